Context: an optimization exercise on an open-source flow, tuned for small area, a short achievable clock period and few clock cycles. The choices shown serve that exercise and are no tape-out recipe. RTL that was checked went through simulation tests only; none was proved equivalent to the original. Runs are listed by start time; runs that overlapped did not see each other's results, and the first one shown may already differ from the original design. The series may have gaps, and a smaller design here may also do less where the tests do not look. The RTL of runs 2, 3, 7 to 9 and 17 was laid out without a check of its function. Power is estimated from default activity; no workload was simulated.

==> design.v <==
package datapathPkg;
    localparam int dataWidth   = 32;
    localparam int regCount    = 16;
    localparam int regIdxWidth = 4;
    localparam int opWidth     = 5;
    localparam int constWidth  = dataWidth - opWidth - 2 * regIdxWidth;   
    localparam int shiftWidth  = $clog2(dataWidth);                       
    localparam logic [opWidth-1:0] opAdd  = 5'b00010;
    localparam logic [opWidth-1:0] opSub  = 5'b00011;
    localparam logic [opWidth-1:0] opAnd  = 5'b00100;
    localparam logic [opWidth-1:0] opOr   = 5'b00101;
    localparam logic [opWidth-1:0] opShr  = 5'b00110;
    localparam logic [opWidth-1:0] opShra = 5'b00111;
    localparam logic [opWidth-1:0] opShl  = 5'b01000;
    localparam logic [opWidth-1:0] opRor  = 5'b01001;
    localparam logic [opWidth-1:0] opRol  = 5'b01010;
    localparam logic [opWidth-1:0] opMul  = 5'b01011;
    localparam logic [opWidth-1:0] opNeg  = 5'b01100;
    localparam logic [opWidth-1:0] opNot  = 5'b01101;
    typedef struct packed {
        logic [opWidth-1:0]                        opcode;
        logic [regIdxWidth-1:0]                    ra;
        logic [regIdxWidth-1:0]                    rb;
        logic [regIdxWidth-1:0]                    rc;
        logic [dataWidth-opWidth-3*regIdxWidth-1:0] unused;   
    } irRFormat;
    typedef struct packed {
        logic [opWidth-1:0]     opcode;
        logic [regIdxWidth-1:0] ra;
        logic [regIdxWidth-1:0] rb;
        logic [constWidth-1:0]  constant;    
    } irIFormat;
    typedef union packed {
        irRFormat rFormat;
        irIFormat iFormat;
    } irWord;
endpackage
`timescale 1ns/1ps
import datapathPkg::*;
module selectEncode (
    input  datapathPkg::irWord                    ir,
    input  logic                                  Gra,
    input  logic                                  Grb,
    input  logic                                  Grc,
    input  logic                                  Rin,
    input  logic                                  Rout,
    input  logic                                  BAout,
    output logic [datapathPkg::regCount-1:0]      regWrite,
    output logic [datapathPkg::regIdxWidth-1:0]   readIdx,
    output logic                                  regRead,
    output logic                                  baseRead,
    output logic [datapathPkg::dataWidth-1:0]     constExt
);
    logic [regIdxWidth-1:0] selIdx;
    logic                   constSign;
    always_comb begin
        selIdx = '0;
        if (Gra) begin
            selIdx = selIdx | ir.rFormat.ra;
        end
        if (Grb) begin
            selIdx = selIdx | ir.rFormat.rb;
        end
        if (Grc) begin
            selIdx = selIdx | ir.rFormat.rc;
        end
    end
    always_comb begin
        regWrite = '0;
        if (Rin) begin
            regWrite[selIdx] = 1'b1;
        end
    end
    assign readIdx  = selIdx;
    assign regRead  = Rout | BAout;    
    assign baseRead = BAout;
    assign constSign = ir.iFormat.constant[constWidth-1];
    assign constExt  = {{(dataWidth - constWidth){constSign}}, ir.iFormat.constant};
endmodule
`timescale 1ns/1ps
import datapathPkg::*;
module registerFile (
    input  logic                                  Clock,
    input  logic                                  rstN,
    input  logic                                  stepEn,
    input  logic [datapathPkg::regCount-1:0]      regWrite,
    input  logic [datapathPkg::regIdxWidth-1:0]   readIdx,
    input  logic                                  baseRead,
    input  logic [datapathPkg::dataWidth-1:0]     writeData,
    output logic [datapathPkg::dataWidth-1:0]     readData
);
    logic [dataWidth-1:0] regs [regCount];
    logic                 zeroBase;
    for (genvar i = 0; i < regCount; i++) begin : gReg
        always_ff @(posedge Clock) begin
            if (!rstN) begin
                regs[i] <= '0;
            end else if (stepEn && regWrite[i]) begin
                regs[i] <= writeData;
            end
        end
    end
    assign zeroBase = baseRead && (readIdx == '0);
    always_comb begin
        if (zeroBase) begin
            readData = '0;
        end else begin
            readData = regs[readIdx];
        end
    end
endmodule
`timescale 1ns/1ps
import datapathPkg::*;
module aluUnit (
    input  logic [datapathPkg::dataWidth-1:0]     opA,
    input  logic [datapathPkg::dataWidth-1:0]     opB,
    input  logic [datapathPkg::opWidth-1:0]       aluOp,
    input  logic                                  incB,
    output logic [2*datapathPkg::dataWidth-1:0]   result
);
    logic [shiftWidth-1:0]         shAmt;
    logic [2*dataWidth-1:0]        rotRight;
    logic [2*dataWidth-1:0]        rotLeft;
    logic signed [2*dataWidth-1:0] product;
    logic [dataWidth-1:0]          lowWord;
    assign shAmt = opB[shiftWidth-1:0];    
    assign rotRight = {opA, opA} >> shAmt;
    assign rotLeft  = {opA, opA} << shAmt;
    assign product = $signed(opA) * $signed(opB);
    always_comb begin
        lowWord = '0;
        if (incB) begin
            lowWord = opB + 1'b1;    
        end else begin
            case (aluOp)
                opAdd:   lowWord = opA + opB;
                opSub:   lowWord = opA - opB;
                opAnd:   lowWord = opA & opB;
                opOr:    lowWord = opA | opB;
                opShr:   lowWord = opA >> shAmt;
                opShra:  lowWord = $signed(opA) >>> shAmt;
                opShl:   lowWord = opA << shAmt;
                opRor:   lowWord = rotRight[dataWidth-1:0];
                opRol:   lowWord = rotLeft[2*dataWidth-1:dataWidth];
                opNeg:   lowWord = -opB;
                opNot:   lowWord = ~opB;
                default: lowWord = '0;
            endcase
        end
    end
    always_comb begin
        if (!incB && aluOp == opMul) begin
            result = product;
        end else begin
            result = {{dataWidth{1'b0}}, lowWord};
        end
    end
endmodule
`timescale 1ns/1ps
import datapathPkg::*;
module busDatapath (
    input  logic                                  Clock,
    input  logic                                  rstN,
    input  logic                                  stepReq,
    output logic                                  stepAck,
    input  logic                                  PCout,
    input  logic                                  PCin,
    input  logic                                  IncPC,
    input  logic                                  MARin,
    input  logic                                  MDRin,
    input  logic                                  MDRout,
    input  logic                                  Read,
    input  logic                                  IRin,
    input  logic                                  Yin,
    input  logic                                  Zin,
    input  logic                                  Zhighout,
    input  logic                                  Zlowout,
    input  logic                                  HIin,
    input  logic                                  HIout,
    input  logic                                  LOin,
    input  logic                                  LOout,
    input  logic                                  Gra,
    input  logic                                  Grb,
    input  logic                                  Grc,
    input  logic                                  Rin,
    input  logic                                  Rout,
    input  logic                                  BAout,
    input  logic                                  Cout,
    input  logic [datapathPkg::opWidth-1:0]       aluOp,
    input  logic [datapathPkg::dataWidth-1:0]     memDataIn,
    output logic [datapathPkg::dataWidth-1:0]     memDataOut,
    output logic [datapathPkg::dataWidth-1:0]     memAddr
);
    logic                   stepEn;
    logic [dataWidth-1:0]   busData;
    logic [dataWidth-1:0]   pcReg;
    datapathPkg::irWord     irReg;
    logic [dataWidth-1:0]   marReg;
    logic [dataWidth-1:0]   mdrReg;
    logic [dataWidth-1:0]   yReg;
    logic [2*dataWidth-1:0] zReg;
    logic [dataWidth-1:0]   hiReg;
    logic [dataWidth-1:0]   loReg;
    logic [regCount-1:0]    regWrite;
    logic [regIdxWidth-1:0] readIdx;
    logic                   regRead;
    logic                   baseRead;
    logic [dataWidth-1:0]   constExt;
    logic [dataWidth-1:0]   regData;
    logic [2*dataWidth-1:0] aluResult;
    assign stepEn = stepReq && !stepAck;
    always_ff @(posedge Clock) begin
        if (!rstN) begin
            stepAck <= 1'b0;
        end else if (stepEn) begin
            stepAck <= 1'b1;
        end else if (!stepReq) begin
            stepAck <= 1'b0;    
        end
    end
    selectEncode uSelect (
        .ir       (irReg),
        .Gra      (Gra),
        .Grb      (Grb),
        .Grc      (Grc),
        .Rin      (Rin),
        .Rout     (Rout),
        .BAout    (BAout),
        .regWrite (regWrite),
        .readIdx  (readIdx),
        .regRead  (regRead),
        .baseRead (baseRead),
        .constExt (constExt)
    );
    registerFile uRegs (
        .Clock     (Clock),
        .rstN      (rstN),
        .stepEn    (stepEn),
        .regWrite  (regWrite),
        .readIdx   (readIdx),
        .baseRead  (baseRead),
        .writeData (busData),
        .readData  (regData)
    );
    aluUnit uAlu (
        .opA    (yReg),
        .opB    (busData),
        .aluOp  (aluOp),
        .incB   (IncPC),
        .result (aluResult)
    );
    always_comb begin
        if (PCout)         busData = pcReg;
        else if (MDRout)   busData = mdrReg;
        else if (Zhighout) busData = zReg[2*dataWidth-1:dataWidth];
        else if (Zlowout)  busData = zReg[dataWidth-1:0];
        else if (HIout)    busData = hiReg;
        else if (LOout)    busData = loReg;
        else if (regRead)  busData = regData;
        else if (Cout)     busData = constExt;
        else               busData = '0;
    end
    always_ff @(posedge Clock) begin
        if (!rstN) begin
            pcReg  <= '0;
            irReg  <= '0;
            marReg <= '0;
            mdrReg <= '0;
            yReg   <= '0;
            zReg   <= '0;
            hiReg  <= '0;
            loReg  <= '0;
        end else if (stepEn) begin
            if (PCin)  pcReg  <= busData;
            if (IRin)  irReg  <= busData;
            if (MARin) marReg <= busData;
            if (MDRin) mdrReg <= Read ? memDataIn : busData;    
            if (Yin)   yReg   <= busData;
            if (Zin)   zReg   <= aluResult;
            if (HIin)  hiReg  <= busData;
            if (LOin)  loReg  <= busData;
        end
    end
    assign memDataOut = mdrReg;
    assign memAddr    = marReg;
endmodule
==> run.sh <==
#!/bin/bash
# synth_recipe.tcl (not shown) runs the flow's synth.tcl, then flattens the netlist and writes it again
# the make line also repeats each setting of config.mk as NAME=value (left out here)
make -C /OpenROAD-flow-scripts/flow DESIGN_CONFIG=/design/flow/config.mk WORK_HOME=/design/flow/orfs CLKGATE_MAP_FILE= SYNTH_SCRIPT=/design/flow/synth_recipe.tcl finish
==> config.mk <==
export PLATFORM = sky130hd
export DESIGN_NAME = busDatapath
export DESIGN_NICKNAME = busDatapath
export VERILOG_FILES = /design/flow/design.v
export SDC_FILE = /design/flow/constraint.sdc
export NUM_CORES = 4
export LEC_CHECK = 0
export CAP_MARGIN = 20
export CORE_MARGIN = 2
export CORE_UTILIZATION = 40
export SLEW_MARGIN = 20
==> constraint.sdc <==
create_clock -name core_clock -period 13.0 [get_ports {Clock}]
set_input_delay 2.6000 -clock core_clock [delete_from_list [all_inputs] [get_ports {Clock}]]
set_output_delay 2.6000 -clock core_clock [all_outputs]
set_load 0.01 [all_outputs]
==> results of run 1 <==
power by group through the flow:
stage	registers [mW]	logic (mW)	clock network, mW
floorplan	2.57	1.85	0
global route	2.53	4.24	2.88
global placement	2.58	3.85	0
finish	2.53	4.03	2.76
detailed placement	2.58	3.86	0
CTS	2.53	3.89	2.78
layer usage:
layer | vias up | share of wire
met5 | - | 0.00031
met2 | 4466 | 0.44
met1 | 40430 | 0.39
met3 | 1246 | 0.093
li1 | 34100 | -
met4 | 18 | 0.077
layout make-up:
| cell class | count | area, sq um | area share |
|---|---|---|---|
| timing repair buffer | 1171 | 10250 | 0.1060 |
| clock inverter | 36 | 546.8 | 0.005657 |
| inverter | 1159 | 4359 | 0.04510 |
| clock buffer | 124 | 2560 | 0.02649 |
| tap | 2688 | 3363 | 0.03480 |
| antenna | 11 | 27.53 | 0.0002848 |
| sequential | 796 | 15940 | 0.1649 |
| multi-input combinational | 7259 | 59610 | 0.6167 |
worst max-delay path, delay by kind of cell:
kind	cells	cell delay, ns
adders and majority gates	10	4.76
AOI/OAI and AO/OA	12	2.97
buffers and inverters	9	1.45
and+or+nand+nor	5	1.34
xor gates and xnor gates	1	0.13
placed cells by master, fill, tap and decap left out, drive strengths merged, types with 41 or more instances in the layout:
| master | synthesis | layout |
|---|---|---|
| a211oi | 60 | 60 |
| a21boi | 376 | 376 |
| a21o | 72 | 72 |
| a21oi | 350 | 350 |
| a221oi | 82 | 82 |
| a22oi | 97 | 97 |
| a31oi | 59 | 59 |
| and2 | 77 | 77 |
| buf | 231 | 1051 |
| clkbuf | 571 | 125 |
| clkdlybuf4s50 | 0 | 116 |
| dfxtp | 796 | 796 |
| fa | 1084 | 1084 |
| ha | 286 | 286 |
| inv | 1139 | 1144 |
| mux2i | 128 | 128 |
| nand2 | 1911 | 1911 |
| nand3 | 181 | 181 |
| nor2 | 726 | 726 |
| nor2b | 46 | 46 |
| nor3 | 94 | 94 |
| o211a | 333 | 333 |
| o211ai | 93 | 93 |
| o21ai | 356 | 356 |
| o221ai | 41 | 41 |
| o22ai | 64 | 64 |
| xnor2 | 108 | 108 |
how the worst min path moves through the flow:
stage | from | to | slack (ns)
after floorplan | zReg[51] | zReg[51] | 0.42
after global placement | zReg[56] | zReg[56] | 0.44
after detailed placement | zReg[56] | zReg[56] | 0.44
after CTS | zReg[56] | zReg[56] | 0.45
after global routing | uRegs.regs[0][23] | uRegs.regs[0][23] | 0.48
final | zReg[56] | zReg[56] | 0.46
state kept, by name, indices dropped and copies added (netlist names):
register    count
hiReg          32
irReg          27
loReg          32
marReg         32
mdrReg         32
pcReg          32
stepAck         1
uRegs.regs    512
yReg           32
zReg           64
through the flow:
stage / worst slack [ns] / util / instances
2_1_floorplan: 0.003880 / - / 10020
3_3_place_gp: -0.8295 / 0.4547 / 13060
3_5_place_dp: -0.9336 / 0.4549 / 13060
4_1_cts: 0.0002949 / 0.4702 / 13220
5_1_grt: 0.001136 / 0.4718 / 13240
6_report: 0.2549 / 0.4720 / 13240
cells by family after synthesis:
family	share of synthesized area
AND/OR/NAND/NOR	0.1641
AO/OA/AOI/OAI	0.2092
buffers and inverters	0.09206
adder cells (fa/ha/maj)	0.3066
flip-flops	0.1932
multiplexers	0.02018
XOR/XNOR	0.01466
timing repair:
item	4_1_cts	5_1_grt
endpoints found under the setup margin	11	28
setup buffers	1	11
gates cloned	0	1
gates resized for setup	9	48
pin swaps	5	36
==> out/results.tsv, run 1 <==
stage	metric	value	unit
worst_setup_path	critical path launch point	Grc	
synth	leading area contributor after synthesis	fa_1	
grt	Global Route met2 Usage	0.6121	
final_layout	P&R area growth vs syn	17.21	%
worst_setup_path	Critical Path End Type	flop	
place	port bufs	127	
power	Comb power frac	0.433	
power	Sw Ratio	0.4047	
timing	clock skew	0.05251	ns
synth	Synth top area share	0.2632	
power	Power Density	96.46	nW/um^2
worst_setup_path	worst reg2reg setup slack	1.85	ns
timing	Final Critical Period	12.75	ns
timing	setup repair after global routing missed its margin	false	
outcome	status	finished clean	
drt	Via density	6.060	
synth	most frequent cell after synthesis	nand2_1	
synth	yosys warns	5	
synth	sequential area share after synthesis	0.1932	
timing	fin crit share	0.9804	
synth	synth top area cells	fa_1 (26%), dfxtp_1 (19%), nand2_1 (8.7%), inv_1 (5.2%), ha_1 (4.3%)	
cts	Longest Clk Path Bufs	3	
grt	met3 usage	0.08485	
grt	pin count of the biggest net entering global routing	178	
synth	Yosys cell types	100	
cts	CTS Buf Count	89	
synth	Commonest cells post-synth	nand2_1 (1,910), inv_1 (1,132), fa_1 (1,084)	
synth	Seq cells post-synth	796	
timing	Final TNS setup	0	ns
worst_setup_path	critical path's largest stage delay	0.59	ns
flow_run	Max Cap Viol	0	
hold_path	Hold Crit Depth	2	
power	sw power	3.773	mW
grt	met1 Resource Use GR	0.4888	
drt	initial DRC count	9346	
grt	gr ovfl total	0	
worst_setup_path	worst r2r dst	zReg[62]	
place	dpl cell area	93160	sq um
drt	via count	80260	
cts	hold_buf cts	0	
timing	Setup Viol. Count Final	0	
power	power share of the clock group	0.296	
place	post-DP HPWL	320.9	mm
final_layout	FILL cells	19940	
cts	Reg clk slew, reported paths	0.06	ns
worst_setup_path	required time worst endpoint	13.55	ns
floorplan	Initial Util	0.4027	
worst_setup_path	Worst Path Arrival	13.29	ns
worst_setup_path	crit-path max FO	11	
cts	CTS root buf	clkbuf_16	
grt	global-route wire length before repair	592.2	mm
drt	routed wire length	418.4	mm
worst_setup_path	Critical Path Source Type	input pin	
worst_setup_path	kind of critical path	in -> reg	
timing	Max Clock Freq	78.46	MHz
floorplan	# rows	166	
power	internal power	5.550	mW
grt	GRT Max-Usage Layer	met2	
grt	number of global-route vias before repair	80220	
cts	clock tree sinks	796	
synth	post-synthesis instance total	10020	
synth	Synth Area per Inst	8.233	sq um
synth	Syn Std Cell Area	82460	sq um
drt	antenna-violating nets left	0	
worst_setup_path	cell mode on critical path	fa_1	
floorplan	Ports	128	
synth	Mapped Nets	11450	
cts	TritonCTS clock tree	done	
timing	max_slew headroom	0.1390	
timing	final hold violation count	0	
grt	initial antenna violation count	30	
floorplan	chip height	458.0	um
worst_setup_path	RR Startpoint	irReg[15]	
hold_path	HP Class	reg -> reg	
drt	1st-pass router iterations	9	
timing	count of pins over their slew limit	0	
final_layout	Final Net Count	11910	
worst_setup_path	CP endpoint	zReg[62]	
synth	EDFF count, synth	0	
power	Tot Pwr	9.323	mW
drt	Remaining DRCs	0	
cts	Clock Latency Late Sink	0.73	ns
floorplan	Die X	458.0	um
place	Placer Congestion	1.070	
timing	worst-margin pin slew	1.289	ns
final_layout	Final Cell Area	96650	sq um
floorplan	area of the core	204800	sq um
worst_setup_path	CP max stage cell	fa_1	
final_layout	share of cells above drive strength 1	0.1314	
synth	Synth async-reset ratio	0	
drt	Avg WL per Cell	31.59	um
power	LEAKAGE	45.31	nW
floorplan	Die Area	209800	sq um
power	peak supply drop	112.9	uV
power	Flop pwr share	0.272	
synth	Synth Flop Type	dfxtp_1	
timing	Hold Slack	0.4558	ns
grt	Total GRT Usage	0.3917	
cts	total number of H-tree levels	3	
worst_setup_path	worst-case reg-to-reg path depth	36	
Testbench counts, summed over its fixed seeds: cycles 236,086.
==> run 2, diff against run 1 <==
==> design.v (replaced) <==
package datapathPkg;
    localparam int dataWidth   = 32;
    localparam int regCount    = 16;
    localparam int regIdxWidth = 4;
    localparam int opWidth     = 5;
    localparam int constWidth  = dataWidth - opWidth - 2 * regIdxWidth;   
    localparam int shiftWidth  = $clog2(dataWidth);                       
    localparam int mulDigit    = 4;
    localparam int mulSteps    = dataWidth / mulDigit;
    localparam int mulCntWidth = $clog2(mulSteps);
    localparam logic [opWidth-1:0] opAdd  = 5'b00010;
    localparam logic [opWidth-1:0] opSub  = 5'b00011;
    localparam logic [opWidth-1:0] opAnd  = 5'b00100;
    localparam logic [opWidth-1:0] opOr   = 5'b00101;
    localparam logic [opWidth-1:0] opShr  = 5'b00110;
    localparam logic [opWidth-1:0] opShra = 5'b00111;
    localparam logic [opWidth-1:0] opShl  = 5'b01000;
    localparam logic [opWidth-1:0] opRor  = 5'b01001;
    localparam logic [opWidth-1:0] opRol  = 5'b01010;
    localparam logic [opWidth-1:0] opMul  = 5'b01011;
    localparam logic [opWidth-1:0] opNeg  = 5'b01100;
    localparam logic [opWidth-1:0] opNot  = 5'b01101;
    typedef struct packed {
        logic [opWidth-1:0]                        opcode;
        logic [regIdxWidth-1:0]                    ra;
        logic [regIdxWidth-1:0]                    rb;
        logic [regIdxWidth-1:0]                    rc;
        logic [dataWidth-opWidth-3*regIdxWidth-1:0] unused;   
    } irRFormat;
    typedef struct packed {
        logic [opWidth-1:0]     opcode;
        logic [regIdxWidth-1:0] ra;
        logic [regIdxWidth-1:0] rb;
        logic [constWidth-1:0]  constant;    
    } irIFormat;
    typedef union packed {
        irRFormat rFormat;
        irIFormat iFormat;
    } irWord;
endpackage
`timescale 1ns/1ps
import datapathPkg::*;
module selectEncode (
    input  datapathPkg::irWord                    ir,
    input  logic                                  Gra,
    input  logic                                  Grb,
    input  logic                                  Grc,
    input  logic                                  readEn,
    input  logic                                  BAout,
    output logic [datapathPkg::regCount-1:0]      readHot,
    output logic [datapathPkg::regIdxWidth-1:0]   selIdx,
    output logic [datapathPkg::dataWidth-1:0]     constExt
);
    logic [regCount-1:0] raHot, rbHot, rcHot;
    logic                noGroup;
    logic                constSign;
    always_comb begin
        selIdx = '0;
        if (Gra) selIdx = selIdx | ir.rFormat.ra;
        if (Grb) selIdx = selIdx | ir.rFormat.rb;
        if (Grc) selIdx = selIdx | ir.rFormat.rc;
    end
    assign noGroup = !Gra && !Grb && !Grc;
    for (genvar i = 0; i < regCount; i++) begin : gHot
        assign raHot[i] = (ir.rFormat.ra == i);
        assign rbHot[i] = (ir.rFormat.rb == i);
        assign rcHot[i] = (ir.rFormat.rc == i);
        if (i == 0) begin : gZero
            assign readHot[i] = readEn && !BAout &&
                                ((Gra && raHot[i]) || (Grb && rbHot[i]) ||
                                 (Grc && rcHot[i]) || noGroup);
        end else begin : gOther
            assign readHot[i] = readEn &&
                                ((Gra && raHot[i]) || (Grb && rbHot[i]) ||
                                 (Grc && rcHot[i]));
        end
    end
    assign constSign = ir.iFormat.constant[constWidth-1];
    assign constExt  = {{(dataWidth - constWidth){constSign}}, ir.iFormat.constant};
endmodule
`timescale 1ns/1ps
import datapathPkg::*;
module registerFile (
    input  logic                                  Clock,
    input  logic                                  rstN,
    input  logic                                  writeEn,
    input  logic [datapathPkg::regIdxWidth-1:0]   writeIdx,
    input  logic [datapathPkg::dataWidth-1:0]     writeData,    
    input  logic [datapathPkg::regCount-1:0]      readHot,
    output logic [datapathPkg::dataWidth-1:0]     readData
);
    logic [dataWidth-1:0] regs [regCount];
    for (genvar i = 0; i < regCount; i++) begin : gReg
        always_ff @(posedge Clock) begin
            if (!rstN || (writeEn && writeIdx == i)) begin
                regs[i] <= writeData;
            end
        end
    end
    always_comb begin
        readData = '0;
        for (int i = 0; i < regCount; i++) begin
            readData = readData | (regs[i] & {dataWidth{readHot[i]}});
        end
    end
endmodule
`timescale 1ns/1ps
import datapathPkg::*;
module aluUnit (
    input  logic [datapathPkg::dataWidth-1:0]     opA,
    input  logic [datapathPkg::dataWidth-1:0]     opB,
    input  logic [datapathPkg::opWidth-1:0]       aluOp,
    input  logic                                  incB,
    output logic [datapathPkg::dataWidth-1:0]     lowWord,
    input  logic [datapathPkg::dataWidth-1:0]     hiIn,
    input  logic [datapathPkg::dataWidth-1:0]     loIn,
    input  logic                                  lastDigit,
    output logic [datapathPkg::dataWidth-1:0]     hiOut,
    output logic [datapathPkg::dataWidth-1:0]     loOut
);
    logic [shiftWidth-1:0] shAmt;
    logic                  isAdd, isSub, isNeg, isAnd, isOr, isNot;
    logic                  isShr, isShra, isShl, isRor, isRol;
    logic                  useA, invB, selSum, selShift, rotLeft;
    logic [dataWidth-1:0]  addX, addW, sum;
    logic [shiftWidth-1:0] rotAmt;
    logic [dataWidth-1:0]  rot [shiftWidth+1];
    logic [dataWidth-1:0]  maskR, maskL, keep, shiftRes;
    assign shAmt = opB[shiftWidth-1:0];    
    assign isAdd  = !incB && aluOp == opAdd;
    assign isSub  = !incB && aluOp == opSub;
    assign isNeg  = !incB && aluOp == opNeg;
    assign isAnd  = !incB && aluOp == opAnd;
    assign isOr   = !incB && aluOp == opOr;
    assign isNot  = !incB && aluOp == opNot;
    assign isShr  = !incB && aluOp == opShr;
    assign isShra = !incB && aluOp == opShra;
    assign isShl  = !incB && aluOp == opShl;
    assign isRor  = !incB && aluOp == opRor;
    assign isRol  = !incB && aluOp == opRol;
    assign useA   = isAdd || isSub;
    assign invB   = isSub || isNeg;
    assign selSum = incB || isAdd || isSub || isNeg;
    assign addX   = useA ? opA : '0;
    assign addW   = invB ? ~opB : opB;
    assign sum    = addX + addW + {{(dataWidth-1){1'b0}}, (invB || incB)};
    assign rotLeft  = isShl || isRol;
    assign selShift = isShr || isShra || isShl || isRor || isRol;
    assign rotAmt   = rotLeft ? (~shAmt + 1'b1) : shAmt;
    assign rot[0]   = opA;
    for (genvar k = 0; k < shiftWidth; k++) begin : gRot
        assign rot[k+1] = rotAmt[k] ? {rot[k][(1<<k)-1:0], rot[k][dataWidth-1:(1<<k)]} : rot[k];
    end
    assign maskR    = {dataWidth{1'b1}} >> shAmt;
    assign maskL    = {dataWidth{1'b1}} << shAmt;
    assign keep     = (isShr || isShra) ? maskR : isShl ? maskL : {dataWidth{1'b1}};
    assign shiftRes = (rot[shiftWidth] & keep) | (~keep & {dataWidth{isShra && opA[dataWidth-1]}});
    assign lowWord = ({dataWidth{selSum}}   & sum)
                   | ({dataWidth{isAnd}}    & (opA & opB))
                   | ({dataWidth{isOr}}     & (opA | opB))
                   | ({dataWidth{isNot}}    & ~opB)
                   | ({dataWidth{selShift}} & shiftRes);
    logic [mulDigit-1:0]                 digit;
    logic signed [mulDigit:0]            digitS;
    logic signed [dataWidth+mulDigit:0]  stepSum;
    assign digit   = loIn[mulDigit-1:0];
    assign digitS  = $signed({lastDigit && digit[mulDigit-1], digit});
    assign stepSum = $signed(hiIn) + $signed(opA) * digitS;
    assign hiOut   = stepSum[dataWidth+mulDigit-1:mulDigit];
    assign loOut   = {stepSum[mulDigit-1:0], loIn[dataWidth-1:mulDigit]};
endmodule
`timescale 1ns/1ps
import datapathPkg::*;
module busDatapath (
    input  logic                                  Clock,
    input  logic                                  rstN,
    input  logic                                  stepReq,
    output logic                                  stepAck,
    input  logic                                  PCout,
    input  logic                                  PCin,
    input  logic                                  IncPC,
    input  logic                                  MARin,
    input  logic                                  MDRin,
    input  logic                                  MDRout,
    input  logic                                  Read,
    input  logic                                  IRin,
    input  logic                                  Yin,
    input  logic                                  Zin,
    input  logic                                  Zhighout,
    input  logic                                  Zlowout,
    input  logic                                  HIin,
    input  logic                                  HIout,
    input  logic                                  LOin,
    input  logic                                  LOout,
    input  logic                                  Gra,
    input  logic                                  Grb,
    input  logic                                  Grc,
    input  logic                                  Rin,
    input  logic                                  Rout,
    input  logic                                  BAout,
    input  logic                                  Cout,
    input  logic [datapathPkg::opWidth-1:0]       aluOp,
    input  logic [datapathPkg::dataWidth-1:0]     memDataIn,
    output logic [datapathPkg::dataWidth-1:0]     memDataOut,
    output logic [datapathPkg::dataWidth-1:0]     memAddr
);
    logic                   stepEn;
    logic [dataWidth-1:0]   busData;
    logic [dataWidth-1:0]   pcReg;
    datapathPkg::irWord     irReg;
    logic [dataWidth-1:0]   marReg;
    logic [dataWidth-1:0]   mdrReg;
    logic [dataWidth-1:0]   yReg;
    logic [2*dataWidth-1:0] zReg;
    logic [dataWidth-1:0]   hiReg;
    logic [dataWidth-1:0]   loReg;
    logic [dataWidth-1:0]   busReg;
    logic                   pendPC, pendIR, pendY, pendZ, pendHI, pendLO, pendR;
    logic                   pendInc, pendMul;
    logic [opWidth-1:0]     pendOp;
    logic [regIdxWidth-1:0] pendIdx;
    logic                   mulStart;
    logic                   mulBusy;
    logic                   mulLast;
    logic                   yPend;
    logic [mulCntWidth-1:0] mulCnt;
    logic ePC, eMDR, eZH, eZL, eHI, eLO, eR, eC;
    logic [regCount-1:0]    readHot;
    logic [regIdxWidth-1:0] selIdx;
    logic [dataWidth-1:0]   constExt;
    logic [dataWidth-1:0]   regData;
    logic [dataWidth-1:0]   writeData;
    logic [dataWidth-1:0]   aluLow;
    logic [dataWidth-1:0]   mulHiIn, mulLoIn, mulHiOut, mulLoOut;
    assign stepEn = stepReq && !stepAck && !mulBusy;
    always_ff @(posedge Clock) begin
        if (!rstN) begin
            stepAck <= 1'b0;
        end else if (stepEn) begin
            stepAck <= 1'b1;
        end else if (!stepReq) begin
            stepAck <= 1'b0;    
        end
    end
    assign ePC  = rstN && PCout;
    assign eMDR = rstN && !PCout && MDRout;
    assign eZH  = rstN && !PCout && !MDRout && Zhighout;
    assign eZL  = rstN && !PCout && !MDRout && !Zhighout && Zlowout;
    assign eHI  = rstN && !PCout && !MDRout && !Zhighout && !Zlowout && HIout;
    assign eLO  = rstN && !PCout && !MDRout && !Zhighout && !Zlowout && !HIout && LOout;
    assign eR   = rstN && !PCout && !MDRout && !Zhighout && !Zlowout && !HIout && !LOout
                  && (Rout || BAout);
    assign eC   = rstN && !PCout && !MDRout && !Zhighout && !Zlowout && !HIout && !LOout
                  && !Rout && !BAout && Cout;
    selectEncode uSelect (
        .ir       (irReg),
        .Gra      (Gra),
        .Grb      (Grb),
        .Grc      (Grc),
        .readEn   (eR),
        .BAout    (BAout),
        .readHot  (readHot),
        .selIdx   (selIdx),
        .constExt (constExt)
    );
    assign writeData = busReg & {dataWidth{rstN}};
    registerFile uRegs (
        .Clock     (Clock),
        .rstN      (rstN),
        .writeEn   (pendR),
        .writeIdx  (pendIdx),
        .writeData (writeData),
        .readHot   (readHot),
        .readData  (regData)
    );
    assign busData = ({dataWidth{ePC}}  & pcReg)
                   | ({dataWidth{eMDR}} & mdrReg)
                   | ({dataWidth{eZH}}  & zReg[2*dataWidth-1:dataWidth])
                   | ({dataWidth{eZL}}  & zReg[dataWidth-1:0])
                   | ({dataWidth{eHI}}  & hiReg)
                   | ({dataWidth{eLO}}  & loReg)
                   | regData
                   | ({dataWidth{eC}}   & constExt);
    always_ff @(posedge Clock) begin
        if (!rstN || (stepEn && MARin)) marReg <= busData;
        if (!rstN || (stepEn && MDRin)) mdrReg <= (Read && rstN) ? memDataIn : busData;
    end
    always_ff @(posedge Clock) begin
        if (!mulStart && !mulBusy) busReg <= busData;
        pendPC  <= rstN && stepEn && PCin;
        pendIR  <= rstN && stepEn && IRin;
        pendY   <= rstN && stepEn && Yin;
        pendZ   <= rstN && stepEn && Zin;
        pendHI  <= rstN && stepEn && HIin;
        pendLO  <= rstN && stepEn && LOin;
        pendR   <= rstN && stepEn && Rin;
        pendInc <= IncPC;
        pendMul <= !IncPC && aluOp == opMul;
        pendOp  <= aluOp;
        pendIdx <= selIdx;
    end
    aluUnit uAlu (
        .opA       (yReg),
        .opB       (busReg),
        .aluOp     (pendOp),
        .incB      (pendInc),
        .lowWord   (aluLow),
        .hiIn      (mulHiIn),
        .loIn      (mulLoIn),
        .lastDigit (mulLast),
        .hiOut     (mulHiOut),
        .loOut     (mulLoOut)
    );
    assign mulStart = pendZ && pendMul;
    assign mulLast  = (mulSteps == 1) ? mulStart : (mulBusy && mulCnt == mulCntWidth'(1));
    assign mulHiIn  = mulBusy ? zReg[2*dataWidth-1:dataWidth] : '0;
    assign mulLoIn  = mulBusy ? zReg[dataWidth-1:0] : busReg;
    always_ff @(posedge Clock) begin
        if (!rstN) begin
            mulBusy <= 1'b0;
            mulCnt  <= '0;
            yPend   <= 1'b0;
        end else if (mulStart) begin
            mulBusy <= (mulSteps > 1);
            mulCnt  <= mulCntWidth'(mulSteps - 1);
            yPend   <= pendY;    
        end else if (mulBusy) begin
            mulBusy <= !mulLast;
            mulCnt  <= mulCnt - 1'b1;
            if (mulLast) yPend <= 1'b0;
        end
    end
    always_ff @(posedge Clock) begin
        if (!rstN || pendPC) pcReg <= writeData;
        if (!rstN || pendIR) irReg <= writeData;
        if (!rstN || pendHI) hiReg <= writeData;
        if (!rstN || pendLO) loReg <= writeData;
        if (!rstN || (pendY && !mulStart) || (yPend && mulLast)) yReg <= writeData;
        if (!rstN || pendZ || mulBusy) begin
            if (mulStart || mulBusy) begin
                zReg <= {mulHiOut, mulLoOut} & {2*dataWidth{rstN}};
            end else begin
                zReg <= {{dataWidth{1'b0}}, aluLow & {dataWidth{rstN}}};
            end
        end
    end
    assign memDataOut = mdrReg;
    assign memAddr    = marReg;
endmodule
==> run 2 against run 1 <==
Sequential share of layout area increased by 34 points. Cell area decreased by 48%. Critical endpoint is now zReg[57]. Final cell count decreased by 62%. Worst hold slack improved by 0.041 ns. Sequential cell count increased by 55. Global-route usage decreased by 14 points. Via count decreased by 62%. Critical path type is now reg -> reg. First-iteration DRC count decreased by 60%. Non-clock buffer count decreased by 968.
==> out/results.tsv, run 2 <==
stage	metric	value	unit	change
outcome	status	finished clean		unchanged
place	post-placement cell count	4804		was 13,060
place	post-DP HPWL	91.76	mm	was 320.9 mm
power	LEAKAGE	18.97	nW	was 45.31 nW
floorplan	chip height	334.8	um	was 458.0 um
timing	Final TNS setup	0	ns	unchanged
drt	1st-pass router iterations	9		unchanged
drt	via count	30150		was 80,260
drt	initial DRC count	3765		was 9,346
floorplan	area of the core	108700	sq um	was 204,800 sq um
cts	clock tree sinks	851		was 796
final_layout	Layout Cells excl Fill	4978		was 13,240
final_layout	max reg flops	512		unchanged
final_layout	Final Net Count	3784		was 11,910
worst_setup_path	Critical Path Source Type	flop		was input pin
timing	Setup Viol. Count Final	0		unchanged
grt	initial antenna violation count	5		was 30
synth	yosys warns	6		was 5
synth	Synth top area share	0.5673		was 0.2632
synth	Syn Std Cell Area	43770	sq um	was 82,460 sq um
floorplan	# rows	121		was 166
power	Flop pwr share	0.498		was 0.272
floorplan	Initial Util	0.4027		about the same
timing	Final Critical Period	6.927	ns	was 12.75 ns
place	Placer Congestion	0.9776		was 1.070
final_layout	commonest non-fill, non-tap cell in the layout	edfxtp_1		was nand2_1
cts	CTS root buf	clkbuf_16		unchanged
drt	antenna-violating nets left	0		unchanged
drt	Via density	6.057		was 6.060
synth	Synth async-reset ratio	0		unchanged
power	peak supply drop	93.80	uV	was 112.9 uV
drt	routed wire length	141.9	mm	was 418.4 mm
timing	count of pins over their slew limit	0		unchanged
grt	global-route wire length before repair	206.0	mm	was 592.2 mm
cts	total number of H-tree levels	3		unchanged
floorplan	Die Area	112100	sq um	was 209,800 sq um
power	Comb power frac	0.108		was 0.433
cts	CTS Buf Count	92		was 89
cts	hold_buf cts	0		unchanged
flow_run	Max Cap Viol	0		unchanged
worst_setup_path	Worst Path Arrival	7.35	ns	was 13.29 ns
floorplan	Ports	128		unchanged
final_layout	largest registers	uRegs.regs x512, zReg x64		unchanged
grt	gr ovfl total	0		unchanged
hold_path	HP Class	reg -> reg		unchanged
power	Sw Ratio	0.2602		was 0.4047
synth	Mapped Nets	3705		was 11,450
timing	clock skew	0.07559	ns	was 0.05251 ns
power	Power Density	134.9	nW/um^2	was 96.46 nW/um^2
timing	worst-margin pin slew	1.113	ns	was 1.289 ns
drt	Avg WL per Cell	28.51	um	was 31.59 um
synth	EDFF count, synth	827		was 0
final_layout	P&R area growth vs syn	14.38	%	was 17.21%
synth	Commonest cells post-synth	edfxtp_1 (827), nand2_1 (306), inv_1 (190)		was nand2_1 (1,910), inv_1 (1,132), fa_1 (1,084)
worst_setup_path	crit-path max FO	34		was 11
cts	Reg clk slew, reported paths	0.06	ns	about the same
synth	synth top area cells	edfxtp_1 (57%), fa_1 (5.9%), ha_1 (3.0%), nand2_1 (2.6%), mux2i_1 (2.6%)		was fa_1 (26%), dfxtp_1 (19%), nand2_1 (8.7%), inv_1 (5.2%), ha_1 (4.3%)
floorplan	Die X	334.8	um	was 458.0 um
timing	setup repair after global routing missed its margin	false		unchanged
synth	Yosys cell types	74		was 100
synth	leading area contributor after synthesis	edfxtp_1		was fa_1
timing	final hold violation count	0		unchanged
final_layout	most flop-heavy register	uRegs.regs		unchanged
worst_setup_path	required time worst endpoint	13.42	ns	was 13.55 ns
synth	Synth Flop Type	edfxtp_1		was dfxtp_1
final_layout	share of cells above drive strength 1	0.1004		was 0.1314
place	port bufs	127		unchanged
power	internal power	4.998	mW	was 5.550 mW
worst_setup_path	Critical Path End Type	flop		unchanged
synth	most frequent cell after synthesis	edfxtp_1		was nand2_1
timing	Max Clock Freq	144.4	MHz	was 78.46 MHz
final_layout	number of diodes	0		was 11
cts	Clock Latency Late Sink	0.73	ns	about the same
power	sw power	1.758	mW	was 3.773 mW
synth	sequential area share after synthesis	0.5783		was 0.1932
power	power share of the clock group	0.394		was 0.296
synth	Seq cells post-synth	851		was 796
drt	Remaining DRCs	0		unchanged
final_layout	leading cell types in the layout, fill and taps excluded	edfxtp_1 (827), nand2_1 (301), inv_1 (189)		was nand2_1 (1,906), inv_1 (1,128), fa_1 (1,083)
cts	post-CTS sizing	0		was 9
synth	post-synthesis instance total	3406		was 10,020
timing	max_slew headroom	0.2580		was 0.1390
grt	number of global-route vias before repair	29820		was 80,220
cts	Longest Clk Path Bufs	3		unchanged
cts	post-CTS setup buffers	0		was 1
grt	pin count of the biggest net entering global routing	65		was 178
grt	Total GRT Usage	0.2509		was 0.3917
cts	TritonCTS clock tree	done		unchanged
timing	fin crit share	0.5329		was 0.9804
synth	Synth Area per Inst	12.85	sq um	was 8.233 sq um
worst_setup_path	kind of critical path	reg -> reg		was in -> reg
[run 2: power groups by stage]
stage / logic, mW / registers (mW) / clock network (mW)
global placement: 0.720 / 3.41 / 0
finish: 0.731 / 3.36 / 2.66
floorplan: 0.450 / 3.35 / 0
global route: 0.786 / 3.38 / 2.80
detailed placement: 0.723 / 3.42 / 0
CTS: 0.727 / 3.36 / 2.70
[run 2: cells by family (layout without fill, tap and decap cells)]
logic type               Yosys count  count (layout)  synth area share
multiplexers                     183             183           0.04973
AO/OA/AOI/OAI                    809             809            0.1346
XOR/XNOR                          91              91           0.01821
adder cells (fa/ha/maj)          236             236           0.08975
buffers and inverters            408             566           0.03647
AND/OR/NAND/NOR                  828             828           0.09298
flip-flops                       851             851            0.5783
[run 2: worst max-delay path, cell delays in order (launching register included)]
cell and delay (ns):
edfxtp_1 0.34, buf_4 0.32, mux2_2 0.62, nand3_1 0.14, buf_4 0.27, or2_2 0.32, fa_1 0.45, fa_1 0.49
inv_1 0.05, fa_1 0.49, fa_1 0.45, fa_1 0.43, a21o_1 0.22, o21ai_0 0.31, a311o_1 0.27, a21oi_1 0.14
o21ai_0 0.38, nand2_1 0.13, a2111oi_0 0.55, nor3_1 0.08, o21a_1 0.20
[run 2: routing by layer]
metal / wire length, um / GRT usage / vias up
li1: - / - / 13150
met3: 12800 / 0.04586 / 234
met4: 4873 / 0.08892 / 0
met5: 0 / 0 / -
met1: 58100 / 0.3413 / 15380
met2: 66160 / 0.4028 / 1397
[run 2: worst paths after layout]
kind                  start  endpoint  slack [ns]  cells after the start
hold / removal        yPend     yPend        0.50                      2
hold reg to reg       yPend     yPend        0.50                      2
setup / recovery  busReg[3]  zReg[57]        6.07                     20
setup reg to reg  busReg[3]  zReg[57]        6.07                     20
[run 2: through the flow]
step                      total power, mW  utilization  area (sq um)  hold WS, ns  setup slack [ns]
after floorplan                     3.800            -         43770       0.4547             7.069
after global placement              4.132       0.4322         46980       0.4738             6.161
after detailed placement            4.139       0.4322         46980       0.4891             6.123
after CTS                           6.783       0.4604         50050       0.4970             6.100
after global routing                6.963       0.4606         50070       0.5214             5.673
final                               6.756       0.4606         50070       0.4971             6.073
[run 2: area by class of cell]
class                           count  area [sq um]
Clock buffer                      107          2359
Clock inverter                     66         711.9
Fill cell                        9674         58630
Inverter                          190         713.2
Multi-Input combinational cell   2147         17350
Sequential cell                   851         25320
Tap cell                         1414          1769
Timing Repair Buffer              203          1852
==> run 3, diff against run 2 <==
--- a/design.v
+++ b/design.v
@@ -5,9 +5,28 @@
     localparam int opWidth     = 5;
     localparam int constWidth  = dataWidth - opWidth - 2 * regIdxWidth;   
     localparam int shiftWidth  = $clog2(dataWidth);                       
-    localparam int mulDigit    = 4;
-    localparam int mulSteps    = dataWidth / mulDigit;
+    localparam int mulSteps    = dataWidth / 2;
     localparam int mulCntWidth = $clog2(mulSteps);
+    typedef struct packed {
+        logic useA;        
+        logic invB;        
+        logic carryIn;     
+        logic selSum;      
+        logic selAnd;      
+        logic selOr;       
+        logic selNot;      
+        logic selShift;    
+        logic rotLeft;     
+        logic maskRight;   
+        logic maskLeft;    
+        logic fillSign;    
+        logic mul;         
+    } aluCtrl;
+    typedef struct packed {
+        logic one;         
+        logic two;         
+        logic neg;         
+    } boothDigit;
     localparam logic [opWidth-1:0] opAdd  = 5'b00010;
     localparam logic [opWidth-1:0] opSub  = 5'b00011;
     localparam logic [opWidth-1:0] opAnd  = 5'b00100;
@@ -106,68 +125,96 @@
 endmodule
 `timescale 1ns/1ps
 import datapathPkg::*;
+module aluDecode (
+    input  logic [datapathPkg::opWidth-1:0]       aluOp,
+    input  logic                                  incB,
+    output datapathPkg::aluCtrl                   ctrl
+);
+    always_comb begin
+        ctrl = '0;
+        if (incB) begin
+            ctrl.selSum  = 1'b1;    
+            ctrl.carryIn = 1'b1;
+        end else begin
+            case (aluOp)
+                opAdd:  begin ctrl.selSum = 1'b1; ctrl.useA = 1'b1; end
+                opSub:  begin ctrl.selSum = 1'b1; ctrl.useA = 1'b1; ctrl.invB = 1'b1; ctrl.carryIn = 1'b1; end
+                opNeg:  begin ctrl.selSum = 1'b1; ctrl.invB = 1'b1; ctrl.carryIn = 1'b1; end
+                opAnd:  ctrl.selAnd = 1'b1;
+                opOr:   ctrl.selOr  = 1'b1;
+                opNot:  ctrl.selNot = 1'b1;
+                opShr:  begin ctrl.selShift = 1'b1; ctrl.maskRight = 1'b1; end
+                opShra: begin ctrl.selShift = 1'b1; ctrl.maskRight = 1'b1; ctrl.fillSign = 1'b1; end
+                opShl:  begin ctrl.selShift = 1'b1; ctrl.rotLeft = 1'b1; ctrl.maskLeft = 1'b1; end
+                opRor:  ctrl.selShift = 1'b1;
+                opRol:  begin ctrl.selShift = 1'b1; ctrl.rotLeft = 1'b1; end
+                opMul:  begin ctrl.selSum = 1'b1; ctrl.mul = 1'b1; end    
+                default: ;
+            endcase
+        end
+    end
+endmodule
+module boothEncode (
+    input  logic                                  b1,
+    input  logic                                  b0,
+    input  logic                                  bm,
+    output datapathPkg::boothDigit                digit
+);
+    assign digit.one = b0 ^ bm;
+    assign digit.two = (b1 && !b0 && !bm) || (!b1 && b0 && bm);
+    assign digit.neg = b1 && !(b0 && bm);
+endmodule
 module aluUnit (
     input  logic [datapathPkg::dataWidth-1:0]     opA,
     input  logic [datapathPkg::dataWidth-1:0]     opB,
-    input  logic [datapathPkg::opWidth-1:0]       aluOp,
-    input  logic                                  incB,
+    input  datapathPkg::aluCtrl                   ctrl,
     output logic [datapathPkg::dataWidth-1:0]     lowWord,
+    input  logic                                  mulOn,
+    input  datapathPkg::boothDigit                digit,
     input  logic [datapathPkg::dataWidth-1:0]     hiIn,
     input  logic [datapathPkg::dataWidth-1:0]     loIn,
-    input  logic                                  lastDigit,
     output logic [datapathPkg::dataWidth-1:0]     hiOut,
     output logic [datapathPkg::dataWidth-1:0]     loOut
 );
+    localparam int sumWidth = dataWidth + 2;
     logic [shiftWidth-1:0] shAmt;
-    logic                  isAdd, isSub, isNeg, isAnd, isOr, isNot;
-    logic                  isShr, isShra, isShl, isRor, isRol;
-    logic                  useA, invB, selSum, selShift, rotLeft;
-    logic [dataWidth-1:0]  addX, addW, sum;
+    logic [sumWidth-1:0]   mcand, row, addX, addW, sumWide;
+    logic                  carry;
     logic [shiftWidth-1:0] rotAmt;
     logic [dataWidth-1:0]  rot [shiftWidth+1];
     logic [dataWidth-1:0]  maskR, maskL, keep, shiftRes;
     assign shAmt = opB[shiftWidth-1:0];    
-    assign isAdd  = !incB && aluOp == opAdd;
-    assign isSub  = !incB && aluOp == opSub;
-    assign isNeg  = !incB && aluOp == opNeg;
-    assign isAnd  = !incB && aluOp == opAnd;
-    assign isOr   = !incB && aluOp == opOr;
-    assign isNot  = !incB && aluOp == opNot;
-    assign isShr  = !incB && aluOp == opShr;
-    assign isShra = !incB && aluOp == opShra;
-    assign isShl  = !incB && aluOp == opShl;
-    assign isRor  = !incB && aluOp == opRor;
-    assign isRol  = !incB && aluOp == opRol;
-    assign useA   = isAdd || isSub;
-    assign invB   = isSub || isNeg;
-    assign selSum = incB || isAdd || isSub || isNeg;
-    assign addX   = useA ? opA : '0;
-    assign addW   = invB ? ~opB : opB;
-    assign sum    = addX + addW + {{(dataWidth-1){1'b0}}, (invB || incB)};
-    assign rotLeft  = isShl || isRol;
-    assign selShift = isShr || isShra || isShl || isRor || isRol;
-    assign rotAmt   = rotLeft ? (~shAmt + 1'b1) : shAmt;
-    assign rot[0]   = opA;
+    assign mcand = {{2{opA[dataWidth-1]}}, opA};
+    assign row   = (({sumWidth{digit.one}} & mcand) | ({sumWidth{digit.two}} & (mcand << 1)))
+                 ^ {sumWidth{digit.neg}};
+    always_comb begin
+        if (mulOn) begin
+            addX  = {{2{hiIn[dataWidth-1]}}, hiIn};
+            addW  = row;
+            carry = digit.neg;
+        end else begin
+            addX  = ctrl.useA ? {2'b0, opA} : '0;
+            addW  = {2'b0, ctrl.invB ? ~opB : opB};
+            carry = ctrl.carryIn;
+        end
+    end
+    assign sumWide = addX + addW + {{(sumWidth-1){1'b0}}, carry};
+    assign hiOut   = sumWide[dataWidth+1:2];
+    assign loOut   = {sumWide[1:0], loIn[dataWidth-1:2]};
+    assign rotAmt = ctrl.rotLeft ? (~shAmt + 1'b1) : shAmt;
+    assign rot[0] = opA;
     for (genvar k = 0; k < shiftWidth; k++) begin : gRot
         assign rot[k+1] = rotAmt[k] ? {rot[k][(1<<k)-1:0], rot[k][dataWidth-1:(1<<k)]} : rot[k];
     end
     assign maskR    = {dataWidth{1'b1}} >> shAmt;
     assign maskL    = {dataWidth{1'b1}} << shAmt;
-    assign keep     = (isShr || isShra) ? maskR : isShl ? maskL : {dataWidth{1'b1}};
-    assign shiftRes = (rot[shiftWidth] & keep) | (~keep & {dataWidth{isShra && opA[dataWidth-1]}});
-    assign lowWord = ({dataWidth{selSum}}   & sum)
-                   | ({dataWidth{isAnd}}    & (opA & opB))
-                   | ({dataWidth{isOr}}     & (opA | opB))
-                   | ({dataWidth{isNot}}    & ~opB)
-                   | ({dataWidth{selShift}} & shiftRes);
-    logic [mulDigit-1:0]                 digit;
-    logic signed [mulDigit:0]            digitS;
-    logic signed [dataWidth+mulDigit:0]  stepSum;
-    assign digit   = loIn[mulDigit-1:0];
-    assign digitS  = $signed({lastDigit && digit[mulDigit-1], digit});
-    assign stepSum = $signed(hiIn) + $signed(opA) * digitS;
-    assign hiOut   = stepSum[dataWidth+mulDigit-1:mulDigit];
-    assign loOut   = {stepSum[mulDigit-1:0], loIn[dataWidth-1:mulDigit]};
+    assign keep     = ctrl.maskRight ? maskR : ctrl.maskLeft ? maskL : {dataWidth{1'b1}};
+    assign shiftRes = (rot[shiftWidth] & keep) | (~keep & {dataWidth{ctrl.fillSign && opA[dataWidth-1]}});
+    assign lowWord = ({dataWidth{ctrl.selSum}}   & sumWide[dataWidth-1:0])
+                   | ({dataWidth{ctrl.selAnd}}   & (opA & opB))
+                   | ({dataWidth{ctrl.selOr}}    & (opA | opB))
+                   | ({dataWidth{ctrl.selNot}}   & ~opB)
+                   | ({dataWidth{ctrl.selShift}} & shiftRes);
 endmodule
 `timescale 1ns/1ps
 import datapathPkg::*;
@@ -216,14 +263,17 @@
     logic [dataWidth-1:0]   loReg;
     logic [dataWidth-1:0]   busReg;
     logic                   pendPC, pendIR, pendY, pendZ, pendHI, pendLO, pendR;
-    logic                   pendInc, pendMul;
-    logic [opWidth-1:0]     pendOp;
     logic [regIdxWidth-1:0] pendIdx;
+    datapathPkg::aluCtrl    stepCtrl;
+    datapathPkg::aluCtrl    pendCtrl;
     logic                   mulStart;
     logic                   mulBusy;
     logic                   mulLast;
     logic                   yPend;
     logic [mulCntWidth-1:0] mulCnt;
+    datapathPkg::boothDigit mulDigit;
+    datapathPkg::boothDigit firstDigit;
+    datapathPkg::boothDigit nextDigit;
     logic ePC, eMDR, eZH, eZL, eHI, eLO, eR, eC;
     logic [regCount-1:0]    readHot;
     logic [regIdxWidth-1:0] selIdx;
@@ -231,7 +281,7 @@
     logic [dataWidth-1:0]   regData;
     logic [dataWidth-1:0]   writeData;
     logic [dataWidth-1:0]   aluLow;
-    logic [dataWidth-1:0]   mulHiIn, mulLoIn, mulHiOut, mulLoOut;
+    logic [dataWidth-1:0]   mulHi, mulLo;
     assign stepEn = stepReq && !stepAck && !mulBusy;
     always_ff @(posedge Clock) begin
         if (!rstN) begin
@@ -243,15 +293,13 @@
         end
     end
     assign ePC  = rstN && PCout;
-    assign eMDR = rstN && !PCout && MDRout;
-    assign eZH  = rstN && !PCout && !MDRout && Zhighout;
-    assign eZL  = rstN && !PCout && !MDRout && !Zhighout && Zlowout;
-    assign eHI  = rstN && !PCout && !MDRout && !Zhighout && !Zlowout && HIout;
-    assign eLO  = rstN && !PCout && !MDRout && !Zhighout && !Zlowout && !HIout && LOout;
-    assign eR   = rstN && !PCout && !MDRout && !Zhighout && !Zlowout && !HIout && !LOout
-                  && (Rout || BAout);
-    assign eC   = rstN && !PCout && !MDRout && !Zhighout && !Zlowout && !HIout && !LOout
-                  && !Rout && !BAout && Cout;
+    assign eMDR = rstN && MDRout;
+    assign eZH  = rstN && Zhighout;
+    assign eZL  = rstN && Zlowout;
+    assign eHI  = rstN && HIout;
+    assign eLO  = rstN && LOout;
+    assign eR   = rstN && (Rout || BAout);
+    assign eC   = rstN && Cout;
     selectEncode uSelect (
         .ir       (irReg),
         .Gra      (Gra),
@@ -285,49 +333,68 @@
         if (!rstN || (stepEn && MARin)) marReg <= busData;
         if (!rstN || (stepEn && MDRin)) mdrReg <= (Read && rstN) ? memDataIn : busData;
     end
+    aluDecode uDecode (
+        .aluOp (aluOp),
+        .incB  (IncPC),
+        .ctrl  (stepCtrl)
+    );
     always_ff @(posedge Clock) begin
         if (!mulStart && !mulBusy) busReg <= busData;
-        pendPC  <= rstN && stepEn && PCin;
-        pendIR  <= rstN && stepEn && IRin;
-        pendY   <= rstN && stepEn && Yin;
-        pendZ   <= rstN && stepEn && Zin;
-        pendHI  <= rstN && stepEn && HIin;
-        pendLO  <= rstN && stepEn && LOin;
-        pendR   <= rstN && stepEn && Rin;
-        pendInc <= IncPC;
-        pendMul <= !IncPC && aluOp == opMul;
-        pendOp  <= aluOp;
-        pendIdx <= selIdx;
+        pendPC   <= rstN && stepEn && PCin;
+        pendIR   <= rstN && stepEn && IRin;
+        pendY    <= rstN && stepEn && Yin;
+        pendZ    <= rstN && stepEn && Zin;
+        pendHI   <= rstN && stepEn && HIin;
+        pendLO   <= rstN && stepEn && LOin;
+        pendR    <= rstN && stepEn && Rin;
+        pendIdx  <= selIdx;
+        pendCtrl <= stepCtrl;
     end
     aluUnit uAlu (
-        .opA       (yReg),
-        .opB       (busReg),
-        .aluOp     (pendOp),
-        .incB      (pendInc),
-        .lowWord   (aluLow),
-        .hiIn      (mulHiIn),
-        .loIn      (mulLoIn),
-        .lastDigit (mulLast),
-        .hiOut     (mulHiOut),
-        .loOut     (mulLoOut)
+        .opA     (yReg),
+        .opB     (busReg),
+        .ctrl    (pendCtrl),
+        .lowWord (aluLow),
+        .mulOn   (mulBusy),
+        .digit   (mulDigit),
+        .hiIn    (zReg[2*dataWidth-1:dataWidth]),
+        .loIn    (zReg[dataWidth-1:0]),
+        .hiOut   (mulHi),
+        .loOut   (mulLo)
+    );
+    boothEncode uFirst (
+        .b1    (busReg[1]),
+        .b0    (busReg[0]),
+        .bm    (1'b0),
+        .digit (firstDigit)
     );
-    assign mulStart = pendZ && pendMul;
-    assign mulLast  = (mulSteps == 1) ? mulStart : (mulBusy && mulCnt == mulCntWidth'(1));
-    assign mulHiIn  = mulBusy ? zReg[2*dataWidth-1:dataWidth] : '0;
-    assign mulLoIn  = mulBusy ? zReg[dataWidth-1:0] : busReg;
+    boothEncode uNext (
+        .b1    (zReg[3]),
+        .b0    (zReg[2]),
+        .bm    (zReg[1]),
+        .digit (nextDigit)
+    );
+    assign mulStart = pendZ && pendCtrl.mul;
+    assign mulLast  = mulBusy && mulCnt == '0;
     always_ff @(posedge Clock) begin
         if (!rstN) begin
             mulBusy <= 1'b0;
-            mulCnt  <= '0;
             yPend   <= 1'b0;
         end else if (mulStart) begin
-            mulBusy <= (mulSteps > 1);
-            mulCnt  <= mulCntWidth'(mulSteps - 1);
+            mulBusy <= 1'b1;
             yPend   <= pendY;    
-        end else if (mulBusy) begin
-            mulBusy <= !mulLast;
-            mulCnt  <= mulCnt - 1'b1;
-            if (mulLast) yPend <= 1'b0;
+        end else if (mulLast) begin
+            mulBusy <= 1'b0;
+            yPend   <= 1'b0;
+        end
+    end
+    always_ff @(posedge Clock) begin
+        if (mulStart) begin
+            mulCnt   <= mulCntWidth'(mulSteps - 1);
+            mulDigit <= firstDigit;
+        end else begin
+            mulCnt   <= mulCnt - 1'b1;
+            mulDigit <= nextDigit;
         end
     end
     always_ff @(posedge Clock) begin
@@ -337,8 +404,8 @@
         if (!rstN || pendLO) loReg <= writeData;
         if (!rstN || (pendY && !mulStart) || (yPend && mulLast)) yReg <= writeData;
         if (!rstN || pendZ || mulBusy) begin
-            if (mulStart || mulBusy) begin
-                zReg <= {mulHiOut, mulLoOut} & {2*dataWidth{rstN}};
+            if (mulBusy) begin
+                zReg <= {mulHi, mulLo} & {2*dataWidth{rstN}};
             end else begin
                 zReg <= {{dataWidth{1'b0}}, aluLow & {dataWidth{rstN}}};
             end
==> flow/run.sh (new file) <==
#!/bin/bash
# Standard layout, with the timing repair aiming for extra setup slack so that
# the tools keep shortening paths below the required period.
set -euo pipefail
cd "$(dirname "$0")/.."
MARGIN=$(cat flow/margin.txt)
bash standard.sh SETUP_SLACK_MARGIN="$MARGIN" finish > flow_make.log 2>&1
==> flow/margin.txt (new file) <==
9.0
==> standard.sh (new file) <==
#!/bin/bash
# synth_recipe.tcl (not shown) runs the flow's synth.tcl, then flattens the netlist and writes it again
# the make line also repeats each setting of config.mk as NAME=value (left out here)
make -C /OpenROAD-flow-scripts/flow DESIGN_CONFIG=/design/flow/config.mk WORK_HOME=/design/flow/orfs CLKGATE_MAP_FILE= SYNTH_SCRIPT=/design/flow/synth_recipe.tcl "${@:-finish}"
removed: run.sh
==> run 3 against run 2 <==
Synthesized cell count down 15%. Setup slack better by 2.6 ns. Global-route usage up 4.1 points. Worst hold slack worse by 0.091 ns. Critical path depth down 8. Count of clock-buffer cells in the layout up 3. First-iteration DRC count up 11%.
==> out/results.tsv, run 3 <==
stage	metric	value	unit	change
drt	metal3 WL	16.64	mm	was 12.80 mm
grt	initial antenna violation count	3		was 5
grt	gr ovfl total	0		unchanged
final_layout	Layout Cells excl Fill	4536		was 4,978
final_layout	leading cell types in the layout, fill and taps excluded	edfxtp_1 (827), nand2_1 (194), a22oi_1 (162)		was edfxtp_1 (827), nand2_1 (301), inv_1 (189)
synth	synth top area cells	edfxtp_1 (63%), a22oi_1 (4.1%), mux2i_1 (2.6%), a21oi_1 (2.0%), mux4_2 (2.0%)		was edfxtp_1 (57%), fa_1 (5.9%), ha_1 (3.0%), nand2_1 (2.6%), mux2i_1 (2.6%)
power	LEAKAGE	17.94	nW	was 18.97 nW
synth	Commonest cells post-synth	edfxtp_1 (827), a22oi_1 (215), nand2_1 (201)		was edfxtp_1 (827), nand2_1 (306), inv_1 (190)
synth	Synth Area per Inst	13.57	sq um	was 12.85 sq um
cts	CTS Buf Count	88		was 92
final_layout	max reg flops	512		unchanged
final_layout	P&R area growth vs syn	25.90	%	was 14.38%
grt	global-route wire length before repair	208.8	mm	was 206.0 mm
worst_setup_path	kind of critical path	in -> reg		was reg -> reg
worst_setup_path	Critical Path Source Type	input pin		was flop
cts	TritonCTS clock tree	done		unchanged
worst_setup_path	critical path launch point	Grb		was busReg[3]
worst_setup_path	Worst Path Arrival	4.74	ns	was 7.35 ns
power	internal power	5.750	mW	was 4.998 mW
drt	metal1 wirelength	57.52	mm	was 58.10 mm
place	post-DP HPWL	85.51	mm	was 91.76 mm
drt	Remaining DRCs	0		unchanged
hold_path	Hold Path Sink	mulCnt[0]		was yPend
synth	EDFF count, synth	827		unchanged
final_layout	largest registers	uRegs.regs x512, zReg x64		unchanged
synth	post-synthesis instance total	2883		was 3,406
floorplan	area of the core	96850	sq um	was 108,700 sq um
floorplan	# rows	114		was 121
drt	Via density	6.444		was 6.057
place	port bufs	127		unchanged
drt	1st-pass router iterations	8		was 9
synth	Synth Flop Type	edfxtp_1		unchanged
synth	yosys warns	7		was 6
worst_setup_path	worst-case reg-to-reg path depth	14		was 20
worst_setup_path	worst reg2reg setup slack	9.07	ns	was 6.07 ns
timing	clock skew	0.03889	ns	was 0.07559 ns
synth	Syn Std Cell Area	39130	sq um	was 43,770 sq um
cts	hold_buf cts	0		unchanged
outcome	status	finished clean		unchanged
floorplan	Die X	316.8	um	was 334.8 um
timing	Final Critical Period	4.335	ns	was 6.927 ns
flow_run	Max Cap Viol	0		unchanged
power	sw power	2.532	mW	was 1.758 mW
final_layout	commonest non-fill, non-tap cell in the layout	edfxtp_1		unchanged
timing	Max Clock Freq	230.7	MHz	was 144.4 MHz
place	post-placement cell count	4149		was 4,804
worst_setup_path	worst r2r dst	zReg[28]		was zReg[57]
timing	setup repair after global routing missed its margin	true		was false
hold_path	hold_sp	mulCnt[0]		was yPend
cts	Longest Clk Path Bufs	3		unchanged
drt	antenna-violating nets left	0		unchanged
power	peak supply drop	109.0	uV	was 93.80 uV
synth	Mapped Nets	2988		was 3,705
synth	Synth async-reset ratio	0		unchanged
final_layout	share of cells above drive strength 1	0.2342		was 0.1004
power	Sw Ratio	0.3058		was 0.2602
cts	Reg clk slew, reported paths	0.06	ns	about the same
timing	worst-margin pin slew	1.114	ns	was 1.113 ns
final_layout	Final Net Count	3293		was 3,784
final_layout	most flop-heavy register	uRegs.regs		unchanged
floorplan	Ports	128		unchanged
grt	Total GRT Usage	0.2915		was 0.2509
drt	via count	29230		was 30,150
drt	metal2 WL	70.34	mm	was 66.16 mm
power	Power Density	168.1	nW/um^2	was 134.9 nW/um^2
synth	leading area contributor after synthesis	edfxtp_1		unchanged
cts	CTS root buf	clkbuf_16		unchanged
synth	most frequent cell after synthesis	edfxtp_1		unchanged
timing	final hold violation count	0		unchanged
power	Flop pwr share	0.465		was 0.498
grt	number of global-route vias before repair	27990		was 29,820
drt	Avg WL per Cell	33.11	um	was 28.51 um
floorplan	Initial Util	0.4041		was 0.4027
cts	Clock Latency Late Sink	0.67	ns	was 0.73 ns
timing	max_slew headroom	0.2572		was 0.2580
worst_setup_path	crit-path max FO	6		was 34
timing	count of pins over their slew limit	0		unchanged
drt	initial DRC count	4172		was 3,765
timing	fin crit share	0.3335		was 0.5329
timing	Final TNS setup	0	ns	unchanged
synth	Seq cells post-synth	861		was 851
drt	routed wire length	150.2	mm	was 141.9 mm
floorplan	Die Area	100400	sq um	was 112,100 sq um
worst_setup_path	RR Startpoint	pendCtrl[12]		was busReg[3]
drt	highest routing layer actually used	met4		unchanged
timing	Hold Slack	0.4065	ns	was 0.4971 ns
worst_setup_path	required time worst endpoint	13.40	ns	was 13.42 ns
timing	Setup Viol. Count Final	0		unchanged
hold_path	HP Class	reg -> reg		unchanged
place	Placer Congestion	0.9946		was 0.9776
synth	Yosys cell types	79		was 74
power	power share of the clock group	0.308		was 0.394
cts	total number of H-tree levels	3		unchanged
cts	clock tree sinks	861		was 851
synth	sequential area share after synthesis	0.6520		was 0.5783
floorplan	chip height	316.8	um	was 334.8 um
hold_path	Hold Crit Depth	1		was 2
worst_setup_path	Critical Path End Type	flop		unchanged
synth	Synth top area share	0.6346		was 0.5673
power	Comb power frac	0.227		was 0.108
grt	pin count of the biggest net entering global routing	81		was 65
## run 3: changes by cell type in the layout (fill, tap and decap cells not counted), sizes merged, moves of 66 or more
cell and delta:
buf +225, nand2 -105, and2 -73, clkdlybuf4s50 -77, ha -66, inv -155, a22oi +82, fa -128
## run 3: kinds of logic (layout without fill, tap and decap cells)
kind of cell / after synthesis / in the layout / share of synthesized area
muxes: 177 / 177 / 0.05774
AOI/OAI and AO/OA: 837 / 838 / 0.1517
DFF: 861 / 861 / 0.6520
buffers and inverters: 246 / 620 / 0.02510
and+or+nand+nor: 628 / 628 / 0.07904
xor gates and xnor gates: 92 / 92 / 0.02059
other: 0 / 2 / 0
adders and majority gates: 42 / 42 / 0.01381
## run 3: cell type report
| type | count | area [sq um] |
|---|---|---|
| Tap cell | 1276 | 1597 |
| Clock buffer | 110 | 2347 |
| Timing Repair Buffer | 421 | 4926 |
| Multi-Input combinational cell | 1777 | 14170 |
| Antenna cell | 2 | 5.005 |
| Inverter | 39 | 153.9 |
| Fill cell | 8013 | 47580 |
| Sequential cell | 861 | 25530 |
| Clock inverter | 50 | 536.8 |
## run 3: how the worst max path moves through the flow
| stage | end | slack [ns] | cells past startpoint |
|---|---|---|---|
| 3_5_place_dp | mdrReg[9] | 7.17 | 10 |
| 4_1_cts | mdrReg[9] | 8.71 | 10 |
| 6_report | mdrReg[20] | 8.67 | 12 |
| 2_1_floorplan | mdrReg[11] | 8.37 | 9 |
| 5_1_grt | mdrReg[11] | 8.62 | 9 |
| 3_3_place_gp | mdrReg[13] | 7.18 | 10 |
## run 3: repair_timing
item                                   4_1_cts  5_1_grt
setup endpoints to repair                  889      423
gates cloned                                27        8
gates resized for setup                    447       90
pin swaps                                  128       85
endpoints found under the hold margin        0        0
setup buffers                              148       42
## run 3: worst max-delay path, cell delays in order
cell	delay (ns)
buf_8	0.11
and3b_2	0.24
buf_6	0.12
nand3_4	0.07
a31oi_4	0.19
buf_6	0.19
buf_12	0.12
buf_16	0.14
a22oi_1	0.21
nand3_1	0.18
or2_4	0.30
mux2_2	0.26
## run 3: layer usage
metal  vias up  global-route usage
li1      12150                   -
met1     14860              0.3946
met2      1958              0.4711
met3       264             0.05752
met4         0             0.09820
met5         -                   0
## run 3: power by group through the flow
stage	Clock, mW	Sequential (mW)	Combinational [mW]
finish	2.55	3.85	1.88
global placement	0	3.89	1.56
detailed placement	0	3.90	1.59
floorplan	0	3.74	1.03
global route	2.68	3.87	1.98
CTS	2.56	3.83	1.77
## run 3: through the flow
step | setup slack [ns] | instance area [sq um] | util | power [mW]
2_1_floorplan | 8.375 | 39890 | - | 4.773
3_3_place_gp | 7.179 | 42370 | 0.4375 | 5.452
3_5_place_dp | 7.174 | 42370 | 0.4375 | 5.483
4_1_cts | 8.706 | 48380 | 0.4995 | 8.164
5_1_grt | 8.624 | 49270 | 0.5087 | 8.530
6_report | 8.665 | 49270 | 0.5087 | 8.282
==> run 4, diff against run 3 <==
--- a/design.v
+++ b/design.v
@@ -5,28 +5,9 @@
     localparam int opWidth     = 5;
     localparam int constWidth  = dataWidth - opWidth - 2 * regIdxWidth;   
     localparam int shiftWidth  = $clog2(dataWidth);                       
-    localparam int mulSteps    = dataWidth / 2;
+    localparam int mulDigit    = 2;
+    localparam int mulSteps    = dataWidth / mulDigit;
     localparam int mulCntWidth = $clog2(mulSteps);
-    typedef struct packed {
-        logic useA;        
-        logic invB;        
-        logic carryIn;     
-        logic selSum;      
-        logic selAnd;      
-        logic selOr;       
-        logic selNot;      
-        logic selShift;    
-        logic rotLeft;     
-        logic maskRight;   
-        logic maskLeft;    
-        logic fillSign;    
-        logic mul;         
-    } aluCtrl;
-    typedef struct packed {
-        logic one;         
-        logic two;         
-        logic neg;         
-    } boothDigit;
     localparam logic [opWidth-1:0] opAdd  = 5'b00010;
     localparam logic [opWidth-1:0] opSub  = 5'b00011;
     localparam logic [opWidth-1:0] opAnd  = 5'b00100;
@@ -125,96 +106,82 @@
 endmodule
 `timescale 1ns/1ps
 import datapathPkg::*;
-module aluDecode (
-    input  logic [datapathPkg::opWidth-1:0]       aluOp,
-    input  logic                                  incB,
-    output datapathPkg::aluCtrl                   ctrl
-);
-    always_comb begin
-        ctrl = '0;
-        if (incB) begin
-            ctrl.selSum  = 1'b1;    
-            ctrl.carryIn = 1'b1;
-        end else begin
-            case (aluOp)
-                opAdd:  begin ctrl.selSum = 1'b1; ctrl.useA = 1'b1; end
-                opSub:  begin ctrl.selSum = 1'b1; ctrl.useA = 1'b1; ctrl.invB = 1'b1; ctrl.carryIn = 1'b1; end
-                opNeg:  begin ctrl.selSum = 1'b1; ctrl.invB = 1'b1; ctrl.carryIn = 1'b1; end
-                opAnd:  ctrl.selAnd = 1'b1;
-                opOr:   ctrl.selOr  = 1'b1;
-                opNot:  ctrl.selNot = 1'b1;
-                opShr:  begin ctrl.selShift = 1'b1; ctrl.maskRight = 1'b1; end
-                opShra: begin ctrl.selShift = 1'b1; ctrl.maskRight = 1'b1; ctrl.fillSign = 1'b1; end
-                opShl:  begin ctrl.selShift = 1'b1; ctrl.rotLeft = 1'b1; ctrl.maskLeft = 1'b1; end
-                opRor:  ctrl.selShift = 1'b1;
-                opRol:  begin ctrl.selShift = 1'b1; ctrl.rotLeft = 1'b1; end
-                opMul:  begin ctrl.selSum = 1'b1; ctrl.mul = 1'b1; end    
-                default: ;
-            endcase
-        end
-    end
-endmodule
-module boothEncode (
-    input  logic                                  b1,
-    input  logic                                  b0,
-    input  logic                                  bm,
-    output datapathPkg::boothDigit                digit
-);
-    assign digit.one = b0 ^ bm;
-    assign digit.two = (b1 && !b0 && !bm) || (!b1 && b0 && bm);
-    assign digit.neg = b1 && !(b0 && bm);
-endmodule
 module aluUnit (
     input  logic [datapathPkg::dataWidth-1:0]     opA,
     input  logic [datapathPkg::dataWidth-1:0]     opB,
-    input  datapathPkg::aluCtrl                   ctrl,
+    input  logic [datapathPkg::opWidth-1:0]       aluOp,
+    input  logic                                  incB,
     output logic [datapathPkg::dataWidth-1:0]     lowWord,
-    input  logic                                  mulOn,
-    input  datapathPkg::boothDigit                digit,
     input  logic [datapathPkg::dataWidth-1:0]     hiIn,
     input  logic [datapathPkg::dataWidth-1:0]     loIn,
+    input  logic                                  prevIn,
+    input  logic                                  mulOn,
     output logic [datapathPkg::dataWidth-1:0]     hiOut,
     output logic [datapathPkg::dataWidth-1:0]     loOut
 );
-    localparam int sumWidth = dataWidth + 2;
     logic [shiftWidth-1:0] shAmt;
-    logic [sumWidth-1:0]   mcand, row, addX, addW, sumWide;
-    logic                  carry;
+    logic                  isAdd, isSub, isNeg, isAnd, isOr, isNot;
+    logic                  isShr, isShra, isShl, isRor, isRol;
+    logic                  useA, invB, selSum, selShift, rotLeft;
+    logic [dataWidth-1:0]  sum;
     logic [shiftWidth-1:0] rotAmt;
     logic [dataWidth-1:0]  rot [shiftWidth+1];
     logic [dataWidth-1:0]  maskR, maskL, keep, shiftRes;
     assign shAmt = opB[shiftWidth-1:0];    
-    assign mcand = {{2{opA[dataWidth-1]}}, opA};
-    assign row   = (({sumWidth{digit.one}} & mcand) | ({sumWidth{digit.two}} & (mcand << 1)))
-                 ^ {sumWidth{digit.neg}};
+    assign isAdd  = !incB && aluOp == opAdd;
+    assign isSub  = !incB && aluOp == opSub;
+    assign isNeg  = !incB && aluOp == opNeg;
+    assign isAnd  = !incB && aluOp == opAnd;
+    assign isOr   = !incB && aluOp == opOr;
+    assign isNot  = !incB && aluOp == opNot;
+    assign isShr  = !incB && aluOp == opShr;
+    assign isShra = !incB && aluOp == opShra;
+    assign isShl  = !incB && aluOp == opShl;
+    assign isRor  = !incB && aluOp == opRor;
+    assign isRol  = !incB && aluOp == opRol;
+    localparam int sumWidth = dataWidth + 3;
+    logic                  bLo, bHi, one, two, neg;
+    logic [sumWidth-1:0]   mcand, row, addX, addW, sumWide;
+    assign bLo   = loIn[0];
+    assign bHi   = loIn[1];
+    assign one   = bLo ^ prevIn;
+    assign two   = (bHi && !bLo && !prevIn) || (!bHi && bLo && prevIn);
+    assign neg   = bHi && !(bLo && prevIn);
+    assign mcand = {{3{opA[dataWidth-1]}}, opA};
+    assign row   = (({sumWidth{one}} & mcand) | ({sumWidth{two}} & (mcand << 1)))
+                 ^ {sumWidth{neg}};
+    assign useA   = isAdd || isSub;
+    assign invB   = isSub || isNeg;
+    assign selSum = incB || isAdd || isSub || isNeg;
     always_comb begin
         if (mulOn) begin
-            addX  = {{2{hiIn[dataWidth-1]}}, hiIn};
-            addW  = row;
-            carry = digit.neg;
+            addX = {{3{hiIn[dataWidth-1]}}, hiIn};
+            addW = row;
         end else begin
-            addX  = ctrl.useA ? {2'b0, opA} : '0;
-            addW  = {2'b0, ctrl.invB ? ~opB : opB};
-            carry = ctrl.carryIn;
+            addX = useA ? {3'b0, opA} : '0;
+            addW = {3'b0, invB ? ~opB : opB};
         end
     end
-    assign sumWide = addX + addW + {{(sumWidth-1){1'b0}}, carry};
+    assign sumWide = addX + addW + {{(sumWidth-1){1'b0}}, mulOn ? neg : (invB || incB)};
+    assign sum     = sumWide[dataWidth-1:0];
     assign hiOut   = sumWide[dataWidth+1:2];
     assign loOut   = {sumWide[1:0], loIn[dataWidth-1:2]};
-    assign rotAmt = ctrl.rotLeft ? (~shAmt + 1'b1) : shAmt;
-    assign rot[0] = opA;
+    assign rotLeft  = isShl || isRol;
+    assign selShift = isShr || isShra || isShl || isRor || isRol;
+    assign rotAmt   = rotLeft ? (~shAmt + 1'b1) : shAmt;
+    assign rot[0]   = opA;
     for (genvar k = 0; k < shiftWidth; k++) begin : gRot
         assign rot[k+1] = rotAmt[k] ? {rot[k][(1<<k)-1:0], rot[k][dataWidth-1:(1<<k)]} : rot[k];
     end
     assign maskR    = {dataWidth{1'b1}} >> shAmt;
     assign maskL    = {dataWidth{1'b1}} << shAmt;
-    assign keep     = ctrl.maskRight ? maskR : ctrl.maskLeft ? maskL : {dataWidth{1'b1}};
-    assign shiftRes = (rot[shiftWidth] & keep) | (~keep & {dataWidth{ctrl.fillSign && opA[dataWidth-1]}});
-    assign lowWord = ({dataWidth{ctrl.selSum}}   & sumWide[dataWidth-1:0])
-                   | ({dataWidth{ctrl.selAnd}}   & (opA & opB))
-                   | ({dataWidth{ctrl.selOr}}    & (opA | opB))
-                   | ({dataWidth{ctrl.selNot}}   & ~opB)
-                   | ({dataWidth{ctrl.selShift}} & shiftRes);
+    assign keep     = (isShr || isShra) ? maskR : isShl ? maskL : {dataWidth{1'b1}};
+    assign shiftRes = (rot[shiftWidth] & keep) | (~keep & {dataWidth{isShra && opA[dataWidth-1]}});
+    assign lowWord = ({dataWidth{selSum}}   & sum)
+                   | ({dataWidth{isAnd}}    & (opA & opB))
+                   | ({dataWidth{isOr}}     & (opA | opB))
+                   | ({dataWidth{isNot}}    & ~opB)
+                   | ({dataWidth{selShift}} & shiftRes);
 endmodule
 `timescale 1ns/1ps
 import datapathPkg::*;
@@ -263,17 +230,15 @@
     logic [dataWidth-1:0]   loReg;
     logic [dataWidth-1:0]   busReg;
     logic                   pendPC, pendIR, pendY, pendZ, pendHI, pendLO, pendR;
+    logic                   pendInc, pendMul;
+    logic [opWidth-1:0]     pendOp;
     logic [regIdxWidth-1:0] pendIdx;
-    datapathPkg::aluCtrl    stepCtrl;
-    datapathPkg::aluCtrl    pendCtrl;
     logic                   mulStart;
     logic                   mulBusy;
     logic                   mulLast;
     logic                   yPend;
+    logic                   mulPrev;
     logic [mulCntWidth-1:0] mulCnt;
-    datapathPkg::boothDigit mulDigit;
-    datapathPkg::boothDigit firstDigit;
-    datapathPkg::boothDigit nextDigit;
     logic ePC, eMDR, eZH, eZL, eHI, eLO, eR, eC;
     logic [regCount-1:0]    readHot;
     logic [regIdxWidth-1:0] selIdx;
@@ -281,7 +246,7 @@
     logic [dataWidth-1:0]   regData;
     logic [dataWidth-1:0]   writeData;
     logic [dataWidth-1:0]   aluLow;
-    logic [dataWidth-1:0]   mulHi, mulLo;
+    logic [dataWidth-1:0]   mulHiIn, mulLoIn, mulHiOut, mulLoOut;
     assign stepEn = stepReq && !stepAck && !mulBusy;
     always_ff @(posedge Clock) begin
         if (!rstN) begin
@@ -293,13 +258,15 @@
         end
     end
     assign ePC  = rstN && PCout;
-    assign eMDR = rstN && MDRout;
-    assign eZH  = rstN && Zhighout;
-    assign eZL  = rstN && Zlowout;
-    assign eHI  = rstN && HIout;
-    assign eLO  = rstN && LOout;
-    assign eR   = rstN && (Rout || BAout);
-    assign eC   = rstN && Cout;
+    assign eMDR = rstN && !PCout && MDRout;
+    assign eZH  = rstN && !PCout && !MDRout && Zhighout;
+    assign eZL  = rstN && !PCout && !MDRout && !Zhighout && Zlowout;
+    assign eHI  = rstN && !PCout && !MDRout && !Zhighout && !Zlowout && HIout;
+    assign eLO  = rstN && !PCout && !MDRout && !Zhighout && !Zlowout && !HIout && LOout;
+    assign eR   = rstN && !PCout && !MDRout && !Zhighout && !Zlowout && !HIout && !LOout
+                  && (Rout || BAout);
+    assign eC   = rstN && !PCout && !MDRout && !Zhighout && !Zlowout && !HIout && !LOout
+                  && !Rout && !BAout && Cout;
     selectEncode uSelect (
         .ir       (irReg),
         .Gra      (Gra),
@@ -333,68 +300,53 @@
         if (!rstN || (stepEn && MARin)) marReg <= busData;
         if (!rstN || (stepEn && MDRin)) mdrReg <= (Read && rstN) ? memDataIn : busData;
     end
-    aluDecode uDecode (
-        .aluOp (aluOp),
-        .incB  (IncPC),
-        .ctrl  (stepCtrl)
-    );
     always_ff @(posedge Clock) begin
         if (!mulStart && !mulBusy) busReg <= busData;
-        pendPC   <= rstN && stepEn && PCin;
-        pendIR   <= rstN && stepEn && IRin;
-        pendY    <= rstN && stepEn && Yin;
-        pendZ    <= rstN && stepEn && Zin;
-        pendHI   <= rstN && stepEn && HIin;
-        pendLO   <= rstN && stepEn && LOin;
-        pendR    <= rstN && stepEn && Rin;
-        pendIdx  <= selIdx;
-        pendCtrl <= stepCtrl;
+        pendPC  <= rstN && stepEn && PCin;
+        pendIR  <= rstN && stepEn && IRin;
+        pendY   <= rstN && stepEn && Yin;
+        pendZ   <= rstN && stepEn && Zin;
+        pendHI  <= rstN && stepEn && HIin;
+        pendLO  <= rstN && stepEn && LOin;
+        pendR   <= rstN && stepEn && Rin;
+        pendInc <= IncPC;
+        pendMul <= !IncPC && aluOp == opMul;
+        pendOp  <= aluOp;
+        pendIdx <= selIdx;
     end
     aluUnit uAlu (
-        .opA     (yReg),
-        .opB     (busReg),
-        .ctrl    (pendCtrl),
-        .lowWord (aluLow),
-        .mulOn   (mulBusy),
-        .digit   (mulDigit),
-        .hiIn    (zReg[2*dataWidth-1:dataWidth]),
-        .loIn    (zReg[dataWidth-1:0]),
-        .hiOut   (mulHi),
-        .loOut   (mulLo)
-    );
-    boothEncode uFirst (
-        .b1    (busReg[1]),
-        .b0    (busReg[0]),
-        .bm    (1'b0),
-        .digit (firstDigit)
-    );
-    boothEncode uNext (
-        .b1    (zReg[3]),
-        .b0    (zReg[2]),
-        .bm    (zReg[1]),
-        .digit (nextDigit)
+        .opA       (yReg),
+        .opB       (busReg),
+        .aluOp     (pendOp),
+        .incB      (pendInc),
+        .lowWord   (aluLow),
+        .hiIn      (mulHiIn),
+        .loIn      (mulLoIn),
+        .prevIn    (mulBusy && mulPrev),
+        .mulOn     (mulStart || mulBusy),
+        .hiOut     (mulHiOut),
+        .loOut     (mulLoOut)
     );
-    assign mulStart = pendZ && pendCtrl.mul;
-    assign mulLast  = mulBusy && mulCnt == '0;
+    assign mulStart = pendZ && pendMul;
+    assign mulLast  = (mulSteps == 1) ? mulStart : (mulBusy && mulCnt == mulCntWidth'(1));
+    assign mulHiIn  = mulBusy ? zReg[2*dataWidth-1:dataWidth] : '0;
+    assign mulLoIn  = mulBusy ? zReg[dataWidth-1:0] : busReg;
     always_ff @(posedge Clock) begin
         if (!rstN) begin
             mulBusy <= 1'b0;
+            mulCnt  <= '0;
+            mulPrev <= 1'b0;
             yPend   <= 1'b0;
         end else if (mulStart) begin
-            mulBusy <= 1'b1;
+            mulBusy <= (mulSteps > 1);
+            mulCnt  <= mulCntWidth'(mulSteps - 1);
+            mulPrev <= mulLoIn[mulDigit-1];
             yPend   <= pendY;    
-        end else if (mulLast) begin
-            mulBusy <= 1'b0;
-            yPend   <= 1'b0;
-        end
-    end
-    always_ff @(posedge Clock) begin
-        if (mulStart) begin
-            mulCnt   <= mulCntWidth'(mulSteps - 1);
-            mulDigit <= firstDigit;
-        end else begin
-            mulCnt   <= mulCnt - 1'b1;
-            mulDigit <= nextDigit;
+        end else if (mulBusy) begin
+            mulBusy <= !mulLast;
+            mulCnt  <= mulCnt - 1'b1;
+            mulPrev <= mulLoIn[mulDigit-1];
+            if (mulLast) yPend <= 1'b0;
         end
     end
     always_ff @(posedge Clock) begin
@@ -404,8 +356,8 @@
         if (!rstN || pendLO) loReg <= writeData;
         if (!rstN || (pendY && !mulStart) || (yPend && mulLast)) yReg <= writeData;
         if (!rstN || pendZ || mulBusy) begin
-            if (mulBusy) begin
-                zReg <= {mulHi, mulLo} & {2*dataWidth{rstN}};
+            if (mulStart || mulBusy) begin
+                zReg <= {mulHiOut, mulLoOut} & {2*dataWidth{rstN}};
             end else begin
                 zReg <= {{dataWidth{1'b0}}, aluLow & {dataWidth{rstN}}};
             end
==> flow/margin.txt (replaced) <==
8.5
==> run 4 against run 3 <==
Still clean. Core utilization is 0.64 points lower. Routed wire length up 5.4%. Critical path depth up 2. Sequential power shrank 12%. Synthesized cell count rose by 6.2%. Final cell count rose by 3.2%. Area after synthesis is 2.2% higher. Via count grew 5.7%. Die area rose by 2.2%. Power fell by 19%. Critical path type unchanged. Critical endpoint is now busReg[17]. Largest cell class unchanged.
==> out/results.tsv, run 4 <==
stage	metric	value	unit	change
outcome	status	finished clean		unchanged
worst_setup_path	required time worst endpoint	13.53	ns	was 13.40 ns
timing	clock skew	0.05160	ns	was 0.03889 ns
final_layout	largest registers	uRegs.regs x512, zReg x64		unchanged
worst_setup_path	critical path's largest stage delay	0.62	ns	was 0.30 ns
final_layout	commonest non-fill, non-tap cell in the layout	edfxtp_1		unchanged
worst_setup_path	worst-case reg-to-reg path depth	17		was 14
timing	Final TNS setup	0	ns	unchanged
place	Placer Congestion	0.9635		was 0.9946
synth	EDFF count, synth	827		unchanged
timing	fin crit share	0.3603		was 0.3335
drt	metal3 WL	17.59	mm	was 16.64 mm
power	LEAKAGE	17.65	nW	was 17.94 nW
cts	Clock Latency Late Sink	0.68	ns	was 0.67 ns
drt	highest routing layer actually used	met4		unchanged
worst_setup_path	Critical Path Source Type	input pin		unchanged
timing	count of pins over their slew limit	0		unchanged
cts	clock tree sinks	853		was 861
grt	initial antenna violation count	8		was 3
synth	Seq cells post-synth	853		was 861
final_layout	leading cell types in the layout, fill and taps excluded	edfxtp_1 (827), nand2_1 (253), buf_4 (160)		was edfxtp_1 (827), nand2_1 (194), a22oi_1 (162)
worst_setup_path	crit-path cells	buf_6 > or4b_4 > nor4_4 > buf_6 > o21ai_4 > buf_12 > buf_4 > a21oi_4 > buf_12 > a22o_1 > a221oi_2 > and3_1 > nand4_1 > buf_4		was buf_8 > and3b_2 > buf_6 > nand3_4 > a31oi_4 > buf_6 > buf_12 > buf_16 > a22oi_1 > nand3_1 > or2_4 > mux2_2
cts	hold_buf cts	0		unchanged
power	Comb power frac	0.121		was 0.227
floorplan	Initial Util	0.4019		was 0.4041
cts	Reg clk slew, reported paths	0.06	ns	about the same
cts	total number of H-tree levels	3		unchanged
drt	Via density	6.595		was 6.444
timing	worst-margin pin slew	1.092	ns	was 1.114 ns
hold_path	Hold Crit Depth	2		was 1
timing	max_slew headroom	0.2691		was 0.2572
timing	Max Clock Freq	213.5	MHz	was 230.7 MHz
synth	yosys warns	6		was 7
final_layout	Layout Cells excl Fill	4683		was 4,536
drt	routed wire length	158.2	mm	was 150.2 mm
synth	Synth async-reset ratio	0		unchanged
grt	gr ovfl total	0		unchanged
floorplan	# rows	116		was 114
synth	most frequent cell after synthesis	edfxtp_1		unchanged
final_layout	FILL cells	8346		was 8,013
floorplan	Die Area	102600	sq um	was 100,400 sq um
drt	antenna-violating nets left	0		unchanged
synth	Synth top area share	0.6207		was 0.6346
worst_setup_path	Worst Path Arrival	5.21	ns	was 4.74 ns
worst_setup_path	Critical Path End Type	flop		unchanged
final_layout	most flop-heavy register	uRegs.regs		unchanged
timing	Final Critical Period	4.683	ns	was 4.335 ns
synth	Yosys cell types	72		was 79
final_layout	Final Net Count	3418		was 3,293
place	post-DP HPWL	89.78	mm	was 85.51 mm
drt	1st-pass router iterations	8		unchanged
power	Sw Ratio	0.2595		was 0.3058
final_layout	P&R area growth vs syn	25.01	%	was 25.90%
synth	post-synthesis instance total	3061		was 2,883
power	sw power	1.734	mW	was 2.532 mW
grt	pin count of the biggest net entering global routing	65		was 81
hold_path	HP Class	reg -> reg		unchanged
drt	initial DRC count	4592		was 4,172
flow_run	Max Cap Viol	0		unchanged
place	port bufs	127		unchanged
worst_setup_path	CP bufs+invs	6		was 5
synth	sequential area share after synthesis	0.6337		was 0.6520
synth	Mapped Nets	3165		was 2,988
drt	metal2 WL	72.60	mm	was 70.34 mm
drt	metal1 wirelength	60.84	mm	was 57.52 mm
floorplan	area of the core	99570	sq um	was 96,850 sq um
power	Flop pwr share	0.506		was 0.465
power	peak supply drop	96.56	uV	was 109.0 uV
worst_setup_path	crit-path max FO	8		was 6
synth	Commonest cells post-synth	edfxtp_1 (827), nand2_1 (261), clkbuf_1 (180)		was edfxtp_1 (827), a22oi_1 (215), nand2_1 (201)
synth	Synth Flop Type	edfxtp_1		unchanged
grt	number of global-route vias before repair	29500		was 27,990
place	dpl cell area	43120	sq um	was 42,370 sq um
cts	TritonCTS clock tree	done		unchanged
final_layout	footprint of the multi-input gates	15230	sq um	was 14,170 sq um
final_layout	Sequential Area	25370	sq um	was 25,530 sq um
worst_setup_path	number of cells on the critical path	14		was 12
floorplan	Die X	320.3	um	was 316.8 um
floorplan	chip height	320.3	um	was 316.8 um
synth	Synth Area per Inst	13.07	sq um	was 13.57 sq um
grt	Total GRT Usage	0.2980		was 0.2915
power	Power Density	133.6	nW/um^2	was 168.1 nW/um^2
synth	leading area contributor after synthesis	edfxtp_1		unchanged
hold_path	hold_sp	yPend		was mulCnt[0]
grt	global-route wire length before repair	219.7	mm	was 208.8 mm
power	internal power	4.949	mW	was 5.750 mW
drt	via count	30880		was 29,230
power	power share of the clock group	0.372		was 0.308
timing	setup repair after global routing missed its margin	true		unchanged
final_layout	share of cells above drive strength 1	0.2165		was 0.2342
worst_setup_path	RR Startpoint	pendMul		was pendCtrl[12]
worst_setup_path	delay-heaviest family, CP	simple AND/OR/NAND/NOR gates		unchanged
place	post-placement cell count	4321		was 4,149
cts	Longest Clk Path Bufs	3		unchanged
cts	CTS root buf	clkbuf_16		unchanged
final_layout	Final Cell Area	50020	sq um	was 49,270 sq um
synth	synth top area cells	edfxtp_1 (62%), a22oi_1 (3.2%), a22o_1 (2.5%), nand2_1 (2.4%), mux4_2 (2.4%)		was edfxtp_1 (63%), a22oi_1 (4.1%), mux2i_1 (2.6%), a21oi_1 (2.0%), mux4_2 (2.0%)
worst_setup_path	kind of critical path	in -> reg		unchanged
worst_setup_path	CP max stage cell	or4b_4		was or2_4
drt	Remaining DRCs	0		unchanged
floorplan	Ports	128		unchanged
worst_setup_path	critical path launch point	Zhighout		was Grb
timing	Setup Viol. Count Final	0		unchanged
cts	CTS Buf Count	88		unchanged
final_layout	max reg flops	512		unchanged
synth	Syn Std Cell Area	40010	sq um	was 39,130 sq um
drt	Avg WL per Cell	33.79	um	was 33.11 um
timing	final hold violation count	0		unchanged
[run 4: cell types whose count changed after synthesis, sizes merged, moves of 27 or more]
cell     change
a221oi      +27
xnor2       +35
a2111oi     +29
mux2i       -58
a222oi      -30
nand2b      +42
xor2        -30
a22oi       -44
nand2       +61
nor3        +51
and3        +28
a22o        +50
[run 4: power groups by stage]
stage	clock network (mW)	logic, mW	registers [mW]
floorplan	0	0.418	3.35
global placement	0	0.677	3.42
detailed placement	0	0.686	3.43
CTS	2.50	0.756	3.37
global route	2.61	0.845	3.39
finish	2.49	0.810	3.38
[run 4: final cells by class]
cell class,count,area share
antenna,4,0.0002001
clock buffer,104,0.04523
clock inverter,53,0.01058
inverter,25,0.002426
multi-input combinational,1941,0.3046
sequential,853,0.5071
tap,1298,0.03247
timing repair buffer,405,0.09743
[run 4: kinds of logic after synthesis]
group           count (synthesis)  share of synthesized area
simple gates                  786                    0.09731
fa+ha+maj                      41                    0.01320
xor+xnor                       97                    0.02142
flops                         853                     0.6337
compound gates                883                     0.1596
buf+inv                       268                    0.02699
mux                           133                    0.04784
[run 4: routing by layer]
metal	track usage	up-vias
li1	-	12730
met1	0.4029	15680
met2	0.4746	2099
met3	0.05677	375
met4	0.1188	0
met5	0	-
[run 4: repair_timing]
item,in CTS,in global routing
resized for setup,288,103
setup buffers,117,47
endpoints found under the setup margin,394,134
pin swaps,92,86
cloned,31,6
hold endpoints to repair,0,0
[run 4: per-stage QoR]
step                setup WS, ns  utilization  power [mW]  hold slack, ns
finish                     8.317       0.5024       6.683          0.4941
CTS                        8.313       0.4920       6.629          0.4879
detailed placement         6.442       0.4330       4.112          0.4796
global placement           6.557       0.4328       4.099          0.4628
floorplan                  8.236            -       3.770          0.4525
global route               8.251       0.5023       6.848          0.5195
[run 4: path summary, 6_finish.rpt]
path / endpoint / slack, ns
worst max-delay path: busReg[17] / 8.32
worst min-delay path: yPend / 0.49
worst max register to register: zReg[24] / 8.57
worst min register to register: yPend / 0.49
[run 4: worst reg2reg max path: cells and delay by family, from the launching register on]
family | cells | cell delay, ns
AOI/OAI and AO/OA | 8 | 1.52
adders and majority gates | 2 | 0.86
and+or+nand+nor | 4 | 0.78
buffers and inverters | 3 | 0.77
DFF | 1 | 0.34
Testbench counts for the RTL of run 4, summed over its fixed seeds: cycles 250,561.
==> run 5, diff against run 4 <==
--- a/design.v
+++ b/design.v
@@ -5,9 +5,30 @@
     localparam int opWidth     = 5;
     localparam int constWidth  = dataWidth - opWidth - 2 * regIdxWidth;   
     localparam int shiftWidth  = $clog2(dataWidth);                       
-    localparam int mulDigit    = 2;
-    localparam int mulSteps    = dataWidth / mulDigit;
+    localparam int mulSteps    = dataWidth / 2;
     localparam int mulCntWidth = $clog2(mulSteps);
+    typedef struct packed {
+        logic useA;        
+        logic invB;        
+        logic carryIn;     
+        logic selSum;      
+        logic selAnd;      
+        logic selOr;       
+        logic selNot;      
+        logic selShift;    
+        logic rotLeft;     
+        logic maskRight;   
+        logic maskLeft;    
+        logic fillSign;    
+        logic noShift;     
+        logic mul;         
+        logic mulSwap;     
+    } aluCtrl;
+    typedef struct packed {
+        logic one;         
+        logic two;         
+        logic neg;         
+    } boothDigit;
     localparam logic [opWidth-1:0] opAdd  = 5'b00010;
     localparam logic [opWidth-1:0] opSub  = 5'b00011;
     localparam logic [opWidth-1:0] opAnd  = 5'b00100;
@@ -106,82 +127,104 @@
 endmodule
 `timescale 1ns/1ps
 import datapathPkg::*;
+module aluDecode (
+    input  logic [datapathPkg::opWidth-1:0]       aluOp,
+    input  logic                                  incB,
+    input  logic                                  loadA,    
+    output datapathPkg::aluCtrl                   ctrl
+);
+    always_comb begin
+        ctrl = '0;
+        if (incB) begin
+            ctrl.selSum  = 1'b1;    
+            ctrl.carryIn = 1'b1;
+        end else begin
+            case (aluOp)
+                opAdd:  begin ctrl.selSum = 1'b1; ctrl.useA = 1'b1; end
+                opSub:  begin ctrl.selSum = 1'b1; ctrl.useA = 1'b1; ctrl.invB = 1'b1; ctrl.carryIn = 1'b1; end
+                opNeg:  begin ctrl.selSum = 1'b1; ctrl.invB = 1'b1; ctrl.carryIn = 1'b1; end
+                opAnd:  ctrl.selAnd = 1'b1;
+                opOr:   ctrl.selOr  = 1'b1;
+                opNot:  ctrl.selNot = 1'b1;
+                opShr:  begin ctrl.selShift = 1'b1; ctrl.maskRight = 1'b1; end
+                opShra: begin ctrl.selShift = 1'b1; ctrl.maskRight = 1'b1; ctrl.fillSign = 1'b1; end
+                opShl:  begin ctrl.selShift = 1'b1; ctrl.rotLeft = 1'b1; ctrl.maskLeft = 1'b1; end
+                opRor:  ctrl.selShift = 1'b1;
+                opRol:  begin ctrl.selShift = 1'b1; ctrl.rotLeft = 1'b1; end
+                opMul:  begin
+                    ctrl.mul = 1'b1;
+                    if (loadA) begin
+                        ctrl.selShift = 1'b1; ctrl.noShift = 1'b1; ctrl.mulSwap = 1'b1;
+                    end else begin
+                        ctrl.selSum = 1'b1;    
+                    end
+                end
+                default: ;
+            endcase
+        end
+    end
+endmodule
+module boothEncode (
+    input  logic                                  b1,
+    input  logic                                  b0,
+    input  logic                                  bm,
+    output datapathPkg::boothDigit                digit
+);
+    assign digit.one = b0 ^ bm;
+    assign digit.two = (b1 && !b0 && !bm) || (!b1 && b0 && bm);
+    assign digit.neg = b1 && !(b0 && bm);
+endmodule
 module aluUnit (
     input  logic [datapathPkg::dataWidth-1:0]     opA,
     input  logic [datapathPkg::dataWidth-1:0]     opB,
-    input  logic [datapathPkg::opWidth-1:0]       aluOp,
-    input  logic                                  incB,
+    input  datapathPkg::aluCtrl                   ctrl,
     output logic [datapathPkg::dataWidth-1:0]     lowWord,
+    input  logic                                  mulOn,
+    input  datapathPkg::boothDigit                digit,
     input  logic [datapathPkg::dataWidth-1:0]     hiIn,
     input  logic [datapathPkg::dataWidth-1:0]     loIn,
-    input  logic                                  prevIn,
-    input  logic                                  mulOn,
     output logic [datapathPkg::dataWidth-1:0]     hiOut,
     output logic [datapathPkg::dataWidth-1:0]     loOut
 );
+    localparam int sumWidth = dataWidth + 2;
     logic [shiftWidth-1:0] shAmt;
-    logic                  isAdd, isSub, isNeg, isAnd, isOr, isNot;
-    logic                  isShr, isShra, isShl, isRor, isRol;
-    logic                  useA, invB, selSum, selShift, rotLeft;
-    logic [dataWidth-1:0]  sum;
+    logic [sumWidth-1:0]   mcand, row, addX, addW, sumWide;
+    logic                  carry;
     logic [shiftWidth-1:0] rotAmt;
     logic [dataWidth-1:0]  rot [shiftWidth+1];
     logic [dataWidth-1:0]  maskR, maskL, keep, shiftRes;
     assign shAmt = opB[shiftWidth-1:0];    
-    assign isAdd  = !incB && aluOp == opAdd;
-    assign isSub  = !incB && aluOp == opSub;
-    assign isNeg  = !incB && aluOp == opNeg;
-    assign isAnd  = !incB && aluOp == opAnd;
-    assign isOr   = !incB && aluOp == opOr;
-    assign isNot  = !incB && aluOp == opNot;
-    assign isShr  = !incB && aluOp == opShr;
-    assign isShra = !incB && aluOp == opShra;
-    assign isShl  = !incB && aluOp == opShl;
-    assign isRor  = !incB && aluOp == opRor;
-    assign isRol  = !incB && aluOp == opRol;
-    localparam int sumWidth = dataWidth + 3;
-    logic                  bLo, bHi, one, two, neg;
-    logic [sumWidth-1:0]   mcand, row, addX, addW, sumWide;
-    assign bLo   = loIn[0];
-    assign bHi   = loIn[1];
-    assign one   = bLo ^ prevIn;
-    assign two   = (bHi && !bLo && !prevIn) || (!bHi && bLo && prevIn);
-    assign neg   = bHi && !(bLo && prevIn);
-    assign mcand = {{3{opA[dataWidth-1]}}, opA};
-    assign row   = (({sumWidth{one}} & mcand) | ({sumWidth{two}} & (mcand << 1)))
-                 ^ {sumWidth{neg}};
-    assign useA   = isAdd || isSub;
-    assign invB   = isSub || isNeg;
-    assign selSum = incB || isAdd || isSub || isNeg;
+    assign mcand = {{2{opA[dataWidth-1]}}, opA};
+    assign row   = (({sumWidth{digit.one}} & mcand) | ({sumWidth{digit.two}} & (mcand << 1)))
+                 ^ {sumWidth{digit.neg}};
     always_comb begin
         if (mulOn) begin
-            addX = {{3{hiIn[dataWidth-1]}}, hiIn};
-            addW = row;
+            addX  = {{2{hiIn[dataWidth-1]}}, hiIn};
+            addW  = row;
+            carry = digit.neg;
         end else begin
-            addX = useA ? {3'b0, opA} : '0;
-            addW = {3'b0, invB ? ~opB : opB};
+            addX  = ctrl.useA ? {2'b0, opA} : '0;
+            addW  = {2'b0, ctrl.invB ? ~opB : opB};
+            carry = ctrl.carryIn;
         end
     end
-    assign sumWide = addX + addW + {{(sumWidth-1){1'b0}}, mulOn ? neg : (invB || incB)};
-    assign sum     = sumWide[dataWidth-1:0];
+    assign sumWide = addX + addW + {{(sumWidth-1){1'b0}}, carry};
     assign hiOut   = sumWide[dataWidth+1:2];
     assign loOut   = {sumWide[1:0], loIn[dataWidth-1:2]};
-    assign rotLeft  = isShl || isRol;
-    assign selShift = isShr || isShra || isShl || isRor || isRol;
-    assign rotAmt   = rotLeft ? (~shAmt + 1'b1) : shAmt;
-    assign rot[0]   = opA;
+    assign rotAmt = ctrl.noShift ? '0 : ctrl.rotLeft ? (~shAmt + 1'b1) : shAmt;
+    assign rot[0] = opA;
     for (genvar k = 0; k < shiftWidth; k++) begin : gRot
         assign rot[k+1] = rotAmt[k] ? {rot[k][(1<<k)-1:0], rot[k][dataWidth-1:(1<<k)]} : rot[k];
     end
     assign maskR    = {dataWidth{1'b1}} >> shAmt;
     assign maskL    = {dataWidth{1'b1}} << shAmt;
-    assign keep     = (isShr || isShra) ? maskR : isShl ? maskL : {dataWidth{1'b1}};
-    assign shiftRes = (rot[shiftWidth] & keep) | (~keep & {dataWidth{isShra && opA[dataWidth-1]}});
-    assign lowWord = ({dataWidth{selSum}}   & sum)
-                   | ({dataWidth{isAnd}}    & (opA & opB))
-                   | ({dataWidth{isOr}}     & (opA | opB))
-                   | ({dataWidth{isNot}}    & ~opB)
-                   | ({dataWidth{selShift}} & shiftRes);
+    assign keep     = ctrl.maskRight ? maskR : ctrl.maskLeft ? maskL : {dataWidth{1'b1}};
+    assign shiftRes = (rot[shiftWidth] & keep) | (~keep & {dataWidth{ctrl.fillSign && opA[dataWidth-1]}});
+    assign lowWord = ({dataWidth{ctrl.selSum}}   & sumWide[dataWidth-1:0])
+                   | ({dataWidth{ctrl.selAnd}}   & (opA & opB))
+                   | ({dataWidth{ctrl.selOr}}    & (opA | opB))
+                   | ({dataWidth{ctrl.selNot}}   & ~opB)
+                   | ({dataWidth{ctrl.selShift}} & shiftRes);
 endmodule
 `timescale 1ns/1ps
 import datapathPkg::*;
@@ -230,15 +273,16 @@
     logic [dataWidth-1:0]   loReg;
     logic [dataWidth-1:0]   busReg;
     logic                   pendPC, pendIR, pendY, pendZ, pendHI, pendLO, pendR;
-    logic                   pendInc, pendMul;
-    logic [opWidth-1:0]     pendOp;
     logic [regIdxWidth-1:0] pendIdx;
+    datapathPkg::aluCtrl    stepCtrl;
+    datapathPkg::aluCtrl    pendCtrl;
     logic                   mulStart;
     logic                   mulBusy;
     logic                   mulLast;
-    logic                   yPend;
-    logic                   mulPrev;
     logic [mulCntWidth-1:0] mulCnt;
+    datapathPkg::boothDigit mulDigit;
+    datapathPkg::boothDigit firstDigit;
+    datapathPkg::boothDigit nextDigit;
     logic ePC, eMDR, eZH, eZL, eHI, eLO, eR, eC;
     logic [regCount-1:0]    readHot;
     logic [regIdxWidth-1:0] selIdx;
@@ -246,7 +290,7 @@
     logic [dataWidth-1:0]   regData;
     logic [dataWidth-1:0]   writeData;
     logic [dataWidth-1:0]   aluLow;
-    logic [dataWidth-1:0]   mulHiIn, mulLoIn, mulHiOut, mulLoOut;
+    logic [dataWidth-1:0]   mulHi, mulLo;
     assign stepEn = stepReq && !stepAck && !mulBusy;
     always_ff @(posedge Clock) begin
         if (!rstN) begin
@@ -258,15 +302,13 @@
         end
     end
     assign ePC  = rstN && PCout;
-    assign eMDR = rstN && !PCout && MDRout;
-    assign eZH  = rstN && !PCout && !MDRout && Zhighout;
-    assign eZL  = rstN && !PCout && !MDRout && !Zhighout && Zlowout;
-    assign eHI  = rstN && !PCout && !MDRout && !Zhighout && !Zlowout && HIout;
-    assign eLO  = rstN && !PCout && !MDRout && !Zhighout && !Zlowout && !HIout && LOout;
-    assign eR   = rstN && !PCout && !MDRout && !Zhighout && !Zlowout && !HIout && !LOout
-                  && (Rout || BAout);
-    assign eC   = rstN && !PCout && !MDRout && !Zhighout && !Zlowout && !HIout && !LOout
-                  && !Rout && !BAout && Cout;
+    assign eMDR = rstN && MDRout;
+    assign eZH  = rstN && Zhighout;
+    assign eZL  = rstN && Zlowout;
+    assign eHI  = rstN && HIout;
+    assign eLO  = rstN && LOout;
+    assign eR   = rstN && (Rout || BAout);
+    assign eC   = rstN && Cout;
     selectEncode uSelect (
         .ir       (irReg),
         .Gra      (Gra),
@@ -296,57 +338,76 @@
                    | ({dataWidth{eLO}}  & loReg)
                    | regData
                    | ({dataWidth{eC}}   & constExt);
+    logic marLoad, mdrBus, mdrMem, mdrHold;
+    assign marLoad = !rstN || (stepEn && MARin);
+    assign mdrBus  = !rstN || (stepEn && MDRin && !Read);
+    assign mdrMem  = rstN && stepEn && MDRin && Read;
+    assign mdrHold = rstN && !(stepEn && MDRin);
     always_ff @(posedge Clock) begin
-        if (!rstN || (stepEn && MARin)) marReg <= busData;
-        if (!rstN || (stepEn && MDRin)) mdrReg <= (Read && rstN) ? memDataIn : busData;
+        marReg <= ({dataWidth{marLoad}} & busData) | ({dataWidth{!marLoad}} & marReg);
+        mdrReg <= ({dataWidth{mdrBus}} & busData) | ({dataWidth{mdrMem}} & memDataIn)
+                | ({dataWidth{mdrHold}} & mdrReg);
     end
+    aluDecode uDecode (
+        .aluOp (aluOp),
+        .incB  (IncPC),
+        .loadA (Yin),
+        .ctrl  (stepCtrl)
+    );
     always_ff @(posedge Clock) begin
-        if (!mulStart && !mulBusy) busReg <= busData;
-        pendPC  <= rstN && stepEn && PCin;
-        pendIR  <= rstN && stepEn && IRin;
-        pendY   <= rstN && stepEn && Yin;
-        pendZ   <= rstN && stepEn && Zin;
-        pendHI  <= rstN && stepEn && HIin;
-        pendLO  <= rstN && stepEn && LOin;
-        pendR   <= rstN && stepEn && Rin;
-        pendInc <= IncPC;
-        pendMul <= !IncPC && aluOp == opMul;
-        pendOp  <= aluOp;
-        pendIdx <= selIdx;
+        busReg   <= busData;
+        pendPC   <= rstN && stepEn && PCin;
+        pendIR   <= rstN && stepEn && IRin;
+        pendY    <= rstN && stepEn && Yin;
+        pendZ    <= rstN && stepEn && Zin;
+        pendHI   <= rstN && stepEn && HIin;
+        pendLO   <= rstN && stepEn && LOin;
+        pendR    <= rstN && stepEn && Rin;
+        pendIdx  <= selIdx;
+        pendCtrl <= stepCtrl;
     end
     aluUnit uAlu (
-        .opA       (yReg),
-        .opB       (busReg),
-        .aluOp     (pendOp),
-        .incB      (pendInc),
-        .lowWord   (aluLow),
-        .hiIn      (mulHiIn),
-        .loIn      (mulLoIn),
-        .prevIn    (mulBusy && mulPrev),
-        .mulOn     (mulStart || mulBusy),
-        .hiOut     (mulHiOut),
-        .loOut     (mulLoOut)
+        .opA     (yReg),
+        .opB     (busReg),
+        .ctrl    (pendCtrl),
+        .lowWord (aluLow),
+        .mulOn   (mulBusy),
+        .digit   (mulDigit),
+        .hiIn    (zReg[2*dataWidth-1:dataWidth]),
+        .loIn    (zReg[dataWidth-1:0]),
+        .hiOut   (mulHi),
+        .loOut   (mulLo)
+    );
+    boothEncode uFirst (
+        .b1    (pendCtrl.mulSwap ? yReg[1] : busReg[1]),
+        .b0    (pendCtrl.mulSwap ? yReg[0] : busReg[0]),
+        .bm    (1'b0),
+        .digit (firstDigit)
     );
-    assign mulStart = pendZ && pendMul;
-    assign mulLast  = (mulSteps == 1) ? mulStart : (mulBusy && mulCnt == mulCntWidth'(1));
-    assign mulHiIn  = mulBusy ? zReg[2*dataWidth-1:dataWidth] : '0;
-    assign mulLoIn  = mulBusy ? zReg[dataWidth-1:0] : busReg;
+    boothEncode uNext (
+        .b1    (zReg[3]),
+        .b0    (zReg[2]),
+        .bm    (zReg[1]),
+        .digit (nextDigit)
+    );
+    assign mulStart = pendZ && pendCtrl.mul;
+    assign mulLast  = mulBusy && mulCnt == '0;
     always_ff @(posedge Clock) begin
         if (!rstN) begin
             mulBusy <= 1'b0;
-            mulCnt  <= '0;
-            mulPrev <= 1'b0;
-            yPend   <= 1'b0;
         end else if (mulStart) begin
-            mulBusy <= (mulSteps > 1);
-            mulCnt  <= mulCntWidth'(mulSteps - 1);
-            mulPrev <= mulLoIn[mulDigit-1];
-            yPend   <= pendY;    
-        end else if (mulBusy) begin
-            mulBusy <= !mulLast;
-            mulCnt  <= mulCnt - 1'b1;
-            mulPrev <= mulLoIn[mulDigit-1];
-            if (mulLast) yPend <= 1'b0;
+            mulBusy <= 1'b1;
+        end else if (mulLast) begin
+            mulBusy <= 1'b0;
+        end
+    end
+    always_ff @(posedge Clock) begin
+        if (mulStart) begin
+            mulCnt   <= mulCntWidth'(mulSteps - 1);
+            mulDigit <= firstDigit;
+        end else begin
+            mulCnt   <= mulCnt - 1'b1;
+            mulDigit <= nextDigit;
         end
     end
     always_ff @(posedge Clock) begin
@@ -354,10 +415,10 @@
         if (!rstN || pendIR) irReg <= writeData;
         if (!rstN || pendHI) hiReg <= writeData;
         if (!rstN || pendLO) loReg <= writeData;
-        if (!rstN || (pendY && !mulStart) || (yPend && mulLast)) yReg <= writeData;
+        if (!rstN || pendY) yReg <= writeData;
         if (!rstN || pendZ || mulBusy) begin
-            if (mulStart || mulBusy) begin
-                zReg <= {mulHiOut, mulLoOut} & {2*dataWidth{rstN}};
+            if (mulBusy) begin
+                zReg <= {mulHi, mulLo} & {2*dataWidth{rstN}};
             end else begin
                 zReg <= {{dataWidth{1'b0}}, aluLow & {dataWidth{rstN}}};
             end
==> flow/run.sh (replaced) <==
#!/bin/bash
# The standard layout (standard.sh), with the extra make settings listed in
# flow/knobs.txt: the timing repair aims for extra setup slack, so that the
# tools keep shortening paths below the required period.
set -euo pipefail
cd "$(dirname "$0")/.."
args=()
while IFS= read -r line; do
    [[ -n "$line" && "$line" != \#* ]] && args+=("$line")
done < flow/knobs.txt
bash standard.sh "${args[@]}" finish > flow_make.log 2>&1
==> flow/knobs.txt (new file) <==
SETUP_SLACK_MARGIN=9.0
CTS_ARGS=-sink_clustering_enable -repair_clock_nets -dont_use_dummy_load
removed: flow/margin.txt
==> run 5 against run 4 <==
Synthesized cell count shrank 5.5%. Sequential cell count grew 8. Worst hold slack lost 0.094 ns. Global-route usage shrank 0.46 points. Routed wire length shrank 5.4%. Count of clock-buffer cells in the layout shrank 15. Sequential share of layout area grew 1.5 points. Die area shrank 3.6%. Core utilization shrank 0.087 points.
==> out/results.tsv, run 5 <==
stage	metric	value	unit	change
synth	Syn Std Cell Area	38570	sq um	was 40,010 sq um
grt	number of global-route vias before repair	27930		was 29,500
drt	Avg WL per Cell	33.83	um	was 33.79 um
final_layout	leading cell types in the layout, fill and taps excluded	edfxtp_1 (763), nand2_1 (153), a21oi_1 (142)		was edfxtp_1 (827), nand2_1 (253), buf_4 (160)
timing	max_slew headroom	0.2497		was 0.2691
synth	leading area contributor after synthesis	edfxtp_1		unchanged
floorplan	Die Area	98910	sq um	was 102,600 sq um
worst_setup_path	required time worst endpoint	13.52	ns	was 13.53 ns
timing	clock skew	0.05891	ns	was 0.05160 ns
worst_setup_path	delay-heaviest family, CP	compound AO/OA/AOI/OAI gates		was simple AND/OR/NAND/NOR gates
timing	setup repair after global routing missed its margin	true		unchanged
final_layout	P&R area growth vs syn	23.92	%	was 25.01%
timing	fin crit share	0.3293		was 0.3603
cts	CTS root buf	clkbuf_16		unchanged
cts	TritonCTS clock tree	done		unchanged
worst_setup_path	crit-path max FO	7		was 8
flow_run	Max Cap Viol	0		unchanged
timing	Final TNS setup	0	ns	unchanged
synth	Synth async-reset ratio	0		unchanged
synth	post-synthesis instance total	2894		was 3,061
final_layout	commonest non-fill, non-tap cell in the layout	edfxtp_1		unchanged
place	dpl cell area	41670	sq um	was 43,120 sq um
worst_setup_path	crit-path cells	buf_8 > nor3b_4 > a22oi_2 > a211oi_4 > buf_12 > buf_16 > a22o_1 > a221oi_2 > nand4_1 > a211o_1 > a21o_1		was buf_6 > or4b_4 > nor4_4 > buf_6 > o21ai_4 > buf_12 > buf_4 > a21oi_4 > buf_12 > a22o_1 > a221oi_2 > and3_1 > nand4_1 > buf_4
cts	total number of H-tree levels	3		unchanged
synth	sequential area share after synthesis	0.6450		was 0.6337
worst_setup_path	Worst Path Arrival	4.80	ns	was 5.21 ns
floorplan	Die X	314.5	um	was 320.3 um
synth	Yosys cell types	73		was 72
grt	gr ovfl total	0		unchanged
hold_path	HP Class	reg -> reg		unchanged
place	port bufs	127		unchanged
timing	Hold Slack	0.3997	ns	was 0.4941 ns
final_layout	Final Cell Area	47790	sq um	was 50,020 sq um
drt	via count	29170		was 30,880
drt	1st-pass router iterations	6		was 8
grt	global-route wire length before repair	208.8	mm	was 219.7 mm
cts	CTS Buf Count	89		was 88
power	Power Density	168.7	nW/um^2	was 133.6 nW/um^2
final_layout	most flop-heavy register	uRegs.regs		unchanged
final_layout	share of cells above drive strength 1	0.2059		was 0.2165
grt	pin count of the biggest net entering global routing	88		was 65
floorplan	area of the core	95290	sq um	was 99,570 sq um
drt	metal1 wirelength	55.49	mm	was 60.84 mm
power	peak supply drop	92.62	uV	was 96.56 uV
cts	clock tree sinks	861		was 853
timing	worst-margin pin slew	1.125	ns	was 1.092 ns
cts	hold_buf cts	0		unchanged
worst_setup_path	CP bufs+invs	3		was 6
worst_setup_path	Critical Path End Type	flop		unchanged
floorplan	# rows	113		was 116
cts	Clock Latency Late Sink	0.65	ns	was 0.68 ns
power	LEAKAGE	17.80	nW	was 17.65 nW
drt	Via density	6.597		was 6.595
synth	yosys warns	7		was 6
cts	Longest Clk Path Bufs	3		unchanged
worst_setup_path	CP max stage cell	a211o_1		was or4b_4
place	Placer Congestion	0.9624		was 0.9635
synth	Synth Area per Inst	13.33	sq um	was 13.07 sq um
grt	initial antenna violation count	2		was 8
final_layout	FILL cells	8030		was 8,346
timing	Max Clock Freq	233.6	MHz	was 213.5 MHz
drt	routed wire length	149.6	mm	was 158.2 mm
worst_setup_path	Critical Path Source Type	input pin		unchanged
drt	highest routing layer actually used	met5		was met4
outcome	status	finished clean		unchanged
floorplan	Initial Util	0.4047		was 0.4019
final_layout	Final Core Density	0.5015		was 0.5024
synth	Synth top area share	0.5941		was 0.6207
timing	count of pins over their slew limit	0		unchanged
synth	Commonest cells post-synth	edfxtp_1 (763), clkbuf_1 (177), a22oi_1 (168)		was edfxtp_1 (827), nand2_1 (261), clkbuf_1 (180)
synth	most frequent cell after synthesis	edfxtp_1		unchanged
synth	Seq cells post-synth	861		was 853
drt	metal3 WL	18.26	mm	was 17.59 mm
power	Tot Pwr	8.061	mW	was 6.683 mW
drt	antenna-violating nets left	0		unchanged
grt	Total GRT Usage	0.2934		was 0.2980
timing	final hold violation count	0		unchanged
synth	synth top area cells	edfxtp_1 (59%), dfxtp_1 (5.1%), a22oi_1 (3.3%), a22o_1 (2.9%), mux2i_1 (2.8%)		was edfxtp_1 (62%), a22oi_1 (3.2%), a22o_1 (2.5%), nand2_1 (2.4%), mux4_2 (2.4%)
drt	initial DRC count	5181		was 4,592
cts	Reg clk slew, reported paths	0.06	ns	about the same
synth	Mapped Nets	2998		was 3,165
drt	metal2 WL	68.32	mm	was 72.60 mm
worst_setup_path	critical path's largest stage delay	0.36	ns	was 0.62 ns
timing	Final Critical Period	4.281	ns	was 4.683 ns
worst_setup_path	kind of critical path	in -> reg		unchanged
place	post-DP HPWL	84.05	mm	was 89.78 mm
final_layout	number of diodes	0		was 4
final_layout	largest registers	uRegs.regs x512, zReg x64		unchanged
drt	Remaining DRCs	0		unchanged
floorplan	chip height	314.5	um	was 320.3 um
synth	EDFF count, synth	763		was 827
timing	Setup Viol. Count Final	0		unchanged
final_layout	Final Net Count	3263		was 3,418
synth	Synth Flop Type	edfxtp_1		unchanged
final_layout	max reg flops	512		unchanged
floorplan	Ports	128		unchanged
run 5: power by group:
group          switching [mW]  internal [mW]  total [mW]
registers               0.330           3.55        3.88
logic                    1.23          0.777        2.01
clock network           0.980           1.20        2.18
total                    2.54           5.52        8.06
run 5: what timing repair did:
| item | 4_1_cts | 5_1_grt |
|---|---|---|
| cloned | 35 | 4 |
| pin swaps | 140 | 88 |
| resized for setup | 414 | 82 |
| setup buffers | 108 | 46 |
| setup endpoints to repair | 1117 | 228 |
run 5: metrics by stage:
step / setup slack (ns) / std cells
floorplan: 8.665 / 2894
global placement: 6.983 / 4140
detailed placement: 6.963 / 4140
CTS: 8.803 / 4372
global route: 8.718 / 4422
finish: 8.719 / 4422
run 5: logic make-up (layout without fill, tap and decap cells):
logic type,after synthesis,in the layout,synth area share
flops,861,861,0.6450
simple gates,565,566,0.07199
xor+xnor,90,90,0.02044
buf+inv,253,515,0.02563
mux,146,146,0.04704
fa+ha+maj,41,41,0.01369
compound gates,938,938,0.1762
run 5: per-layer routing:
layer,up-vias,GRT usage
li1,12070,-
met1,14670,0.3938
met2,2044,0.4611
met3,389,0.06397
met4,2,0.1232
met5,-,0
run 5: final timing paths:
kind / from / end / slack (ns) / depth (start not counted)
setup / recovery: Gra / mdrReg[5] / 8.72 / 11
hold / removal: mulCnt[0] / mulCnt[0] / 0.40 / 1
setup reg to reg: busReg[1] / zReg[25] / 9.10 / 13
hold reg to reg: mulCnt[0] / mulCnt[0] / 0.40 / 1
run 5: area by class of cell:
type	count	area (sq um)	area share
clock buffers	89	2227	0.04660
multi-input cells	1781	14060	0.2941
well taps	1265	1583	0.03312
repair buffers	390	4843	0.1013
flip-flops and latches	861	24940	0.5218
inverters	36	141.4	0.002958
Testbench counts for the RTL of run 5, summed over its fixed seeds: cycles 251,526.
==> run 6, diff against run 5 <==
==> flow/knobs.txt (replaced) <==
SETUP_SLACK_MARGIN=8.6
CTS_ARGS=-sink_clustering_enable -repair_clock_nets -dont_use_dummy_load
==> run 6 against run 5 <==
Die area is the same. Power shrank 1.9%. Core utilization shrank 2.0 points. Setup slack lost 0.22 ns. Via count shrank 2.6%. First-iteration DRC count shrank 25%. Area after synthesis is the same. Critical path depth shrank 1. Still clean. Largest power group unchanged. Global-route usage shrank 1.6 points. Sequential cell count is the same. Register-to-register slack lost 0.33 ns.
==> out/results.tsv, run 6 <==
stage	metric	value	unit	change
cts	clock tree sinks	861		unchanged
cts	Longest Clk Path Bufs	3		unchanged
floorplan	Die X	314.5	um	unchanged
floorplan	chip height	314.5	um	unchanged
cts	CTS Buf Count	87		was 89
drt	antenna-violating nets left	0		unchanged
worst_setup_path	RR Startpoint	busReg[0]		was busReg[1]
worst_setup_path	Critical Path Source Type	input pin		unchanged
outcome	status	finished clean		unchanged
grt	pin count of the biggest net entering global routing	65		was 88
worst_setup_path	required time worst endpoint	13.50	ns	was 13.52 ns
floorplan	Die Area	98910	sq um	unchanged
worst_setup_path	Critical Path End Type	flop		unchanged
power	peak supply drop	107.2	uV	was 92.62 uV
synth	Synth async-reset ratio	0		unchanged
grt	Total GRT Usage	0.2776		was 0.2934
synth	yosys warns	7		unchanged
final_layout	most flop-heavy register	uRegs.regs		unchanged
synth	Commonest cells post-synth	edfxtp_1 (763), clkbuf_1 (177), a22oi_1 (168)		unchanged
drt	routed wire length	141.9	mm	was 149.6 mm
worst_setup_path	Worst Path Arrival	5.00	ns	was 4.80 ns
power	Tot Pwr	7.905	mW	was 8.061 mW
floorplan	Initial Util	0.4047		unchanged
drt	Via density	6.570		was 6.597
worst_setup_path	CP endpoint	mdrReg[23]		was mdrReg[5]
final_layout	commonest non-fill, non-tap cell in the layout	edfxtp_1		unchanged
floorplan	Ports	128		unchanged
synth	Syn Std Cell Area	38570	sq um	unchanged
place	post-DP HPWL	84.97	mm	was 84.05 mm
timing	Final WS setup	8.500	ns	was 8.719 ns
timing	setup repair after global routing missed its margin	true		unchanged
timing	Final TNS setup	0	ns	unchanged
grt	initial antenna violation count	2		unchanged
worst_setup_path	CP bufs+invs	4		was 3
synth	post-synthesis instance total	2894		unchanged
floorplan	# rows	113		unchanged
power	LEAKAGE	16.84	nW	was 17.80 nW
synth	Synth top area share	0.5941		unchanged
place	post-placement cell count	4142		was 4,140
worst_setup_path	worst r2r dst	zReg[25]		unchanged
drt	1st-pass router iterations	8		was 6
cts	Clock Latency Late Sink	0.66	ns	was 0.65 ns
worst_setup_path	cell mode on critical path	buf_4		
final_layout	Final Net Count	3162		was 3,263
final_layout	largest registers	uRegs.regs x512, zReg x64		unchanged
worst_setup_path	kind of critical path	in -> reg		unchanged
final_layout	P&R area growth vs syn	18.97	%	was 23.92%
worst_setup_path	CP max stage cell	a222oi_1		was a211o_1
worst_setup_path	worst reg2reg setup slack	8.77	ns	was 9.10 ns
synth	Mapped Nets	2998		unchanged
timing	fin crit share	0.3461		was 0.3293
synth	synth top area cells	edfxtp_1 (59%), dfxtp_1 (5.1%), a22oi_1 (3.3%), a22o_1 (2.9%), mux2i_1 (2.8%)		unchanged
final_layout	leading cell types in the layout, fill and taps excluded	edfxtp_1 (763), nand2_1 (159), a22oi_1 (155)		was edfxtp_1 (763), nand2_1 (153), a21oi_1 (142)
synth	leading area contributor after synthesis	edfxtp_1		unchanged
final_layout	Layout Cells excl Fill	4323		was 4,422
timing	Max Clock Freq	222.2	MHz	was 233.6 MHz
floorplan	area of the core	95290	sq um	unchanged
worst_setup_path	critical path's largest stage delay	0.72	ns	was 0.36 ns
worst_setup_path	crit-path max FO	16		was 7
timing	clock skew	0.1047	ns	was 0.05891 ns
place	port bufs	127		unchanged
place	Setup WS pre-CTS	6.578	ns	was 6.963 ns
cts	TritonCTS clock tree	done		unchanged
final_layout	max reg flops	512		unchanged
timing	Setup Viol. Count Final	0		unchanged
drt	via count	28400		was 29,170
timing	worst-margin pin slew	1.098	ns	was 1.125 ns
worst_setup_path	delay-heaviest family, CP	compound AO/OA/AOI/OAI gates		unchanged
worst_setup_path	crit-path cells	buf_8 > buf_4 > nor3b_4 > a22oi_2 > a211oi_4 > buf_4 > clkbuf_16 > a222oi_1 > nand4_1 > a21o_1		was buf_8 > nor3b_4 > a22oi_2 > a211oi_4 > buf_12 > buf_16 > a22o_1 > a221oi_2 > nand4_1 > a211o_1 > a21o_1
synth	Synth Flop Type	edfxtp_1		unchanged
place	Placer Congestion	0.9245		was 0.9624
synth	Yosys cell types	73		unchanged
cts	CTS root buf	clkbuf_16		unchanged
worst_setup_path	number of cells on the critical path	10		was 11
cts	total number of H-tree levels	3		unchanged
grt	gr ovfl total	0		unchanged
timing	final hold violation count	0		unchanged
flow_run	Max Cap Viol	0		unchanged
synth	EDFF count, synth	763		unchanged
timing	max_slew headroom	0.2681		was 0.2497
cts	Reg clk slew, reported paths	0.06	ns	about the same
synth	Seq cells post-synth	861		unchanged
synth	Synth Area per Inst	13.33	sq um	unchanged
final_layout	FILL cells	8159		was 8,030
drt	initial DRC count	3895		was 5,181
grt	global-route wire length before repair	199.1	mm	was 208.8 mm
power	Power Density	172.3	nW/um^2	was 168.7 nW/um^2
grt	number of global-route vias before repair	26990		was 27,930
final_layout	share of cells above drive strength 1	0.1459		was 0.2059
worst_setup_path	critical path launch point	Grc		was Gra
drt	Remaining DRCs	0		unchanged
worst_setup_path	worst-case reg-to-reg path depth	13		unchanged
cts	hold_buf cts	0		unchanged
timing	count of pins over their slew limit	0		unchanged
timing	Hold Slack	0.4063	ns	was 0.3997 ns
timing	Final Critical Period	4.500	ns	was 4.281 ns
synth	most frequent cell after synthesis	edfxtp_1		unchanged
hold_path	HP Class	reg -> reg		unchanged
drt	Avg WL per Cell	32.82	um	was 33.83 um
synth	sequential area share after synthesis	0.6450		unchanged
## run 6: worst reg2reg max path, delay by kind of cell, from the launching register on
family | cells | cell delay, ns
buffers and inverters | 3 | 0.73
flip-flops | 1 | 0.44
AND/OR/NAND/NOR | 3 | 0.68
AO/OA/AOI/OAI | 3 | 1.08
multiplexers | 3 | 0.68
adder cells (fa/ha/maj) | 1 | 0.32
## run 6: metal layers
layer	vias to the layer above	part of all wire	GRT usage
li1	11880	-	-
met1	14430	0.40	0.3864
met2	1853	0.47	0.4438
met3	238	0.11	0.05560
met4	2	0.028	0.07413
met5	-	0.000049	0
## run 6: layout make-up
cell class	instances	area (sq um)	share of cell area
timing repair buffer	290	3463	0.07548
tap	1265	1583	0.03450
antenna	2	5.005	0.0001091
sequential	861	24890	0.5425
clock buffer	87	2177	0.04745
multi-input combinational	1782	13620	0.2968
inverter	36	143.9	0.003136
## run 6: worst min-delay path by stage
| stage | end | slack [ns] | start | depth (start not counted) |
|---|---|---|---|---|
| 2_1_floorplan | mulCnt[0] | 0.37 | mulCnt[0] | 1 |
| 3_3_place_gp | mulCnt[0] | 0.38 | mulCnt[0] | 1 |
| 3_5_place_dp | mulCnt[0] | 0.40 | mulCnt[0] | 1 |
| 4_1_cts | mulCnt[0] | 0.41 | mulCnt[0] | 1 |
| 5_1_grt | mulCnt[0] | 0.43 | mulCnt[0] | 1 |
| 6_report | mulCnt[0] | 0.41 | mulCnt[0] | 1 |
## run 6: cells by family after synthesis
kind of cell / synth area share
xor gates and xnor gates: 0.02044
adders and majority gates: 0.01369
AOI/OAI and AO/OA: 0.1762
buffers and inverters: 0.02563
and+or+nand+nor: 0.07199
muxes: 0.04704
DFF: 0.6450
## run 6: power breakdown
part | switching (mW) | internal [mW] | leakage [nW]
Sequential | 0.308 | 3.54 | 8.57
Clock | 0.954 | 1.17 | 1.07
Combinational | 1.20 | 0.730 | 7.20
Total | 2.46 | 5.44 | 16.8
## run 6: stage by stage
| step | cell area, sq um | util |
|---|---|---|
| 6_report | 45880 | 0.4815 |
| 5_1_grt | 45880 | 0.4814 |
| 4_1_cts | 45290 | 0.4753 |
| 3_5_place_dp | 41560 | 0.4362 |
| 3_3_place_gp | 41560 | 0.4361 |
| 2_1_floorplan | 38630 | - |
## run 6: repair_timing
| action | 4_1_cts | 5_1_grt |
|---|---|---|
| gates resized for setup | 157 | 72 |
| endpoints found under the setup margin | 620 | 178 |
| gates cloned | 18 | 6 |
| pin swaps | 47 | 50 |
| setup buffers | 52 | 16 |
| hold endpoints to repair | 0 | 0 |
==> run 7, diff against run 6 <==
--- a/design.v
+++ b/design.v
@@ -66,13 +66,15 @@
     input  logic                                  Gra,
     input  logic                                  Grb,
     input  logic                                  Grc,
+    input  logic [datapathPkg::regCount-1:0]      raHot,    
+    input  logic [datapathPkg::regCount-1:0]      rbHot,    
+    input  logic [datapathPkg::regCount-1:0]      rcHot,
     input  logic                                  readEn,
     input  logic                                  BAout,
     output logic [datapathPkg::regCount-1:0]      readHot,
     output logic [datapathPkg::regIdxWidth-1:0]   selIdx,
     output logic [datapathPkg::dataWidth-1:0]     constExt
 );
-    logic [regCount-1:0] raHot, rbHot, rcHot;
     logic                noGroup;
     logic                constSign;
     always_comb begin
@@ -83,9 +85,6 @@
     end
     assign noGroup = !Gra && !Grb && !Grc;
     for (genvar i = 0; i < regCount; i++) begin : gHot
-        assign raHot[i] = (ir.rFormat.ra == i);
-        assign rbHot[i] = (ir.rFormat.rb == i);
-        assign rcHot[i] = (ir.rFormat.rc == i);
         if (i == 0) begin : gZero
             assign readHot[i] = readEn && !BAout &&
                                 ((Gra && raHot[i]) || (Grb && rbHot[i]) ||
@@ -174,6 +173,37 @@
     assign digit.two = (b1 && !b0 && !bm) || (!b1 && b0 && bm);
     assign digit.neg = b1 && !(b0 && bm);
 endmodule
+module prefixAdder #(
+    parameter int width = 32
+) (
+    input  logic [width-1:0] a,
+    input  logic [width-1:0] b,
+    input  logic             cin,
+    output logic [width-1:0] sum
+);
+    localparam int levels = $clog2(width);
+    logic [width-1:0] p, g;
+    logic [width-1:0] gl [levels+1];
+    logic [width-1:0] pl [levels+1];
+    assign p = a ^ b;
+    assign g = a & b;
+    always_comb begin
+        gl[0]    = g;
+        pl[0]    = p;
+        gl[0][0] = g[0] | (p[0] & cin);
+        for (int l = 0; l < levels; l++) begin
+            gl[l+1] = gl[l];
+            pl[l+1] = pl[l];
+            for (int i = 0; i < width; i++) begin
+                if (((i >> l) & 1) == 1) begin
+                    gl[l+1][i] = gl[l][i] | (pl[l][i] & gl[l][((i >> l) << l) - 1]);
+                    pl[l+1][i] = pl[l][i] & pl[l][((i >> l) << l) - 1];
+                end
+            end
+        end
+    end
+    assign sum = p ^ {gl[levels][width-2:0], cin};
+endmodule
 module aluUnit (
     input  logic [datapathPkg::dataWidth-1:0]     opA,
     input  logic [datapathPkg::dataWidth-1:0]     opB,
@@ -208,7 +238,12 @@
             carry = ctrl.carryIn;
         end
     end
-    assign sumWide = addX + addW + {{(sumWidth-1){1'b0}}, carry};
+    prefixAdder #(.width(sumWidth)) uAdd (
+        .a    (addX),
+        .b    (addW),
+        .cin  (carry),
+        .sum  (sumWide)
+    );
     assign hiOut   = sumWide[dataWidth+1:2];
     assign loOut   = {sumWide[1:0], loIn[dataWidth-1:2]};
     assign rotAmt = ctrl.noShift ? '0 : ctrl.rotLeft ? (~shAmt + 1'b1) : shAmt;
@@ -265,6 +300,8 @@
     logic [dataWidth-1:0]   busData;
     logic [dataWidth-1:0]   pcReg;
     datapathPkg::irWord     irReg;
+    datapathPkg::irWord     irNext;
+    logic [regCount-1:0]    raHot, rbHot, rcHot;    
     logic [dataWidth-1:0]   marReg;
     logic [dataWidth-1:0]   mdrReg;
     logic [dataWidth-1:0]   yReg;
@@ -276,6 +313,7 @@
     logic [regIdxWidth-1:0] pendIdx;
     datapathPkg::aluCtrl    stepCtrl;
     datapathPkg::aluCtrl    pendCtrl;
+    logic                   zValid;      
     logic                   mulStart;
     logic                   mulBusy;
     logic                   mulLast;
@@ -303,8 +341,8 @@
     end
     assign ePC  = rstN && PCout;
     assign eMDR = rstN && MDRout;
-    assign eZH  = rstN && Zhighout;
-    assign eZL  = rstN && Zlowout;
+    assign eZH  = rstN && zValid && Zhighout;
+    assign eZL  = rstN && zValid && Zlowout;
     assign eHI  = rstN && HIout;
     assign eLO  = rstN && LOout;
     assign eR   = rstN && (Rout || BAout);
@@ -314,6 +352,9 @@
         .Gra      (Gra),
         .Grb      (Grb),
         .Grc      (Grc),
+        .raHot    (raHot),
+        .rbHot    (rbHot),
+        .rcHot    (rcHot),
         .readEn   (eR),
         .BAout    (BAout),
         .readHot  (readHot),
@@ -394,6 +435,13 @@
     assign mulLast  = mulBusy && mulCnt == '0;
     always_ff @(posedge Clock) begin
         if (!rstN) begin
+            zValid <= 1'b0;
+        end else if (pendZ) begin
+            zValid <= 1'b1;
+        end
+    end
+    always_ff @(posedge Clock) begin
+        if (!rstN) begin
             mulBusy <= 1'b0;
         end else if (mulStart) begin
             mulBusy <= 1'b1;
@@ -410,17 +458,25 @@
             mulDigit <= nextDigit;
         end
     end
+    assign irNext = (!rstN || pendIR) ? writeData : irReg;
+    always_ff @(posedge Clock) begin
+        for (int i = 0; i < regCount; i++) begin
+            raHot[i] <= (irNext.rFormat.ra == i);
+            rbHot[i] <= (irNext.rFormat.rb == i);
+            rcHot[i] <= (irNext.rFormat.rc == i);
+        end
+    end
     always_ff @(posedge Clock) begin
         if (!rstN || pendPC) pcReg <= writeData;
-        if (!rstN || pendIR) irReg <= writeData;
+        irReg <= irNext;
         if (!rstN || pendHI) hiReg <= writeData;
         if (!rstN || pendLO) loReg <= writeData;
         if (!rstN || pendY) yReg <= writeData;
-        if (!rstN || pendZ || mulBusy) begin
+        if (pendZ || mulBusy) begin
             if (mulBusy) begin
-                zReg <= {mulHi, mulLo} & {2*dataWidth{rstN}};
+                zReg <= {mulHi, mulLo};
             end else begin
-                zReg <= {{dataWidth{1'b0}}, aluLow & {dataWidth{rstN}}};
+                zReg <= {{dataWidth{1'b0}}, aluLow};
             end
         end
     end
==> flow/knobs.txt (replaced) <==
SETUP_SLACK_MARGIN=9.0
CTS_ARGS=-sink_clustering_enable -repair_clock_nets -dont_use_dummy_load
==> run 7 against run 6 <==
First-iteration DRC count is 19% higher. Register-to-register slack worse by 0.13 ns. Area after synthesis is 2.1% higher. Maximum frequency grew 3.2%. Largest cell class unchanged. Highest routed layer unchanged.
==> out/results.tsv, run 7 <==
stage	metric	value	unit	change
final_layout	most flop-heavy register	uRegs.regs		unchanged
cts	TritonCTS clock tree	done		unchanged
timing	worst-margin pin slew	1.088	ns	was 1.098 ns
timing	final hold violation count	0		unchanged
outcome	status	finished clean		unchanged
grt	global-route wire length before repair	208.8	mm	was 199.1 mm
worst_setup_path	Critical Path Source Type	flop		was input pin
final_layout	Final Core Density	0.5041		was 0.4815
floorplan	area of the core	97990	sq um	was 95,290 sq um
worst_setup_path	critical path's largest stage delay	0.55	ns	was 0.72 ns
timing	Hold Slack	0.4002	ns	was 0.4063 ns
cts	total number of H-tree levels	3		unchanged
synth	sequential area share after synthesis	0.6535		was 0.6450
worst_setup_path	RR Startpoint	yReg[0]		was busReg[0]
floorplan	# rows	115		was 113
final_layout	footprint of the multi-input gates	14260	sq um	was 13,620 sq um
synth	synth top area cells	edfxtp_1 (57%), dfxtp_1 (8.1%), a22oi_1 (4.9%), mux2i_1 (4.7%), nand2_1 (1.8%)		was edfxtp_1 (59%), dfxtp_1 (5.1%), a22oi_1 (3.3%), a22o_1 (2.9%), mux2i_1 (2.8%)
final_layout	Final Net Count	3387		was 3,162
place	port bufs	127		unchanged
cts	clock tree sinks	910		was 861
cts	Longest Clk Path Bufs	3		unchanged
timing	Final Critical Period	4.359	ns	was 4.500 ns
timing	setup repair after global routing missed its margin	true		unchanged
worst_setup_path	Worst Path Arrival	4.80	ns	was 5.00 ns
grt	pin count of the biggest net entering global routing	76		was 65
final_layout	largest registers	uRegs.regs x512, zReg x64		unchanged
floorplan	Ports	128		unchanged
power	Power Density	151.2	nW/um^2	was 172.3 nW/um^2
final_layout	number of diodes	0		was 2
floorplan	Die Area	101000	sq um	was 98,910 sq um
floorplan	Die X	317.8	um	was 314.5 um
grt	initial antenna violation count	7		was 2
grt	number of global-route vias before repair	27740		was 26,990
synth	leading area contributor after synthesis	edfxtp_1		unchanged
synth	Synth top area share	0.5727		was 0.5941
worst_setup_path	Critical Path End Type	flop		unchanged
worst_setup_path	CP bufs+invs	4		unchanged
synth	Synth Area per Inst	13.11	sq um	was 13.33 sq um
place	Placer Congestion	0.9149		was 0.9245
synth	post-synthesis instance total	3004		was 2,894
floorplan	chip height	317.8	um	was 314.5 um
drt	initial DRC count	4620		was 3,895
cts	hold_buf cts	0		unchanged
drt	via count	29280		was 28,400
grt	Total GRT Usage	0.2873		was 0.2776
floorplan	Initial Util	0.4019		was 0.4047
drt	Avg WL per Cell	33.32	um	was 32.82 um
final_layout	share of cells above drive strength 1	0.2270		was 0.1459
synth	Commonest cells post-synth	edfxtp_1 (751), a22oi_1 (259), nand2_1 (192)		was edfxtp_1 (763), clkbuf_1 (177), a22oi_1 (168)
worst_setup_path	kind of critical path	reg -> reg		was in -> reg
place	post-DP HPWL	83.48	mm	was 84.97 mm
final_layout	leading cell types in the layout, fill and taps excluded	edfxtp_1 (751), a22oi_1 (193), mux2i_1 (185)		was edfxtp_1 (763), nand2_1 (159), a22oi_1 (155)
power	LEAKAGE	18.58	nW	was 16.84 nW
timing	fin crit share	0.3353		was 0.3461
worst_setup_path	crit-path max FO	4		was 16
synth	Seq cells post-synth	910		was 861
timing	Setup Viol. Count Final	0		unchanged
flow_run	Max Cap Viol	0		unchanged
worst_setup_path	critical path launch point	yReg[0]		was Grc
final_layout	commonest non-fill, non-tap cell in the layout	edfxtp_1		unchanged
drt	routed wire length	152.1	mm	was 141.9 mm
timing	max_slew headroom	0.2746		was 0.2681
timing	Max Clock Freq	229.4	MHz	was 222.2 MHz
drt	Via density	6.416		was 6.570
worst_setup_path	CP max stage cell	edfxtp_1		was a222oi_1
power	peak supply drop	109.8	uV	was 107.2 uV
worst_setup_path	crit-path cells	buf_4 > buf_6 > a22oi_2 > fa_2 > inv_2 > fa_2 > a211o_1 > a21oi_2 > o211ai_1 > buf_4 > nand4_1 > a21oi_2 > or2_4 > o211a_1 > o21a_1 > nor2_4 > fa_1 > nor2_1		was buf_8 > buf_4 > nor3b_4 > a22oi_2 > a211oi_4 > buf_4 > clkbuf_16 > a222oi_1 > nand4_1 > a21o_1
timing	clock skew	0.1074	ns	was 0.1047 ns
cts	CTS root buf	clkbuf_16		unchanged
hold_path	HP Class	reg -> reg		unchanged
cts	Clock Latency Late Sink	0.67	ns	was 0.66 ns
synth	Mapped Nets	3112		was 2,998
synth	EDFF count, synth	751		was 763
cts	Reg clk slew, reported paths	0.06	ns	about the same
synth	Synth Flop Type	edfxtp_1		unchanged
drt	antenna-violating nets left	0		unchanged
synth	Synth async-reset ratio	0		unchanged
synth	yosys warns	10		was 7
final_layout	FILL cells	8137		was 8,159
final_layout	Sequential Area	25800	sq um	was 24,890 sq um
timing	count of pins over their slew limit	0		unchanged
worst_setup_path	required time worst endpoint	13.44	ns	was 13.50 ns
timing	Final TNS setup	0	ns	unchanged
final_layout	max reg flops	512		unchanged
final_layout	P&R area growth vs syn	25.42	%	was 18.97%
synth	Yosys cell types	74		was 73
cts	CTS Buf Count	94		was 87
drt	1st-pass router iterations	8		unchanged
grt	gr ovfl total	0		unchanged
synth	most frequent cell after synthesis	edfxtp_1		unchanged
hold_path	hold_sp	mulCnt[0]		unchanged
drt	Remaining DRCs	0		unchanged
synth	Syn Std Cell Area	39380	sq um	was 38,570 sq um
worst_setup_path	delay-heaviest family, CP	compound AO/OA/AOI/OAI gates		unchanged
run 7: final cells by class:
cell class | count | share of cell area
Tap cell | 1287 | 0.03260
Inverter | 88 | 0.006738
Timing Repair Buffer | 390 | 0.1020
Multi-Input combinational cell | 1795 | 0.2887
Clock buffer | 94 | 0.04763
Sequential cell | 910 | 0.5224
run 7: what timing repair did:
action | in CTS | in global routing
pin swaps | 163 | 141
gates cloned | 37 | 8
resized for setup | 430 | 134
setup buffers | 113 | 38
endpoints found under the setup margin | 1201 | 211
run 7: kinds of logic (layout without fill, tap and decap cells):
| family | Yosys count | in the layout | share of synthesized area |
|---|---|---|---|
| AND/OR/NAND/NOR | 641 | 642 | 0.07737 |
| multiplexers | 199 | 199 | 0.05214 |
| flip-flops | 910 | 910 | 0.6535 |
| XOR/XNOR | 88 | 88 | 0.01957 |
| adder cells (fa/ha/maj) | 45 | 45 | 0.01582 |
| buffers and inverters | 300 | 572 | 0.03069 |
| AO/OA/AOI/OAI | 821 | 821 | 0.1509 |
run 7: worst register-to-register path: stages, from the launching register on:
cell	delay, ns
edfxtp_1	0.55
buf_4	0.21
buf_6	0.12
a22oi_2	0.15
fa_2	0.22
inv_2	0.04
fa_2	0.35
a211o_1	0.31
a21oi_2	0.21
o211ai_1	0.15
buf_4	0.21
nand4_1	0.22
a21oi_2	0.10
or2_4	0.25
o211a_1	0.24
o21a_1	0.21
nor2_4	0.14
fa_1	0.40
nor2_1	0.10
run 7: through the flow:
stage               worst slack [ns]  power, mW  instances  cell area [sq um]
floorplan                      8.642      4.487       3004              40390
global placement               6.982      5.029       4274              42770
detailed placement             6.975      5.055       4274              42770
CTS                            8.642      7.390       4518              48270
global route                   8.534      7.675       4564              49390
finish                         8.641      7.470       4564              49390
run 7: power breakdown:
| group | internal, mW | total (mW) | switching, mW |
|---|---|---|---|
| sequential | 3.56 | 3.79 | 0.235 |
| combinational | 0.516 | 1.39 | 0.870 |
| clock | 1.26 | 2.29 | 1.03 |
run 7: final timing paths:
check                            endpoint  slack [ns]  depth (start not counted)
worst min-delay path            mulCnt[0]        0.40                          1
worst max register to register   zReg[62]        8.64                         18
worst min register to register  mulCnt[0]        0.40                          1
worst max-delay path             zReg[62]        8.64                         18
run 7: metal layers:
layer  part of all wire  routed length, um  GRT usage
met5            0.00043                 66          0
met4              0.048               7263     0.1172
met3               0.11              17370    0.05592
met2               0.45              68750     0.4517
met1               0.39              58620     0.3914
==> run 8, diff against run 7 <==
--- a/design.v
+++ b/design.v
@@ -66,15 +66,13 @@
     input  logic                                  Gra,
     input  logic                                  Grb,
     input  logic                                  Grc,
-    input  logic [datapathPkg::regCount-1:0]      raHot,    
-    input  logic [datapathPkg::regCount-1:0]      rbHot,    
-    input  logic [datapathPkg::regCount-1:0]      rcHot,
     input  logic                                  readEn,
     input  logic                                  BAout,
     output logic [datapathPkg::regCount-1:0]      readHot,
     output logic [datapathPkg::regIdxWidth-1:0]   selIdx,
     output logic [datapathPkg::dataWidth-1:0]     constExt
 );
+    logic [regCount-1:0] raHot, rbHot, rcHot;
     logic                noGroup;
     logic                constSign;
     always_comb begin
@@ -85,6 +83,9 @@
     end
     assign noGroup = !Gra && !Grb && !Grc;
     for (genvar i = 0; i < regCount; i++) begin : gHot
+        assign raHot[i] = (ir.rFormat.ra == i);
+        assign rbHot[i] = (ir.rFormat.rb == i);
+        assign rcHot[i] = (ir.rFormat.rc == i);
         if (i == 0) begin : gZero
             assign readHot[i] = readEn && !BAout &&
                                 ((Gra && raHot[i]) || (Grb && rbHot[i]) ||
@@ -300,8 +301,6 @@
     logic [dataWidth-1:0]   busData;
     logic [dataWidth-1:0]   pcReg;
     datapathPkg::irWord     irReg;
-    datapathPkg::irWord     irNext;
-    logic [regCount-1:0]    raHot, rbHot, rcHot;    
     logic [dataWidth-1:0]   marReg;
     logic [dataWidth-1:0]   mdrReg;
     logic [dataWidth-1:0]   yReg;
@@ -352,9 +351,6 @@
         .Gra      (Gra),
         .Grb      (Grb),
         .Grc      (Grc),
-        .raHot    (raHot),
-        .rbHot    (rbHot),
-        .rcHot    (rcHot),
         .readEn   (eR),
         .BAout    (BAout),
         .readHot  (readHot),
@@ -458,17 +454,9 @@
             mulDigit <= nextDigit;
         end
     end
-    assign irNext = (!rstN || pendIR) ? writeData : irReg;
-    always_ff @(posedge Clock) begin
-        for (int i = 0; i < regCount; i++) begin
-            raHot[i] <= (irNext.rFormat.ra == i);
-            rbHot[i] <= (irNext.rFormat.rb == i);
-            rcHot[i] <= (irNext.rFormat.rc == i);
-        end
-    end
     always_ff @(posedge Clock) begin
         if (!rstN || pendPC) pcReg <= writeData;
-        irReg <= irNext;
+        if (!rstN || pendIR) irReg <= writeData;
         if (!rstN || pendHI) hiReg <= writeData;
         if (!rstN || pendLO) loReg <= writeData;
         if (!rstN || pendY) yReg <= writeData;
==> run 8 against run 7 <==
Clock skew decreased by 0.062 ns. Via count decreased by 5.0%. Area after synthesis decreased by 3.1%. Maximum frequency decreased by 3.4%. First-iteration DRC count decreased by 8.6%. Sequential cell count decreased by 48. Setup slack got worse by 0.15 ns. Critical path type is now in -> reg.
==> out/results.tsv, run 8 <==
stage	metric	value	unit	change
grt	number of global-route vias before repair	26650		was 27,740
cts	Longest Clk Path Bufs	3		unchanged
synth	Syn Std Cell Area	38170	sq um	was 39,380 sq um
grt	Total GRT Usage	0.2820		was 0.2873
final_layout	commonest non-fill, non-tap cell in the layout	edfxtp_1		unchanged
floorplan	Ports	128		unchanged
timing	fin crit share	0.3471		was 0.3353
timing	Max Clock Freq	221.6	MHz	was 229.4 MHz
power	power share of the clock group	0.271		was 0.307
drt	highest routing layer actually used	met4		was met5
timing	Final TNS setup	0	ns	unchanged
final_layout	leading cell types in the layout, fill and taps excluded	edfxtp_1 (763), nand2_1 (183), mux2i_1 (159)		was edfxtp_1 (751), a22oi_1 (193), mux2i_1 (185)
drt	metal2 WL	65.15	mm	was 68.75 mm
cts	Reg clk slew, reported paths	0.05	ns	was 0.06 ns
worst_setup_path	RR Startpoint	mulBusy		was yReg[0]
hold_path	hold_sp	mulCnt[0]		unchanged
timing	max_slew headroom	0.2499		was 0.2746
cts	total number of H-tree levels	3		unchanged
outcome	status	finished clean		unchanged
worst_setup_path	critical path launch point	Grc		was yReg[0]
drt	Via density	6.484		was 6.416
floorplan	Die Area	97920	sq um	was 101,000 sq um
grt	initial antenna violation count	6		was 7
drt	via count	27820		was 29,280
place	port bufs	127		unchanged
timing	count of pins over their slew limit	0		unchanged
final_layout	most flop-heavy register	uRegs.regs		unchanged
power	Comb power frac	0.245		was 0.186
cts	TritonCTS clock tree	done		unchanged
synth	most frequent cell after synthesis	edfxtp_1		unchanged
drt	routed wire length	142.7	mm	was 152.1 mm
floorplan	# rows	113		was 115
floorplan	Die X	312.9	um	was 317.8 um
final_layout	P&R area growth vs syn	22.43	%	was 25.42%
final_layout	largest registers	uRegs.regs x512, zReg x64		unchanged
worst_setup_path	worst r2r dst	zReg[62]		unchanged
power	LEAKAGE	17.45	nW	was 18.58 nW
synth	post-synthesis instance total	2789		was 3,004
drt	Avg WL per Cell	33.26	um	was 33.32 um
place	Placer Congestion	0.9502		was 0.9149
place	post-DP HPWL	80.79	mm	was 83.48 mm
synth	Commonest cells post-synth	edfxtp_1 (763), nand2_1 (187), mux2i_1 (160)		was edfxtp_1 (751), a22oi_1 (259), nand2_1 (192)
grt	global-route wire length before repair	199.0	mm	was 208.8 mm
timing	Setup Viol. Count Final	0		unchanged
grt	pin count of the biggest net entering global routing	65		was 76
worst_setup_path	kind of critical path	in -> reg		was reg -> reg
synth	Synth Area per Inst	13.69	sq um	was 13.11 sq um
synth	Mapped Nets	2897		was 3,112
synth	Synth async-reset ratio	0		unchanged
timing	setup repair after global routing missed its margin	true		unchanged
power	peak supply drop	111.8	uV	was 109.8 uV
drt	metal3 WL	16.47	mm	was 17.37 mm
final_layout	Final Core Density	0.4934		was 0.5041
cts	CTS Buf Count	90		was 94
drt	initial DRC count	4224		was 4,620
floorplan	chip height	312.9	um	was 317.8 um
floorplan	area of the core	94730	sq um	was 97,990 sq um
drt	1st-pass router iterations	8		unchanged
worst_setup_path	Critical Path End Type	flop		unchanged
drt	Remaining DRCs	0		unchanged
final_layout	FILL cells	8039		was 8,137
timing	worst-margin pin slew	1.124	ns	was 1.088 ns
drt	metal1 wirelength	55.52	mm	was 58.62 mm
hold_path	HP Class	reg -> reg		unchanged
drt	antenna-violating nets left	0		unchanged
cts	clock tree sinks	862		was 910
power	Power Density	172.1	nW/um^2	was 151.2 nW/um^2
synth	yosys warns	10		unchanged
synth	Yosys cell types	73		was 74
cts	Clock Latency Late Sink	0.64	ns	was 0.67 ns
final_layout	Final Net Count	3134		was 3,387
worst_setup_path	crit-path max FO	11		was 4
worst_setup_path	worst reg2reg setup slack	8.97	ns	was 8.64 ns
timing	clock skew	0.04537	ns	was 0.1074 ns
grt	gr ovfl total	0		unchanged
timing	final hold violation count	0		unchanged
power	Sw Ratio	0.3079		was 0.2863
synth	sequential area share after synthesis	0.6521		was 0.6535
synth	Seq cells post-synth	862		was 910
power	Flop pwr share	0.484		was 0.507
final_layout	max reg flops	512		unchanged
power	internal power	5.568	mW	was 5.332 mW
worst_setup_path	required time worst endpoint	13.26	ns	was 13.44 ns
worst_setup_path	Worst Path Arrival	4.77	ns	was 4.80 ns
synth	synth top area cells	edfxtp_1 (60%), dfxtp_1 (5.2%), mux2i_1 (4.2%), a22oi_1 (3.1%), a222oi_1 (2.3%)		was edfxtp_1 (57%), dfxtp_1 (8.1%), a22oi_1 (4.9%), mux2i_1 (4.7%), nand2_1 (1.8%)
timing	Final Critical Period	4.512	ns	was 4.359 ns
synth	Synth top area share	0.6002		was 0.5727
flow_run	Max Cap Viol	0		unchanged
power	sw power	2.477	mW	was 2.139 mW
floorplan	Initial Util	0.4030		was 0.4019
cts	hold_buf cts	0		unchanged
cts	CTS root buf	clkbuf_16		unchanged
synth	Synth Flop Type	edfxtp_1		unchanged
synth	EDFF count, synth	763		was 751
final_layout	share of cells above drive strength 1	0.1908		was 0.2270
worst_setup_path	worst-case reg-to-reg path depth	17		was 18
worst_setup_path	Critical Path Source Type	input pin		was flop
synth	leading area contributor after synthesis	edfxtp_1		unchanged
[run 8: cell types whose count changed in the layout (fill, tap and decap cells not counted), sizes merged, moves of 36 or more]
cell   change
a21o      +36
a22o      +46
a22oi    -103
buf       -58
dfxtp     -60
inv       -46
nor2      -58
[run 8: kinds of logic (layout without fill, tap and decap cells)]
kind of cell	Yosys count	in the layout	share of synthesized area
AND/OR/NAND/NOR	550	551	0.07148
multiplexers	195	195	0.05346
XOR/XNOR	87	87	0.01996
flip-flops	862	862	0.6521
adder cells (fa/ha/maj)	45	45	0.01632
AO/OA/AOI/OAI	806	806	0.1586
other	0	1	0
buffers and inverters	244	478	0.02809
[run 8: repair_timing]
item                       in CTS  in global routing
pin swaps                     116                 47
hold endpoints to repair        0                  0
gates cloned                   27                  5
setup endpoints to repair    1033                123
setup buffers                  87                 37
gates resized for setup       370                 53
[run 8: how the worst min path moves through the flow]
stage | endpoint | slack (ns) | cells after the start
floorplan | mulCnt[0] | 0.37 | 1
global placement | mulCnt[0] | 0.38 | 1
detailed placement | mulCnt[0] | 0.39 | 1
CTS | mulCnt[0] | 0.41 | 1
global route | mulCnt[0] | 0.43 | 1
finish | mulCnt[0] | 0.40 | 1
[run 8: area by class of cell]
cell class,count,area (sq um),area share
Sequential cell,862,24950,0.5339
Multi-Input combinational cell,1684,13500,0.2889
Timing Repair Buffer,346,4288,0.09174
Clock buffer,90,2252,0.04819
Tap cell,1265,1583,0.03387
Inverter,42,157.7,0.003373
Antenna cell,1,2.502,0.00005354
[run 8: through the flow]
stage          setup slack, ns  total power [mW]  instance area, sq um  hold slack, ns  cells
2_1_floorplan            8.565             4.900                 38640          0.3711   2789
3_3_place_gp             6.831             5.627                 41220          0.3768   4043
3_5_place_dp             6.801             5.659                 41220          0.3935   4043
4_1_cts                  8.618             7.948                 46070          0.4058   4247
5_1_grt                  8.461             8.307                 46730          0.4337   4289
6_report                 8.488             8.045                 46740          0.4040   4290
[run 8: power by group through the flow]
stage / logic, mW / registers, mW / clock network [mW]
after CTS: 1.88 / 3.87 / 2.20
after floorplan: 1.11 / 3.79 / 0
after detailed placement: 1.74 / 3.92 / 0
final: 1.97 / 3.89 / 2.18
after global routing: 2.09 / 3.92 / 2.30
after global placement: 1.72 / 3.91 / 0
[run 8: routing by layer]
layer	vias up	GRT usage
li1	11550	-
met5	-	0
met4	0	0.09580
met1	14040	0.3921
met2	1943	0.4436
met3	277	0.05551
[run 8: worst max-delay path: stages]
cell and delay [ns]:
buf_8 0.10, and3b_2 0.21, buf_4 0.14, a222oi_1 0.50, nor2_4 0.11, buf_12 0.18, a22o_1 0.24, a221oi_2 0.20
and3_1 0.22, nand4_1 0.27
==> run 9, diff against run 8 <==
--- a/design.v
+++ b/design.v
@@ -66,13 +66,15 @@
     input  logic                                  Gra,
     input  logic                                  Grb,
     input  logic                                  Grc,
+    input  logic [datapathPkg::regCount-1:0]      raHot,    
+    input  logic [datapathPkg::regCount-1:0]      rbHot,    
+    input  logic [datapathPkg::regCount-1:0]      rcHot,
     input  logic                                  readEn,
     input  logic                                  BAout,
     output logic [datapathPkg::regCount-1:0]      readHot,
     output logic [datapathPkg::regIdxWidth-1:0]   selIdx,
     output logic [datapathPkg::dataWidth-1:0]     constExt
 );
-    logic [regCount-1:0] raHot, rbHot, rcHot;
     logic                noGroup;
     logic                constSign;
     always_comb begin
@@ -83,9 +85,6 @@
     end
     assign noGroup = !Gra && !Grb && !Grc;
     for (genvar i = 0; i < regCount; i++) begin : gHot
-        assign raHot[i] = (ir.rFormat.ra == i);
-        assign rbHot[i] = (ir.rFormat.rb == i);
-        assign rcHot[i] = (ir.rFormat.rc == i);
         if (i == 0) begin : gZero
             assign readHot[i] = readEn && !BAout &&
                                 ((Gra && raHot[i]) || (Grb && rbHot[i]) ||
@@ -174,37 +173,6 @@
     assign digit.two = (b1 && !b0 && !bm) || (!b1 && b0 && bm);
     assign digit.neg = b1 && !(b0 && bm);
 endmodule
-module prefixAdder #(
-    parameter int width = 32
-) (
-    input  logic [width-1:0] a,
-    input  logic [width-1:0] b,
-    input  logic             cin,
-    output logic [width-1:0] sum
-);
-    localparam int levels = $clog2(width);
-    logic [width-1:0] p, g;
-    logic [width-1:0] gl [levels+1];
-    logic [width-1:0] pl [levels+1];
-    assign p = a ^ b;
-    assign g = a & b;
-    always_comb begin
-        gl[0]    = g;
-        pl[0]    = p;
-        gl[0][0] = g[0] | (p[0] & cin);
-        for (int l = 0; l < levels; l++) begin
-            gl[l+1] = gl[l];
-            pl[l+1] = pl[l];
-            for (int i = 0; i < width; i++) begin
-                if (((i >> l) & 1) == 1) begin
-                    gl[l+1][i] = gl[l][i] | (pl[l][i] & gl[l][((i >> l) << l) - 1]);
-                    pl[l+1][i] = pl[l][i] & pl[l][((i >> l) << l) - 1];
-                end
-            end
-        end
-    end
-    assign sum = p ^ {gl[levels][width-2:0], cin};
-endmodule
 module aluUnit (
     input  logic [datapathPkg::dataWidth-1:0]     opA,
     input  logic [datapathPkg::dataWidth-1:0]     opB,
@@ -239,12 +207,7 @@
             carry = ctrl.carryIn;
         end
     end
-    prefixAdder #(.width(sumWidth)) uAdd (
-        .a    (addX),
-        .b    (addW),
-        .cin  (carry),
-        .sum  (sumWide)
-    );
+    assign sumWide = addX + addW + {{(sumWidth-1){1'b0}}, carry};
     assign hiOut   = sumWide[dataWidth+1:2];
     assign loOut   = {sumWide[1:0], loIn[dataWidth-1:2]};
     assign rotAmt = ctrl.noShift ? '0 : ctrl.rotLeft ? (~shAmt + 1'b1) : shAmt;
@@ -301,6 +264,8 @@
     logic [dataWidth-1:0]   busData;
     logic [dataWidth-1:0]   pcReg;
     datapathPkg::irWord     irReg;
+    datapathPkg::irWord     irNext;
+    logic [regCount-1:0]    raHot, rbHot, rcHot;    
     logic [dataWidth-1:0]   marReg;
     logic [dataWidth-1:0]   mdrReg;
     logic [dataWidth-1:0]   yReg;
@@ -351,6 +316,9 @@
         .Gra      (Gra),
         .Grb      (Grb),
         .Grc      (Grc),
+        .raHot    (raHot),
+        .rbHot    (rbHot),
+        .rcHot    (rcHot),
         .readEn   (eR),
         .BAout    (BAout),
         .readHot  (readHot),
@@ -454,9 +422,17 @@
             mulDigit <= nextDigit;
         end
     end
+    assign irNext = (!rstN || pendIR) ? writeData : irReg;
+    always_ff @(posedge Clock) begin
+        for (int i = 0; i < regCount; i++) begin
+            raHot[i] <= (irNext.rFormat.ra == i);
+            rbHot[i] <= (irNext.rFormat.rb == i);
+            rcHot[i] <= (irNext.rFormat.rc == i);
+        end
+    end
     always_ff @(posedge Clock) begin
         if (!rstN || pendPC) pcReg <= writeData;
-        if (!rstN || pendIR) irReg <= writeData;
+        irReg <= irNext;
         if (!rstN || pendHI) hiReg <= writeData;
         if (!rstN || pendLO) loReg <= writeData;
         if (!rstN || pendY) yReg <= writeData;
==> run 9 against run 8 <==
Synthesized cell count increased by 16%. Critical path depth increased by 2. Worst hold slack got worse by 0.0012 ns. Highest routed layer is now met5. Largest power group unchanged.
==> out/results.tsv, run 9 <==
stage	metric	value	unit	change
power	LEAKAGE	18.79	nW	was 17.45 nW
cts	Longest Clk Path Bufs	3		unchanged
drt	Avg WL per Cell	33.82	um	was 33.26 um
timing	max_slew headroom	0.2665		was 0.2499
floorplan	# rows	116		was 113
worst_setup_path	crit-path max FO	32		was 11
final_layout	commonest non-fill, non-tap cell in the layout	edfxtp_1		unchanged
worst_setup_path	worst r2r dst	zReg[26]		was zReg[62]
timing	worst-margin pin slew	1.100	ns	was 1.124 ns
grt	pin count of the biggest net entering global routing	65		unchanged
grt	gr ovfl total	0		unchanged
final_layout	largest registers	uRegs.regs x512, zReg x64		unchanged
synth	Syn Std Cell Area	40440	sq um	was 38,170 sq um
timing	Final Critical Period	4.166	ns	was 4.512 ns
place	port bufs	127		unchanged
drt	Remaining DRCs	0		unchanged
timing	Final TNS setup	0	ns	unchanged
final_layout	share of cells above drive strength 1	0.2167		was 0.1908
final_layout	Final Net Count	3562		was 3,134
cts	Clock Latency Late Sink	0.66	ns	was 0.64 ns
worst_setup_path	Critical Path End Type	flop		unchanged
synth	Seq cells post-synth	910		was 862
final_layout	most flop-heavy register	uRegs.regs		unchanged
drt	routed wire length	160.9	mm	was 142.7 mm
worst_setup_path	CP max stage cell	nor3_4		was a222oi_1
worst_setup_path	CP bufs+invs	7		was 3
worst_setup_path	Critical Path Source Type	input pin		unchanged
grt	initial antenna violation count	7		was 6
power	Tot Pwr	7.522	mW	was 8.045 mW
timing	clock skew	0.06371	ns	was 0.04537 ns
synth	Commonest cells post-synth	edfxtp_1 (751), a22oi_1 (261), nand2_1 (240)		was edfxtp_1 (763), nand2_1 (187), mux2i_1 (160)
worst_setup_path	delay-heaviest family, CP	buffers and inverters		was compound AO/OA/AOI/OAI gates
worst_setup_path	worst-case reg-to-reg path depth	12		was 17
cts	clock tree sinks	910		was 862
outcome	status	finished clean		unchanged
flow_run	Max Cap Viol	0		unchanged
cts	CTS root buf	clkbuf_16		unchanged
grt	met3 usage	0.05967		was 0.05551
timing	fin crit share	0.3204		was 0.3471
floorplan	chip height	322.0	um	was 312.9 um
drt	1st-pass router iterations	8		unchanged
floorplan	Ports	128		unchanged
synth	Synth async-reset ratio	0		unchanged
drt	Via density	6.478		was 6.484
final_layout	FILL cells	8415		was 8,039
drt	via count	30820		was 27,820
synth	synth top area cells	edfxtp_1 (56%), dfxtp_1 (7.9%), a22oi_1 (4.8%), mux2i_1 (3.2%), nand2_1 (2.2%)		was edfxtp_1 (60%), dfxtp_1 (5.2%), mux2i_1 (4.2%), a22oi_1 (3.1%), a222oi_1 (2.3%)
cts	TritonCTS clock tree	done		unchanged
worst_setup_path	Worst Path Arrival	4.54	ns	was 4.77 ns
synth	yosys warns	7		was 10
power	peak supply drop	93.75	uV	was 111.8 uV
synth	Synth top area share	0.5576		was 0.6002
synth	Mapped Nets	3329		was 2,897
grt	Total GRT Usage	0.3004		was 0.2820
grt	number of global-route vias before repair	29020		was 26,650
drt	antenna-violating nets left	0		unchanged
grt	met1 Resource Use GR	0.3880		was 0.3921
hold_path	hold_sp	mulCnt[0]		unchanged
grt	global-route wire length before repair	221.3	mm	was 199.0 mm
cts	Reg clk slew, reported paths	0.06	ns	was 0.05 ns
synth	EDFF count, synth	751		was 763
floorplan	Die X	322.0	um	was 312.9 um
cts	hold_buf cts	0		unchanged
final_layout	leading cell types in the layout, fill and taps excluded	edfxtp_1 (751), nand2_1 (237), a22oi_1 (194)		was edfxtp_1 (763), nand2_1 (183), mux2i_1 (159)
grt	Global Route met2 Usage	0.4810		was 0.4436
hold_path	HP Class	reg -> reg		unchanged
timing	final hold violation count	0		unchanged
worst_setup_path	RR Startpoint	mulBusy		unchanged
final_layout	P&R area growth vs syn	24.23	%	was 22.43%
synth	leading area contributor after synthesis	edfxtp_1		unchanged
floorplan	Die Area	103700	sq um	was 97,920 sq um
cts	CTS Buf Count	91		was 90
cts	total number of H-tree levels	3		unchanged
hold_path	Hold Path Sink	mulCnt[0]		unchanged
power	Power Density	149.7	nW/um^2	was 172.1 nW/um^2
floorplan	area of the core	100100	sq um	was 94,730 sq um
place	post-DP HPWL	92.98	mm	was 80.79 mm
final_layout	max reg flops	512		unchanged
worst_setup_path	kind of critical path	in -> reg		unchanged
timing	Setup Viol. Count Final	0		unchanged
drt	initial DRC count	4480		was 4,224
worst_setup_path	crit-path cells	buf_16 > buf_4 > o21ai_4 > buf_12 > buf_16 > buf_4 > nor3_4 > buf_6 > a21oi_2 > nand3_2 > nor3_4 > inv_1		was buf_8 > and3b_2 > buf_4 > a222oi_1 > nor2_4 > buf_12 > a22o_1 > a221oi_2 > and3_1 > nand4_1
timing	setup repair after global routing missed its margin	true		unchanged
worst_setup_path	required time worst endpoint	13.37	ns	was 13.26 ns
synth	sequential area share after synthesis	0.6363		was 0.6521
synth	Synth Area per Inst	12.54	sq um	was 13.69 sq um
timing	Max Clock Freq	240.1	MHz	was 221.6 MHz
worst_setup_path	critical path's largest stage delay	0.34	ns	was 0.50 ns
synth	Yosys cell types	77		was 73
floorplan	Initial Util	0.4038		was 0.4030
synth	post-synthesis instance total	3225		was 2,789
synth	most frequent cell after synthesis	edfxtp_1		unchanged
hold_path	Hold Crit Depth	1		unchanged
timing	count of pins over their slew limit	0		unchanged
place	Placer Congestion	1.007		was 0.9502
worst_setup_path	worst reg2reg setup slack	9.02	ns	was 8.97 ns
synth	Synth Flop Type	edfxtp_1		unchanged
grt	GRT Max-Usage Layer	met2		unchanged
-- run 9: how the worst max path moves through the flow --
| stage | cells past startpoint | startpoint | endpoint | slack, ns |
|---|---|---|---|---|
| final | 12 | rstN | flop | 8.83 |
| after global routing | 10 | Gra | mdrReg[20] | 8.76 |
| after CTS | 9 | rstN | flop | 8.90 |
| after detailed placement | 9 | Gra | flop | 7.15 |
| after global placement | 10 | Gra | mdrReg[20] | 7.17 |
| after floorplan | 3 | rstN | uRegs.regs[2][0] | 8.64 |
-- run 9: logic make-up (layout without fill, tap and decap cells) --
| group | Yosys count | after routing | share of synthesized area |
|---|---|---|---|
| AO/OA/AOI/OAI | 923 | 924 | 0.1650 |
| XOR/XNOR | 95 | 95 | 0.02057 |
| adder cells (fa/ha/maj) | 41 | 41 | 0.01306 |
| buffers and inverters | 332 | 562 | 0.03233 |
| flip-flops | 910 | 910 | 0.6363 |
| multiplexers | 168 | 168 | 0.04446 |
| other | 0 | 4 | 0 |
| AND/OR/NAND/NOR | 756 | 756 | 0.08829 |
-- run 9: what timing repair did --
item                       CTS  global route
gates cloned                39             6
setup endpoints to repair  795           267
setup buffers              104            42
pin swaps                  124           107
resized for setup          451           107
-- run 9: metal layers --
metal,vias to the layer above,routed length (um),part of all wire
met5,-,26,0.00016
met3,399,16540,0.10
met4,4,9000,0.056
met1,15490,60400,0.38
met2,1980,74950,0.47
li1,12950,-,-
-- run 9: final cells by class --
cell class | count | area [sq um] | area share
diodes | 4 | 10.01 | 0.0001992
multi-input cells | 1984 | 15240 | 0.3034
flip-flops and latches | 910 | 25820 | 0.5138
clock buffers | 91 | 2277 | 0.04532
well taps | 1298 | 1624 | 0.03232
inverters | 80 | 300.3 | 0.005977
repair buffers | 391 | 4970 | 0.09892
-- run 9: report_power, final --
part | internal [mW] | switching, mW
registers | 3.56 | 0.261
logic | 0.543 | 0.919
clock network | 1.22 | 1.02
total | 5.32 | 2.20
-- run 9: through the flow --
step                        util  std cells  hold slack [ns]  setup slack [ns]  cell area [sq um]
after global placement    0.4369       4471           0.3863             7.168              43760
final                     0.5017       4758           0.4029             8.834              50240
after floorplan                -       3225           0.3711             8.642              41380
after global routing      0.5016       4754           0.4317             8.758              50230
after detailed placement  0.4372       4472           0.3894             7.151              43780
after CTS                 0.4919       4706           0.4018             8.902              49260
==> run 10, diff against run 9 <==
==> design.v: back to that of run 5 <==
==> flow/run.sh (replaced) <==
#!/bin/bash
# Standard layout, with the timing repair aiming for extra setup slack so that
# the tools keep shortening paths below the required period.
set -euo pipefail
cd "$(dirname "$0")/.."
MARGIN=$(cat flow/margin.txt)
bash standard.sh SETUP_SLACK_MARGIN="$MARGIN" finish > flow_make.log 2>&1
==> flow/margin.txt (new file) <==
9.0
removed: flow/knobs.txt
==> run 10 against run 9 <==
Die area is 4.6% lower. Power rose by 11%. Sequential cell count fell by 49. Worst hold slack better by 0.00069 ns. Final cell count decreased by 6.3%. Sequential share of layout area increased by 0.82 points. Maximum frequency down 3.3%. Largest power group unchanged.
==> out/results.tsv, run 10 <==
stage	metric	value	unit	change
outcome	status	finished clean		unchanged
cts	TritonCTS clock tree	done		unchanged
drt	Avg WL per Cell	32.95	um	was 33.82 um
power	Tot Pwr	8.370	mW	was 7.522 mW
final_layout	leading cell types in the layout, fill and taps excluded	edfxtp_1 (763), nand2_1 (151), a22oi_1 (143), a21oi_1 (143), a22o_1 (124)		was edfxtp_1 (751), nand2_1 (237), a22oi_1 (194)
grt	initial antenna violation count	2		was 7
drt	Remaining DRCs	0		unchanged
drt	via count	29090		was 30,820
synth	Synth Flop Type	edfxtp_1		unchanged
final_layout	Layout Cells excl Fill	4456		was 4,758
synth	Mapped Nets	2998		was 3,329
final_layout	P&R area growth vs syn	23.87	%	was 24.23%
flow_run	Max Cap Viol	0		unchanged
synth	Synth top area share	0.5941		was 0.5576
synth	yosys warns	7		unchanged
final_layout	FILL cells	8080		was 8,415
synth	Adder-Cell Fraction of Synth Area	0.01369		was 0.01306
timing	setup repair after global routing missed its margin	true		unchanged
drt	Via density	6.529		was 6.478
drt	antenna-violating nets left	0		unchanged
worst_setup_path	required time worst endpoint	13.54	ns	was 13.37 ns
cts	clock tree sinks	861		was 910
power	peak supply drop	98.84	uV	was 93.75 uV
floorplan	Initial Util	0.4047		was 0.4038
worst_setup_path	Worst Path Arrival	4.85	ns	was 4.54 ns
grt	gr ovfl total	0		unchanged
final_layout	Final Net Count	3220		was 3,562
synth	synth top area cells	edfxtp_1 (59%), dfxtp_1 (5.1%), a22oi_1 (3.3%), a22o_1 (2.9%), mux2i_1 (2.8%)		was edfxtp_1 (56%), dfxtp_1 (7.9%), a22oi_1 (4.8%), mux2i_1 (3.2%), nand2_1 (2.2%)
timing	worst-margin pin slew	1.093	ns	was 1.100 ns
cts	Reg clk slew, reported paths	0.06	ns	about the same
synth	largest family of logic cells by synthesized area	compound AO/OA/AOI/OAI gates		unchanged
timing	final hold violation count	0		unchanged
synth	post-synthesis instance total	2894		was 3,225
synth	Commonest cells post-synth	edfxtp_1 (763), clkbuf_1 (177), a22oi_1 (168)		was edfxtp_1 (751), a22oi_1 (261), nand2_1 (240)
timing	Final TNS setup	0	ns	unchanged
floorplan	# rows	113		was 116
synth	Seq cells post-synth	861		was 910
worst_setup_path	Critical Path End Type	flop		unchanged
grt	number of global-route vias before repair	27820		was 29,020
cts	Clock Latency Late Sink	0.66	ns	about the same
floorplan	chip height	314.5	um	was 322.0 um
floorplan	Ports	128		unchanged
final_layout	most flop-heavy register	uRegs.regs		unchanged
worst_setup_path	kind of critical path	in -> reg		unchanged
synth	most frequent cell after synthesis	edfxtp_1		unchanged
worst_setup_path	crit-path max FO	7		was 32
place	post-placement cell count	4140		was 4,472
floorplan	Die X	314.5	um	was 322.0 um
grt	global-route wire length before repair	207.2	mm	was 221.3 mm
final_layout	largest registers	uRegs.regs x512, zReg x64		unchanged
timing	clock skew	0.03076	ns	was 0.06371 ns
drt	initial DRC count	5372		was 4,480
cts	total number of H-tree levels	3		unchanged
power	Power Density	175.2	nW/um^2	was 149.7 nW/um^2
cts	Longest Clk Path Bufs	3		unchanged
floorplan	Die Area	98910	sq um	was 103,700 sq um
power	LEAKAGE	17.80	nW	was 18.79 nW
floorplan	area of the core	95290	sq um	was 100,100 sq um
hold_path	HP Class	reg -> reg		unchanged
synth	Syn Std Cell Area	38570	sq um	was 40,440 sq um
synth	sequential area share after synthesis	0.6450		was 0.6363
place	post-DP HPWL	84.05	mm	was 92.98 mm
timing	max_slew headroom	0.2714		was 0.2665
final_layout	max reg flops	512		unchanged
synth	fraction of synthesized area in multiplexers	0.04704		was 0.04446
timing	Final WS setup	8.692	ns	was 8.834 ns
final_layout	number of diodes	0		was 4
drt	1st-pass router iterations	8		unchanged
place	Placer Congestion	0.9624		was 1.007
timing	count of pins over their slew limit	0		unchanged
synth	EDFF count, synth	763		was 751
synth	leading area contributor after synthesis	edfxtp_1		unchanged
synth	Compound-Gate Fraction of Synth Area	0.1762		was 0.1650
final_layout	share of cells above drive strength 1	0.2043		was 0.2167
cts	CTS Buf Count	89		was 91
place	port bufs	127		unchanged
grt	pin count of the biggest net entering global routing	88		was 65
timing	fin crit share	0.3314		was 0.3204
synth	Synth Area per Inst	13.33	sq um	was 12.54 sq um
synth	xor/xnor share of the synthesized area	0.02044		was 0.02057
synth	Yosys cell types	73		was 77
synth	Simple-Gate Fraction of Synth Area	0.07199		was 0.08829
cts	CTS root buf	clkbuf_16		unchanged
place	Setup WS pre-CTS	6.963	ns	was 7.151 ns
timing	Final Critical Period	4.308	ns	was 4.166 ns
grt	Total GRT Usage	0.2906		was 0.3004
drt	routed wire length	146.8	mm	was 160.9 mm
timing	Max Clock Freq	232.1	MHz	was 240.1 MHz
synth	Synth async-reset ratio	0		unchanged
timing	Setup Viol. Count Final	0		unchanged
worst_setup_path	Critical Path Source Type	input pin		unchanged
final_layout	commonest non-fill, non-tap cell in the layout	edfxtp_1		unchanged
## run 10: critical path, cell delays in order
cell      delay (ns)
buf_8           0.10
buf_4           0.14
and3_4          0.17
a22oi_2         0.23
a21oi_4         0.15
buf_12          0.19
a222oi_1        0.43
nand4_1         0.28
a211o_1         0.38
a21o_1          0.18
## run 10: final timing paths
path              startpoint         end  slack (ns)  cells past startpoint
setup / recovery         Grc  mdrReg[10]        8.69                     10
hold / removal     mulCnt[0]   mulCnt[0]        0.40                      1
setup reg to reg   busReg[1]     zReg[3]        9.10                     13
hold reg to reg    mulCnt[0]   mulCnt[0]        0.40                      1
## run 10: where the power goes
part           internal [mW]  leakage [nW]  switching, mW
clock                   1.43          1.39           1.10
combinational          0.751          7.83           1.21
sequential              3.55          8.58          0.331
total                   5.73          17.8           2.64
## run 10: routing by layer
layer	global-route usage	part of all wire	up-vias	routed length, um
li1	-	-	12060	-
met1	0.3943	0.38	14720	56220
met2	0.4633	0.47	2008	68310
met3	0.05441	0.11	306	16520
met4	0.1116	0.040	0	5806
met5	0	0	-	0
## run 10: kinds of logic after synthesis
logic type	count (synthesis)
AO/OA/AOI/OAI	938
XOR/XNOR	90
adder cells (fa/ha/maj)	41
buffers and inverters	253
flip-flops	861
multiplexers	146
AND/OR/NAND/NOR	565
## run 10: metrics by stage
| stage | area [sq um] | util | hold slack [ns] |
|---|---|---|---|
| global route | 47770 | 0.5013 | 0.4076 |
| global placement | 41670 | 0.4372 | 0.3767 |
| detailed placement | 41670 | 0.4372 | 0.3879 |
| CTS | 47090 | 0.4942 | 0.4014 |
| floorplan | 39080 | - | 0.3707 |
| finish | 47770 | 0.5013 | 0.4035 |
## run 10: area by class of cell
class                           instances  area, sq um  area share
Multi-Input combinational cell       1781        14120      0.2955
Clock inverter                         41        396.6    0.008303
Inverter                               36        141.4    0.002960
Tap cell                             1265         1583     0.03313
Clock buffer                          125         2454     0.05136
Timing Repair Buffer                  347         4143     0.08672
Sequential cell                       861        24940      0.5220
## run 10: what timing repair did
item	4_1_cts	5_1_grt
pin swaps	134	91
setup buffers	78	42
resized for setup	400	92
cloned	29	1
hold buffers	0	0
endpoints found under the setup margin	1113	190
Testbench counts for the RTL of run 10, summed over its fixed seeds: cycles 251,526.
==> run 11, diff against run 10 <==
==> flow/run.sh (replaced) <==
#!/bin/bash
# The standard layout (standard.sh), with the extra make settings listed in
# flow/knobs.txt: the timing repair aims for extra setup slack, so that the
# tools keep shortening paths below the required period.
set -euo pipefail
cd "$(dirname "$0")/.."
args=()
while IFS= read -r line; do
    [[ -n "$line" && "$line" != \#* ]] && args+=("$line")
done < flow/knobs.txt
bash standard.sh "${args[@]}" finish > flow_make.log 2>&1
==> flow/knobs.txt (new file) <==
SETUP_SLACK_MARGIN=8.8
CTS_ARGS=-sink_clustering_enable -repair_clock_nets -dont_use_dummy_load -sink_clustering_size 30 -sink_clustering_max_diameter 150
removed: flow/margin.txt
==> run 11 against run 10 <==
First-iteration DRC count decreased by 17%. Die area unchanged. Sequential power is essentially flat. Largest cell class unchanged. Highest routed layer is now met5.
==> out/results.tsv, run 11 <==
stage	metric	value	unit	change
final_layout	Final Net Count	3141		was 3,220
power	internal power	4.773	mW	was 5.728 mW
drt	Via density	6.580		was 6.529
worst_setup_path	Critical Path Source Type	input pin		unchanged
synth	Syn Std Cell Area	38570	sq um	unchanged
floorplan	chip height	314.5	um	unchanged
synth	Synth Area per Inst	13.33	sq um	unchanged
final_layout	Final Core Density	0.4744		was 0.5013
final_layout	footprint of the multi-input gates	13900	sq um	was 14,120 sq um
worst_setup_path	crit-path cells	buf_8 > and3b_2 > buf_6 > a22oi_2 > a21oi_4 > buf_12 > buf_12 > a222oi_1 > nand4_1 > a211o_1 > a21o_1		was buf_8 > buf_4 > and3_4 > a22oi_2 > a21oi_4 > buf_12 > a222oi_1 > nand4_1 > a211o_1 > a21o_1
drt	1st-pass router iterations	7		was 8
drt	Remaining DRCs	0		unchanged
power	LEAKAGE	16.51	nW	was 17.80 nW
grt	Total GRT Usage	0.2829		was 0.2906
place	port bufs	127		unchanged
timing	max_slew headroom	0.1999		was 0.2714
grt	number of global-route vias before repair	26520		was 27,820
final_layout	leading cell types in the layout, fill and taps excluded	edfxtp_1 (763), nand2_1 (154), a21oi_1 (147)		was edfxtp_1 (763), nand2_1 (151), a22oi_1 (143), a21oi_1 (143), a22o_1 (124)
cts	CTS root buf	clkbuf_16		unchanged
power	power share of the clock group	0.183		was 0.302
timing	final hold violation count	0		unchanged
cts	CTS Buf Count	35		was 89
drt	initial DRC count	4439		was 5,372
drt	Avg WL per Cell	33.95	um	was 32.95 um
worst_setup_path	CP bufs+invs	4		was 3
synth	EDFF count, synth	763		unchanged
power	sw power	2.372	mW	was 2.642 mW
drt	routed wire length	146.0	mm	was 146.8 mm
timing	worst-margin pin slew	1.200	ns	was 1.093 ns
place	post-DP HPWL	88.62	mm	was 84.05 mm
synth	leading area contributor after synthesis	edfxtp_1		unchanged
flow_run	Max Cap Viol	0		unchanged
synth	Synth async-reset ratio	0		unchanged
cts	Reg clk slew, reported paths	0.12	ns	was 0.06 ns
drt	via count	28300		was 29,090
timing	Final Critical Period	4.349	ns	was 4.308 ns
timing	Setup Viol. Count Final	0		unchanged
floorplan	area of the core	95290	sq um	unchanged
synth	sequential area share after synthesis	0.6450		unchanged
outcome	status	finished clean		unchanged
cts	Clock Latency Late Sink	0.62	ns	was 0.66 ns
power	Flop pwr share	0.542		was 0.464
floorplan	Die X	314.5	um	unchanged
worst_setup_path	kind of critical path	in -> reg		unchanged
floorplan	Die Area	98910	sq um	unchanged
timing	fin crit share	0.3345		was 0.3314
final_layout	P&R area growth vs syn	17.21	%	was 23.87%
power	Comb power frac	0.274		was 0.234
worst_setup_path	CP max stage cell	a211o_1		was a222oi_1
power	peak supply drop	87.30	uV	was 98.84 uV
synth	most frequent cell after synthesis	edfxtp_1		unchanged
worst_setup_path	Worst Path Arrival	4.84	ns	was 4.85 ns
grt	pin count of the biggest net entering global routing	72		was 88
synth	Commonest cells post-synth	edfxtp_1 (763), clkbuf_1 (177), a22oi_1 (168)		unchanged
synth	Synth top area share	0.5941		unchanged
grt	global-route wire length before repair	201.2	mm	was 207.2 mm
timing	count of pins over their slew limit	0		unchanged
grt	gr ovfl total	0		unchanged
synth	Yosys cell types	73		unchanged
final_layout	max reg flops	512		unchanged
final_layout	share of cells above drive strength 1	0.1631		was 0.2043
floorplan	Ports	128		unchanged
place	Placer Congestion	0.9421		was 0.9624
worst_setup_path	cell mode on critical path	buf_12		
cts	hold_buf cts	0		unchanged
final_layout	FILL cells	8293		was 8,080
floorplan	Initial Util	0.4047		unchanged
synth	Seq cells post-synth	861		unchanged
synth	Mapped Nets	2998		unchanged
worst_setup_path	crit-path max FO	7		unchanged
hold_path	HP Class	reg -> reg		unchanged
cts	TritonCTS clock tree	done		unchanged
timing	clock skew	0.05836	ns	was 0.03076 ns
synth	yosys warns	7		unchanged
floorplan	# rows	113		unchanged
timing	setup repair after global routing missed its margin	true		unchanged
final_layout	Sequential Area	24950	sq um	was 24,940 sq um
grt	initial antenna violation count	4		was 2
final_layout	most flop-heavy register	uRegs.regs		unchanged
synth	post-synthesis instance total	2894		unchanged
final_layout	commonest non-fill, non-tap cell in the layout	edfxtp_1		unchanged
synth	Synth Flop Type	edfxtp_1		unchanged
power	Sw Ratio	0.3320		was 0.3156
final_layout	largest registers	uRegs.regs x512, zReg x64		unchanged
worst_setup_path	Critical Path End Type	flop		unchanged
worst_setup_path	delay-heaviest family, CP	compound AO/OA/AOI/OAI gates		unchanged
cts	clock tree sinks	861		unchanged
drt	antenna-violating nets left	0		unchanged
cts	Longest Clk Path Bufs	3		unchanged
synth	synth top area cells	edfxtp_1 (59%), dfxtp_1 (5.1%), a22oi_1 (3.3%), a22o_1 (2.9%), mux2i_1 (2.8%)		unchanged
timing	Max Clock Freq	229.9	MHz	was 232.1 MHz
cts	total number of H-tree levels	2		was 3
power	Tot Pwr	7.145	mW	was 8.370 mW
worst_setup_path	critical path's largest stage delay	0.40	ns	was 0.43 ns
timing	Final TNS setup	0	ns	unchanged
worst_setup_path	required time worst endpoint	13.49	ns	was 13.54 ns
power	Power Density	158.1	nW/um^2	was 175.2 nW/um^2
[run 11: cell counts after synthesis]
No cell type changed its count.
[run 11: cell families after synthesis]
family | Yosys count | synth area share
flops | 861 | 0.6450
simple gates | 565 | 0.07199
buf+inv | 253 | 0.02563
xor+xnor | 90 | 0.02044
fa+ha+maj | 41 | 0.01369
compound gates | 938 | 0.1762
mux | 146 | 0.04704
[run 11: worst paths after layout]
kind | start | endpoint | slack [ns] | depth (start not counted)
min | mulCnt[0] | mulCnt[0] | 0.42 | 1
max reg2reg | busReg[1] | zReg[31] | 8.83 | 13
min reg2reg | mulCnt[0] | mulCnt[0] | 0.42 | 1
max | Grc | mdrReg[2] | 8.65 | 11
[run 11: area by class of cell]
class | instances | share of cell area
flip-flops and latches | 861 | 0.5520
multi-input cells | 1781 | 0.3074
repair buffers | 322 | 0.08315
well taps | 1265 | 0.03501
clock buffers | 35 | 0.01938
inverters | 36 | 0.002989
diodes | 1 | 0.00005536
[run 11: what timing repair did]
| item | in CTS | in global routing |
|---|---|---|
| gates cloned | 17 | 7 |
| setup buffers | 58 | 38 |
| pin swaps | 64 | 71 |
| gates resized for setup | 225 | 96 |
| endpoints found under the setup margin | 818 | 167 |
[run 11: per-stage QoR]
step                hold slack [ns]  worst slack (ns)  cell area (sq um)  instances
finish                       0.4191             8.651              45200       4301
global route                 0.4325             8.591              45200       4300
CTS                          0.4221             8.698              44390       4255
detailed placement           0.3957             7.009              41940       4145
global placement             0.3772             7.016              41940       4145
floorplan                    0.3707             8.387              39400       2894
[run 11: per-layer routing]
| metal | GRT usage | share of wire | vias to the layer above |
|---|---|---|---|
| li1 | - | - | 11790 |
| met1 | 0.3937 | 0.39 | 14460 |
| met2 | 0.4543 | 0.47 | 1805 |
| met3 | 0.05250 | 0.11 | 241 |
| met4 | 0.07814 | 0.032 | 2 |
| met5 | 0 | 0.00014 | - |
[run 11: power groups by stage]
stage                     sequential, mW  combinational [mW]  clock, mW
after floorplan                     3.76                1.13          0
after CTS                           3.85                1.87       1.31
after global routing                3.90                2.06       1.40
final                               3.87                1.96       1.31
after detailed placement            3.91                1.79          0
after global placement              3.90                1.77          0
==> run 12, diff against run 11 <==
==> flow/knobs.txt (replaced) <==
SETUP_SLACK_MARGIN=8.8
CTS_ARGS=-sink_clustering_enable -repair_clock_nets -dont_use_dummy_load -sink_clustering_size 27 -sink_clustering_max_diameter 140
==> run 12 against run 11 <==
Area after synthesis unchanged. Count of clock-buffer cells in the layout rose by 2. Clock power is essentially flat. Sequential share of layout area rose by 0.35 points. Die area did not move. Sequential cell count is the same. Maximum frequency decreased by 1.7%. Power is 0.18% higher. Core utilization fell by 0.31 points. Non-clock buffer count fell by 16. Register-to-register slack improved by 0.08 ns. Sequential power about the same. Largest power group unchanged.
==> out/results.tsv, run 12 <==
stage	metric	value	unit	change
worst_setup_path	required time worst endpoint	13.49	ns	about the same
synth	sequential area share after synthesis	0.6450		unchanged
place	post-DP HPWL	88.62	mm	unchanged
floorplan	Die X	314.5	um	unchanged
worst_setup_path	crit-path max FO	8		was 7
cts	CTS Buf Count	37		was 35
worst_setup_path	CP endpoint	mdrReg[18]		was mdrReg[2]
floorplan	Die Area	98910	sq um	unchanged
floorplan	# rows	113		unchanged
final_layout	Final Net Count	3127		was 3,141
synth	most frequent cell after synthesis	edfxtp_1		unchanged
final_layout	share of cells above drive strength 1	0.1556		was 0.1631
power	LEAKAGE	16.41	nW	was 16.51 nW
worst_setup_path	worst reg2reg setup slack	8.91	ns	was 8.83 ns
worst_setup_path	Critical Path Source Type	input pin		unchanged
hold_path	HP Class	reg -> reg		unchanged
cts	Longest Clk Path Bufs	3		unchanged
grt	global-route wire length before repair	200.1	mm	was 201.2 mm
final_layout	Sequential Area	24950	sq um	about the same
timing	fin crit share	0.3404		was 0.3345
timing	Final Critical Period	4.425	ns	was 4.349 ns
timing	Hold Slack	0.4183	ns	was 0.4191 ns
synth	Syn Std Cell Area	38570	sq um	unchanged
floorplan	Ports	128		unchanged
worst_setup_path	CP max stage cell	a222oi_1		was a211o_1
worst_setup_path	crit-path cells	buf_8 > buf_4 > and3_4 > a22oi_2 > a21oi_4 > buf_12 > a222oi_1 > nand2_1 > a21o_1		was buf_8 > and3b_2 > buf_6 > a22oi_2 > a21oi_4 > buf_12 > buf_12 > a222oi_1 > nand4_1 > a211o_1 > a21o_1
final_layout	leading cell types in the layout, fill and taps excluded	edfxtp_1 (763), nand2_1 (156), a21oi_1 (146)		was edfxtp_1 (763), nand2_1 (154), a21oi_1 (147)
timing	Max Clock Freq	226.0	MHz	was 229.9 MHz
timing	max_slew headroom	0.2623		was 0.1999
drt	routed wire length	143.5	mm	was 146.0 mm
outcome	status	finished clean		unchanged
cts	Reg clk slew, reported paths	0.11	ns	was 0.12 ns
timing	count of pins over their slew limit	0		unchanged
synth	synth top area cells	edfxtp_1 (59%), dfxtp_1 (5.1%), a22oi_1 (3.3%), a22o_1 (2.9%), mux2i_1 (2.8%)		unchanged
worst_setup_path	critical path's largest stage delay	0.85	ns	was 0.40 ns
synth	leading area contributor after synthesis	edfxtp_1		unchanged
hold_path	Hold Crit Depth	1		unchanged
worst_setup_path	Critical Path End Type	flop		unchanged
final_layout	most flop-heavy register	uRegs.regs		unchanged
synth	Synth Flop Type	edfxtp_1		unchanged
drt	antenna-violating nets left	0		unchanged
synth	EDFF count, synth	763		unchanged
synth	Yosys cell types	73		unchanged
final_layout	commonest non-fill, non-tap cell in the layout	edfxtp_1		unchanged
flow_run	Max Cap Viol	0		unchanged
timing	Setup Viol. Count Final	0		unchanged
synth	Synth top area share	0.5941		unchanged
worst_setup_path	RR Startpoint	busReg[1]		unchanged
place	Placer Congestion	0.9421		unchanged
grt	gr ovfl total	0		unchanged
timing	setup repair after global routing missed its margin	true		unchanged
power	Power Density	159.4	nW/um^2	was 158.1 nW/um^2
cts	Clock Latency Late Sink	0.61	ns	was 0.62 ns
floorplan	chip height	314.5	um	unchanged
worst_setup_path	worst r2r dst	zReg[31]		unchanged
grt	number of global-route vias before repair	26430		was 26,520
floorplan	area of the core	95290	sq um	unchanged
timing	clock skew	0.03200	ns	was 0.05836 ns
cts	CTS root buf	clkbuf_16		unchanged
worst_setup_path	critical path launch point	Grc		unchanged
synth	Seq cells post-synth	861		unchanged
worst_setup_path	Worst Path Arrival	4.92	ns	was 4.84 ns
synth	Synth async-reset ratio	0		unchanged
worst_setup_path	worst-case reg-to-reg path depth	13		unchanged
synth	post-synthesis instance total	2894		unchanged
timing	Final TNS setup	0	ns	unchanged
drt	via count	28100		was 28,300
grt	initial antenna violation count	4		unchanged
worst_setup_path	kind of critical path	in -> reg		unchanged
cts	clock tree sinks	861		unchanged
drt	Remaining DRCs	0		unchanged
drt	Via density	6.555		was 6.580
synth	Mapped Nets	2998		unchanged
place	port bufs	127		unchanged
drt	initial DRC count	4154		was 4,439
drt	1st-pass router iterations	8		was 7
synth	yosys warns	7		unchanged
final_layout	max reg flops	512		unchanged
timing	final hold violation count	0		unchanged
synth	Commonest cells post-synth	edfxtp_1 (763), clkbuf_1 (177), a22oi_1 (168)		unchanged
cts	total number of H-tree levels	2		unchanged
grt	Total GRT Usage	0.2808		was 0.2829
final_layout	P&R area growth vs syn	16.46	%	was 17.21%
grt	pin count of the biggest net entering global routing	72		unchanged
final_layout	footprint of the multi-input gates	13860	sq um	was 13,900 sq um
floorplan	Initial Util	0.4047		unchanged
final_layout	largest registers	uRegs.regs x512, zReg x64		unchanged
timing	worst-margin pin slew	1.107	ns	was 1.200 ns
power	peak supply drop	97.12	uV	was 87.30 uV
drt	Avg WL per Cell	33.46	um	was 33.95 um
synth	Synth Area per Inst	13.33	sq um	unchanged
final_layout	FILL cells	8346		was 8,293
cts	TritonCTS clock tree	done		unchanged
==> run 12: cells by family (layout without fill, tap and decap cells) <==
logic type               Yosys count  in the layout  synth area share
buffers and inverters            253            379           0.02563
other                              0              1                 0
flip-flops                       861            861            0.6450
AO/OA/AOI/OAI                    938            938            0.1762
multiplexers                     146            146           0.04704
XOR/XNOR                          90             90           0.02044
adder cells (fa/ha/maj)           41             41           0.01369
AND/OR/NAND/NOR                  565            566           0.07199
==> run 12: repair_timing <==
action	in CTS	in global routing
endpoints found under the setup margin	827	172
setup buffers	58	30
hold buffers	0	0
pin swaps	69	62
gates cloned	13	3
gates resized for setup	218	73
==> run 12: layout make-up <==
cell class,count,share of cell area
Antenna cell,1,0.00005572
Clock buffer,37,0.02062
Inverter,36,0.003009
Multi-Input combinational cell,1781,0.3085
Sequential cell,861,0.5555
Tap cell,1265,0.03524
Timing Repair Buffer,306,0.07706
==> run 12: metrics by stage <==
stage | instance area, sq um | total power, mW | worst slack, ns | util | instances
2_1_floorplan | 39400 | 4.881 | 8.387 | - | 2894
3_5_place_dp | 41940 | 5.694 | 7.009 | 0.4401 | 4145
3_3_place_gp | 41940 | 5.666 | 7.016 | 0.4401 | 4145
6_report | 44910 | 7.158 | 8.575 | 0.4713 | 4287
5_1_grt | 44910 | 7.385 | 8.533 | 0.4713 | 4286
4_1_cts | 44320 | 7.073 | 8.645 | 0.4651 | 4253
==> run 12: how the worst min path moves through the flow <==
stage / startpoint / to
after floorplan: mulCnt[0] / mulCnt[0]
after global placement: mulCnt[0] / mulCnt[0]
after detailed placement: mulCnt[0] / mulCnt[0]
after CTS: mulCnt[0] / mulCnt[0]
after global routing: mulCnt[0] / mulCnt[0]
final: mulCnt[0] / mulCnt[0]
==> run 12: per-layer routing <==
metal / GRT usage / vias to the layer above / wire, um
li1: - / 11760 / -
met1: 0.3947 / 14360 / 57720
met2: 0.4472 / 1768 / 66260
met3: 0.05105 / 205 / 14920
met4: 0.07760 / 4 / 4529
met5: 0 / - / 30
==> run 12: critical path, delay by kind of cell <==
family,cells,cell delay (ns)
AO/OA/AOI/OAI,4,1.48
buffers and inverters,3,0.42
AND/OR/NAND/NOR,2,0.41
==> run 12: where the power goes <==
| group | leakage, nW | internal, mW | switching [mW] | total (mW) |
|---|---|---|---|---|
| Clock | 0.456 | 0.516 | 0.824 | 1.34 |
| Combinational | 7.37 | 0.733 | 1.21 | 1.94 |
| Sequential | 8.58 | 3.54 | 0.331 | 3.87 |
==> run 13, diff against run 12 <==
==> flow/knobs.txt (replaced) <==
SETUP_SLACK_MARGIN=8.8
CTS_ARGS=-sink_clustering_enable -repair_clock_nets -dont_use_dummy_load -sink_clustering_size 24 -sink_clustering_max_diameter 120
==> run 13 against run 12 <==
Final cell count fell by 0.14%. Power is 0.91% higher. Global-route usage up 0.16 points. Non-clock buffer count decreased by 12. Cell area grew 0.13%. Core utilization is 0.060 points higher. Routed wire length increased by 1.1%. First-iteration DRC count down 1.4%. Worst hold slack worse by 0.0042 ns. Largest cell class unchanged. Largest power group unchanged.
==> out/results.tsv, run 13 <==
stage	metric	value	unit	change
cts	clock tree sinks	861		unchanged
place	Setup WS pre-CTS	7.009	ns	unchanged
flow_run	Max Cap Viol	0		unchanged
drt	1st-pass router iterations	10		was 8
worst_setup_path	critical path's largest stage delay	0.34	ns	was 0.85 ns
timing	Max Clock Freq	232.3	MHz	was 226.0 MHz
worst_setup_path	crit-path max FO	8		unchanged
cts	Longest Clk Path Bufs	3		unchanged
final_layout	FILL cells	8320		was 8,346
timing	Setup Viol. Count Final	0		unchanged
place	post-DP HPWL	88.62	mm	unchanged
synth	Syn Std Cell Area	38570	sq um	unchanged
synth	most frequent cell after synthesis	edfxtp_1		unchanged
timing	count of pins over their slew limit	0		unchanged
drt	Avg WL per Cell	33.88	um	was 33.46 um
synth	Synth top area share	0.5941		unchanged
floorplan	chip height	314.5	um	unchanged
worst_setup_path	kind of critical path	in -> reg		unchanged
synth	Synth Area per Inst	13.33	sq um	unchanged
final_layout	leading cell types in the layout, fill and taps excluded	edfxtp_1 (763), nand2_1 (157), a21oi_1 (147)		was edfxtp_1 (763), nand2_1 (156), a21oi_1 (146)
final_layout	P&R area growth vs syn	16.60	%	was 16.46%
synth	leading area contributor after synthesis	edfxtp_1		unchanged
grt	pin count of the biggest net entering global routing	72		unchanged
timing	fin crit share	0.3312		was 0.3404
grt	initial antenna violation count	4		unchanged
timing	worst-margin pin slew	1.190	ns	was 1.107 ns
final_layout	most flop-heavy register	uRegs.regs		unchanged
timing	setup repair after global routing missed its margin	true		unchanged
hold_path	HP Class	reg -> reg		unchanged
synth	EDFF count, synth	763		unchanged
synth	Synth Flop Type	edfxtp_1		unchanged
synth	post-synthesis instance total	2894		unchanged
final_layout	Sequential Area	24940	sq um	was 24,950 sq um
place	port bufs	127		unchanged
timing	final hold violation count	0		unchanged
cts	CTS Buf Count	42		was 37
floorplan	area of the core	95290	sq um	unchanged
cts	TritonCTS clock tree	done		unchanged
floorplan	Die X	314.5	um	unchanged
place	Placer Congestion	0.9421		unchanged
worst_setup_path	required time worst endpoint	13.49	ns	about the same
grt	gr ovfl total	0		unchanged
drt	Remaining DRCs	0		unchanged
floorplan	Ports	128		unchanged
synth	Yosys cell types	73		unchanged
final_layout	footprint of the multi-input gates	13860	sq um	about the same
worst_setup_path	Critical Path Source Type	input pin		unchanged
cts	hold_buf cts	0		unchanged
synth	Commonest cells post-synth	edfxtp_1 (763), clkbuf_1 (177), a22oi_1 (168)		unchanged
power	peak supply drop	84.75	uV	was 97.12 uV
timing	clock skew	0.06267	ns	was 0.03200 ns
synth	yosys warns	7		unchanged
timing	Final Critical Period	4.306	ns	was 4.425 ns
power	Power Density	160.6	nW/um^2	was 159.4 nW/um^2
synth	Synth async-reset ratio	0		unchanged
synth	sequential area share after synthesis	0.6450		unchanged
worst_setup_path	Worst Path Arrival	4.80	ns	was 4.92 ns
timing	Hold Slack	0.4140	ns	was 0.4183 ns
worst_setup_path	crit-path cells	buf_8 > and3b_2 > a221oi_4 > nor2_4 > buf_12 > buf_6 > a22o_1 > a221oi_2 > nand4_1 > a211o_1 > a21o_1		was buf_8 > buf_4 > and3_4 > a22oi_2 > a21oi_4 > buf_12 > a222oi_1 > nand2_1 > a21o_1
grt	number of global-route vias before repair	26650		was 26,430
grt	Total GRT Usage	0.2823		was 0.2808
cts	CTS root buf	clkbuf_16		unchanged
timing	Final WS setup	8.694	ns	was 8.575 ns
synth	Mapped Nets	2998		unchanged
power	Tot Pwr	7.223	mW	was 7.158 mW
drt	routed wire length	145.0	mm	was 143.5 mm
synth	synth top area cells	edfxtp_1 (59%), dfxtp_1 (5.1%), a22oi_1 (3.3%), a22o_1 (2.9%), mux2i_1 (2.8%)		unchanged
drt	via count	28260		was 28,100
floorplan	# rows	113		unchanged
grt	global-route wire length before repair	201.1	mm	was 200.1 mm
worst_setup_path	Critical Path End Type	flop		unchanged
drt	antenna-violating nets left	0		unchanged
final_layout	commonest non-fill, non-tap cell in the layout	edfxtp_1		unchanged
drt	Via density	6.601		was 6.555
cts	total number of H-tree levels	2		unchanged
timing	Final TNS setup	0	ns	unchanged
power	LEAKAGE	16.44	nW	was 16.41 nW
outcome	status	finished clean		unchanged
timing	max_slew headroom	0.2066		was 0.2623
final_layout	largest registers	uRegs.regs x512, zReg x64		unchanged
cts	Reg clk slew, reported paths	0.10	ns	was 0.11 ns
synth	Seq cells post-synth	861		unchanged
cts	Clock Latency Late Sink	0.62	ns	was 0.61 ns
floorplan	Die Area	98910	sq um	unchanged
floorplan	Initial Util	0.4047		unchanged
final_layout	share of cells above drive strength 1	0.1549		was 0.1556
drt	initial DRC count	4095		was 4,154
final_layout	Final Net Count	3120		was 3,127
worst_setup_path	CP max stage cell	a221oi_4		was a222oi_1
final_layout	max reg flops	512		unchanged
run 13: cell types whose count changed in the layout (fill, tap and decap cells not counted), moves of 6 or more:
cell,before,now
buf_8,10,4
clkbuf_16,40,47
buf_6,22,13
bufbuf_16,5,11
run 13: metrics by stage:
stage	area, sq um	cells	utilization
after detailed placement	41940	4145	0.4401
after global routing	44960	4279	0.4718
after CTS	44490	4260	0.4669
after global placement	41940	4145	0.4401
final	44970	4281	0.4719
after floorplan	39400	2894	-
run 13: cells by family (layout without fill, tap and decap cells):
| family | Yosys count | after routing | synth area share |
|---|---|---|---|
| adders and majority gates | 41 | 41 | 0.01369 |
| buffers and inverters | 253 | 372 | 0.02563 |
| xor gates and xnor gates | 90 | 90 | 0.02044 |
| AOI/OAI and AO/OA | 938 | 938 | 0.1762 |
| DFF | 861 | 861 | 0.6450 |
| other | 0 | 2 | 0 |
| and+or+nand+nor | 565 | 566 | 0.07199 |
| muxes | 146 | 146 | 0.04704 |
run 13: what timing repair did:
action	CTS	global route
setup buffers	58	15
pin swaps	55	56
gates cloned	15	4
hold endpoints to repair	0	0
endpoints found under the setup margin	829	125
resized for setup	213	81
run 13: area by class of cell:
cell class | instances | share of cell area
clock buffer | 42 | 0.02337
multi-input combinational | 1781 | 0.3081
tap | 1265 | 0.03520
sequential | 861 | 0.5547
antenna | 2 | 0.0001113
inverter | 36 | 0.003005
timing repair buffer | 294 | 0.07551
run 13: final timing paths:
kind / from / endpoint / slack (ns) / cells after the start
worst max-delay path: Grc / mdrReg[15] / 8.69 / 11
worst min-delay path: mulCnt[0] / mulCnt[0] / 0.41 / 1
worst max register to register: pendCtrl[2] / zReg[8] / 8.93 / 8
worst min register to register: mulCnt[0] / mulCnt[0] / 0.41 / 1
run 13: critical path, delay by kind of cell:
| kind | cells | cell delay, ns |
|---|---|---|
| buf+inv | 3 | 0.41 |
| compound gates | 5 | 1.22 |
| simple gates | 3 | 0.55 |
run 13: power by group:
group	switching [mW]	internal [mW]
logic	1.21	0.724
clock network	0.835	0.580
registers	0.332	3.54
total	2.38	4.85
run 13: metal layers:
metal | part of all wire | vias to the layer above | track usage | routed length, um
met3 | 0.11 | 238 | 0.05784 | 16550
met4 | 0.031 | 6 | 0.07727 | 4495
li1 | - | 11760 | - | -
met2 | 0.47 | 1883 | 0.4536 | 67510
met5 | 0.00032 | - | 0 | 47
met1 | 0.39 | 14380 | 0.3894 | 56440
==> run 14, diff against run 13 <==
==> flow/knobs.txt (replaced) <==
SETUP_SLACK_MARGIN=9.0
CTS_ARGS=-sink_clustering_enable -repair_clock_nets -dont_use_dummy_load -sink_clustering_size 24 -sink_clustering_max_diameter 120
==> run 14 against run 13 <==
Synthesized cell count stayed put. Sequential share of layout area is 1.4 points lower. Global-route usage is 0.38 points higher. Critical path type unchanged. Critical path depth did not move.
==> out/results.tsv, run 14 <==
stage	metric	value	unit	change
drt	routed wire length	145.2	mm	was 145.0 mm
synth	Adder-Cell Fraction of Synth Area	0.01369		unchanged
flow_run	Max Cap Viol	0		unchanged
timing	Final TNS setup	0	ns	unchanged
cts	CTS root buf	clkbuf_16		unchanged
synth	xor/xnor share of the synthesized area	0.02044		unchanged
synth	leading area contributor after synthesis	edfxtp_1		unchanged
drt	Via density	6.629		was 6.601
synth	Synth async-reset ratio	0		unchanged
grt	Total GRT Usage	0.2861		was 0.2823
floorplan	area of the core	95290	sq um	unchanged
place	port bufs	127		unchanged
worst_setup_path	Critical Path Source Type	input pin		unchanged
synth	Seq cells post-synth	861		unchanged
synth	Synth Flop Type	edfxtp_1		unchanged
timing	Final Critical Period	4.349	ns	was 4.306 ns
place	Placer Congestion	0.9624		was 0.9421
outcome	status	finished clean		unchanged
synth	Compound-Gate Fraction of Synth Area	0.1762		unchanged
timing	setup repair after global routing missed its margin	true		unchanged
timing	worst-margin pin slew	1.076	ns	was 1.190 ns
cts	TritonCTS clock tree	done		unchanged
final_layout	commonest non-fill, non-tap cell in the layout	edfxtp_1		unchanged
power	LEAKAGE	16.95	nW	was 16.44 nW
cts	Reg clk slew, reported paths	0.10	ns	about the same
drt	Avg WL per Cell	33.47	um	was 33.88 um
floorplan	# rows	113		unchanged
synth	Simple-Gate Fraction of Synth Area	0.07199		unchanged
synth	post-synthesis instance total	2894		unchanged
synth	Commonest cells post-synth	edfxtp_1 (763), clkbuf_1 (177), a22oi_1 (168)		unchanged
worst_setup_path	Critical Path End Type	flop		unchanged
timing	clock skew	0.07268	ns	was 0.06267 ns
drt	antenna-violating nets left	0		unchanged
final_layout	Final Net Count	3178		was 3,120
hold_path	HP Class	reg -> reg		unchanged
final_layout	P&R area growth vs syn	19.66	%	was 16.60%
worst_setup_path	kind of critical path	in -> reg		unchanged
floorplan	Die X	314.5	um	unchanged
final_layout	largest registers	uRegs.regs x512, zReg x64		unchanged
synth	sequential area share after synthesis	0.6450		unchanged
synth	Synth Area per Inst	13.33	sq um	unchanged
worst_setup_path	crit-path max FO	6		was 8
drt	via count	28760		was 28,260
final_layout	share of cells above drive strength 1	0.1868		was 0.1549
cts	Clock Latency Late Sink	0.64	ns	was 0.62 ns
cts	Longest Clk Path Bufs	3		unchanged
floorplan	Ports	128		unchanged
timing	Max Clock Freq	229.9	MHz	was 232.3 MHz
synth	fraction of synthesized area in multiplexers	0.04704		unchanged
cts	total number of H-tree levels	2		unchanged
timing	final hold violation count	0		unchanged
synth	Syn Std Cell Area	38570	sq um	unchanged
power	peak supply drop	95.12	uV	was 84.75 uV
place	post-DP HPWL	84.05	mm	was 88.62 mm
synth	largest family of logic cells by synthesized area	compound AO/OA/AOI/OAI gates		unchanged
final_layout	leading cell types in the layout, fill and taps excluded	edfxtp_1 (763), nand2_1 (153), a21oi_1 (141)		was edfxtp_1 (763), nand2_1 (157), a21oi_1 (147)
synth	Mapped Nets	2998		unchanged
timing	count of pins over their slew limit	0		unchanged
timing	max_slew headroom	0.2828		was 0.2066
floorplan	chip height	314.5	um	unchanged
worst_setup_path	worst-case reg-to-reg path depth	13		was 8
final_layout	most flop-heavy register	uRegs.regs		unchanged
timing	Setup Viol. Count Final	0		unchanged
synth	Synth top area share	0.5941		unchanged
synth	synth top area cells	edfxtp_1 (59%), dfxtp_1 (5.1%), a22oi_1 (3.3%), a22o_1 (2.9%), mux2i_1 (2.8%)		unchanged
grt	number of global-route vias before repair	27310		was 26,650
grt	global-route wire length before repair	204.3	mm	was 201.1 mm
timing	fin crit share	0.3345		was 0.3312
synth	most frequent cell after synthesis	edfxtp_1		unchanged
hold_path	Hold Crit Depth	1		unchanged
final_layout	max reg flops	512		unchanged
floorplan	Initial Util	0.4047		unchanged
drt	initial DRC count	4706		was 4,095
drt	Remaining DRCs	0		unchanged
synth	EDFF count, synth	763		unchanged
synth	yosys warns	7		unchanged
power	Power Density	157.2	nW/um^2	was 160.6 nW/um^2
cts	CTS Buf Count	42		unchanged
worst_setup_path	required time worst endpoint	13.49	ns	about the same
final_layout	Final Core Density	0.4843		was 0.4719
grt	pin count of the biggest net entering global routing	88		was 72
grt	initial antenna violation count	2		was 4
grt	gr ovfl total	0		unchanged
synth	Yosys cell types	73		unchanged
drt	1st-pass router iterations	7		was 10
cts	clock tree sinks	861		unchanged
worst_setup_path	Worst Path Arrival	4.84	ns	was 4.80 ns
floorplan	Die Area	98910	sq um	unchanged
[run 14: cell counts after synthesis]
Identical to the previous run, type by type.
[run 14: final timing paths]
check / from / endpoint / slack [ns]
max: Grc / mdrReg[20] / 8.65
min: mulCnt[0] / mulCnt[0] / 0.41
max reg2reg: busReg[1] / zReg[25] / 9.11
min reg2reg: mulCnt[0] / mulCnt[0] / 0.41
[run 14: critical path, stage by stage]
cell and delay [ns]:
buf_8 0.10, and3b_2 0.26, buf_6 0.14, a22oi_2 0.20
a21oi_4 0.13, buf_12 0.18, a22o_1 0.22, a221oi_2 0.18
nand4_1 0.24, a211o_1 0.39, a21o_1 0.19
[run 14: area by class of cell]
class	count	area [sq um]
fill	8222	49150
sequential	861	24950
multi-input combinational	1781	14130
timing repair buffer	352	4284
tap	1265	1583
clock buffer	42	1051
inverter	36	141.4
antenna	1	2.502
[run 14: where the power goes]
part           leakage (nW)  internal (mW)  total (mW)  switching (mW)
clock                 0.518          0.580        1.42           0.844
combinational          7.85          0.752        1.96            1.21
sequential             8.58           3.54        3.87           0.329
total                  16.9           4.88        7.26            2.38
[run 14: logic make-up after synthesis]
family / count (synthesis)
AO/OA/AOI/OAI: 938
flip-flops: 861
AND/OR/NAND/NOR: 565
buffers and inverters: 253
multiplexers: 146
XOR/XNOR: 90
adder cells (fa/ha/maj): 41
[run 14: what timing repair did]
item                                     CTS  global route
setup buffers                             97            28
endpoints found under the setup margin  1122           249
resized for setup                        422            68
gates cloned                              29             1
hold buffers                               0             0
pin swaps                                134            65
[run 14: metal layers]
metal,global-route usage,wire (um),vias to the layer above,share of wire
li1,-,-,11890,-
met1,0.3917,55200,14560,0.38
met2,0.4556,67240,2021,0.46
met3,0.05237,16600,289,0.11
met4,0.1047,6146,2,0.042
met5,0,13,-,0.000090
[run 14: per-stage QoR]
step / hold slack [ns] / instance area (sq um) / cells / worst slack [ns] / power (mW)
6_report: 0.4100 / 46150 / 4338 / 8.651 / 7.257
5_1_grt: 0.4181 / 46150 / 4337 / 8.585 / 7.491
4_1_cts: 0.4114 / 45630 / 4308 / 8.743 / 7.167
3_5_place_dp: 0.3879 / 41670 / 4140 / 6.963 / 5.646
3_3_place_gp: 0.3767 / 41670 / 4140 / 6.983 / 5.610
2_1_floorplan: 0.3707 / 39080 / 2894 / 8.665 / 4.866
==> run 15, diff against run 14 <==
==> flow/knobs.txt (replaced) <==
SETUP_SLACK_MARGIN=8.8
CTS_ARGS=-sink_clustering_enable -repair_clock_nets -dont_use_dummy_load -sink_clustering_size 24 -sink_clustering_max_diameter 120
--- a/config.mk
+++ b/config.mk
@@ -8,4 +8,5 @@
 export CAP_MARGIN = 20
 export CORE_MARGIN = 2
 export CORE_UTILIZATION = 40
+export PLACE_DENSITY = 0.7
 export SLEW_MARGIN = 20
==> run 15 against run 14 <==
Via count decreased by 1.7%. Setup slack worse by 0.074 ns. Highest routed layer unchanged. Critical path depth rose by 2. Count of clock-buffer cells in the layout unchanged. Synthesized cell count did not move. Worst hold slack better by 0.0037 ns. Global-route usage shrank 2.1 points. Still clean on timing, DRC and antenna. Clock skew is 0.030 ns lower. Power shrank 0.81%. Cell area shrank 1.7%.
==> out/results.tsv, run 15 <==
stage	metric	value	unit	change
outcome	status	finished clean		unchanged
synth	Yosys cell types	73		unchanged
cts	CTS Buf Count	42		unchanged
synth	yosys warns	7		unchanged
timing	Setup Viol. Count Final	0		unchanged
synth	xor/xnor share of the synthesized area	0.02044		unchanged
floorplan	Ports	128		unchanged
final_layout	leading cell types in the layout, fill and taps excluded	edfxtp_1 (763), nand2_1 (156), a21oi_1 (145)		was edfxtp_1 (763), nand2_1 (153), a21oi_1 (141)
floorplan	Initial Util	0.4047		unchanged
drt	initial DRC count	4893		was 4,706
worst_setup_path	CP bufs+invs	5		was 3
worst_setup_path	worst reg2reg setup slack	8.94	ns	was 9.11 ns
synth	Synth Flop Type	edfxtp_1		unchanged
synth	Synth async-reset ratio	0		unchanged
cts	total number of H-tree levels	2		unchanged
timing	worst-margin pin slew	1.098	ns	was 1.076 ns
worst_setup_path	crit-path cells	buf_8 > and3b_2 > buf_6 > buf_6 > nand3_4 > a31oi_4 > buf_12 > buf_12 > a22o_1 > a221oi_2 > nand4_1 > a211o_1 > a21o_1		was buf_8 > and3b_2 > buf_6 > a22oi_2 > a21oi_4 > buf_12 > a22o_1 > a221oi_2 > nand4_1 > a211o_1 > a21o_1
synth	fraction of synthesized area in multiplexers	0.04704		unchanged
synth	Synth top area share	0.5941		unchanged
worst_setup_path	kind of critical path	in -> reg		unchanged
power	internal power	4.865	mW	was 4.876 mW
timing	clock skew	0.04278	ns	was 0.07268 ns
place	Placer Congestion	0.9855		was 0.9624
synth	Simple-Gate Fraction of Synth Area	0.07199		unchanged
final_layout	share of cells above drive strength 1	0.1639		was 0.1868
worst_setup_path	Critical Path Source Type	input pin		unchanged
hold_path	HP Class	reg -> reg		unchanged
drt	1st-pass router iterations	7		unchanged
cts	clock tree sinks	861		unchanged
power	Power Density	158.6	nW/um^2	was 157.2 nW/um^2
worst_setup_path	CP max stage cell	a211o_1		unchanged
floorplan	area of the core	95290	sq um	unchanged
cts	TritonCTS clock tree	done		unchanged
worst_setup_path	required time worst endpoint	13.51	ns	was 13.49 ns
synth	Mapped Nets	2998		unchanged
worst_setup_path	worst r2r dst	zReg[9]		was zReg[25]
flow_run	Max Cap Viol	0		unchanged
worst_setup_path	Critical Path End Type	flop		unchanged
cts	CTS root buf	clkbuf_16		unchanged
grt	initial antenna violation count	4		was 2
synth	post-synthesis instance total	2894		unchanged
cts	Clock Latency Late Sink	0.61	ns	was 0.64 ns
cts	Longest Clk Path Bufs	3		unchanged
floorplan	chip height	314.5	um	unchanged
final_layout	commonest non-fill, non-tap cell in the layout	edfxtp_1		unchanged
drt	via count	28280		was 28,760
final_layout	max reg flops	512		unchanged
cts	Reg clk slew, reported paths	0.10	ns	about the same
final_layout	FILL cells	8169		was 8,222
hold_path	Hold Path Sink	mulCnt[0]		unchanged
synth	sequential area share after synthesis	0.6450		unchanged
floorplan	Die X	314.5	um	unchanged
place	post-DP HPWL	79.94	mm	was 84.05 mm
grt	gr ovfl total	0		unchanged
timing	Final Critical Period	4.422	ns	was 4.349 ns
grt	pin count of the biggest net entering global routing	65		was 88
timing	Max Clock Freq	226.1	MHz	was 229.9 MHz
grt	number of global-route vias before repair	26520		was 27,310
synth	leading area contributor after synthesis	edfxtp_1		unchanged
grt	Total GRT Usage	0.2648		was 0.2861
timing	Final WS setup	8.578	ns	was 8.651 ns
final_layout	P&R area growth vs syn	17.66	%	was 19.66%
grt	global-route wire length before repair	191.5	mm	was 204.3 mm
place	Setup WS pre-CTS	7.346	ns	was 6.963 ns
timing	Final TNS setup	0	ns	unchanged
drt	routed wire length	135.8	mm	was 145.2 mm
drt	Avg WL per Cell	31.62	um	was 33.47 um
drt	antenna-violating nets left	0		unchanged
place	port bufs	127		unchanged
synth	Commonest cells post-synth	edfxtp_1 (763), clkbuf_1 (177), a22oi_1 (168)		unchanged
worst_setup_path	RR Startpoint	busReg[1]		unchanged
final_layout	Final Net Count	3133		was 3,178
synth	Syn Std Cell Area	38570	sq um	unchanged
floorplan	Die Area	98910	sq um	unchanged
worst_setup_path	critical path's largest stage delay	0.40	ns	was 0.39 ns
power	Comb power frac	0.264		was 0.270
power	peak supply drop	95.02	uV	was 95.12 uV
power	power share of the clock group	0.196		about the same
synth	Synth Area per Inst	13.33	sq um	unchanged
synth	Adder-Cell Fraction of Synth Area	0.01369		unchanged
hold_path	Hold Crit Depth	1		unchanged
synth	most frequent cell after synthesis	edfxtp_1		unchanged
timing	count of pins over their slew limit	0		unchanged
worst_setup_path	worst-case reg-to-reg path depth	13		unchanged
timing	max_slew headroom	0.2679		was 0.2828
synth	EDFF count, synth	763		unchanged
synth	largest family of logic cells by synthesized area	compound AO/OA/AOI/OAI gates		unchanged
power	Flop pwr share	0.540		was 0.534
worst_setup_path	delay-heaviest family, CP	compound AO/OA/AOI/OAI gates		unchanged
power	LEAKAGE	16.57	nW	was 16.95 nW
worst_setup_path	crit-path max FO	5		was 6
hold_path	hold_sp	mulCnt[0]		unchanged
worst_setup_path	Worst Path Arrival	4.93	ns	was 4.84 ns
power	Sw Ratio	0.3242		was 0.3281
timing	fin crit share	0.3402		was 0.3345
synth	Compound-Gate Fraction of Synth Area	0.1762		unchanged
drt	Remaining DRCs	0		unchanged
power	sw power	2.333	mW	was 2.381 mW
timing	setup repair after global routing missed its margin	true		unchanged
floorplan	# rows	113		unchanged
final_layout	largest registers	uRegs.regs x512, zReg x64		unchanged
final_layout	most flop-heavy register	uRegs.regs		unchanged
synth	Seq cells post-synth	861		unchanged
timing	final hold violation count	0		unchanged
drt	Via density	6.586		was 6.629
synth	synth top area cells	edfxtp_1 (59%), dfxtp_1 (5.1%), a22oi_1 (3.3%), a22o_1 (2.9%), mux2i_1 (2.8%)		unchanged
-- run 15: cell counts after synthesis --
No cell type changed its count.
-- run 15: cell type report --
type | count | area [sq um] | area share
Clock buffer | 42 | 1051 | 0.02316
Antenna cell | 2 | 5.005 | 0.0001103
Tap cell | 1265 | 1583 | 0.03488
Inverter | 36 | 137.6 | 0.003033
Sequential cell | 861 | 24950 | 0.5498
Multi-Input combinational cell | 1781 | 13960 | 0.3077
Timing Repair Buffer | 307 | 3691 | 0.08134
-- run 15: kinds of logic after synthesis --
family,count (synthesis)
DFF,861
and+or+nand+nor,565
adders and majority gates,41
buffers and inverters,253
xor gates and xnor gates,90
AOI/OAI and AO/OA,938
muxes,146
-- run 15: power by group through the flow --
stage                     Clock (mW)  Combinational (mW)  Sequential, mW
after global routing            1.50                2.01            3.91
final                           1.41                1.90            3.88
after floorplan                    0                1.13            3.76
after global placement             0                1.68            3.91
after CTS                       1.41                1.80            3.86
after detailed placement           0                1.70            3.92
-- run 15: per-stage QoR --
stage / total power, mW / util / hold WS, ns / std cells / cell area [sq um]
global route: 7.422 / 0.4761 / 0.4432 / 4292 / 45370
global placement: 5.595 / 0.4398 / 0.3822 / 4140 / 41910
floorplan: 4.881 / - / 0.3707 / 2894 / 39400
detailed placement: 5.625 / 0.4400 / 0.3927 / 4141 / 41930
CTS: 7.069 / 0.4674 / 0.4156 / 4245 / 44540
finish: 7.198 / 0.4762 / 0.4137 / 4294 / 45380
-- run 15: layer usage --
metal / global-route usage / wire [um] / vias up
li1: - / - / 11800
met1: 0.3576 / 50120 / 13980
met2: 0.4146 / 61500 / 2162
met3: 0.06673 / 18100 / 343
met4: 0.09459 / 6043 / 4
met5: 0 / 27 / -
-- run 15: what timing repair did --
item / 4_1_cts / 5_1_grt
cloned: 19 / 4
hold buffers: 0 / 0
setup buffers: 43 / 43
resized for setup: 218 / 87
setup endpoints to repair: 470 / 179
pin swaps: 64 / 68
-- run 15: worst max path at each step --
stage / from / end / slack, ns / depth (start not counted)
final: Grc / mdrReg[10] / 8.58 / 13
after global routing: Grc / mdrReg[10] / 8.58 / 13
after CTS: Grc / mdrReg[10] / 8.72 / 13
after detailed placement: Grc / mdrReg[0] / 7.35 / 10
after global placement: BAout / mdrReg[8] / 7.37 / 10
after floorplan: rstN / uRegs.regs[0][0] / 8.39 / 4
==> run 16, diff against run 15 <==
==> flow/knobs.txt (replaced) <==
SETUP_SLACK_MARGIN=8.8
CTS_ARGS=-sink_clustering_enable -repair_clock_nets -dont_use_dummy_load -sink_clustering_size 24 -sink_clustering_max_diameter 120
TNS_END_PERCENT=30
--- a/config.mk
+++ b/config.mk
@@ -8,5 +8,4 @@
 export CAP_MARGIN = 20
 export CORE_MARGIN = 2
 export CORE_UTILIZATION = 40
-export PLACE_DENSITY = 0.7
 export SLEW_MARGIN = 20
==> run 16 against run 15 <==
Final cell count is 0.49% higher. Routed wire length is 6.5% higher. Maximum frequency grew 1.9%. Global-route usage grew 1.8 points. Count of clock-buffer cells in the layout did not move. Power is 0.34% higher. Cell area rose by 0.15%.
==> out/results.tsv, run 16 <==
stage	metric	value	unit	change
worst_setup_path	crit-path cells	clkdlybuf4s50_1		was buf_8 > and3b_2 > buf_6 > buf_6 > nand3_4 > a31oi_4 > buf_12 > buf_12 > a22o_1 > a221oi_2 > nand4_1 > a211o_1 > a21o_1
worst_setup_path	Critical Path End Type	primary output		was flop
grt	met3 usage	0.06298		was 0.06673
drt	Remaining DRCs	0		unchanged
worst_setup_path	Critical Path Source Type	flop		was input pin
timing	Max Clock Freq	230.5	MHz	was 226.1 MHz
synth	Commonest cells post-synth	edfxtp_1 (763), clkbuf_1 (177), a22oi_1 (168)		unchanged
grt	number of global-route vias before repair	27170		was 26,520
synth	Syn Std Cell Area	38570	sq um	unchanged
timing	Final Critical Period	4.338	ns	was 4.422 ns
cts	CTS root buf	clkbuf_16		unchanged
synth	Synth top area share	0.5941		unchanged
power	LEAKAGE	16.64	nW	was 16.57 nW
timing	setup repair after global routing missed its margin	true		unchanged
final_layout	most flop-heavy register	uRegs.regs		unchanged
timing	clock skew	0.07366	ns	was 0.04278 ns
timing	final hold violation count	0		unchanged
synth	xor/xnor share of the synthesized area	0.02044		unchanged
final_layout	largest registers	uRegs.regs x512, zReg x64		unchanged
worst_setup_path	delay-heaviest family, CP	buffers and inverters		was compound AO/OA/AOI/OAI gates
synth	Synth Flop Type	edfxtp_1		unchanged
floorplan	area of the core	95290	sq um	unchanged
grt	gr ovfl total	0		unchanged
floorplan	Die X	314.5	um	unchanged
grt	GRT Max-Usage Layer	met2		unchanged
final_layout	Final Net Count	3154		was 3,133
synth	sequential area share after synthesis	0.6450		unchanged
grt	global-route wire length before repair	201.8	mm	was 191.5 mm
worst_setup_path	CP bufs+invs	1		was 5
synth	largest family of logic cells by synthesized area	compound AO/OA/AOI/OAI gates		unchanged
worst_setup_path	critical path's largest stage delay	0.62	ns	was 0.40 ns
timing	Final WS setup	8.662	ns	was 8.578 ns
synth	Simple-Gate Fraction of Synth Area	0.07199		unchanged
synth	leading area contributor after synthesis	edfxtp_1		unchanged
final_layout	commonest non-fill, non-tap cell in the layout	edfxtp_1		unchanged
synth	Adder-Cell Fraction of Synth Area	0.01369		unchanged
synth	EDFF count, synth	763		unchanged
floorplan	Ports	128		unchanged
timing	Hold Slack	0.4109	ns	was 0.4137 ns
timing	worst-margin pin slew	1.085	ns	was 1.098 ns
place	Setup WS pre-CTS	7.350	ns	was 7.346 ns
worst_setup_path	CP max stage cell	clkdlybuf4s50_1		was a211o_1
hold_path	HP Class	reg -> reg		unchanged
outcome	status	finished clean		unchanged
drt	initial DRC count	4426		was 4,893
synth	yosys warns	7		unchanged
final_layout	share of cells above drive strength 1	0.1562		was 0.1639
final_layout	Final Core Density	0.4769		was 0.4762
floorplan	# rows	113		unchanged
drt	Via density	6.561		was 6.586
cts	Reg clk slew, reported paths	0.10	ns	about the same
synth	Synth async-reset ratio	0		unchanged
timing	count of pins over their slew limit	0		unchanged
grt	pin count of the biggest net entering global routing	76		was 65
grt	met1 Resource Use GR	0.3797		was 0.3576
worst_setup_path	required time worst endpoint	10.40	ns	was 13.51 ns
drt	antenna-violating nets left	0		unchanged
final_layout	leading cell types in the layout, fill and taps excluded	edfxtp_1 (763), a22oi_1 (156), nand2_1 (156)		was edfxtp_1 (763), nand2_1 (156), a21oi_1 (145)
floorplan	Initial Util	0.4047		unchanged
synth	most frequent cell after synthesis	edfxtp_1		unchanged
final_layout	Layout Cells excl Fill	4315		was 4,294
place	post-placement cell count	4136		was 4,141
cts	TritonCTS clock tree	done		unchanged
timing	max_slew headroom	0.2767		was 0.2679
floorplan	chip height	314.5	um	unchanged
worst_setup_path	crit-path max FO	3		was 5
grt	Global Route met2 Usage	0.4561		was 0.4146
grt	initial antenna violation count	3		was 4
timing	fin crit share	0.3337		was 0.3402
synth	post-synthesis instance total	2894		unchanged
cts	total number of H-tree levels	2		unchanged
drt	via count	28310		was 28,280
cts	Longest Clk Path Bufs	3		unchanged
synth	Yosys cell types	73		unchanged
timing	Setup Viol. Count Final	0		unchanged
power	Power Density	158.9	nW/um^2	was 158.6 nW/um^2
synth	Seq cells post-synth	861		unchanged
timing	Final TNS setup	0	ns	unchanged
place	port bufs	127		unchanged
place	post-DP HPWL	84.02	mm	was 79.94 mm
cts	CTS Buf Count	42		unchanged
power	peak supply drop	101.9	uV	was 95.02 uV
synth	Synth Area per Inst	13.33	sq um	unchanged
drt	routed wire length	144.7	mm	was 135.8 mm
cts	Clock Latency Late Sink	0.63	ns	was 0.61 ns
final_layout	max reg flops	512		unchanged
worst_setup_path	Worst Path Arrival	1.74	ns	was 4.93 ns
final_layout	P&R area growth vs syn	17.84	%	was 17.66%
cts	clock tree sinks	861		unchanged
place	Placer Congestion	0.9445		was 0.9855
drt	1st-pass router iterations	8		was 7
worst_setup_path	kind of critical path	reg -> out		was in -> reg
drt	Avg WL per Cell	33.53	um	was 31.62 um
grt	Total GRT Usage	0.2829		was 0.2648
synth	Compound-Gate Fraction of Synth Area	0.1762		unchanged
synth	Mapped Nets	2998		unchanged
synth	fraction of synthesized area in multiplexers	0.04704		unchanged
floorplan	Die Area	98910	sq um	unchanged
flow_run	Max Cap Viol	0		unchanged
synth	synth top area cells	edfxtp_1 (59%), dfxtp_1 (5.1%), a22oi_1 (3.3%), a22o_1 (2.9%), mux2i_1 (2.8%)		unchanged
run 16: changes by cell type in the layout (fill, tap and decap cells not counted), sizes merged:
cell and delta:
clkdlybuf4s15 -1, buf +18, dlygate4sd2 -15, bufbuf +5, a21oi +2, dlymetal6s2s -2
clkdlybuf4s50 +15, or3 -1
run 16: cell type report:
cell class,instances,area (sq um)
antenna,2,5.005
clock buffer,42,1051
fill,8262,49850
inverter,36,135.1
multi-input combinational,1782,13790
sequential,861,24910
tap,1265,1583
timing repair buffer,327,3964
run 16: per-layer routing:
layer  wire, um  vias up
met4       5178        2
met3      17240      235
met2      67870     1841
met1      54360    14400
met5         12        -
li1           -    11840
run 16: logic make-up after synthesis:
logic type               after synthesis
AO/OA/AOI/OAI                        938
XOR/XNOR                              90
adder cells (fa/ha/maj)               41
buffers and inverters                253
flip-flops                           861
multiplexers                         146
AND/OR/NAND/NOR                      565
run 16: power breakdown:
part,internal [mW],switching [mW],total (mW)
Combinational,0.750,1.20,1.95
Sequential,3.54,0.320,3.86
Clock,0.580,0.835,1.41
Total,4.87,2.35,7.22
run 16: path summary, 6_finish.rpt:
path / from / end / slack [ns] / depth (start not counted)
worst max-delay path: mdrReg[6] / memDataOut[6] / 8.66 / 1
worst min-delay path: mulCnt[0] / mulCnt[0] / 0.41 / 1
worst max register to register: mulDigit[0] / zReg[20] / 8.90 / 15
worst min register to register: mulCnt[0] / mulCnt[0] / 0.41 / 1
run 16: stage by stage:
step	cell area (sq um)	power, mW
floorplan	38570	4.845
detailed placement	41550	5.633
finish	45440	7.222
global route	45440	7.450
global placement	41530	5.597
CTS	44880	7.129
run 16: repair_timing:
action | in CTS | in global routing
gates resized for setup | 227 | 89
hold buffers | 0 | 0
hold endpoints to repair | 0 | 0
cloned | 25 | 5
pin swaps | 87 | 48
endpoints found under the setup margin | 225 | 137
setup buffers | 83 | 21
==> run 17, diff against run 16 <==
--- a/design.v
+++ b/design.v
@@ -14,7 +14,6 @@
         logic selSum;      
         logic selAnd;      
         logic selOr;       
-        logic selNot;      
         logic selShift;    
         logic rotLeft;     
         logic maskRight;   
@@ -145,7 +144,7 @@
                 opNeg:  begin ctrl.selSum = 1'b1; ctrl.invB = 1'b1; ctrl.carryIn = 1'b1; end
                 opAnd:  ctrl.selAnd = 1'b1;
                 opOr:   ctrl.selOr  = 1'b1;
-                opNot:  ctrl.selNot = 1'b1;
+                opNot:  begin ctrl.selSum = 1'b1; ctrl.invB = 1'b1; end    
                 opShr:  begin ctrl.selShift = 1'b1; ctrl.maskRight = 1'b1; end
                 opShra: begin ctrl.selShift = 1'b1; ctrl.maskRight = 1'b1; ctrl.fillSign = 1'b1; end
                 opShl:  begin ctrl.selShift = 1'b1; ctrl.rotLeft = 1'b1; ctrl.maskLeft = 1'b1; end
@@ -223,7 +222,6 @@
     assign lowWord = ({dataWidth{ctrl.selSum}}   & sumWide[dataWidth-1:0])
                    | ({dataWidth{ctrl.selAnd}}   & (opA & opB))
                    | ({dataWidth{ctrl.selOr}}    & (opA | opB))
-                   | ({dataWidth{ctrl.selNot}}   & ~opB)
                    | ({dataWidth{ctrl.selShift}} & shiftRes);
 endmodule
 `timescale 1ns/1ps
==> flow/knobs.txt (replaced) <==
SETUP_SLACK_MARGIN=8.8
CTS_ARGS=-sink_clustering_enable -repair_clock_nets -dont_use_dummy_load -sink_clustering_size 24 -sink_clustering_max_diameter 120
==> run 17 against run 16 <==
Still clean. Clock power rose by 4%. Power fell by 1.0%. Sequential power barely moved. First-iteration DRC count rose by 0.61%. Die area fell by 1.2%. Sequential cell count fell by 1.
==> out/results.tsv, run 17 <==
stage	metric	value	unit	change
outcome	status	finished clean		unchanged
grt	initial antenna violation count	5		was 3
cts	total number of H-tree levels	2		unchanged
worst_setup_path	Worst Path Arrival	4.89	ns	was 1.74 ns
final_layout	largest registers	uRegs.regs x512, zReg x64		unchanged
power	LEAKAGE	16.21	nW	was 16.64 nW
power	Power Density	159.4	nW/um^2	was 158.9 nW/um^2
floorplan	Die Area	97720	sq um	was 98,910 sq um
synth	leading area contributor after synthesis	edfxtp_1		unchanged
power	peak supply drop	99.14	uV	was 101.9 uV
worst_setup_path	Critical Path End Type	flop		was primary output
synth	Commonest cells post-synth	edfxtp_1 (763), clkbuf_1 (160), nand2_1 (160)		was edfxtp_1 (763), clkbuf_1 (177), a22oi_1 (168)
place	Placer Congestion	0.9602		was 0.9445
cts	Reg clk slew, reported paths	0.08	ns	was 0.10 ns
timing	count of pins over their slew limit	0		unchanged
floorplan	Die X	312.6	um	was 314.5 um
final_layout	Layout Cells excl Fill	4280		was 4,315
timing	setup repair after global routing missed its margin	true		unchanged
drt	routed wire length	147.8	mm	was 144.7 mm
worst_setup_path	required time worst endpoint	13.28	ns	was 10.40 ns
place	post-DP HPWL	89.37	mm	was 84.02 mm
cts	clock tree sinks	860		was 861
synth	most frequent cell after synthesis	edfxtp_1		unchanged
power	Tot Pwr	7.149	mW	was 7.222 mW
cts	Longest Clk Path Bufs	3		unchanged
worst_setup_path	kind of critical path	in -> reg		was reg -> out
final_layout	share of cells above drive strength 1	0.1517		was 0.1562
grt	global-route wire length before repair	205.4	mm	was 201.8 mm
synth	Synth async-reset ratio	0		unchanged
floorplan	Ports	128		unchanged
hold_path	HP Class	reg -> reg		unchanged
final_layout	most flop-heavy register	uRegs.regs		unchanged
timing	clock skew	0.09628	ns	was 0.07366 ns
cts	Clock Latency Late Sink	0.66	ns	was 0.63 ns
final_layout	leading cell types in the layout, fill and taps excluded	edfxtp_1 (763), nand2_1 (154), a22oi_1 (141)		was edfxtp_1 (763), a22oi_1 (156), nand2_1 (156)
final_layout	P&R area growth vs syn	17.71	%	was 17.84%
synth	post-synthesis instance total	2861		was 2,894
floorplan	# rows	113		unchanged
drt	initial DRC count	4453		was 4,426
worst_setup_path	crit-path max FO	9		was 3
drt	Remaining DRCs	0		unchanged
synth	Synth Area per Inst	13.31	sq um	was 13.33 sq um
synth	EDFF count, synth	763		unchanged
flow_run	Max Cap Viol	0		unchanged
grt	gr ovfl total	0		unchanged
timing	worst-margin pin slew	1.226	ns	was 1.085 ns
synth	yosys warns	7		unchanged
synth	Synth Flop Type	edfxtp_1		unchanged
final_layout	commonest non-fill, non-tap cell in the layout	edfxtp_1		unchanged
cts	CTS Buf Count	44		was 42
floorplan	Initial Util	0.4021		was 0.4047
drt	Avg WL per Cell	34.53	um	was 33.53 um
final_layout	max reg flops	512		unchanged
grt	pin count of the biggest net entering global routing	99		was 76
timing	final hold violation count	0		unchanged
final_layout	Final Net Count	3119		was 3,154
timing	Setup Viol. Count Final	0		unchanged
drt	1st-pass router iterations	9		was 8
timing	fin crit share	0.3546		was 0.3337
floorplan	chip height	312.6	um	was 314.5 um
synth	sequential area share after synthesis	0.6524		was 0.6450
synth	synth top area cells	edfxtp_1 (60%), dfxtp_1 (5.1%), mux2i_1 (3.5%), a22oi_1 (3.1%), a22o_1 (2.6%)		was edfxtp_1 (59%), dfxtp_1 (5.1%), a22oi_1 (3.3%), a22o_1 (2.9%), mux2i_1 (2.8%)
synth	Seq cells post-synth	860		was 861
drt	Via density	6.611		was 6.561
final_layout	Final Core Density	0.4733		was 0.4769
synth	Synth top area share	0.6015		was 0.5941
timing	max_slew headroom	0.1759		was 0.2767
timing	Final Critical Period	4.610	ns	was 4.338 ns
timing	Final TNS setup	0	ns	unchanged
grt	number of global-route vias before repair	26470		was 27,170
synth	Mapped Nets	2965		was 2,998
place	port bufs	127		unchanged
timing	Max Clock Freq	216.9	MHz	was 230.5 MHz
drt	antenna-violating nets left	0		unchanged
timing	Hold Slack	0.4340	ns	was 0.4109 ns
place	post-placement cell count	4114		was 4,136
synth	Yosys cell types	71		was 73
synth	Syn Std Cell Area	38090	sq um	was 38,570 sq um
worst_setup_path	Critical Path Source Type	input pin		was flop
cts	CTS root buf	clkbuf_16		unchanged
grt	Total GRT Usage	0.2923		was 0.2829
floorplan	area of the core	94730	sq um	was 95,290 sq um
drt	via count	28290		was 28,310
cts	TritonCTS clock tree	done		unchanged
## run 17: cell count changes after synthesis, moves of 17 or more
cell	before	now
nand3_1	53	105
clkbuf_1	177	160
and2_1	41	61
mux2i_1	106	135
o21ai_0	115	138
a21o_1	58	29
mux4_2	25	6
## run 17: worst paths after layout
check	start	end	slack, ns	depth (start not counted)
min reg2reg	mulCnt[0]	mulCnt[0]	0.43	1
max reg2reg	busReg[1]	zReg[22]	8.91	12
min	mulCnt[0]	mulCnt[0]	0.43	1
max	Grc	flop	8.39	10
## run 17: cell families (layout without fill, tap and decap cells)
group                      Yosys count  after routing  share of synthesized area
DFF                                860            860                     0.6524
buffers and inverters              240            390                    0.02496
adders and majority gates           41             41                    0.01386
AOI/OAI and AO/OA                  877            877                     0.1665
and+or+nand+nor                    600            602                    0.07814
muxes                              150            150                    0.04276
xor gates and xnor gates            93             93                    0.02138
other                                0              2                          0
## run 17: area by class of cell
class,count,area [sq um]
tap,1265,1583
multi-input combinational,1763,13450
antenna,2,5.005
inverter,33,127.6
clock buffer,44,1101
timing repair buffer,312,3654
sequential,860,24920
fill,8212,49890
timing repair inverter,1,5.005
## run 17: worst max-delay path, stage by stage
cell      delay (ns)
buf_8           0.10
and3b_2         0.22
a222oi_1        0.42
nor2_4          0.07
buf_12          0.17
buf_4           0.15
a22o_1          0.20
a221oi_2        0.18
nand4_1         0.32
a211o_1         0.45
## run 17: routing by layer
metal	vias up	routed length (um)	GRT usage
li1	11690	-	-
met1	14320	56550	0.4011
met2	1961	67280	0.4590
met3	319	16440	0.04977
met4	0	7494	0.1267
met5	-	0	0
## run 17: where the power goes
group,internal [mW],switching [mW]
logic,0.660,1.17
clock network,0.605,0.863
registers,3.53,0.320
## run 17: timing repair
item | in CTS | in global routing
setup endpoints to repair | 699 | 146
setup buffers | 84 | 14
hold buffers | 0 | 0
gates cloned | 21 | 1
gates resized for setup | 287 | 46
pin swaps | 71 | 43
## run 17: per-stage QoR
stage                     setup WS [ns]  area [sq um]
final                             8.390         44840
after floorplan                   8.338         38740
after global placement            6.906         41310
after CTS                         8.465         44500
after detailed placement          6.811         41320
after global routing              8.319         44830
==> run 18, diff against run 17 <==
--- a/design.v
+++ b/design.v
@@ -14,6 +14,7 @@
         logic selSum;      
         logic selAnd;      
         logic selOr;       
+        logic selNot;      
         logic selShift;    
         logic rotLeft;     
         logic maskRight;   
@@ -144,7 +145,7 @@
                 opNeg:  begin ctrl.selSum = 1'b1; ctrl.invB = 1'b1; ctrl.carryIn = 1'b1; end
                 opAnd:  ctrl.selAnd = 1'b1;
                 opOr:   ctrl.selOr  = 1'b1;
-                opNot:  begin ctrl.selSum = 1'b1; ctrl.invB = 1'b1; end    
+                opNot:  ctrl.selNot = 1'b1;
                 opShr:  begin ctrl.selShift = 1'b1; ctrl.maskRight = 1'b1; end
                 opShra: begin ctrl.selShift = 1'b1; ctrl.maskRight = 1'b1; ctrl.fillSign = 1'b1; end
                 opShl:  begin ctrl.selShift = 1'b1; ctrl.rotLeft = 1'b1; ctrl.maskLeft = 1'b1; end
@@ -222,6 +223,7 @@
     assign lowWord = ({dataWidth{ctrl.selSum}}   & sumWide[dataWidth-1:0])
                    | ({dataWidth{ctrl.selAnd}}   & (opA & opB))
                    | ({dataWidth{ctrl.selOr}}    & (opA | opB))
+                   | ({dataWidth{ctrl.selNot}}   & ~opB)
                    | ({dataWidth{ctrl.selShift}} & shiftRes);
 endmodule
 `timescale 1ns/1ps
==> flow/knobs.txt (replaced) <==
SETUP_SLACK_MARGIN=8.7
CTS_ARGS=-sink_clustering_enable -repair_clock_nets -dont_use_dummy_load -sink_clustering_size 24 -sink_clustering_max_diameter 120
==> run 18 against run 17 <==
Count of clock-buffer cells in the layout decreased by 2. Critical path depth rose by 2. Area after synthesis is 1.2% higher. Via count down 0.84%. First-iteration DRC count is 2.3% lower. Routed wire length decreased by 3.7%. Sequential share of layout area increased by 0.12 points. Power rose by 0.18%. Maximum frequency grew 5.8%. Clock power down 4%. Critical path type unchanged. Core utilization decreased by 0.39 points. Highest routed layer unchanged. Worst hold slack got worse by 0.016 ns.
==> out/results.tsv, run 18 <==
stage	metric	value	unit	change
timing	Hold Slack	0.4176	ns	was 0.4340 ns
cts	total number of H-tree levels	2		unchanged
power	power share of the clock group	0.198		was 0.205
drt	antenna-violating nets left	0		unchanged
final_layout	commonest non-fill, non-tap cell in the layout	edfxtp_1		unchanged
hold_path	HP Class	reg -> reg		unchanged
outcome	status	finished clean		unchanged
cts	Longest Clk Path Bufs	3		unchanged
worst_setup_path	worst r2r dst	zReg[8]		was zReg[22]
synth	Synth Area per Inst	13.33	sq um	was 13.31 sq um
place	post-DP HPWL	84.53	mm	was 89.37 mm
power	LEAKAGE	16.30	nW	was 16.21 nW
timing	setup repair after global routing missed its margin	true		unchanged
grt	pin count of the biggest net entering global routing	96		was 99
power	Flop pwr share	0.539		was 0.538
synth	Synth Flop Type	edfxtp_1		unchanged
power	peak supply drop	97.40	uV	was 99.14 uV
worst_setup_path	Worst Path Arrival	4.84	ns	was 4.89 ns
flow_run	Max Cap Viol	0		unchanged
floorplan	Ports	128		unchanged
cts	TritonCTS clock tree	done		unchanged
worst_setup_path	critical path's largest stage delay	0.40	ns	was 0.45 ns
worst_setup_path	worst-case reg-to-reg path depth	8		was 12
power	Sw Ratio	0.3244		was 0.3293
grt	initial antenna violation count	4		was 5
synth	synth top area cells	edfxtp_1 (59%), dfxtp_1 (5.1%), a22oi_1 (3.3%), a22o_1 (2.9%), mux2i_1 (2.8%)		was edfxtp_1 (60%), dfxtp_1 (5.1%), mux2i_1 (3.5%), a22oi_1 (3.1%), a22o_1 (2.6%)
worst_setup_path	CP max stage cell	a2111oi_4		was a211o_1
floorplan	chip height	314.5	um	was 312.6 um
cts	Reg clk slew, reported paths	0.10	ns	was 0.08 ns
timing	count of pins over their slew limit	0		unchanged
floorplan	Die Area	98910	sq um	was 97,720 sq um
cts	CTS root buf	clkbuf_16		unchanged
drt	initial DRC count	4352		was 4,453
cts	CTS Buf Count	42		was 44
timing	fin crit share	0.3353		was 0.3546
drt	1st-pass router iterations	6		was 9
synth	Commonest cells post-synth	edfxtp_1 (763), clkbuf_1 (177), a22oi_1 (168)		was edfxtp_1 (763), clkbuf_1 (160), nand2_1 (160)
floorplan	# rows	113		unchanged
timing	max_slew headroom	0.2969		was 0.1759
drt	routed wire length	142.2	mm	was 147.8 mm
timing	final hold violation count	0		unchanged
power	sw power	2.323	mW	was 2.354 mW
worst_setup_path	Critical Path Source Type	input pin		unchanged
place	post-placement cell count	4141		was 4,114
worst_setup_path	RR Startpoint	pendCtrl[2]		was busReg[1]
synth	Synth top area share	0.5941		was 0.6015
grt	gr ovfl total	0		unchanged
timing	Final TNS setup	0	ns	unchanged
place	dpl cell area	41730	sq um	was 41,320 sq um
floorplan	Die X	314.5	um	was 312.6 um
power	Power Density	160.1	nW/um^2	was 159.4 nW/um^2
final_layout	Final Cell Area	44740	sq um	was 44,840 sq um
worst_setup_path	crit-path cells	buf_8 > and3b_2 > buf_6 > a22oi_2 > a21oi_4 > buf_12 > buf_12 > a22oi_2 > nand4_1 > a2111oi_4 > nand2_2 > a21o_1		was buf_8 > and3b_2 > a222oi_1 > nor2_4 > buf_12 > buf_4 > a22o_1 > a221oi_2 > nand4_1 > a211o_1
final_layout	largest registers	uRegs.regs x512, zReg x64		unchanged
synth	leading area contributor after synthesis	edfxtp_1		unchanged
synth	EDFF count, synth	763		unchanged
worst_setup_path	worst reg2reg setup slack	8.81	ns	was 8.91 ns
synth	Synth async-reset ratio	0		unchanged
hold_path	Hold Path Sink	mulCnt[0]		unchanged
final_layout	Final Net Count	3108		was 3,119
final_layout	max reg flops	512		unchanged
cts	hold_buf cts	0		unchanged
final_layout	share of cells above drive strength 1	0.1369		was 0.1517
grt	global-route wire length before repair	198.1	mm	was 205.4 mm
worst_setup_path	critical path launch point	Grc		unchanged
final_layout	leading cell types in the layout, fill and taps excluded	edfxtp_1 (763), nand2_1 (159), a22oi_1 (154)		was edfxtp_1 (763), nand2_1 (154), a22oi_1 (141)
floorplan	area of the core	95290	sq um	was 94,730 sq um
drt	Remaining DRCs	0		unchanged
timing	Final Critical Period	4.359	ns	was 4.610 ns
worst_setup_path	Critical Path End Type	flop		unchanged
final_layout	Layout Cells excl Fill	4268		was 4,280
floorplan	Initial Util	0.4047		was 0.4021
power	internal power	4.839	mW	was 4.795 mW
place	port bufs	127		unchanged
timing	clock skew	0.08212	ns	was 0.09628 ns
synth	Mapped Nets	2998		was 2,965
timing	worst-margin pin slew	1.053	ns	was 1.226 ns
synth	Syn Std Cell Area	38570	sq um	was 38,090 sq um
power	Comb power frac	0.264		was 0.256
final_layout	most flop-heavy register	uRegs.regs		unchanged
final_layout	P&R area growth vs syn	16.00	%	was 17.71%
place	Placer Congestion	0.9646		was 0.9602
drt	via count	28050		was 28,290
worst_setup_path	kind of critical path	in -> reg		unchanged
grt	number of global-route vias before repair	26820		was 26,470
worst_setup_path	required time worst endpoint	13.48	ns	was 13.28 ns
cts	Clock Latency Late Sink	0.61	ns	was 0.66 ns
worst_setup_path	crit-path max FO	7		was 9
timing	Setup Viol. Count Final	0		unchanged
timing	Max Clock Freq	229.4	MHz	was 216.9 MHz
synth	post-synthesis instance total	2894		was 2,861
synth	Yosys cell types	73		was 71
drt	Avg WL per Cell	33.33	um	was 34.53 um
hold_path	hold_sp	mulCnt[0]		unchanged
synth	sequential area share after synthesis	0.6450		was 0.6524
drt	Via density	6.573		was 6.611
cts	clock tree sinks	861		was 860
synth	Seq cells post-synth	861		was 860
grt	Total GRT Usage	0.2778		was 0.2923
hold_path	Hold Crit Depth	1		unchanged
synth	yosys warns	7		unchanged
synth	most frequent cell after synthesis	edfxtp_1		unchanged
## run 18: worst max path at each step
stage          depth (start not counted)               end
2_1_floorplan                          4  uRegs.regs[0][0]
3_5_place_dp                          10         mdrReg[9]
5_1_grt                               12        mdrReg[18]
3_3_place_gp                           9        mdrReg[12]
6_report                              12        mdrReg[18]
4_1_cts                                1    memDataOut[30]
## run 18: power by group through the flow
stage | Combinational, mW | Clock (mW) | Sequential [mW]
2_1_floorplan | 1.11 | 0 | 3.75
3_3_place_gp | 1.73 | 0 | 3.88
3_5_place_dp | 1.75 | 0 | 3.89
4_1_cts | 1.83 | 1.42 | 3.84
5_1_grt | 2.00 | 1.51 | 3.89
6_report | 1.89 | 1.41 | 3.86
## run 18: cell type report
class | count | area [sq um]
Antenna cell | 1 | 2.502
Clock buffer | 42 | 1051
Fill cell | 8303 | 50560
Inverter | 36 | 135.1
Multi-Input combinational cell | 1781 | 13660
Sequential cell | 861 | 24910
Tap cell | 1265 | 1583
Timing Repair Buffer | 282 | 3391
## run 18: metal layers
metal	vias up	share of wire	track usage
met3	205	0.11	0.05099
li1	11740	-	-
met2	1796	0.47	0.4486
met5	-	0	0
met4	0	0.031	0.08290
met1	14310	0.39	0.3824
## run 18: cell families (layout without fill, tap and decap cells)
family                   Yosys count  after routing  synth area share
AND/OR/NAND/NOR                  565            566           0.07199
other                              0              1                 0
multiplexers                     146            146           0.04704
flip-flops                       861            861            0.6450
buffers and inverters            253            360           0.02563
adder cells (fa/ha/maj)           41             41           0.01369
XOR/XNOR                          90             90           0.02044
AO/OA/AOI/OAI                    938            938            0.1762
## run 18: timing repair
item                                    in CTS  in global routing
hold endpoints to repair                     0                  0
pin swaps                                   46                 46
gates cloned                                15                  5
setup buffers                               45                 19
endpoints found under the setup margin     247                126
gates resized for setup                    145                 72
## run 18: worst max-delay path: cells and delay by family
kind / cells / cell delay (ns)
AOI/OAI and AO/OA: 5 / 1.00
buffers and inverters: 4 / 0.57
and+or+nand+nor: 3 / 0.67
## run 18: through the flow
| stage | setup WS (ns) | util | power, mW |
|---|---|---|---|
| floorplan | 8.387 | - | 4.861 |
| finish | 8.641 | 0.4695 | 7.162 |
| global route | 8.601 | 0.4694 | 7.401 |
| global placement | 7.028 | 0.4376 | 5.615 |
| detailed placement | 7.156 | 0.4379 | 5.646 |
| CTS | 8.702 | 0.4636 | 7.085 |
Testbench counts for the RTL of run 18, summed over its fixed seeds: cycles 251,526.

==> port drivers added, routing unchanged <==
In the flow no input, the clock included, has a driving cell. The finished layouts below were timed again as built, in two steps. Step 1, drivers: a clkbuf_16 drives Clock and a buf_2 each remaining input, both assumed. Step 2 times the ports against the registers' clock, not the clock port: input delays grow and output delays shrink by t, the midpoint of the rising clock arrivals with the driver on. Slacks: no drivers / after step 1 / after step 2; pairs: no drivers / after step 1.
| run | t, ns | setup slack, ns | worst data-port slew with drivers (ns) | cell pins on the clock port's net |
|---|---|---|---|---|
| run 1 | 0.787 | 0.255 / 0.321 / -0.466 | 0.14 | 1 |
| run 2 | 0.763 | 6.073 / 6.073 / 6.073 | 0.06 | 1 |
| run 3 | 0.716 | 8.665 / 8.633 / 7.917 | 0.20 | 1 |
| run 4 | 0.726 | 8.317 / 8.224 / 7.498 | 0.18 | 1 |
| run 5 | 0.689 | 8.719 / 8.744 / 8.055 | 0.15 | 1 |
| run 6 | 0.679 | 8.500 / 8.526 / 7.851 | 0.06 | 1 |
| run 7 | 0.692 | 8.641 / 8.641 / 8.080 | 0.23 | 1 |
| run 8 | 0.683 | 8.488 / 8.514 / 7.831 | 0.12 | 1 |
| run 9 | 0.701 | 8.834 / 8.764 / 8.063 | 0.23 | 1 |
| run 10 | 0.714 | 8.692 / 8.721 / 8.007 | 0.16 | 1 |
| run 11 | 0.661 | 8.651 / 8.685 / 8.024 | 0.19 | 1 |
| run 12 | 0.657 | 8.575 / 8.605 / 7.949 | 0.07 | 1 |
| run 13 | 0.653 | 8.694 / 8.725 / 8.071 | 0.14 | 1 |
| run 14 | 0.665 | 8.651 / 8.678 / 8.013 | 0.15 | 1 |
| run 15 | 0.656 | 8.578 / 8.564 / 7.908 | 0.23 | 1 |
| run 16 | 0.666 | 8.662 / 8.593 / 8.027 | 0.08 | 1 |
| run 17 | 0.673 | 8.390 / 8.405 / 7.732 | 0.06 | 1 |
| run 18 | 0.652 | 8.641 / 8.665 / 8.015 | 0.19 | 1 |
Met with ideal ports but missed after step 2: setup timing in run 1. The setup slack of run 4, which loses most, moves by -0.093 ns with the drivers and by -0.819 ns with both steps.
